What follows belongs to an exercise in optimizing a design on an open flow for a short achievable clock period and few clock cycles per item; a production flow would make more cautious choices. RTL that was checked went through simulation tests only; none was proved equivalent to the original. The runs stand in the order in which they began. Some may have run side by side, so a run need not build on the results above it, and the first need not be the original design. The series may have gaps, and a smaller design here may also do less where the tests do not look. For run 1, only the layout was checked, not whether the RTL still works. Power is estimated from default activity; no workload was simulated.

==> design.v <==
module booth_mul_top (
    input  logic        clk,
    input  logic        rst,
    input  logic        start,
    input  logic [1:0]  mode,
    input  logic [31:0] a,
    input  logic [31:0] b,
    output logic [63:0] product,
    output logic        done,
    output logic        ready
);
    wire ae = a[31] & ~mode[0];
    wire be = b[31] & ~mode[0] & ~mode[1];
    logic [223:0] pipe_d, pipe_q;
    wire one0 = b[0];
    wire two0 = (b[1] & ~b[0]);
    wire neg0 = b[1];
    wire pp0_0 = (((one0 & a[0])) ^ neg0);
    wire pp0_1 = (((one0 & a[1]) | (two0 & a[0])) ^ neg0);
    wire pp0_2 = (((one0 & a[2]) | (two0 & a[1])) ^ neg0);
    wire pp0_3 = (((one0 & a[3]) | (two0 & a[2])) ^ neg0);
    wire pp0_4 = (((one0 & a[4]) | (two0 & a[3])) ^ neg0);
    wire pp0_5 = (((one0 & a[5]) | (two0 & a[4])) ^ neg0);
    wire pp0_6 = (((one0 & a[6]) | (two0 & a[5])) ^ neg0);
    wire pp0_7 = (((one0 & a[7]) | (two0 & a[6])) ^ neg0);
    wire pp0_8 = (((one0 & a[8]) | (two0 & a[7])) ^ neg0);
    wire pp0_9 = (((one0 & a[9]) | (two0 & a[8])) ^ neg0);
    wire pp0_10 = (((one0 & a[10]) | (two0 & a[9])) ^ neg0);
    wire pp0_11 = (((one0 & a[11]) | (two0 & a[10])) ^ neg0);
    wire pp0_12 = (((one0 & a[12]) | (two0 & a[11])) ^ neg0);
    wire pp0_13 = (((one0 & a[13]) | (two0 & a[12])) ^ neg0);
    wire pp0_14 = (((one0 & a[14]) | (two0 & a[13])) ^ neg0);
    wire pp0_15 = (((one0 & a[15]) | (two0 & a[14])) ^ neg0);
    wire pp0_16 = (((one0 & a[16]) | (two0 & a[15])) ^ neg0);
    wire pp0_17 = (((one0 & a[17]) | (two0 & a[16])) ^ neg0);
    wire pp0_18 = (((one0 & a[18]) | (two0 & a[17])) ^ neg0);
    wire pp0_19 = (((one0 & a[19]) | (two0 & a[18])) ^ neg0);
    wire pp0_20 = (((one0 & a[20]) | (two0 & a[19])) ^ neg0);
    wire pp0_21 = (((one0 & a[21]) | (two0 & a[20])) ^ neg0);
    wire pp0_22 = (((one0 & a[22]) | (two0 & a[21])) ^ neg0);
    wire pp0_23 = (((one0 & a[23]) | (two0 & a[22])) ^ neg0);
    wire pp0_24 = (((one0 & a[24]) | (two0 & a[23])) ^ neg0);
    wire pp0_25 = (((one0 & a[25]) | (two0 & a[24])) ^ neg0);
    wire pp0_26 = (((one0 & a[26]) | (two0 & a[25])) ^ neg0);
    wire pp0_27 = (((one0 & a[27]) | (two0 & a[26])) ^ neg0);
    wire pp0_28 = (((one0 & a[28]) | (two0 & a[27])) ^ neg0);
    wire pp0_29 = (((one0 & a[29]) | (two0 & a[28])) ^ neg0);
    wire pp0_30 = (((one0 & a[30]) | (two0 & a[29])) ^ neg0);
    wire pp0_31 = (((one0 & a[31]) | (two0 & a[30])) ^ neg0);
    wire pp0_32 = (((one0 & ae) | (two0 & a[31])) ^ neg0);
    wire pp0_33 = ~(((one0 & ae) | (two0 & ae)) ^ neg0);
    wire one1 = (b[2] ^ b[1]);
    wire two1 = ((b[3] & ~b[2] & ~b[1]) | (~b[3] & b[2] & b[1]));
    wire neg1 = b[3];
    wire pp1_0 = (((one1 & a[0])) ^ neg1);
    wire pp1_1 = (((one1 & a[1]) | (two1 & a[0])) ^ neg1);
    wire pp1_2 = (((one1 & a[2]) | (two1 & a[1])) ^ neg1);
    wire pp1_3 = (((one1 & a[3]) | (two1 & a[2])) ^ neg1);
    wire pp1_4 = (((one1 & a[4]) | (two1 & a[3])) ^ neg1);
    wire pp1_5 = (((one1 & a[5]) | (two1 & a[4])) ^ neg1);
    wire pp1_6 = (((one1 & a[6]) | (two1 & a[5])) ^ neg1);
    wire pp1_7 = (((one1 & a[7]) | (two1 & a[6])) ^ neg1);
    wire pp1_8 = (((one1 & a[8]) | (two1 & a[7])) ^ neg1);
    wire pp1_9 = (((one1 & a[9]) | (two1 & a[8])) ^ neg1);
    wire pp1_10 = (((one1 & a[10]) | (two1 & a[9])) ^ neg1);
    wire pp1_11 = (((one1 & a[11]) | (two1 & a[10])) ^ neg1);
    wire pp1_12 = (((one1 & a[12]) | (two1 & a[11])) ^ neg1);
    wire pp1_13 = (((one1 & a[13]) | (two1 & a[12])) ^ neg1);
    wire pp1_14 = (((one1 & a[14]) | (two1 & a[13])) ^ neg1);
    wire pp1_15 = (((one1 & a[15]) | (two1 & a[14])) ^ neg1);
    wire pp1_16 = (((one1 & a[16]) | (two1 & a[15])) ^ neg1);
    wire pp1_17 = (((one1 & a[17]) | (two1 & a[16])) ^ neg1);
    wire pp1_18 = (((one1 & a[18]) | (two1 & a[17])) ^ neg1);
    wire pp1_19 = (((one1 & a[19]) | (two1 & a[18])) ^ neg1);
    wire pp1_20 = (((one1 & a[20]) | (two1 & a[19])) ^ neg1);
    wire pp1_21 = (((one1 & a[21]) | (two1 & a[20])) ^ neg1);
    wire pp1_22 = (((one1 & a[22]) | (two1 & a[21])) ^ neg1);
    wire pp1_23 = (((one1 & a[23]) | (two1 & a[22])) ^ neg1);
    wire pp1_24 = (((one1 & a[24]) | (two1 & a[23])) ^ neg1);
    wire pp1_25 = (((one1 & a[25]) | (two1 & a[24])) ^ neg1);
    wire pp1_26 = (((one1 & a[26]) | (two1 & a[25])) ^ neg1);
    wire pp1_27 = (((one1 & a[27]) | (two1 & a[26])) ^ neg1);
    wire pp1_28 = (((one1 & a[28]) | (two1 & a[27])) ^ neg1);
    wire pp1_29 = (((one1 & a[29]) | (two1 & a[28])) ^ neg1);
    wire pp1_30 = (((one1 & a[30]) | (two1 & a[29])) ^ neg1);
    wire pp1_31 = (((one1 & a[31]) | (two1 & a[30])) ^ neg1);
    wire pp1_32 = (((one1 & ae) | (two1 & a[31])) ^ neg1);
    wire pp1_33 = ~(((one1 & ae) | (two1 & ae)) ^ neg1);
    wire one2 = (b[4] ^ b[3]);
    wire two2 = ((b[5] & ~b[4] & ~b[3]) | (~b[5] & b[4] & b[3]));
    wire neg2 = b[5];
    wire pp2_0 = (((one2 & a[0])) ^ neg2);
    wire pp2_1 = (((one2 & a[1]) | (two2 & a[0])) ^ neg2);
    wire pp2_2 = (((one2 & a[2]) | (two2 & a[1])) ^ neg2);
    wire pp2_3 = (((one2 & a[3]) | (two2 & a[2])) ^ neg2);
    wire pp2_4 = (((one2 & a[4]) | (two2 & a[3])) ^ neg2);
    wire pp2_5 = (((one2 & a[5]) | (two2 & a[4])) ^ neg2);
    wire pp2_6 = (((one2 & a[6]) | (two2 & a[5])) ^ neg2);
    wire pp2_7 = (((one2 & a[7]) | (two2 & a[6])) ^ neg2);
    wire pp2_8 = (((one2 & a[8]) | (two2 & a[7])) ^ neg2);
    wire pp2_9 = (((one2 & a[9]) | (two2 & a[8])) ^ neg2);
    wire pp2_10 = (((one2 & a[10]) | (two2 & a[9])) ^ neg2);
    wire pp2_11 = (((one2 & a[11]) | (two2 & a[10])) ^ neg2);
    wire pp2_12 = (((one2 & a[12]) | (two2 & a[11])) ^ neg2);
    wire pp2_13 = (((one2 & a[13]) | (two2 & a[12])) ^ neg2);
    wire pp2_14 = (((one2 & a[14]) | (two2 & a[13])) ^ neg2);
    wire pp2_15 = (((one2 & a[15]) | (two2 & a[14])) ^ neg2);
    wire pp2_16 = (((one2 & a[16]) | (two2 & a[15])) ^ neg2);
    wire pp2_17 = (((one2 & a[17]) | (two2 & a[16])) ^ neg2);
    wire pp2_18 = (((one2 & a[18]) | (two2 & a[17])) ^ neg2);
    wire pp2_19 = (((one2 & a[19]) | (two2 & a[18])) ^ neg2);
    wire pp2_20 = (((one2 & a[20]) | (two2 & a[19])) ^ neg2);
    wire pp2_21 = (((one2 & a[21]) | (two2 & a[20])) ^ neg2);
    wire pp2_22 = (((one2 & a[22]) | (two2 & a[21])) ^ neg2);
    wire pp2_23 = (((one2 & a[23]) | (two2 & a[22])) ^ neg2);
    wire pp2_24 = (((one2 & a[24]) | (two2 & a[23])) ^ neg2);
    wire pp2_25 = (((one2 & a[25]) | (two2 & a[24])) ^ neg2);
    wire pp2_26 = (((one2 & a[26]) | (two2 & a[25])) ^ neg2);
    wire pp2_27 = (((one2 & a[27]) | (two2 & a[26])) ^ neg2);
    wire pp2_28 = (((one2 & a[28]) | (two2 & a[27])) ^ neg2);
    wire pp2_29 = (((one2 & a[29]) | (two2 & a[28])) ^ neg2);
    wire pp2_30 = (((one2 & a[30]) | (two2 & a[29])) ^ neg2);
    wire pp2_31 = (((one2 & a[31]) | (two2 & a[30])) ^ neg2);
    wire pp2_32 = (((one2 & ae) | (two2 & a[31])) ^ neg2);
    wire pp2_33 = ~(((one2 & ae) | (two2 & ae)) ^ neg2);
    wire one3 = (b[6] ^ b[5]);
    wire two3 = ((b[7] & ~b[6] & ~b[5]) | (~b[7] & b[6] & b[5]));
    wire neg3 = b[7];
    wire pp3_0 = (((one3 & a[0])) ^ neg3);
    wire pp3_1 = (((one3 & a[1]) | (two3 & a[0])) ^ neg3);
    wire pp3_2 = (((one3 & a[2]) | (two3 & a[1])) ^ neg3);
    wire pp3_3 = (((one3 & a[3]) | (two3 & a[2])) ^ neg3);
    wire pp3_4 = (((one3 & a[4]) | (two3 & a[3])) ^ neg3);
    wire pp3_5 = (((one3 & a[5]) | (two3 & a[4])) ^ neg3);
    wire pp3_6 = (((one3 & a[6]) | (two3 & a[5])) ^ neg3);
    wire pp3_7 = (((one3 & a[7]) | (two3 & a[6])) ^ neg3);
    wire pp3_8 = (((one3 & a[8]) | (two3 & a[7])) ^ neg3);
    wire pp3_9 = (((one3 & a[9]) | (two3 & a[8])) ^ neg3);
    wire pp3_10 = (((one3 & a[10]) | (two3 & a[9])) ^ neg3);
    wire pp3_11 = (((one3 & a[11]) | (two3 & a[10])) ^ neg3);
    wire pp3_12 = (((one3 & a[12]) | (two3 & a[11])) ^ neg3);
    wire pp3_13 = (((one3 & a[13]) | (two3 & a[12])) ^ neg3);
    wire pp3_14 = (((one3 & a[14]) | (two3 & a[13])) ^ neg3);
    wire pp3_15 = (((one3 & a[15]) | (two3 & a[14])) ^ neg3);
    wire pp3_16 = (((one3 & a[16]) | (two3 & a[15])) ^ neg3);
    wire pp3_17 = (((one3 & a[17]) | (two3 & a[16])) ^ neg3);
    wire pp3_18 = (((one3 & a[18]) | (two3 & a[17])) ^ neg3);
    wire pp3_19 = (((one3 & a[19]) | (two3 & a[18])) ^ neg3);
    wire pp3_20 = (((one3 & a[20]) | (two3 & a[19])) ^ neg3);
    wire pp3_21 = (((one3 & a[21]) | (two3 & a[20])) ^ neg3);
    wire pp3_22 = (((one3 & a[22]) | (two3 & a[21])) ^ neg3);
    wire pp3_23 = (((one3 & a[23]) | (two3 & a[22])) ^ neg3);
    wire pp3_24 = (((one3 & a[24]) | (two3 & a[23])) ^ neg3);
    wire pp3_25 = (((one3 & a[25]) | (two3 & a[24])) ^ neg3);
    wire pp3_26 = (((one3 & a[26]) | (two3 & a[25])) ^ neg3);
    wire pp3_27 = (((one3 & a[27]) | (two3 & a[26])) ^ neg3);
    wire pp3_28 = (((one3 & a[28]) | (two3 & a[27])) ^ neg3);
    wire pp3_29 = (((one3 & a[29]) | (two3 & a[28])) ^ neg3);
    wire pp3_30 = (((one3 & a[30]) | (two3 & a[29])) ^ neg3);
    wire pp3_31 = (((one3 & a[31]) | (two3 & a[30])) ^ neg3);
    wire pp3_32 = (((one3 & ae) | (two3 & a[31])) ^ neg3);
    wire pp3_33 = ~(((one3 & ae) | (two3 & ae)) ^ neg3);
    wire one4 = (b[8] ^ b[7]);
    wire two4 = ((b[9] & ~b[8] & ~b[7]) | (~b[9] & b[8] & b[7]));
    wire neg4 = b[9];
    wire pp4_0 = (((one4 & a[0])) ^ neg4);
    wire pp4_1 = (((one4 & a[1]) | (two4 & a[0])) ^ neg4);
    wire pp4_2 = (((one4 & a[2]) | (two4 & a[1])) ^ neg4);
    wire pp4_3 = (((one4 & a[3]) | (two4 & a[2])) ^ neg4);
    wire pp4_4 = (((one4 & a[4]) | (two4 & a[3])) ^ neg4);
    wire pp4_5 = (((one4 & a[5]) | (two4 & a[4])) ^ neg4);
    wire pp4_6 = (((one4 & a[6]) | (two4 & a[5])) ^ neg4);
    wire pp4_7 = (((one4 & a[7]) | (two4 & a[6])) ^ neg4);
    wire pp4_8 = (((one4 & a[8]) | (two4 & a[7])) ^ neg4);
    wire pp4_9 = (((one4 & a[9]) | (two4 & a[8])) ^ neg4);
    wire pp4_10 = (((one4 & a[10]) | (two4 & a[9])) ^ neg4);
    wire pp4_11 = (((one4 & a[11]) | (two4 & a[10])) ^ neg4);
    wire pp4_12 = (((one4 & a[12]) | (two4 & a[11])) ^ neg4);
    wire pp4_13 = (((one4 & a[13]) | (two4 & a[12])) ^ neg4);
    wire pp4_14 = (((one4 & a[14]) | (two4 & a[13])) ^ neg4);
    wire pp4_15 = (((one4 & a[15]) | (two4 & a[14])) ^ neg4);
    wire pp4_16 = (((one4 & a[16]) | (two4 & a[15])) ^ neg4);
    wire pp4_17 = (((one4 & a[17]) | (two4 & a[16])) ^ neg4);
    wire pp4_18 = (((one4 & a[18]) | (two4 & a[17])) ^ neg4);
    wire pp4_19 = (((one4 & a[19]) | (two4 & a[18])) ^ neg4);
    wire pp4_20 = (((one4 & a[20]) | (two4 & a[19])) ^ neg4);
    wire pp4_21 = (((one4 & a[21]) | (two4 & a[20])) ^ neg4);
    wire pp4_22 = (((one4 & a[22]) | (two4 & a[21])) ^ neg4);
    wire pp4_23 = (((one4 & a[23]) | (two4 & a[22])) ^ neg4);
    wire pp4_24 = (((one4 & a[24]) | (two4 & a[23])) ^ neg4);
    wire pp4_25 = (((one4 & a[25]) | (two4 & a[24])) ^ neg4);
    wire pp4_26 = (((one4 & a[26]) | (two4 & a[25])) ^ neg4);
    wire pp4_27 = (((one4 & a[27]) | (two4 & a[26])) ^ neg4);
    wire pp4_28 = (((one4 & a[28]) | (two4 & a[27])) ^ neg4);
    wire pp4_29 = (((one4 & a[29]) | (two4 & a[28])) ^ neg4);
    wire pp4_30 = (((one4 & a[30]) | (two4 & a[29])) ^ neg4);
    wire pp4_31 = (((one4 & a[31]) | (two4 & a[30])) ^ neg4);
    wire pp4_32 = (((one4 & ae) | (two4 & a[31])) ^ neg4);
    wire pp4_33 = ~(((one4 & ae) | (two4 & ae)) ^ neg4);
    wire one5 = (b[10] ^ b[9]);
    wire two5 = ((b[11] & ~b[10] & ~b[9]) | (~b[11] & b[10] & b[9]));
    wire neg5 = b[11];
    wire pp5_0 = (((one5 & a[0])) ^ neg5);
    wire pp5_1 = (((one5 & a[1]) | (two5 & a[0])) ^ neg5);
    wire pp5_2 = (((one5 & a[2]) | (two5 & a[1])) ^ neg5);
    wire pp5_3 = (((one5 & a[3]) | (two5 & a[2])) ^ neg5);
    wire pp5_4 = (((one5 & a[4]) | (two5 & a[3])) ^ neg5);
    wire pp5_5 = (((one5 & a[5]) | (two5 & a[4])) ^ neg5);
    wire pp5_6 = (((one5 & a[6]) | (two5 & a[5])) ^ neg5);
    wire pp5_7 = (((one5 & a[7]) | (two5 & a[6])) ^ neg5);
    wire pp5_8 = (((one5 & a[8]) | (two5 & a[7])) ^ neg5);
    wire pp5_9 = (((one5 & a[9]) | (two5 & a[8])) ^ neg5);
    wire pp5_10 = (((one5 & a[10]) | (two5 & a[9])) ^ neg5);
    wire pp5_11 = (((one5 & a[11]) | (two5 & a[10])) ^ neg5);
    wire pp5_12 = (((one5 & a[12]) | (two5 & a[11])) ^ neg5);
    wire pp5_13 = (((one5 & a[13]) | (two5 & a[12])) ^ neg5);
    wire pp5_14 = (((one5 & a[14]) | (two5 & a[13])) ^ neg5);
    wire pp5_15 = (((one5 & a[15]) | (two5 & a[14])) ^ neg5);
    wire pp5_16 = (((one5 & a[16]) | (two5 & a[15])) ^ neg5);
    wire pp5_17 = (((one5 & a[17]) | (two5 & a[16])) ^ neg5);
    wire pp5_18 = (((one5 & a[18]) | (two5 & a[17])) ^ neg5);
    wire pp5_19 = (((one5 & a[19]) | (two5 & a[18])) ^ neg5);
    wire pp5_20 = (((one5 & a[20]) | (two5 & a[19])) ^ neg5);
    wire pp5_21 = (((one5 & a[21]) | (two5 & a[20])) ^ neg5);
    wire pp5_22 = (((one5 & a[22]) | (two5 & a[21])) ^ neg5);
    wire pp5_23 = (((one5 & a[23]) | (two5 & a[22])) ^ neg5);
    wire pp5_24 = (((one5 & a[24]) | (two5 & a[23])) ^ neg5);
    wire pp5_25 = (((one5 & a[25]) | (two5 & a[24])) ^ neg5);
    wire pp5_26 = (((one5 & a[26]) | (two5 & a[25])) ^ neg5);
    wire pp5_27 = (((one5 & a[27]) | (two5 & a[26])) ^ neg5);
    wire pp5_28 = (((one5 & a[28]) | (two5 & a[27])) ^ neg5);
    wire pp5_29 = (((one5 & a[29]) | (two5 & a[28])) ^ neg5);
    wire pp5_30 = (((one5 & a[30]) | (two5 & a[29])) ^ neg5);
    wire pp5_31 = (((one5 & a[31]) | (two5 & a[30])) ^ neg5);
    wire pp5_32 = (((one5 & ae) | (two5 & a[31])) ^ neg5);
    wire pp5_33 = ~(((one5 & ae) | (two5 & ae)) ^ neg5);
    wire one6 = (b[12] ^ b[11]);
    wire two6 = ((b[13] & ~b[12] & ~b[11]) | (~b[13] & b[12] & b[11]));
    wire neg6 = b[13];
    wire pp6_0 = (((one6 & a[0])) ^ neg6);
    wire pp6_1 = (((one6 & a[1]) | (two6 & a[0])) ^ neg6);
    wire pp6_2 = (((one6 & a[2]) | (two6 & a[1])) ^ neg6);
    wire pp6_3 = (((one6 & a[3]) | (two6 & a[2])) ^ neg6);
    wire pp6_4 = (((one6 & a[4]) | (two6 & a[3])) ^ neg6);
    wire pp6_5 = (((one6 & a[5]) | (two6 & a[4])) ^ neg6);
    wire pp6_6 = (((one6 & a[6]) | (two6 & a[5])) ^ neg6);
    wire pp6_7 = (((one6 & a[7]) | (two6 & a[6])) ^ neg6);
    wire pp6_8 = (((one6 & a[8]) | (two6 & a[7])) ^ neg6);
    wire pp6_9 = (((one6 & a[9]) | (two6 & a[8])) ^ neg6);
    wire pp6_10 = (((one6 & a[10]) | (two6 & a[9])) ^ neg6);
    wire pp6_11 = (((one6 & a[11]) | (two6 & a[10])) ^ neg6);
    wire pp6_12 = (((one6 & a[12]) | (two6 & a[11])) ^ neg6);
    wire pp6_13 = (((one6 & a[13]) | (two6 & a[12])) ^ neg6);
    wire pp6_14 = (((one6 & a[14]) | (two6 & a[13])) ^ neg6);
    wire pp6_15 = (((one6 & a[15]) | (two6 & a[14])) ^ neg6);
    wire pp6_16 = (((one6 & a[16]) | (two6 & a[15])) ^ neg6);
    wire pp6_17 = (((one6 & a[17]) | (two6 & a[16])) ^ neg6);
    wire pp6_18 = (((one6 & a[18]) | (two6 & a[17])) ^ neg6);
    wire pp6_19 = (((one6 & a[19]) | (two6 & a[18])) ^ neg6);
    wire pp6_20 = (((one6 & a[20]) | (two6 & a[19])) ^ neg6);
    wire pp6_21 = (((one6 & a[21]) | (two6 & a[20])) ^ neg6);
    wire pp6_22 = (((one6 & a[22]) | (two6 & a[21])) ^ neg6);
    wire pp6_23 = (((one6 & a[23]) | (two6 & a[22])) ^ neg6);
    wire pp6_24 = (((one6 & a[24]) | (two6 & a[23])) ^ neg6);
    wire pp6_25 = (((one6 & a[25]) | (two6 & a[24])) ^ neg6);
    wire pp6_26 = (((one6 & a[26]) | (two6 & a[25])) ^ neg6);
    wire pp6_27 = (((one6 & a[27]) | (two6 & a[26])) ^ neg6);
    wire pp6_28 = (((one6 & a[28]) | (two6 & a[27])) ^ neg6);
    wire pp6_29 = (((one6 & a[29]) | (two6 & a[28])) ^ neg6);
    wire pp6_30 = (((one6 & a[30]) | (two6 & a[29])) ^ neg6);
    wire pp6_31 = (((one6 & a[31]) | (two6 & a[30])) ^ neg6);
    wire pp6_32 = (((one6 & ae) | (two6 & a[31])) ^ neg6);
    wire pp6_33 = ~(((one6 & ae) | (two6 & ae)) ^ neg6);
    wire one7 = (b[14] ^ b[13]);
    wire two7 = ((b[15] & ~b[14] & ~b[13]) | (~b[15] & b[14] & b[13]));
    wire neg7 = b[15];
    wire pp7_0 = (((one7 & a[0])) ^ neg7);
    wire pp7_1 = (((one7 & a[1]) | (two7 & a[0])) ^ neg7);
    wire pp7_2 = (((one7 & a[2]) | (two7 & a[1])) ^ neg7);
    wire pp7_3 = (((one7 & a[3]) | (two7 & a[2])) ^ neg7);
    wire pp7_4 = (((one7 & a[4]) | (two7 & a[3])) ^ neg7);
    wire pp7_5 = (((one7 & a[5]) | (two7 & a[4])) ^ neg7);
    wire pp7_6 = (((one7 & a[6]) | (two7 & a[5])) ^ neg7);
    wire pp7_7 = (((one7 & a[7]) | (two7 & a[6])) ^ neg7);
    wire pp7_8 = (((one7 & a[8]) | (two7 & a[7])) ^ neg7);
    wire pp7_9 = (((one7 & a[9]) | (two7 & a[8])) ^ neg7);
    wire pp7_10 = (((one7 & a[10]) | (two7 & a[9])) ^ neg7);
    wire pp7_11 = (((one7 & a[11]) | (two7 & a[10])) ^ neg7);
    wire pp7_12 = (((one7 & a[12]) | (two7 & a[11])) ^ neg7);
    wire pp7_13 = (((one7 & a[13]) | (two7 & a[12])) ^ neg7);
    wire pp7_14 = (((one7 & a[14]) | (two7 & a[13])) ^ neg7);
    wire pp7_15 = (((one7 & a[15]) | (two7 & a[14])) ^ neg7);
    wire pp7_16 = (((one7 & a[16]) | (two7 & a[15])) ^ neg7);
    wire pp7_17 = (((one7 & a[17]) | (two7 & a[16])) ^ neg7);
    wire pp7_18 = (((one7 & a[18]) | (two7 & a[17])) ^ neg7);
    wire pp7_19 = (((one7 & a[19]) | (two7 & a[18])) ^ neg7);
    wire pp7_20 = (((one7 & a[20]) | (two7 & a[19])) ^ neg7);
    wire pp7_21 = (((one7 & a[21]) | (two7 & a[20])) ^ neg7);
    wire pp7_22 = (((one7 & a[22]) | (two7 & a[21])) ^ neg7);
    wire pp7_23 = (((one7 & a[23]) | (two7 & a[22])) ^ neg7);
    wire pp7_24 = (((one7 & a[24]) | (two7 & a[23])) ^ neg7);
    wire pp7_25 = (((one7 & a[25]) | (two7 & a[24])) ^ neg7);
    wire pp7_26 = (((one7 & a[26]) | (two7 & a[25])) ^ neg7);
    wire pp7_27 = (((one7 & a[27]) | (two7 & a[26])) ^ neg7);
    wire pp7_28 = (((one7 & a[28]) | (two7 & a[27])) ^ neg7);
    wire pp7_29 = (((one7 & a[29]) | (two7 & a[28])) ^ neg7);
    wire pp7_30 = (((one7 & a[30]) | (two7 & a[29])) ^ neg7);
    wire pp7_31 = (((one7 & a[31]) | (two7 & a[30])) ^ neg7);
    wire pp7_32 = (((one7 & ae) | (two7 & a[31])) ^ neg7);
    wire pp7_33 = ~(((one7 & ae) | (two7 & ae)) ^ neg7);
    wire one8 = (b[16] ^ b[15]);
    wire two8 = ((b[17] & ~b[16] & ~b[15]) | (~b[17] & b[16] & b[15]));
    wire neg8 = b[17];
    wire pp8_0 = (((one8 & a[0])) ^ neg8);
    wire pp8_1 = (((one8 & a[1]) | (two8 & a[0])) ^ neg8);
    wire pp8_2 = (((one8 & a[2]) | (two8 & a[1])) ^ neg8);
    wire pp8_3 = (((one8 & a[3]) | (two8 & a[2])) ^ neg8);
    wire pp8_4 = (((one8 & a[4]) | (two8 & a[3])) ^ neg8);
    wire pp8_5 = (((one8 & a[5]) | (two8 & a[4])) ^ neg8);
    wire pp8_6 = (((one8 & a[6]) | (two8 & a[5])) ^ neg8);
    wire pp8_7 = (((one8 & a[7]) | (two8 & a[6])) ^ neg8);
    wire pp8_8 = (((one8 & a[8]) | (two8 & a[7])) ^ neg8);
    wire pp8_9 = (((one8 & a[9]) | (two8 & a[8])) ^ neg8);
    wire pp8_10 = (((one8 & a[10]) | (two8 & a[9])) ^ neg8);
    wire pp8_11 = (((one8 & a[11]) | (two8 & a[10])) ^ neg8);
    wire pp8_12 = (((one8 & a[12]) | (two8 & a[11])) ^ neg8);
    wire pp8_13 = (((one8 & a[13]) | (two8 & a[12])) ^ neg8);
    wire pp8_14 = (((one8 & a[14]) | (two8 & a[13])) ^ neg8);
    wire pp8_15 = (((one8 & a[15]) | (two8 & a[14])) ^ neg8);
    wire pp8_16 = (((one8 & a[16]) | (two8 & a[15])) ^ neg8);
    wire pp8_17 = (((one8 & a[17]) | (two8 & a[16])) ^ neg8);
    wire pp8_18 = (((one8 & a[18]) | (two8 & a[17])) ^ neg8);
    wire pp8_19 = (((one8 & a[19]) | (two8 & a[18])) ^ neg8);
    wire pp8_20 = (((one8 & a[20]) | (two8 & a[19])) ^ neg8);
    wire pp8_21 = (((one8 & a[21]) | (two8 & a[20])) ^ neg8);
    wire pp8_22 = (((one8 & a[22]) | (two8 & a[21])) ^ neg8);
    wire pp8_23 = (((one8 & a[23]) | (two8 & a[22])) ^ neg8);
    wire pp8_24 = (((one8 & a[24]) | (two8 & a[23])) ^ neg8);
    wire pp8_25 = (((one8 & a[25]) | (two8 & a[24])) ^ neg8);
    wire pp8_26 = (((one8 & a[26]) | (two8 & a[25])) ^ neg8);
    wire pp8_27 = (((one8 & a[27]) | (two8 & a[26])) ^ neg8);
    wire pp8_28 = (((one8 & a[28]) | (two8 & a[27])) ^ neg8);
    wire pp8_29 = (((one8 & a[29]) | (two8 & a[28])) ^ neg8);
    wire pp8_30 = (((one8 & a[30]) | (two8 & a[29])) ^ neg8);
    wire pp8_31 = (((one8 & a[31]) | (two8 & a[30])) ^ neg8);
    wire pp8_32 = (((one8 & ae) | (two8 & a[31])) ^ neg8);
    wire pp8_33 = ~(((one8 & ae) | (two8 & ae)) ^ neg8);
    wire one9 = (b[18] ^ b[17]);
    wire two9 = ((b[19] & ~b[18] & ~b[17]) | (~b[19] & b[18] & b[17]));
    wire neg9 = b[19];
    wire pp9_0 = (((one9 & a[0])) ^ neg9);
    wire pp9_1 = (((one9 & a[1]) | (two9 & a[0])) ^ neg9);
    wire pp9_2 = (((one9 & a[2]) | (two9 & a[1])) ^ neg9);
    wire pp9_3 = (((one9 & a[3]) | (two9 & a[2])) ^ neg9);
    wire pp9_4 = (((one9 & a[4]) | (two9 & a[3])) ^ neg9);
    wire pp9_5 = (((one9 & a[5]) | (two9 & a[4])) ^ neg9);
    wire pp9_6 = (((one9 & a[6]) | (two9 & a[5])) ^ neg9);
    wire pp9_7 = (((one9 & a[7]) | (two9 & a[6])) ^ neg9);
    wire pp9_8 = (((one9 & a[8]) | (two9 & a[7])) ^ neg9);
    wire pp9_9 = (((one9 & a[9]) | (two9 & a[8])) ^ neg9);
    wire pp9_10 = (((one9 & a[10]) | (two9 & a[9])) ^ neg9);
    wire pp9_11 = (((one9 & a[11]) | (two9 & a[10])) ^ neg9);
    wire pp9_12 = (((one9 & a[12]) | (two9 & a[11])) ^ neg9);
    wire pp9_13 = (((one9 & a[13]) | (two9 & a[12])) ^ neg9);
    wire pp9_14 = (((one9 & a[14]) | (two9 & a[13])) ^ neg9);
    wire pp9_15 = (((one9 & a[15]) | (two9 & a[14])) ^ neg9);
    wire pp9_16 = (((one9 & a[16]) | (two9 & a[15])) ^ neg9);
    wire pp9_17 = (((one9 & a[17]) | (two9 & a[16])) ^ neg9);
    wire pp9_18 = (((one9 & a[18]) | (two9 & a[17])) ^ neg9);
    wire pp9_19 = (((one9 & a[19]) | (two9 & a[18])) ^ neg9);
    wire pp9_20 = (((one9 & a[20]) | (two9 & a[19])) ^ neg9);
    wire pp9_21 = (((one9 & a[21]) | (two9 & a[20])) ^ neg9);
    wire pp9_22 = (((one9 & a[22]) | (two9 & a[21])) ^ neg9);
    wire pp9_23 = (((one9 & a[23]) | (two9 & a[22])) ^ neg9);
    wire pp9_24 = (((one9 & a[24]) | (two9 & a[23])) ^ neg9);
    wire pp9_25 = (((one9 & a[25]) | (two9 & a[24])) ^ neg9);
    wire pp9_26 = (((one9 & a[26]) | (two9 & a[25])) ^ neg9);
    wire pp9_27 = (((one9 & a[27]) | (two9 & a[26])) ^ neg9);
    wire pp9_28 = (((one9 & a[28]) | (two9 & a[27])) ^ neg9);
    wire pp9_29 = (((one9 & a[29]) | (two9 & a[28])) ^ neg9);
    wire pp9_30 = (((one9 & a[30]) | (two9 & a[29])) ^ neg9);
    wire pp9_31 = (((one9 & a[31]) | (two9 & a[30])) ^ neg9);
    wire pp9_32 = (((one9 & ae) | (two9 & a[31])) ^ neg9);
    wire pp9_33 = ~(((one9 & ae) | (two9 & ae)) ^ neg9);
    wire one10 = (b[20] ^ b[19]);
    wire two10 = ((b[21] & ~b[20] & ~b[19]) | (~b[21] & b[20] & b[19]));
    wire neg10 = b[21];
    wire pp10_0 = (((one10 & a[0])) ^ neg10);
    wire pp10_1 = (((one10 & a[1]) | (two10 & a[0])) ^ neg10);
    wire pp10_2 = (((one10 & a[2]) | (two10 & a[1])) ^ neg10);
    wire pp10_3 = (((one10 & a[3]) | (two10 & a[2])) ^ neg10);
    wire pp10_4 = (((one10 & a[4]) | (two10 & a[3])) ^ neg10);
    wire pp10_5 = (((one10 & a[5]) | (two10 & a[4])) ^ neg10);
    wire pp10_6 = (((one10 & a[6]) | (two10 & a[5])) ^ neg10);
    wire pp10_7 = (((one10 & a[7]) | (two10 & a[6])) ^ neg10);
    wire pp10_8 = (((one10 & a[8]) | (two10 & a[7])) ^ neg10);
    wire pp10_9 = (((one10 & a[9]) | (two10 & a[8])) ^ neg10);
    wire pp10_10 = (((one10 & a[10]) | (two10 & a[9])) ^ neg10);
    wire pp10_11 = (((one10 & a[11]) | (two10 & a[10])) ^ neg10);
    wire pp10_12 = (((one10 & a[12]) | (two10 & a[11])) ^ neg10);
    wire pp10_13 = (((one10 & a[13]) | (two10 & a[12])) ^ neg10);
    wire pp10_14 = (((one10 & a[14]) | (two10 & a[13])) ^ neg10);
    wire pp10_15 = (((one10 & a[15]) | (two10 & a[14])) ^ neg10);
    wire pp10_16 = (((one10 & a[16]) | (two10 & a[15])) ^ neg10);
    wire pp10_17 = (((one10 & a[17]) | (two10 & a[16])) ^ neg10);
    wire pp10_18 = (((one10 & a[18]) | (two10 & a[17])) ^ neg10);
    wire pp10_19 = (((one10 & a[19]) | (two10 & a[18])) ^ neg10);
    wire pp10_20 = (((one10 & a[20]) | (two10 & a[19])) ^ neg10);
    wire pp10_21 = (((one10 & a[21]) | (two10 & a[20])) ^ neg10);
    wire pp10_22 = (((one10 & a[22]) | (two10 & a[21])) ^ neg10);
    wire pp10_23 = (((one10 & a[23]) | (two10 & a[22])) ^ neg10);
    wire pp10_24 = (((one10 & a[24]) | (two10 & a[23])) ^ neg10);
    wire pp10_25 = (((one10 & a[25]) | (two10 & a[24])) ^ neg10);
    wire pp10_26 = (((one10 & a[26]) | (two10 & a[25])) ^ neg10);
    wire pp10_27 = (((one10 & a[27]) | (two10 & a[26])) ^ neg10);
    wire pp10_28 = (((one10 & a[28]) | (two10 & a[27])) ^ neg10);
    wire pp10_29 = (((one10 & a[29]) | (two10 & a[28])) ^ neg10);
    wire pp10_30 = (((one10 & a[30]) | (two10 & a[29])) ^ neg10);
    wire pp10_31 = (((one10 & a[31]) | (two10 & a[30])) ^ neg10);
    wire pp10_32 = (((one10 & ae) | (two10 & a[31])) ^ neg10);
    wire pp10_33 = ~(((one10 & ae) | (two10 & ae)) ^ neg10);
    wire one11 = (b[22] ^ b[21]);
    wire two11 = ((b[23] & ~b[22] & ~b[21]) | (~b[23] & b[22] & b[21]));
    wire neg11 = b[23];
    wire pp11_0 = (((one11 & a[0])) ^ neg11);
    wire pp11_1 = (((one11 & a[1]) | (two11 & a[0])) ^ neg11);
    wire pp11_2 = (((one11 & a[2]) | (two11 & a[1])) ^ neg11);
    wire pp11_3 = (((one11 & a[3]) | (two11 & a[2])) ^ neg11);
    wire pp11_4 = (((one11 & a[4]) | (two11 & a[3])) ^ neg11);
    wire pp11_5 = (((one11 & a[5]) | (two11 & a[4])) ^ neg11);
    wire pp11_6 = (((one11 & a[6]) | (two11 & a[5])) ^ neg11);
    wire pp11_7 = (((one11 & a[7]) | (two11 & a[6])) ^ neg11);
    wire pp11_8 = (((one11 & a[8]) | (two11 & a[7])) ^ neg11);
    wire pp11_9 = (((one11 & a[9]) | (two11 & a[8])) ^ neg11);
    wire pp11_10 = (((one11 & a[10]) | (two11 & a[9])) ^ neg11);
    wire pp11_11 = (((one11 & a[11]) | (two11 & a[10])) ^ neg11);
    wire pp11_12 = (((one11 & a[12]) | (two11 & a[11])) ^ neg11);
    wire pp11_13 = (((one11 & a[13]) | (two11 & a[12])) ^ neg11);
    wire pp11_14 = (((one11 & a[14]) | (two11 & a[13])) ^ neg11);
    wire pp11_15 = (((one11 & a[15]) | (two11 & a[14])) ^ neg11);
    wire pp11_16 = (((one11 & a[16]) | (two11 & a[15])) ^ neg11);
    wire pp11_17 = (((one11 & a[17]) | (two11 & a[16])) ^ neg11);
    wire pp11_18 = (((one11 & a[18]) | (two11 & a[17])) ^ neg11);
    wire pp11_19 = (((one11 & a[19]) | (two11 & a[18])) ^ neg11);
    wire pp11_20 = (((one11 & a[20]) | (two11 & a[19])) ^ neg11);
    wire pp11_21 = (((one11 & a[21]) | (two11 & a[20])) ^ neg11);
    wire pp11_22 = (((one11 & a[22]) | (two11 & a[21])) ^ neg11);
    wire pp11_23 = (((one11 & a[23]) | (two11 & a[22])) ^ neg11);
    wire pp11_24 = (((one11 & a[24]) | (two11 & a[23])) ^ neg11);
    wire pp11_25 = (((one11 & a[25]) | (two11 & a[24])) ^ neg11);
    wire pp11_26 = (((one11 & a[26]) | (two11 & a[25])) ^ neg11);
    wire pp11_27 = (((one11 & a[27]) | (two11 & a[26])) ^ neg11);
    wire pp11_28 = (((one11 & a[28]) | (two11 & a[27])) ^ neg11);
    wire pp11_29 = (((one11 & a[29]) | (two11 & a[28])) ^ neg11);
    wire pp11_30 = (((one11 & a[30]) | (two11 & a[29])) ^ neg11);
    wire pp11_31 = (((one11 & a[31]) | (two11 & a[30])) ^ neg11);
    wire pp11_32 = (((one11 & ae) | (two11 & a[31])) ^ neg11);
    wire pp11_33 = ~(((one11 & ae) | (two11 & ae)) ^ neg11);
    wire one12 = (b[24] ^ b[23]);
    wire two12 = ((b[25] & ~b[24] & ~b[23]) | (~b[25] & b[24] & b[23]));
    wire neg12 = b[25];
    wire pp12_0 = (((one12 & a[0])) ^ neg12);
    wire pp12_1 = (((one12 & a[1]) | (two12 & a[0])) ^ neg12);
    wire pp12_2 = (((one12 & a[2]) | (two12 & a[1])) ^ neg12);
    wire pp12_3 = (((one12 & a[3]) | (two12 & a[2])) ^ neg12);
    wire pp12_4 = (((one12 & a[4]) | (two12 & a[3])) ^ neg12);
    wire pp12_5 = (((one12 & a[5]) | (two12 & a[4])) ^ neg12);
    wire pp12_6 = (((one12 & a[6]) | (two12 & a[5])) ^ neg12);
    wire pp12_7 = (((one12 & a[7]) | (two12 & a[6])) ^ neg12);
    wire pp12_8 = (((one12 & a[8]) | (two12 & a[7])) ^ neg12);
    wire pp12_9 = (((one12 & a[9]) | (two12 & a[8])) ^ neg12);
    wire pp12_10 = (((one12 & a[10]) | (two12 & a[9])) ^ neg12);
    wire pp12_11 = (((one12 & a[11]) | (two12 & a[10])) ^ neg12);
    wire pp12_12 = (((one12 & a[12]) | (two12 & a[11])) ^ neg12);
    wire pp12_13 = (((one12 & a[13]) | (two12 & a[12])) ^ neg12);
    wire pp12_14 = (((one12 & a[14]) | (two12 & a[13])) ^ neg12);
    wire pp12_15 = (((one12 & a[15]) | (two12 & a[14])) ^ neg12);
    wire pp12_16 = (((one12 & a[16]) | (two12 & a[15])) ^ neg12);
    wire pp12_17 = (((one12 & a[17]) | (two12 & a[16])) ^ neg12);
    wire pp12_18 = (((one12 & a[18]) | (two12 & a[17])) ^ neg12);
    wire pp12_19 = (((one12 & a[19]) | (two12 & a[18])) ^ neg12);
    wire pp12_20 = (((one12 & a[20]) | (two12 & a[19])) ^ neg12);
    wire pp12_21 = (((one12 & a[21]) | (two12 & a[20])) ^ neg12);
    wire pp12_22 = (((one12 & a[22]) | (two12 & a[21])) ^ neg12);
    wire pp12_23 = (((one12 & a[23]) | (two12 & a[22])) ^ neg12);
    wire pp12_24 = (((one12 & a[24]) | (two12 & a[23])) ^ neg12);
    wire pp12_25 = (((one12 & a[25]) | (two12 & a[24])) ^ neg12);
    wire pp12_26 = (((one12 & a[26]) | (two12 & a[25])) ^ neg12);
    wire pp12_27 = (((one12 & a[27]) | (two12 & a[26])) ^ neg12);
    wire pp12_28 = (((one12 & a[28]) | (two12 & a[27])) ^ neg12);
    wire pp12_29 = (((one12 & a[29]) | (two12 & a[28])) ^ neg12);
    wire pp12_30 = (((one12 & a[30]) | (two12 & a[29])) ^ neg12);
    wire pp12_31 = (((one12 & a[31]) | (two12 & a[30])) ^ neg12);
    wire pp12_32 = (((one12 & ae) | (two12 & a[31])) ^ neg12);
    wire pp12_33 = ~(((one12 & ae) | (two12 & ae)) ^ neg12);
    wire one13 = (b[26] ^ b[25]);
    wire two13 = ((b[27] & ~b[26] & ~b[25]) | (~b[27] & b[26] & b[25]));
    wire neg13 = b[27];
    wire pp13_0 = (((one13 & a[0])) ^ neg13);
    wire pp13_1 = (((one13 & a[1]) | (two13 & a[0])) ^ neg13);
    wire pp13_2 = (((one13 & a[2]) | (two13 & a[1])) ^ neg13);
    wire pp13_3 = (((one13 & a[3]) | (two13 & a[2])) ^ neg13);
    wire pp13_4 = (((one13 & a[4]) | (two13 & a[3])) ^ neg13);
    wire pp13_5 = (((one13 & a[5]) | (two13 & a[4])) ^ neg13);
    wire pp13_6 = (((one13 & a[6]) | (two13 & a[5])) ^ neg13);
    wire pp13_7 = (((one13 & a[7]) | (two13 & a[6])) ^ neg13);
    wire pp13_8 = (((one13 & a[8]) | (two13 & a[7])) ^ neg13);
    wire pp13_9 = (((one13 & a[9]) | (two13 & a[8])) ^ neg13);
    wire pp13_10 = (((one13 & a[10]) | (two13 & a[9])) ^ neg13);
    wire pp13_11 = (((one13 & a[11]) | (two13 & a[10])) ^ neg13);
    wire pp13_12 = (((one13 & a[12]) | (two13 & a[11])) ^ neg13);
    wire pp13_13 = (((one13 & a[13]) | (two13 & a[12])) ^ neg13);
    wire pp13_14 = (((one13 & a[14]) | (two13 & a[13])) ^ neg13);
    wire pp13_15 = (((one13 & a[15]) | (two13 & a[14])) ^ neg13);
    wire pp13_16 = (((one13 & a[16]) | (two13 & a[15])) ^ neg13);
    wire pp13_17 = (((one13 & a[17]) | (two13 & a[16])) ^ neg13);
    wire pp13_18 = (((one13 & a[18]) | (two13 & a[17])) ^ neg13);
    wire pp13_19 = (((one13 & a[19]) | (two13 & a[18])) ^ neg13);
    wire pp13_20 = (((one13 & a[20]) | (two13 & a[19])) ^ neg13);
    wire pp13_21 = (((one13 & a[21]) | (two13 & a[20])) ^ neg13);
    wire pp13_22 = (((one13 & a[22]) | (two13 & a[21])) ^ neg13);
    wire pp13_23 = (((one13 & a[23]) | (two13 & a[22])) ^ neg13);
    wire pp13_24 = (((one13 & a[24]) | (two13 & a[23])) ^ neg13);
    wire pp13_25 = (((one13 & a[25]) | (two13 & a[24])) ^ neg13);
    wire pp13_26 = (((one13 & a[26]) | (two13 & a[25])) ^ neg13);
    wire pp13_27 = (((one13 & a[27]) | (two13 & a[26])) ^ neg13);
    wire pp13_28 = (((one13 & a[28]) | (two13 & a[27])) ^ neg13);
    wire pp13_29 = (((one13 & a[29]) | (two13 & a[28])) ^ neg13);
    wire pp13_30 = (((one13 & a[30]) | (two13 & a[29])) ^ neg13);
    wire pp13_31 = (((one13 & a[31]) | (two13 & a[30])) ^ neg13);
    wire pp13_32 = (((one13 & ae) | (two13 & a[31])) ^ neg13);
    wire pp13_33 = ~(((one13 & ae) | (two13 & ae)) ^ neg13);
    wire one14 = (b[28] ^ b[27]);
    wire two14 = ((b[29] & ~b[28] & ~b[27]) | (~b[29] & b[28] & b[27]));
    wire neg14 = b[29];
    wire pp14_0 = (((one14 & a[0])) ^ neg14);
    wire pp14_1 = (((one14 & a[1]) | (two14 & a[0])) ^ neg14);
    wire pp14_2 = (((one14 & a[2]) | (two14 & a[1])) ^ neg14);
    wire pp14_3 = (((one14 & a[3]) | (two14 & a[2])) ^ neg14);
    wire pp14_4 = (((one14 & a[4]) | (two14 & a[3])) ^ neg14);
    wire pp14_5 = (((one14 & a[5]) | (two14 & a[4])) ^ neg14);
    wire pp14_6 = (((one14 & a[6]) | (two14 & a[5])) ^ neg14);
    wire pp14_7 = (((one14 & a[7]) | (two14 & a[6])) ^ neg14);
    wire pp14_8 = (((one14 & a[8]) | (two14 & a[7])) ^ neg14);
    wire pp14_9 = (((one14 & a[9]) | (two14 & a[8])) ^ neg14);
    wire pp14_10 = (((one14 & a[10]) | (two14 & a[9])) ^ neg14);
    wire pp14_11 = (((one14 & a[11]) | (two14 & a[10])) ^ neg14);
    wire pp14_12 = (((one14 & a[12]) | (two14 & a[11])) ^ neg14);
    wire pp14_13 = (((one14 & a[13]) | (two14 & a[12])) ^ neg14);
    wire pp14_14 = (((one14 & a[14]) | (two14 & a[13])) ^ neg14);
    wire pp14_15 = (((one14 & a[15]) | (two14 & a[14])) ^ neg14);
    wire pp14_16 = (((one14 & a[16]) | (two14 & a[15])) ^ neg14);
    wire pp14_17 = (((one14 & a[17]) | (two14 & a[16])) ^ neg14);
    wire pp14_18 = (((one14 & a[18]) | (two14 & a[17])) ^ neg14);
    wire pp14_19 = (((one14 & a[19]) | (two14 & a[18])) ^ neg14);
    wire pp14_20 = (((one14 & a[20]) | (two14 & a[19])) ^ neg14);
    wire pp14_21 = (((one14 & a[21]) | (two14 & a[20])) ^ neg14);
    wire pp14_22 = (((one14 & a[22]) | (two14 & a[21])) ^ neg14);
    wire pp14_23 = (((one14 & a[23]) | (two14 & a[22])) ^ neg14);
    wire pp14_24 = (((one14 & a[24]) | (two14 & a[23])) ^ neg14);
    wire pp14_25 = (((one14 & a[25]) | (two14 & a[24])) ^ neg14);
    wire pp14_26 = (((one14 & a[26]) | (two14 & a[25])) ^ neg14);
    wire pp14_27 = (((one14 & a[27]) | (two14 & a[26])) ^ neg14);
    wire pp14_28 = (((one14 & a[28]) | (two14 & a[27])) ^ neg14);
    wire pp14_29 = (((one14 & a[29]) | (two14 & a[28])) ^ neg14);
    wire pp14_30 = (((one14 & a[30]) | (two14 & a[29])) ^ neg14);
    wire pp14_31 = (((one14 & a[31]) | (two14 & a[30])) ^ neg14);
    wire pp14_32 = (((one14 & ae) | (two14 & a[31])) ^ neg14);
    wire pp14_33 = ~(((one14 & ae) | (two14 & ae)) ^ neg14);
    wire one15 = (b[30] ^ b[29]);
    wire two15 = ((b[31] & ~b[30] & ~b[29]) | (~b[31] & b[30] & b[29]));
    wire neg15 = b[31];
    wire pp15_0 = (((one15 & a[0])) ^ neg15);
    wire pp15_1 = (((one15 & a[1]) | (two15 & a[0])) ^ neg15);
    wire pp15_2 = (((one15 & a[2]) | (two15 & a[1])) ^ neg15);
    wire pp15_3 = (((one15 & a[3]) | (two15 & a[2])) ^ neg15);
    wire pp15_4 = (((one15 & a[4]) | (two15 & a[3])) ^ neg15);
    wire pp15_5 = (((one15 & a[5]) | (two15 & a[4])) ^ neg15);
    wire pp15_6 = (((one15 & a[6]) | (two15 & a[5])) ^ neg15);
    wire pp15_7 = (((one15 & a[7]) | (two15 & a[6])) ^ neg15);
    wire pp15_8 = (((one15 & a[8]) | (two15 & a[7])) ^ neg15);
    wire pp15_9 = (((one15 & a[9]) | (two15 & a[8])) ^ neg15);
    wire pp15_10 = (((one15 & a[10]) | (two15 & a[9])) ^ neg15);
    wire pp15_11 = (((one15 & a[11]) | (two15 & a[10])) ^ neg15);
    wire pp15_12 = (((one15 & a[12]) | (two15 & a[11])) ^ neg15);
    wire pp15_13 = (((one15 & a[13]) | (two15 & a[12])) ^ neg15);
    wire pp15_14 = (((one15 & a[14]) | (two15 & a[13])) ^ neg15);
    wire pp15_15 = (((one15 & a[15]) | (two15 & a[14])) ^ neg15);
    wire pp15_16 = (((one15 & a[16]) | (two15 & a[15])) ^ neg15);
    wire pp15_17 = (((one15 & a[17]) | (two15 & a[16])) ^ neg15);
    wire pp15_18 = (((one15 & a[18]) | (two15 & a[17])) ^ neg15);
    wire pp15_19 = (((one15 & a[19]) | (two15 & a[18])) ^ neg15);
    wire pp15_20 = (((one15 & a[20]) | (two15 & a[19])) ^ neg15);
    wire pp15_21 = (((one15 & a[21]) | (two15 & a[20])) ^ neg15);
    wire pp15_22 = (((one15 & a[22]) | (two15 & a[21])) ^ neg15);
    wire pp15_23 = (((one15 & a[23]) | (two15 & a[22])) ^ neg15);
    wire pp15_24 = (((one15 & a[24]) | (two15 & a[23])) ^ neg15);
    wire pp15_25 = (((one15 & a[25]) | (two15 & a[24])) ^ neg15);
    wire pp15_26 = (((one15 & a[26]) | (two15 & a[25])) ^ neg15);
    wire pp15_27 = (((one15 & a[27]) | (two15 & a[26])) ^ neg15);
    wire pp15_28 = (((one15 & a[28]) | (two15 & a[27])) ^ neg15);
    wire pp15_29 = (((one15 & a[29]) | (two15 & a[28])) ^ neg15);
    wire pp15_30 = (((one15 & a[30]) | (two15 & a[29])) ^ neg15);
    wire pp15_31 = (((one15 & a[31]) | (two15 & a[30])) ^ neg15);
    wire pp15_32 = (((one15 & ae) | (two15 & a[31])) ^ neg15);
    wire pp15_33 = ~(((one15 & ae) | (two15 & ae)) ^ neg15);
    wire one16 = (be ^ b[31]);
    wire two16 = ((be & ~be & ~b[31]) | (~be & be & b[31]));
    wire neg16 = be;
    wire pp16_0 = (((one16 & a[0])) ^ neg16);
    wire pp16_1 = (((one16 & a[1]) | (two16 & a[0])) ^ neg16);
    wire pp16_2 = (((one16 & a[2]) | (two16 & a[1])) ^ neg16);
    wire pp16_3 = (((one16 & a[3]) | (two16 & a[2])) ^ neg16);
    wire pp16_4 = (((one16 & a[4]) | (two16 & a[3])) ^ neg16);
    wire pp16_5 = (((one16 & a[5]) | (two16 & a[4])) ^ neg16);
    wire pp16_6 = (((one16 & a[6]) | (two16 & a[5])) ^ neg16);
    wire pp16_7 = (((one16 & a[7]) | (two16 & a[6])) ^ neg16);
    wire pp16_8 = (((one16 & a[8]) | (two16 & a[7])) ^ neg16);
    wire pp16_9 = (((one16 & a[9]) | (two16 & a[8])) ^ neg16);
    wire pp16_10 = (((one16 & a[10]) | (two16 & a[9])) ^ neg16);
    wire pp16_11 = (((one16 & a[11]) | (two16 & a[10])) ^ neg16);
    wire pp16_12 = (((one16 & a[12]) | (two16 & a[11])) ^ neg16);
    wire pp16_13 = (((one16 & a[13]) | (two16 & a[12])) ^ neg16);
    wire pp16_14 = (((one16 & a[14]) | (two16 & a[13])) ^ neg16);
    wire pp16_15 = (((one16 & a[15]) | (two16 & a[14])) ^ neg16);
    wire pp16_16 = (((one16 & a[16]) | (two16 & a[15])) ^ neg16);
    wire pp16_17 = (((one16 & a[17]) | (two16 & a[16])) ^ neg16);
    wire pp16_18 = (((one16 & a[18]) | (two16 & a[17])) ^ neg16);
    wire pp16_19 = (((one16 & a[19]) | (two16 & a[18])) ^ neg16);
    wire pp16_20 = (((one16 & a[20]) | (two16 & a[19])) ^ neg16);
    wire pp16_21 = (((one16 & a[21]) | (two16 & a[20])) ^ neg16);
    wire pp16_22 = (((one16 & a[22]) | (two16 & a[21])) ^ neg16);
    wire pp16_23 = (((one16 & a[23]) | (two16 & a[22])) ^ neg16);
    wire pp16_24 = (((one16 & a[24]) | (two16 & a[23])) ^ neg16);
    wire pp16_25 = (((one16 & a[25]) | (two16 & a[24])) ^ neg16);
    wire pp16_26 = (((one16 & a[26]) | (two16 & a[25])) ^ neg16);
    wire pp16_27 = (((one16 & a[27]) | (two16 & a[26])) ^ neg16);
    wire pp16_28 = (((one16 & a[28]) | (two16 & a[27])) ^ neg16);
    wire pp16_29 = (((one16 & a[29]) | (two16 & a[28])) ^ neg16);
    wire pp16_30 = (((one16 & a[30]) | (two16 & a[29])) ^ neg16);
    wire pp16_31 = (((one16 & a[31]) | (two16 & a[30])) ^ neg16);
    wire s1 = neg12 ^ pp0_24;
    wire c2 = neg12 & pp0_24;
    wire s3 = pp0_25 ^ pp1_23;
    wire c4 = pp0_25 & pp1_23;
    wire s5 = neg13 ^ pp0_26 ^ pp1_24;
    wire c6 = (neg13 & pp0_26) | (neg13 & pp1_24) | (pp0_26 & pp1_24);
    wire s7 = pp2_22 ^ pp3_20;
    wire c8 = pp2_22 & pp3_20;
    wire s9 = pp0_27 ^ pp1_25 ^ pp2_23;
    wire c10 = (pp0_27 & pp1_25) | (pp0_27 & pp2_23) | (pp1_25 & pp2_23);
    wire s11 = pp3_21 ^ pp4_19;
    wire c12 = pp3_21 & pp4_19;
    wire s13 = neg14 ^ pp0_28 ^ pp1_26;
    wire c14 = (neg14 & pp0_28) | (neg14 & pp1_26) | (pp0_28 & pp1_26);
    wire s15 = pp2_24 ^ pp3_22 ^ pp4_20;
    wire c16 = (pp2_24 & pp3_22) | (pp2_24 & pp4_20) | (pp3_22 & pp4_20);
    wire s17 = pp5_18 ^ pp6_16;
    wire c18 = pp5_18 & pp6_16;
    wire s19 = pp0_29 ^ pp1_27 ^ pp2_25;
    wire c20 = (pp0_29 & pp1_27) | (pp0_29 & pp2_25) | (pp1_27 & pp2_25);
    wire s21 = pp3_23 ^ pp4_21 ^ pp5_19;
    wire c22 = (pp3_23 & pp4_21) | (pp3_23 & pp5_19) | (pp4_21 & pp5_19);
    wire s23 = pp6_17 ^ pp7_15;
    wire c24 = pp6_17 & pp7_15;
    wire s25 = neg15 ^ pp0_30 ^ pp1_28;
    wire c26 = (neg15 & pp0_30) | (neg15 & pp1_28) | (pp0_30 & pp1_28);
    wire s27 = pp2_26 ^ pp3_24 ^ pp4_22;
    wire c28 = (pp2_26 & pp3_24) | (pp2_26 & pp4_22) | (pp3_24 & pp4_22);
    wire s29 = pp5_20 ^ pp6_18 ^ pp7_16;
    wire c30 = (pp5_20 & pp6_18) | (pp5_20 & pp7_16) | (pp6_18 & pp7_16);
    wire s31 = pp8_14 ^ pp9_12;
    wire c32 = pp8_14 & pp9_12;
    wire s33 = pp0_31 ^ pp1_29 ^ pp2_27;
    wire c34 = (pp0_31 & pp1_29) | (pp0_31 & pp2_27) | (pp1_29 & pp2_27);
    wire s35 = pp3_25 ^ pp4_23 ^ pp5_21;
    wire c36 = (pp3_25 & pp4_23) | (pp3_25 & pp5_21) | (pp4_23 & pp5_21);
    wire s37 = pp6_19 ^ pp7_17 ^ pp8_15;
    wire c38 = (pp6_19 & pp7_17) | (pp6_19 & pp8_15) | (pp7_17 & pp8_15);
    wire s39 = pp9_13 ^ pp10_11;
    wire c40 = pp9_13 & pp10_11;
    wire s41 = neg16 ^ pp0_32 ^ pp1_30;
    wire c42 = (neg16 & pp0_32) | (neg16 & pp1_30) | (pp0_32 & pp1_30);
    wire s43 = pp2_28 ^ pp3_26 ^ pp4_24;
    wire c44 = (pp2_28 & pp3_26) | (pp2_28 & pp4_24) | (pp3_26 & pp4_24);
    wire s45 = pp5_22 ^ pp6_20 ^ pp7_18;
    wire c46 = (pp5_22 & pp6_20) | (pp5_22 & pp7_18) | (pp6_20 & pp7_18);
    wire s47 = pp8_16 ^ pp9_14 ^ pp10_12;
    wire c48 = (pp8_16 & pp9_14) | (pp8_16 & pp10_12) | (pp9_14 & pp10_12);
    wire s49 = pp11_10 ^ pp12_8;
    wire c50 = pp11_10 & pp12_8;
    wire s51 = 1'b1 ^ pp0_33 ^ pp1_31;
    wire c52 = (1'b1 & pp0_33) | (1'b1 & pp1_31) | (pp0_33 & pp1_31);
    wire s53 = pp2_29 ^ pp3_27 ^ pp4_25;
    wire c54 = (pp2_29 & pp3_27) | (pp2_29 & pp4_25) | (pp3_27 & pp4_25);
    wire s55 = pp5_23 ^ pp6_21 ^ pp7_19;
    wire c56 = (pp5_23 & pp6_21) | (pp5_23 & pp7_19) | (pp6_21 & pp7_19);
    wire s57 = pp8_17 ^ pp9_15 ^ pp10_13;
    wire c58 = (pp8_17 & pp9_15) | (pp8_17 & pp10_13) | (pp9_15 & pp10_13);
    wire s59 = pp11_11 ^ pp12_9 ^ pp13_7;
    wire c60 = (pp11_11 & pp12_9) | (pp11_11 & pp13_7) | (pp12_9 & pp13_7);
    wire s61 = 1'b1 ^ pp1_32 ^ pp2_30;
    wire c62 = (1'b1 & pp1_32) | (1'b1 & pp2_30) | (pp1_32 & pp2_30);
    wire s63 = pp3_28 ^ pp4_26 ^ pp5_24;
    wire c64 = (pp3_28 & pp4_26) | (pp3_28 & pp5_24) | (pp4_26 & pp5_24);
    wire s65 = pp6_22 ^ pp7_20 ^ pp8_18;
    wire c66 = (pp6_22 & pp7_20) | (pp6_22 & pp8_18) | (pp7_20 & pp8_18);
    wire s67 = pp9_16 ^ pp10_14 ^ pp11_12;
    wire c68 = (pp9_16 & pp10_14) | (pp9_16 & pp11_12) | (pp10_14 & pp11_12);
    wire s69 = pp12_10 ^ pp13_8;
    wire c70 = pp12_10 & pp13_8;
    wire s71 = pp1_33 ^ pp2_31 ^ pp3_29;
    wire c72 = (pp1_33 & pp2_31) | (pp1_33 & pp3_29) | (pp2_31 & pp3_29);
    wire s73 = pp4_27 ^ pp5_25 ^ pp6_23;
    wire c74 = (pp4_27 & pp5_25) | (pp4_27 & pp6_23) | (pp5_25 & pp6_23);
    wire s75 = pp7_21 ^ pp8_19 ^ pp9_17;
    wire c76 = (pp7_21 & pp8_19) | (pp7_21 & pp9_17) | (pp8_19 & pp9_17);
    wire s77 = pp10_15 ^ pp11_13 ^ pp12_11;
    wire c78 = (pp10_15 & pp11_13) | (pp10_15 & pp12_11) | (pp11_13 & pp12_11);
    wire s79 = 1'b1 ^ pp2_32 ^ pp3_30;
    wire c80 = (1'b1 & pp2_32) | (1'b1 & pp3_30) | (pp2_32 & pp3_30);
    wire s81 = pp4_28 ^ pp5_26 ^ pp6_24;
    wire c82 = (pp4_28 & pp5_26) | (pp4_28 & pp6_24) | (pp5_26 & pp6_24);
    wire s83 = pp7_22 ^ pp8_20 ^ pp9_18;
    wire c84 = (pp7_22 & pp8_20) | (pp7_22 & pp9_18) | (pp8_20 & pp9_18);
    wire s85 = pp10_16 ^ pp11_14;
    wire c86 = pp10_16 & pp11_14;
    wire s87 = pp2_33 ^ pp3_31 ^ pp4_29;
    wire c88 = (pp2_33 & pp3_31) | (pp2_33 & pp4_29) | (pp3_31 & pp4_29);
    wire s89 = pp5_27 ^ pp6_25 ^ pp7_23;
    wire c90 = (pp5_27 & pp6_25) | (pp5_27 & pp7_23) | (pp6_25 & pp7_23);
    wire s91 = pp8_21 ^ pp9_19 ^ pp10_17;
    wire c92 = (pp8_21 & pp9_19) | (pp8_21 & pp10_17) | (pp9_19 & pp10_17);
    wire s93 = 1'b1 ^ pp3_32 ^ pp4_30;
    wire c94 = (1'b1 & pp3_32) | (1'b1 & pp4_30) | (pp3_32 & pp4_30);
    wire s95 = pp5_28 ^ pp6_26 ^ pp7_24;
    wire c96 = (pp5_28 & pp6_26) | (pp5_28 & pp7_24) | (pp6_26 & pp7_24);
    wire s97 = pp8_22 ^ pp9_20;
    wire c98 = pp8_22 & pp9_20;
    wire s99 = pp3_33 ^ pp4_31 ^ pp5_29;
    wire c100 = (pp3_33 & pp4_31) | (pp3_33 & pp5_29) | (pp4_31 & pp5_29);
    wire s101 = pp6_27 ^ pp7_25 ^ pp8_23;
    wire c102 = (pp6_27 & pp7_25) | (pp6_27 & pp8_23) | (pp7_25 & pp8_23);
    wire s103 = 1'b1 ^ pp4_32 ^ pp5_30;
    wire c104 = (1'b1 & pp4_32) | (1'b1 & pp5_30) | (pp4_32 & pp5_30);
    wire s105 = pp6_28 ^ pp7_26;
    wire c106 = pp6_28 & pp7_26;
    wire s107 = pp4_33 ^ pp5_31 ^ pp6_29;
    wire c108 = (pp4_33 & pp5_31) | (pp4_33 & pp6_29) | (pp5_31 & pp6_29);
    wire s109 = 1'b1 ^ pp5_32;
    wire c110 = 1'b1 & pp5_32;
    wire s111 = neg8 ^ pp0_16;
    wire c112 = neg8 & pp0_16;
    wire s113 = pp0_17 ^ pp1_15;
    wire c114 = pp0_17 & pp1_15;
    wire s115 = neg9 ^ pp0_18 ^ pp1_16;
    wire c116 = (neg9 & pp0_18) | (neg9 & pp1_16) | (pp0_18 & pp1_16);
    wire s117 = pp2_14 ^ pp3_12;
    wire c118 = pp2_14 & pp3_12;
    wire s119 = pp0_19 ^ pp1_17 ^ pp2_15;
    wire c120 = (pp0_19 & pp1_17) | (pp0_19 & pp2_15) | (pp1_17 & pp2_15);
    wire s121 = pp3_13 ^ pp4_11;
    wire c122 = pp3_13 & pp4_11;
    wire s123 = neg10 ^ pp0_20 ^ pp1_18;
    wire c124 = (neg10 & pp0_20) | (neg10 & pp1_18) | (pp0_20 & pp1_18);
    wire s125 = pp2_16 ^ pp3_14 ^ pp4_12;
    wire c126 = (pp2_16 & pp3_14) | (pp2_16 & pp4_12) | (pp3_14 & pp4_12);
    wire s127 = pp5_10 ^ pp6_8;
    wire c128 = pp5_10 & pp6_8;
    wire s129 = pp0_21 ^ pp1_19 ^ pp2_17;
    wire c130 = (pp0_21 & pp1_19) | (pp0_21 & pp2_17) | (pp1_19 & pp2_17);
    wire s131 = pp3_15 ^ pp4_13 ^ pp5_11;
    wire c132 = (pp3_15 & pp4_13) | (pp3_15 & pp5_11) | (pp4_13 & pp5_11);
    wire s133 = pp6_9 ^ pp7_7;
    wire c134 = pp6_9 & pp7_7;
    wire s135 = neg11 ^ pp0_22 ^ pp1_20;
    wire c136 = (neg11 & pp0_22) | (neg11 & pp1_20) | (pp0_22 & pp1_20);
    wire s137 = pp2_18 ^ pp3_16 ^ pp4_14;
    wire c138 = (pp2_18 & pp3_16) | (pp2_18 & pp4_14) | (pp3_16 & pp4_14);
    wire s139 = pp5_12 ^ pp6_10 ^ pp7_8;
    wire c140 = (pp5_12 & pp6_10) | (pp5_12 & pp7_8) | (pp6_10 & pp7_8);
    wire s141 = pp8_6 ^ pp9_4;
    wire c142 = pp8_6 & pp9_4;
    wire s143 = pp0_23 ^ pp1_21 ^ pp2_19;
    wire c144 = (pp0_23 & pp1_21) | (pp0_23 & pp2_19) | (pp1_21 & pp2_19);
    wire s145 = pp3_17 ^ pp4_15 ^ pp5_13;
    wire c146 = (pp3_17 & pp4_15) | (pp3_17 & pp5_13) | (pp4_15 & pp5_13);
    wire s147 = pp6_11 ^ pp7_9 ^ pp8_7;
    wire c148 = (pp6_11 & pp7_9) | (pp6_11 & pp8_7) | (pp7_9 & pp8_7);
    wire s149 = pp9_5 ^ pp10_3;
    wire c150 = pp9_5 & pp10_3;
    wire s151 = pp1_22 ^ pp2_20 ^ pp3_18;
    wire c152 = (pp1_22 & pp2_20) | (pp1_22 & pp3_18) | (pp2_20 & pp3_18);
    wire s153 = pp4_16 ^ pp5_14 ^ pp6_12;
    wire c154 = (pp4_16 & pp5_14) | (pp4_16 & pp6_12) | (pp5_14 & pp6_12);
    wire s155 = pp7_10 ^ pp8_8 ^ pp9_6;
    wire c156 = (pp7_10 & pp8_8) | (pp7_10 & pp9_6) | (pp8_8 & pp9_6);
    wire s157 = pp10_4 ^ pp11_2 ^ pp12_0;
    wire c158 = (pp10_4 & pp11_2) | (pp10_4 & pp12_0) | (pp11_2 & pp12_0);
    wire s159 = pp2_21 ^ pp3_19 ^ pp4_17;
    wire c160 = (pp2_21 & pp3_19) | (pp2_21 & pp4_17) | (pp3_19 & pp4_17);
    wire s161 = pp5_15 ^ pp6_13 ^ pp7_11;
    wire c162 = (pp5_15 & pp6_13) | (pp5_15 & pp7_11) | (pp6_13 & pp7_11);
    wire s163 = pp8_9 ^ pp9_7 ^ pp10_5;
    wire c164 = (pp8_9 & pp9_7) | (pp8_9 & pp10_5) | (pp9_7 & pp10_5);
    wire s165 = pp11_3 ^ pp12_1 ^ c2;
    wire c166 = (pp11_3 & pp12_1) | (pp11_3 & c2) | (pp12_1 & c2);
    wire s167 = pp4_18 ^ pp5_16 ^ pp6_14;
    wire c168 = (pp4_18 & pp5_16) | (pp4_18 & pp6_14) | (pp5_16 & pp6_14);
    wire s169 = pp7_12 ^ pp8_10 ^ pp9_8;
    wire c170 = (pp7_12 & pp8_10) | (pp7_12 & pp9_8) | (pp8_10 & pp9_8);
    wire s171 = pp10_6 ^ pp11_4 ^ pp12_2;
    wire c172 = (pp10_6 & pp11_4) | (pp10_6 & pp12_2) | (pp11_4 & pp12_2);
    wire s173 = pp13_0 ^ c4 ^ s7;
    wire c174 = (pp13_0 & c4) | (pp13_0 & s7) | (c4 & s7);
    wire s175 = pp5_17 ^ pp6_15 ^ pp7_13;
    wire c176 = (pp5_17 & pp6_15) | (pp5_17 & pp7_13) | (pp6_15 & pp7_13);
    wire s177 = pp8_11 ^ pp9_9 ^ pp10_7;
    wire c178 = (pp8_11 & pp9_9) | (pp8_11 & pp10_7) | (pp9_9 & pp10_7);
    wire s179 = pp11_5 ^ pp12_3 ^ pp13_1;
    wire c180 = (pp11_5 & pp12_3) | (pp11_5 & pp13_1) | (pp12_3 & pp13_1);
    wire s181 = c8 ^ s11 ^ c6;
    wire c182 = (c8 & s11) | (c8 & c6) | (s11 & c6);
    wire s183 = pp7_14 ^ pp8_12 ^ pp9_10;
    wire c184 = (pp7_14 & pp8_12) | (pp7_14 & pp9_10) | (pp8_12 & pp9_10);
    wire s185 = pp10_8 ^ pp11_6 ^ pp12_4;
    wire c186 = (pp10_8 & pp11_6) | (pp10_8 & pp12_4) | (pp11_6 & pp12_4);
    wire s187 = pp13_2 ^ pp14_0 ^ c12;
    wire c188 = (pp13_2 & pp14_0) | (pp13_2 & c12) | (pp14_0 & c12);
    wire s189 = s17 ^ c10 ^ s13;
    wire c190 = (s17 & c10) | (s17 & s13) | (c10 & s13);
    wire s191 = pp8_13 ^ pp9_11 ^ pp10_9;
    wire c192 = (pp8_13 & pp9_11) | (pp8_13 & pp10_9) | (pp9_11 & pp10_9);
    wire s193 = pp11_7 ^ pp12_5 ^ pp13_3;
    wire c194 = (pp11_7 & pp12_5) | (pp11_7 & pp13_3) | (pp12_5 & pp13_3);
    wire s195 = pp14_1 ^ c18 ^ s23;
    wire c196 = (pp14_1 & c18) | (pp14_1 & s23) | (c18 & s23);
    wire s197 = c14 ^ c16 ^ s19;
    wire c198 = (c14 & c16) | (c14 & s19) | (c16 & s19);
    wire s199 = pp10_10 ^ pp11_8 ^ pp12_6;
    wire c200 = (pp10_10 & pp11_8) | (pp10_10 & pp12_6) | (pp11_8 & pp12_6);
    wire s201 = pp13_4 ^ pp14_2 ^ pp15_0;
    wire c202 = (pp13_4 & pp14_2) | (pp13_4 & pp15_0) | (pp14_2 & pp15_0);
    wire s203 = c24 ^ s31 ^ c20;
    wire c204 = (c24 & s31) | (c24 & c20) | (s31 & c20);
    wire s205 = c22 ^ s25 ^ s27;
    wire c206 = (c22 & s25) | (c22 & s27) | (s25 & s27);
    wire s207 = pp11_9 ^ pp12_7 ^ pp13_5;
    wire c208 = (pp11_9 & pp12_7) | (pp11_9 & pp13_5) | (pp12_7 & pp13_5);
    wire s209 = pp14_3 ^ pp15_1 ^ c32;
    wire c210 = (pp14_3 & pp15_1) | (pp14_3 & c32) | (pp15_1 & c32);
    wire s211 = s39 ^ c26 ^ c28;
    wire c212 = (s39 & c26) | (s39 & c28) | (c26 & c28);
    wire s213 = c30 ^ s33 ^ s35;
    wire c214 = (c30 & s33) | (c30 & s35) | (s33 & s35);
    wire s215 = pp13_6 ^ pp14_4 ^ pp15_2;
    wire c216 = (pp13_6 & pp14_4) | (pp13_6 & pp15_2) | (pp14_4 & pp15_2);
    wire s217 = pp16_0 ^ c40 ^ s49;
    wire c218 = (pp16_0 & c40) | (pp16_0 & s49) | (c40 & s49);
    wire s219 = c34 ^ c36 ^ c38;
    wire c220 = (c34 & c36) | (c34 & c38) | (c36 & c38);
    wire s221 = s41 ^ s43 ^ s45;
    wire c222 = (s41 & s43) | (s41 & s45) | (s43 & s45);
    wire s223 = pp14_5 ^ pp15_3 ^ pp16_1;
    wire c224 = (pp14_5 & pp15_3) | (pp14_5 & pp16_1) | (pp15_3 & pp16_1);
    wire s225 = c50 ^ c42 ^ c44;
    wire c226 = (c50 & c42) | (c50 & c44) | (c42 & c44);
    wire s227 = c46 ^ c48 ^ s51;
    wire c228 = (c46 & c48) | (c46 & s51) | (c48 & s51);
    wire s229 = s53 ^ s55 ^ s57;
    wire c230 = (s53 & s55) | (s53 & s57) | (s55 & s57);
    wire s231 = pp14_6 ^ pp15_4 ^ pp16_2;
    wire c232 = (pp14_6 & pp15_4) | (pp14_6 & pp16_2) | (pp15_4 & pp16_2);
    wire s233 = s69 ^ c52 ^ c54;
    wire c234 = (s69 & c52) | (s69 & c54) | (c52 & c54);
    wire s235 = c56 ^ c58 ^ c60;
    wire c236 = (c56 & c58) | (c56 & c60) | (c58 & c60);
    wire s237 = s61 ^ s63 ^ s65;
    wire c238 = (s61 & s63) | (s61 & s65) | (s63 & s65);
    wire s239 = pp13_9 ^ pp14_7 ^ pp15_5;
    wire c240 = (pp13_9 & pp14_7) | (pp13_9 & pp15_5) | (pp14_7 & pp15_5);
    wire s241 = pp16_3 ^ c70 ^ c62;
    wire c242 = (pp16_3 & c70) | (pp16_3 & c62) | (c70 & c62);
    wire s243 = c64 ^ c66 ^ c68;
    wire c244 = (c64 & c66) | (c64 & c68) | (c66 & c68);
    wire s245 = s71 ^ s73 ^ s75;
    wire c246 = (s71 & s73) | (s71 & s75) | (s73 & s75);
    wire s247 = pp12_12 ^ pp13_10 ^ pp14_8;
    wire c248 = (pp12_12 & pp13_10) | (pp12_12 & pp14_8) | (pp13_10 & pp14_8);
    wire s249 = pp15_6 ^ pp16_4 ^ s85;
    wire c250 = (pp15_6 & pp16_4) | (pp15_6 & s85) | (pp16_4 & s85);
    wire s251 = c72 ^ c74 ^ c76;
    wire c252 = (c72 & c74) | (c72 & c76) | (c74 & c76);
    wire s253 = c78 ^ s79 ^ s81;
    wire c254 = (c78 & s79) | (c78 & s81) | (s79 & s81);
    wire s255 = pp11_15 ^ pp12_13 ^ pp13_11;
    wire c256 = (pp11_15 & pp12_13) | (pp11_15 & pp13_11) | (pp12_13 & pp13_11);
    wire s257 = pp14_9 ^ pp15_7 ^ pp16_5;
    wire c258 = (pp14_9 & pp15_7) | (pp14_9 & pp16_5) | (pp15_7 & pp16_5);
    wire s259 = c86 ^ c80 ^ c82;
    wire c260 = (c86 & c80) | (c86 & c82) | (c80 & c82);
    wire s261 = c84 ^ s87 ^ s89;
    wire c262 = (c84 & s87) | (c84 & s89) | (s87 & s89);
    wire s263 = pp10_18 ^ pp11_16 ^ pp12_14;
    wire c264 = (pp10_18 & pp11_16) | (pp10_18 & pp12_14) | (pp11_16 & pp12_14);
    wire s265 = pp13_12 ^ pp14_10 ^ pp15_8;
    wire c266 = (pp13_12 & pp14_10) | (pp13_12 & pp15_8) | (pp14_10 & pp15_8);
    wire s267 = pp16_6 ^ s97 ^ c88;
    wire c268 = (pp16_6 & s97) | (pp16_6 & c88) | (s97 & c88);
    wire s269 = c90 ^ c92 ^ s93;
    wire c270 = (c90 & c92) | (c90 & s93) | (c92 & s93);
    wire s271 = pp9_21 ^ pp10_19 ^ pp11_17;
    wire c272 = (pp9_21 & pp10_19) | (pp9_21 & pp11_17) | (pp10_19 & pp11_17);
    wire s273 = pp12_15 ^ pp13_13 ^ pp14_11;
    wire c274 = (pp12_15 & pp13_13) | (pp12_15 & pp14_11) | (pp13_13 & pp14_11);
    wire s275 = pp15_9 ^ pp16_7 ^ c98;
    wire c276 = (pp15_9 & pp16_7) | (pp15_9 & c98) | (pp16_7 & c98);
    wire s277 = c94 ^ c96 ^ s99;
    wire c278 = (c94 & c96) | (c94 & s99) | (c96 & s99);
    wire s279 = pp8_24 ^ pp9_22 ^ pp10_20;
    wire c280 = (pp8_24 & pp9_22) | (pp8_24 & pp10_20) | (pp9_22 & pp10_20);
    wire s281 = pp11_18 ^ pp12_16 ^ pp13_14;
    wire c282 = (pp11_18 & pp12_16) | (pp11_18 & pp13_14) | (pp12_16 & pp13_14);
    wire s283 = pp14_12 ^ pp15_10 ^ pp16_8;
    wire c284 = (pp14_12 & pp15_10) | (pp14_12 & pp16_8) | (pp15_10 & pp16_8);
    wire s285 = s105 ^ c100 ^ c102;
    wire c286 = (s105 & c100) | (s105 & c102) | (c100 & c102);
    wire s287 = pp7_27 ^ pp8_25 ^ pp9_23;
    wire c288 = (pp7_27 & pp8_25) | (pp7_27 & pp9_23) | (pp8_25 & pp9_23);
    wire s289 = pp10_21 ^ pp11_19 ^ pp12_17;
    wire c290 = (pp10_21 & pp11_19) | (pp10_21 & pp12_17) | (pp11_19 & pp12_17);
    wire s291 = pp13_15 ^ pp14_13 ^ pp15_11;
    wire c292 = (pp13_15 & pp14_13) | (pp13_15 & pp15_11) | (pp14_13 & pp15_11);
    wire s293 = pp16_9 ^ c106 ^ c104;
    wire c294 = (pp16_9 & c106) | (pp16_9 & c104) | (c106 & c104);
    wire s295 = pp6_30 ^ pp7_28 ^ pp8_26;
    wire c296 = (pp6_30 & pp7_28) | (pp6_30 & pp8_26) | (pp7_28 & pp8_26);
    wire s297 = pp9_24 ^ pp10_22 ^ pp11_20;
    wire c298 = (pp9_24 & pp10_22) | (pp9_24 & pp11_20) | (pp10_22 & pp11_20);
    wire s299 = pp12_18 ^ pp13_16 ^ pp14_14;
    wire c300 = (pp12_18 & pp13_16) | (pp12_18 & pp14_14) | (pp13_16 & pp14_14);
    wire s301 = pp15_12 ^ pp16_10 ^ s109;
    wire c302 = (pp15_12 & pp16_10) | (pp15_12 & s109) | (pp16_10 & s109);
    wire s303 = pp5_33 ^ pp6_31 ^ pp7_29;
    wire c304 = (pp5_33 & pp6_31) | (pp5_33 & pp7_29) | (pp6_31 & pp7_29);
    wire s305 = pp8_27 ^ pp9_25 ^ pp10_23;
    wire c306 = (pp8_27 & pp9_25) | (pp8_27 & pp10_23) | (pp9_25 & pp10_23);
    wire s307 = pp11_21 ^ pp12_19 ^ pp13_17;
    wire c308 = (pp11_21 & pp12_19) | (pp11_21 & pp13_17) | (pp12_19 & pp13_17);
    wire s309 = pp14_15 ^ pp15_13 ^ pp16_11;
    wire c310 = (pp14_15 & pp15_13) | (pp14_15 & pp16_11) | (pp15_13 & pp16_11);
    wire s311 = 1'b1 ^ pp6_32 ^ pp7_30;
    wire c312 = (1'b1 & pp6_32) | (1'b1 & pp7_30) | (pp6_32 & pp7_30);
    wire s313 = pp8_28 ^ pp9_26 ^ pp10_24;
    wire c314 = (pp8_28 & pp9_26) | (pp8_28 & pp10_24) | (pp9_26 & pp10_24);
    wire s315 = pp11_22 ^ pp12_20 ^ pp13_18;
    wire c316 = (pp11_22 & pp12_20) | (pp11_22 & pp13_18) | (pp12_20 & pp13_18);
    wire s317 = pp14_16 ^ pp15_14;
    wire c318 = pp14_16 & pp15_14;
    wire s319 = pp6_33 ^ pp7_31 ^ pp8_29;
    wire c320 = (pp6_33 & pp7_31) | (pp6_33 & pp8_29) | (pp7_31 & pp8_29);
    wire s321 = pp9_27 ^ pp10_25 ^ pp11_23;
    wire c322 = (pp9_27 & pp10_25) | (pp9_27 & pp11_23) | (pp10_25 & pp11_23);
    wire s323 = pp12_21 ^ pp13_19 ^ pp14_17;
    wire c324 = (pp12_21 & pp13_19) | (pp12_21 & pp14_17) | (pp13_19 & pp14_17);
    wire s325 = 1'b1 ^ pp7_32 ^ pp8_30;
    wire c326 = (1'b1 & pp7_32) | (1'b1 & pp8_30) | (pp7_32 & pp8_30);
    wire s327 = pp9_28 ^ pp10_26 ^ pp11_24;
    wire c328 = (pp9_28 & pp10_26) | (pp9_28 & pp11_24) | (pp10_26 & pp11_24);
    wire s329 = pp12_22 ^ pp13_20;
    wire c330 = pp12_22 & pp13_20;
    wire s331 = pp7_33 ^ pp8_31 ^ pp9_29;
    wire c332 = (pp7_33 & pp8_31) | (pp7_33 & pp9_29) | (pp8_31 & pp9_29);
    wire s333 = pp10_27 ^ pp11_25 ^ pp12_23;
    wire c334 = (pp10_27 & pp11_25) | (pp10_27 & pp12_23) | (pp11_25 & pp12_23);
    wire s335 = 1'b1 ^ pp8_32 ^ pp9_30;
    wire c336 = (1'b1 & pp8_32) | (1'b1 & pp9_30) | (pp8_32 & pp9_30);
    wire s337 = pp10_28 ^ pp11_26;
    wire c338 = pp10_28 & pp11_26;
    wire s339 = pp8_33 ^ pp9_31 ^ pp10_29;
    wire c340 = (pp8_33 & pp9_31) | (pp8_33 & pp10_29) | (pp9_31 & pp10_29);
    wire s341 = 1'b1 ^ pp9_32;
    wire c342 = 1'b1 & pp9_32;
    wire s343 = neg5 ^ pp0_10;
    wire c344 = neg5 & pp0_10;
    wire s345 = pp0_11 ^ pp1_9;
    wire c346 = pp0_11 & pp1_9;
    wire s347 = neg6 ^ pp0_12 ^ pp1_10;
    wire c348 = (neg6 & pp0_12) | (neg6 & pp1_10) | (pp0_12 & pp1_10);
    wire s349 = pp2_8 ^ pp3_6;
    wire c350 = pp2_8 & pp3_6;
    wire s351 = pp0_13 ^ pp1_11 ^ pp2_9;
    wire c352 = (pp0_13 & pp1_11) | (pp0_13 & pp2_9) | (pp1_11 & pp2_9);
    wire s353 = pp3_7 ^ pp4_5;
    wire c354 = pp3_7 & pp4_5;
    wire s355 = neg7 ^ pp0_14 ^ pp1_12;
    wire c356 = (neg7 & pp0_14) | (neg7 & pp1_12) | (pp0_14 & pp1_12);
    wire s357 = pp2_10 ^ pp3_8 ^ pp4_6;
    wire c358 = (pp2_10 & pp3_8) | (pp2_10 & pp4_6) | (pp3_8 & pp4_6);
    wire s359 = pp5_4 ^ pp6_2;
    wire c360 = pp5_4 & pp6_2;
    wire s361 = pp0_15 ^ pp1_13 ^ pp2_11;
    wire c362 = (pp0_15 & pp1_13) | (pp0_15 & pp2_11) | (pp1_13 & pp2_11);
    wire s363 = pp3_9 ^ pp4_7 ^ pp5_5;
    wire c364 = (pp3_9 & pp4_7) | (pp3_9 & pp5_5) | (pp4_7 & pp5_5);
    wire s365 = pp6_3 ^ pp7_1;
    wire c366 = pp6_3 & pp7_1;
    wire s367 = pp1_14 ^ pp2_12 ^ pp3_10;
    wire c368 = (pp1_14 & pp2_12) | (pp1_14 & pp3_10) | (pp2_12 & pp3_10);
    wire s369 = pp4_8 ^ pp5_6 ^ pp6_4;
    wire c370 = (pp4_8 & pp5_6) | (pp4_8 & pp6_4) | (pp5_6 & pp6_4);
    wire s371 = pp7_2 ^ pp8_0 ^ s111;
    wire c372 = (pp7_2 & pp8_0) | (pp7_2 & s111) | (pp8_0 & s111);
    wire s373 = pp2_13 ^ pp3_11 ^ pp4_9;
    wire c374 = (pp2_13 & pp3_11) | (pp2_13 & pp4_9) | (pp3_11 & pp4_9);
    wire s375 = pp5_7 ^ pp6_5 ^ pp7_3;
    wire c376 = (pp5_7 & pp6_5) | (pp5_7 & pp7_3) | (pp6_5 & pp7_3);
    wire s377 = pp8_1 ^ c112 ^ s113;
    wire c378 = (pp8_1 & c112) | (pp8_1 & s113) | (c112 & s113);
    wire s379 = pp4_10 ^ pp5_8 ^ pp6_6;
    wire c380 = (pp4_10 & pp5_8) | (pp4_10 & pp6_6) | (pp5_8 & pp6_6);
    wire s381 = pp7_4 ^ pp8_2 ^ pp9_0;
    wire c382 = (pp7_4 & pp8_2) | (pp7_4 & pp9_0) | (pp8_2 & pp9_0);
    wire s383 = c114 ^ s117 ^ s115;
    wire c384 = (c114 & s117) | (c114 & s115) | (s117 & s115);
    wire s385 = pp5_9 ^ pp6_7 ^ pp7_5;
    wire c386 = (pp5_9 & pp6_7) | (pp5_9 & pp7_5) | (pp6_7 & pp7_5);
    wire s387 = pp8_3 ^ pp9_1 ^ c118;
    wire c388 = (pp8_3 & pp9_1) | (pp8_3 & c118) | (pp9_1 & c118);
    wire s389 = s121 ^ c116 ^ s119;
    wire c390 = (s121 & c116) | (s121 & s119) | (c116 & s119);
    wire s391 = pp7_6 ^ pp8_4 ^ pp9_2;
    wire c392 = (pp7_6 & pp8_4) | (pp7_6 & pp9_2) | (pp8_4 & pp9_2);
    wire s393 = pp10_0 ^ c122 ^ s127;
    wire c394 = (pp10_0 & c122) | (pp10_0 & s127) | (c122 & s127);
    wire s395 = c120 ^ s123 ^ s125;
    wire c396 = (c120 & s123) | (c120 & s125) | (s123 & s125);
    wire s397 = pp8_5 ^ pp9_3 ^ pp10_1;
    wire c398 = (pp8_5 & pp9_3) | (pp8_5 & pp10_1) | (pp9_3 & pp10_1);
    wire s399 = c128 ^ s133 ^ c124;
    wire c400 = (c128 & s133) | (c128 & c124) | (s133 & c124);
    wire s401 = c126 ^ s129 ^ s131;
    wire c402 = (c126 & s129) | (c126 & s131) | (s129 & s131);
    wire s403 = pp10_2 ^ pp11_0 ^ c134;
    wire c404 = (pp10_2 & pp11_0) | (pp10_2 & c134) | (pp11_0 & c134);
    wire s405 = s141 ^ c130 ^ c132;
    wire c406 = (s141 & c130) | (s141 & c132) | (c130 & c132);
    wire s407 = s135 ^ s137 ^ s139;
    wire c408 = (s135 & s137) | (s135 & s139) | (s137 & s139);
    wire s409 = pp11_1 ^ c142 ^ s149;
    wire c410 = (pp11_1 & c142) | (pp11_1 & s149) | (c142 & s149);
    wire s411 = c136 ^ c138 ^ c140;
    wire c412 = (c136 & c138) | (c136 & c140) | (c138 & c140);
    wire s413 = s143 ^ s145 ^ s147;
    wire c414 = (s143 & s145) | (s143 & s147) | (s145 & s147);
    wire s415 = c150 ^ s1 ^ c144;
    wire c416 = (c150 & s1) | (c150 & c144) | (s1 & c144);
    wire s417 = c146 ^ c148 ^ s151;
    wire c418 = (c146 & c148) | (c146 & s151) | (c148 & s151);
    wire s419 = s153 ^ s155 ^ s157;
    wire c420 = (s153 & s155) | (s153 & s157) | (s155 & s157);
    wire s421 = s3 ^ c152 ^ c154;
    wire c422 = (s3 & c152) | (s3 & c154) | (c152 & c154);
    wire s423 = c156 ^ c158 ^ s159;
    wire c424 = (c156 & c158) | (c156 & s159) | (c158 & s159);
    wire s425 = s161 ^ s163 ^ s165;
    wire c426 = (s161 & s163) | (s161 & s165) | (s163 & s165);
    wire s427 = c160 ^ c162 ^ c164;
    wire c428 = (c160 & c162) | (c160 & c164) | (c162 & c164);
    wire s429 = s167 ^ s169 ^ s171;
    wire c430 = (s167 & s169) | (s167 & s171) | (s169 & s171);
    wire s431 = s5 ^ c166 ^ s173;
    wire c432 = (s5 & c166) | (s5 & s173) | (c166 & s173);
    wire s433 = c168 ^ c170 ^ c172;
    wire c434 = (c168 & c170) | (c168 & c172) | (c170 & c172);
    wire s435 = s175 ^ s177 ^ s179;
    wire c436 = (s175 & s177) | (s175 & s179) | (s177 & s179);
    wire s437 = s9 ^ c174 ^ s181;
    wire c438 = (s9 & c174) | (s9 & s181) | (c174 & s181);
    wire s439 = c176 ^ c178 ^ c180;
    wire c440 = (c176 & c178) | (c176 & c180) | (c178 & c180);
    wire s441 = s183 ^ s185 ^ s15;
    wire c442 = (s183 & s185) | (s183 & s15) | (s185 & s15);
    wire s443 = s187 ^ c182 ^ s189;
    wire c444 = (s187 & c182) | (s187 & s189) | (c182 & s189);
    wire s445 = c184 ^ c186 ^ s191;
    wire c446 = (c184 & c186) | (c184 & s191) | (c186 & s191);
    wire s447 = s193 ^ s21 ^ c188;
    wire c448 = (s193 & s21) | (s193 & c188) | (s21 & c188);
    wire s449 = s195 ^ c190 ^ s197;
    wire c450 = (s195 & c190) | (s195 & s197) | (c190 & s197);
    wire s451 = c192 ^ c194 ^ s199;
    wire c452 = (c192 & c194) | (c192 & s199) | (c194 & s199);
    wire s453 = s201 ^ s29 ^ c196;
    wire c454 = (s201 & s29) | (s201 & c196) | (s29 & c196);
    wire s455 = c198 ^ s203 ^ s205;
    wire c456 = (c198 & s203) | (c198 & s205) | (s203 & s205);
    wire s457 = c200 ^ c202 ^ s207;
    wire c458 = (c200 & c202) | (c200 & s207) | (c202 & s207);
    wire s459 = s37 ^ s209 ^ c204;
    wire c460 = (s37 & s209) | (s37 & c204) | (s209 & c204);
    wire s461 = c206 ^ s211 ^ s213;
    wire c462 = (c206 & s211) | (c206 & s213) | (s211 & s213);
    wire s463 = c208 ^ s215 ^ s47;
    wire c464 = (c208 & s215) | (c208 & s47) | (s215 & s47);
    wire s465 = c210 ^ s217 ^ c212;
    wire c466 = (c210 & s217) | (c210 & c212) | (s217 & c212);
    wire s467 = c214 ^ s219 ^ s221;
    wire c468 = (c214 & s219) | (c214 & s221) | (s219 & s221);
    wire s469 = c216 ^ s223 ^ s59;
    wire c470 = (c216 & s223) | (c216 & s59) | (s223 & s59);
    wire s471 = c218 ^ c220 ^ c222;
    wire c472 = (c218 & c220) | (c218 & c222) | (c220 & c222);
    wire s473 = s225 ^ s227 ^ s229;
    wire c474 = (s225 & s227) | (s225 & s229) | (s227 & s229);
    wire s475 = c224 ^ s231 ^ s67;
    wire c476 = (c224 & s231) | (c224 & s67) | (s231 & s67);
    wire s477 = c226 ^ c228 ^ c230;
    wire c478 = (c226 & c228) | (c226 & c230) | (c228 & c230);
    wire s479 = s233 ^ s235 ^ s237;
    wire c480 = (s233 & s235) | (s233 & s237) | (s235 & s237);
    wire s481 = c232 ^ s239 ^ s77;
    wire c482 = (c232 & s239) | (c232 & s77) | (s239 & s77);
    wire s483 = c234 ^ c236 ^ c238;
    wire c484 = (c234 & c236) | (c234 & c238) | (c236 & c238);
    wire s485 = s241 ^ s243 ^ s245;
    wire c486 = (s241 & s243) | (s241 & s245) | (s243 & s245);
    wire s487 = c240 ^ s247 ^ s83;
    wire c488 = (c240 & s247) | (c240 & s83) | (s247 & s83);
    wire s489 = s249 ^ c242 ^ c244;
    wire c490 = (s249 & c242) | (s249 & c244) | (c242 & c244);
    wire s491 = c246 ^ s251 ^ s253;
    wire c492 = (c246 & s251) | (c246 & s253) | (s251 & s253);
    wire s493 = c248 ^ s255 ^ s257;
    wire c494 = (c248 & s255) | (c248 & s257) | (s255 & s257);
    wire s495 = s91 ^ c250 ^ c252;
    wire c496 = (s91 & c250) | (s91 & c252) | (c250 & c252);
    wire s497 = c254 ^ s259 ^ s261;
    wire c498 = (c254 & s259) | (c254 & s261) | (s259 & s261);
    wire s499 = c256 ^ c258 ^ s263;
    wire c500 = (c256 & c258) | (c256 & s263) | (c258 & s263);
    wire s501 = s265 ^ s95 ^ c260;
    wire c502 = (s265 & s95) | (s265 & c260) | (s95 & c260);
    wire s503 = c262 ^ s267 ^ s269;
    wire c504 = (c262 & s267) | (c262 & s269) | (s267 & s269);
    wire s505 = c264 ^ c266 ^ s271;
    wire c506 = (c264 & c266) | (c264 & s271) | (c266 & s271);
    wire s507 = s273 ^ s101 ^ s275;
    wire c508 = (s273 & s101) | (s273 & s275) | (s101 & s275);
    wire s509 = c268 ^ c270 ^ s277;
    wire c510 = (c268 & c270) | (c268 & s277) | (c270 & s277);
    wire s511 = c272 ^ c274 ^ s279;
    wire c512 = (c272 & c274) | (c272 & s279) | (c274 & s279);
    wire s513 = s281 ^ s283 ^ s103;
    wire c514 = (s281 & s283) | (s281 & s103) | (s283 & s103);
    wire s515 = c276 ^ c278 ^ s285;
    wire c516 = (c276 & c278) | (c276 & s285) | (c278 & s285);
    wire s517 = c280 ^ c282 ^ c284;
    wire c518 = (c280 & c282) | (c280 & c284) | (c282 & c284);
    wire s519 = s287 ^ s289 ^ s291;
    wire c520 = (s287 & s289) | (s287 & s291) | (s289 & s291);
    wire s521 = s107 ^ c286 ^ s293;
    wire c522 = (s107 & c286) | (s107 & s293) | (c286 & s293);
    wire s523 = c288 ^ c290 ^ c292;
    wire c524 = (c288 & c290) | (c288 & c292) | (c290 & c292);
    wire s525 = c108 ^ s295 ^ s297;
    wire c526 = (c108 & s295) | (c108 & s297) | (s295 & s297);
    wire s527 = s299 ^ s301 ^ c294;
    wire c528 = (s299 & s301) | (s299 & c294) | (s301 & c294);
    wire s529 = c110 ^ c296 ^ c298;
    wire c530 = (c110 & c296) | (c110 & c298) | (c296 & c298);
    wire s531 = c300 ^ s303 ^ s305;
    wire c532 = (c300 & s303) | (c300 & s305) | (s303 & s305);
    wire s533 = s307 ^ s309 ^ c302;
    wire c534 = (s307 & s309) | (s307 & c302) | (s309 & c302);
    wire s535 = pp16_12 ^ s317 ^ c304;
    wire c536 = (pp16_12 & s317) | (pp16_12 & c304) | (s317 & c304);
    wire s537 = c306 ^ c308 ^ c310;
    wire c538 = (c306 & c308) | (c306 & c310) | (c308 & c310);
    wire s539 = s311 ^ s313 ^ s315;
    wire c540 = (s311 & s313) | (s311 & s315) | (s313 & s315);
    wire s541 = pp15_15 ^ pp16_13 ^ c318;
    wire c542 = (pp15_15 & pp16_13) | (pp15_15 & c318) | (pp16_13 & c318);
    wire s543 = c312 ^ c314 ^ c316;
    wire c544 = (c312 & c314) | (c312 & c316) | (c314 & c316);
    wire s545 = s319 ^ s321 ^ s323;
    wire c546 = (s319 & s321) | (s319 & s323) | (s321 & s323);
    wire s547 = pp14_18 ^ pp15_16 ^ pp16_14;
    wire c548 = (pp14_18 & pp15_16) | (pp14_18 & pp16_14) | (pp15_16 & pp16_14);
    wire s549 = s329 ^ c320 ^ c322;
    wire c550 = (s329 & c320) | (s329 & c322) | (c320 & c322);
    wire s551 = c324 ^ s325 ^ s327;
    wire c552 = (c324 & s325) | (c324 & s327) | (s325 & s327);
    wire s553 = pp13_21 ^ pp14_19 ^ pp15_17;
    wire c554 = (pp13_21 & pp14_19) | (pp13_21 & pp15_17) | (pp14_19 & pp15_17);
    wire s555 = pp16_15 ^ c330 ^ c326;
    wire c556 = (pp16_15 & c330) | (pp16_15 & c326) | (c330 & c326);
    wire s557 = c328 ^ s331 ^ s333;
    wire c558 = (c328 & s331) | (c328 & s333) | (s331 & s333);
    wire s559 = pp12_24 ^ pp13_22 ^ pp14_20;
    wire c560 = (pp12_24 & pp13_22) | (pp12_24 & pp14_20) | (pp13_22 & pp14_20);
    wire s561 = pp15_18 ^ pp16_16 ^ s337;
    wire c562 = (pp15_18 & pp16_16) | (pp15_18 & s337) | (pp16_16 & s337);
    wire s563 = c332 ^ c334 ^ s335;
    wire c564 = (c332 & c334) | (c332 & s335) | (c334 & s335);
    wire s565 = pp11_27 ^ pp12_25 ^ pp13_23;
    wire c566 = (pp11_27 & pp12_25) | (pp11_27 & pp13_23) | (pp12_25 & pp13_23);
    wire s567 = pp14_21 ^ pp15_19 ^ pp16_17;
    wire c568 = (pp14_21 & pp15_19) | (pp14_21 & pp16_17) | (pp15_19 & pp16_17);
    wire s569 = c338 ^ c336 ^ s339;
    wire c570 = (c338 & c336) | (c338 & s339) | (c336 & s339);
    wire s571 = pp10_30 ^ pp11_28 ^ pp12_26;
    wire c572 = (pp10_30 & pp11_28) | (pp10_30 & pp12_26) | (pp11_28 & pp12_26);
    wire s573 = pp13_24 ^ pp14_22 ^ pp15_20;
    wire c574 = (pp13_24 & pp14_22) | (pp13_24 & pp15_20) | (pp14_22 & pp15_20);
    wire s575 = pp16_18 ^ s341 ^ c340;
    wire c576 = (pp16_18 & s341) | (pp16_18 & c340) | (s341 & c340);
    wire s577 = pp9_33 ^ pp10_31 ^ pp11_29;
    wire c578 = (pp9_33 & pp10_31) | (pp9_33 & pp11_29) | (pp10_31 & pp11_29);
    wire s579 = pp12_27 ^ pp13_25 ^ pp14_23;
    wire c580 = (pp12_27 & pp13_25) | (pp12_27 & pp14_23) | (pp13_25 & pp14_23);
    wire s581 = pp15_21 ^ pp16_19 ^ c342;
    wire c582 = (pp15_21 & pp16_19) | (pp15_21 & c342) | (pp16_19 & c342);
    wire s583 = 1'b1 ^ pp10_32 ^ pp11_30;
    wire c584 = (1'b1 & pp10_32) | (1'b1 & pp11_30) | (pp10_32 & pp11_30);
    wire s585 = pp12_28 ^ pp13_26 ^ pp14_24;
    wire c586 = (pp12_28 & pp13_26) | (pp12_28 & pp14_24) | (pp13_26 & pp14_24);
    wire s587 = pp15_22 ^ pp16_20;
    wire c588 = pp15_22 & pp16_20;
    wire s589 = pp10_33 ^ pp11_31 ^ pp12_29;
    wire c590 = (pp10_33 & pp11_31) | (pp10_33 & pp12_29) | (pp11_31 & pp12_29);
    wire s591 = pp13_27 ^ pp14_25 ^ pp15_23;
    wire c592 = (pp13_27 & pp14_25) | (pp13_27 & pp15_23) | (pp14_25 & pp15_23);
    wire s593 = 1'b1 ^ pp11_32 ^ pp12_30;
    wire c594 = (1'b1 & pp11_32) | (1'b1 & pp12_30) | (pp11_32 & pp12_30);
    wire s595 = pp13_28 ^ pp14_26;
    wire c596 = pp13_28 & pp14_26;
    wire s597 = pp11_33 ^ pp12_31 ^ pp13_29;
    wire c598 = (pp11_33 & pp12_31) | (pp11_33 & pp13_29) | (pp12_31 & pp13_29);
    wire s599 = 1'b1 ^ pp12_32;
    wire c600 = 1'b1 & pp12_32;
    wire s601 = neg3 ^ pp0_6;
    wire c602 = neg3 & pp0_6;
    wire s603 = pp0_7 ^ pp1_5;
    wire c604 = pp0_7 & pp1_5;
    wire s605 = neg4 ^ pp0_8 ^ pp1_6;
    wire c606 = (neg4 & pp0_8) | (neg4 & pp1_6) | (pp0_8 & pp1_6);
    wire s607 = pp2_4 ^ pp3_2;
    wire c608 = pp2_4 & pp3_2;
    wire s609 = pp0_9 ^ pp1_7 ^ pp2_5;
    wire c610 = (pp0_9 & pp1_7) | (pp0_9 & pp2_5) | (pp1_7 & pp2_5);
    wire s611 = pp3_3 ^ pp4_1;
    wire c612 = pp3_3 & pp4_1;
    wire s613 = pp1_8 ^ pp2_6 ^ pp3_4;
    wire c614 = (pp1_8 & pp2_6) | (pp1_8 & pp3_4) | (pp2_6 & pp3_4);
    wire s615 = pp4_2 ^ pp5_0 ^ s343;
    wire c616 = (pp4_2 & pp5_0) | (pp4_2 & s343) | (pp5_0 & s343);
    wire s617 = pp2_7 ^ pp3_5 ^ pp4_3;
    wire c618 = (pp2_7 & pp3_5) | (pp2_7 & pp4_3) | (pp3_5 & pp4_3);
    wire s619 = pp5_1 ^ c344 ^ s345;
    wire c620 = (pp5_1 & c344) | (pp5_1 & s345) | (c344 & s345);
    wire s621 = pp4_4 ^ pp5_2 ^ pp6_0;
    wire c622 = (pp4_4 & pp5_2) | (pp4_4 & pp6_0) | (pp5_2 & pp6_0);
    wire s623 = c346 ^ s349 ^ s347;
    wire c624 = (c346 & s349) | (c346 & s347) | (s349 & s347);
    wire s625 = pp5_3 ^ pp6_1 ^ c350;
    wire c626 = (pp5_3 & pp6_1) | (pp5_3 & c350) | (pp6_1 & c350);
    wire s627 = s353 ^ c348 ^ s351;
    wire c628 = (s353 & c348) | (s353 & s351) | (c348 & s351);
    wire s629 = pp7_0 ^ c354 ^ s359;
    wire c630 = (pp7_0 & c354) | (pp7_0 & s359) | (c354 & s359);
    wire s631 = c352 ^ s355 ^ s357;
    wire c632 = (c352 & s355) | (c352 & s357) | (s355 & s357);
    wire s633 = c360 ^ s365 ^ c356;
    wire c634 = (c360 & s365) | (c360 & c356) | (s365 & c356);
    wire s635 = c358 ^ s361 ^ s363;
    wire c636 = (c358 & s361) | (c358 & s363) | (s361 & s363);
    wire s637 = c366 ^ c362 ^ c364;
    wire c638 = (c366 & c362) | (c366 & c364) | (c362 & c364);
    wire s639 = s367 ^ s369 ^ s371;
    wire c640 = (s367 & s369) | (s367 & s371) | (s369 & s371);
    wire s641 = c368 ^ c370 ^ s373;
    wire c642 = (c368 & c370) | (c368 & s373) | (c370 & s373);
    wire s643 = s375 ^ c372 ^ s377;
    wire c644 = (s375 & c372) | (s375 & s377) | (c372 & s377);
    wire s645 = c374 ^ c376 ^ s379;
    wire c646 = (c374 & c376) | (c374 & s379) | (c376 & s379);
    wire s647 = s381 ^ c378 ^ s383;
    wire c648 = (s381 & c378) | (s381 & s383) | (c378 & s383);
    wire s649 = c380 ^ c382 ^ s385;
    wire c650 = (c380 & c382) | (c380 & s385) | (c382 & s385);
    wire s651 = s387 ^ c384 ^ s389;
    wire c652 = (s387 & c384) | (s387 & s389) | (c384 & s389);
    wire s653 = c386 ^ s391 ^ c388;
    wire c654 = (c386 & s391) | (c386 & c388) | (s391 & c388);
    wire s655 = s393 ^ c390 ^ s395;
    wire c656 = (s393 & c390) | (s393 & s395) | (c390 & s395);
    wire s657 = c392 ^ s397 ^ c394;
    wire c658 = (c392 & s397) | (c392 & c394) | (s397 & c394);
    wire s659 = c396 ^ s399 ^ s401;
    wire c660 = (c396 & s399) | (c396 & s401) | (s399 & s401);
    wire s661 = c398 ^ s403 ^ c400;
    wire c662 = (c398 & s403) | (c398 & c400) | (s403 & c400);
    wire s663 = c402 ^ s405 ^ s407;
    wire c664 = (c402 & s405) | (c402 & s407) | (s405 & s407);
    wire s665 = c404 ^ s409 ^ c406;
    wire c666 = (c404 & s409) | (c404 & c406) | (s409 & c406);
    wire s667 = c408 ^ s411 ^ s413;
    wire c668 = (c408 & s411) | (c408 & s413) | (s411 & s413);
    wire s669 = c410 ^ c412 ^ c414;
    wire c670 = (c410 & c412) | (c410 & c414) | (c412 & c414);
    wire s671 = s415 ^ s417 ^ s419;
    wire c672 = (s415 & s417) | (s415 & s419) | (s417 & s419);
    wire s673 = c416 ^ c418 ^ c420;
    wire c674 = (c416 & c418) | (c416 & c420) | (c418 & c420);
    wire s675 = s421 ^ s423 ^ s425;
    wire c676 = (s421 & s423) | (s421 & s425) | (s423 & s425);
    wire s677 = c422 ^ c424 ^ s427;
    wire c678 = (c422 & c424) | (c422 & s427) | (c424 & s427);
    wire s679 = s429 ^ c426 ^ s431;
    wire c680 = (s429 & c426) | (s429 & s431) | (c426 & s431);
    wire s681 = c428 ^ c430 ^ s433;
    wire c682 = (c428 & c430) | (c428 & s433) | (c430 & s433);
    wire s685 = c434 ^ c436 ^ s439;
    wire c686 = (c434 & c436) | (c434 & s439) | (c436 & s439);
    wire s689 = c440 ^ c442 ^ s445;
    wire c690 = (c440 & c442) | (c440 & s445) | (c442 & s445);
    wire s693 = c446 ^ s451 ^ c448;
    wire c694 = (c446 & s451) | (c446 & c448) | (s451 & c448);
    wire s697 = c452 ^ s457 ^ c454;
    wire c698 = (c452 & s457) | (c452 & c454) | (s457 & c454);
    wire s701 = c458 ^ s463 ^ c460;
    wire c702 = (c458 & s463) | (c458 & c460) | (s463 & c460);
    wire s705 = c464 ^ s469 ^ c466;
    wire c706 = (c464 & s469) | (c464 & c466) | (s469 & c466);
    wire s721 = c488 ^ s493 ^ c490;
    wire c722 = (c488 & s493) | (c488 & c490) | (s493 & c490);
    wire s725 = c494 ^ s499 ^ c496;
    wire c726 = (c494 & s499) | (c494 & c496) | (s499 & c496);
    wire s729 = c500 ^ s505 ^ s507;
    wire c730 = (c500 & s505) | (c500 & s507) | (s505 & s507);
    wire s733 = c506 ^ s511 ^ s513;
    wire c734 = (c506 & s511) | (c506 & s513) | (s511 & s513);
    wire s737 = c512 ^ c514 ^ s517;
    wire c738 = (c512 & c514) | (c512 & s517) | (c514 & s517);
    wire s741 = c518 ^ c520 ^ s523;
    wire c742 = (c518 & c520) | (c518 & s523) | (c520 & s523);
    wire s745 = c524 ^ c526 ^ s529;
    wire c746 = (c524 & c526) | (c524 & s529) | (c526 & s529);
    wire s747 = s531 ^ s533 ^ c528;
    wire c748 = (s531 & s533) | (s531 & c528) | (s533 & c528);
    wire s749 = c530 ^ c532 ^ s535;
    wire c750 = (c530 & c532) | (c530 & s535) | (c532 & s535);
    wire s751 = s537 ^ s539 ^ c534;
    wire c752 = (s537 & s539) | (s537 & c534) | (s539 & c534);
    wire s753 = s541 ^ c536 ^ c538;
    wire c754 = (s541 & c536) | (s541 & c538) | (c536 & c538);
    wire s755 = c540 ^ s543 ^ s545;
    wire c756 = (c540 & s543) | (c540 & s545) | (s543 & s545);
    wire s757 = s547 ^ c542 ^ c544;
    wire c758 = (s547 & c542) | (s547 & c544) | (c542 & c544);
    wire s759 = c546 ^ s549 ^ s551;
    wire c760 = (c546 & s549) | (c546 & s551) | (s549 & s551);
    wire s761 = c548 ^ s553 ^ c550;
    wire c762 = (c548 & s553) | (c548 & c550) | (s553 & c550);
    wire s763 = c552 ^ s555 ^ s557;
    wire c764 = (c552 & s555) | (c552 & s557) | (s555 & s557);
    wire s765 = c554 ^ s559 ^ s561;
    wire c766 = (c554 & s559) | (c554 & s561) | (s559 & s561);
    wire s767 = c556 ^ c558 ^ s563;
    wire c768 = (c556 & c558) | (c556 & s563) | (c558 & s563);
    wire s769 = c560 ^ s565 ^ s567;
    wire c770 = (c560 & s565) | (c560 & s567) | (s565 & s567);
    wire s771 = c562 ^ c564 ^ s569;
    wire c772 = (c562 & c564) | (c562 & s569) | (c564 & s569);
    wire s773 = c566 ^ c568 ^ s571;
    wire c774 = (c566 & c568) | (c566 & s571) | (c568 & s571);
    wire s775 = s573 ^ c570 ^ s575;
    wire c776 = (s573 & c570) | (s573 & s575) | (c570 & s575);
    wire s777 = c572 ^ c574 ^ s577;
    wire c778 = (c572 & c574) | (c572 & s577) | (c574 & s577);
    wire s779 = s579 ^ s581 ^ c576;
    wire c780 = (s579 & s581) | (s579 & c576) | (s581 & c576);
    wire s781 = s587 ^ c578 ^ c580;
    wire c782 = (s587 & c578) | (s587 & c580) | (c578 & c580);
    wire s783 = s583 ^ s585 ^ c582;
    wire c784 = (s583 & s585) | (s583 & c582) | (s585 & c582);
    wire s785 = pp16_21 ^ c588 ^ c584;
    wire c786 = (pp16_21 & c588) | (pp16_21 & c584) | (c588 & c584);
    wire s787 = c586 ^ s589 ^ s591;
    wire c788 = (c586 & s589) | (c586 & s591) | (s589 & s591);
    wire s789 = pp15_24 ^ pp16_22 ^ s595;
    wire c790 = (pp15_24 & pp16_22) | (pp15_24 & s595) | (pp16_22 & s595);
    wire s791 = c590 ^ c592 ^ s593;
    wire c792 = (c590 & c592) | (c590 & s593) | (c592 & s593);
    wire s793 = pp14_27 ^ pp15_25 ^ pp16_23;
    wire c794 = (pp14_27 & pp15_25) | (pp14_27 & pp16_23) | (pp15_25 & pp16_23);
    wire s795 = c596 ^ c594 ^ s597;
    wire c796 = (c596 & c594) | (c596 & s597) | (c594 & s597);
    wire s797 = pp13_30 ^ pp14_28 ^ pp15_26;
    wire c798 = (pp13_30 & pp14_28) | (pp13_30 & pp15_26) | (pp14_28 & pp15_26);
    wire s799 = pp16_24 ^ s599 ^ c598;
    wire c800 = (pp16_24 & s599) | (pp16_24 & c598) | (s599 & c598);
    wire s801 = pp12_33 ^ pp13_31 ^ pp14_29;
    wire c802 = (pp12_33 & pp13_31) | (pp12_33 & pp14_29) | (pp13_31 & pp14_29);
    wire s803 = pp15_27 ^ pp16_25 ^ c600;
    wire c804 = (pp15_27 & pp16_25) | (pp15_27 & c600) | (pp16_25 & c600);
    wire s805 = 1'b1 ^ pp13_32 ^ pp14_30;
    wire c806 = (1'b1 & pp13_32) | (1'b1 & pp14_30) | (pp13_32 & pp14_30);
    wire s807 = pp15_28 ^ pp16_26;
    wire c808 = pp15_28 & pp16_26;
    wire s809 = pp13_33 ^ pp14_31 ^ pp15_29;
    wire c810 = (pp13_33 & pp14_31) | (pp13_33 & pp15_29) | (pp14_31 & pp15_29);
    wire s811 = 1'b1 ^ pp14_32;
    wire c812 = 1'b1 & pp14_32;
    wire s813 = neg2 ^ pp0_4;
    wire c814 = neg2 & pp0_4;
    wire s815 = pp0_5 ^ pp1_3;
    wire c816 = pp0_5 & pp1_3;
    wire s817 = pp1_4 ^ pp2_2 ^ pp3_0;
    wire c818 = (pp1_4 & pp2_2) | (pp1_4 & pp3_0) | (pp2_2 & pp3_0);
    wire s819 = pp2_3 ^ pp3_1 ^ c602;
    wire c820 = (pp2_3 & pp3_1) | (pp2_3 & c602) | (pp3_1 & c602);
    wire s821 = pp4_0 ^ c604 ^ s607;
    wire c822 = (pp4_0 & c604) | (pp4_0 & s607) | (c604 & s607);
    wire s823 = c608 ^ s611 ^ c606;
    wire c824 = (c608 & s611) | (c608 & c606) | (s611 & c606);
    wire s825 = c612 ^ c610 ^ s613;
    wire c826 = (c612 & c610) | (c612 & s613) | (c610 & s613);
    wire s827 = c614 ^ s617 ^ c616;
    wire c828 = (c614 & s617) | (c614 & c616) | (s617 & c616);
    wire s829 = c618 ^ s621 ^ c620;
    wire c830 = (c618 & s621) | (c618 & c620) | (s621 & c620);
    wire s831 = c622 ^ s625 ^ c624;
    wire c832 = (c622 & s625) | (c622 & c624) | (s625 & c624);
    wire s833 = c626 ^ s629 ^ c628;
    wire c834 = (c626 & s629) | (c626 & c628) | (s629 & c628);
    wire s835 = c630 ^ c632 ^ s633;
    wire c836 = (c630 & c632) | (c630 & s633) | (c632 & s633);
    wire s837 = c634 ^ c636 ^ s637;
    wire c838 = (c634 & c636) | (c634 & s637) | (c636 & s637);
    wire s839 = c638 ^ s641 ^ c640;
    wire c840 = (c638 & s641) | (c638 & c640) | (s641 & c640);
    wire s841 = c642 ^ s645 ^ c644;
    wire c842 = (c642 & s645) | (c642 & c644) | (s645 & c644);
    wire s909 = c778 ^ s781 ^ s783;
    wire c910 = (c778 & s781) | (c778 & s783) | (s781 & s783);
    wire s911 = c782 ^ s785 ^ s787;
    wire c912 = (c782 & s785) | (c782 & s787) | (s785 & s787);
    wire s913 = s789 ^ c786 ^ c788;
    wire c914 = (s789 & c786) | (s789 & c788) | (c786 & c788);
    wire s915 = s793 ^ c790 ^ c792;
    wire c916 = (s793 & c790) | (s793 & c792) | (c790 & c792);
    wire s917 = c794 ^ s797 ^ c796;
    wire c918 = (c794 & s797) | (c794 & c796) | (s797 & c796);
    wire s919 = c798 ^ s801 ^ s803;
    wire c920 = (c798 & s801) | (c798 & s803) | (s801 & s803);
    wire s921 = s807 ^ c802 ^ s805;
    wire c922 = (s807 & c802) | (s807 & s805) | (c802 & s805);
    wire s923 = pp16_27 ^ c808 ^ c806;
    wire c924 = (pp16_27 & c808) | (pp16_27 & c806) | (c808 & c806);
    wire s925 = pp15_30 ^ pp16_28 ^ s811;
    wire c926 = (pp15_30 & pp16_28) | (pp15_30 & s811) | (pp16_28 & s811);
    wire s927 = pp14_33 ^ pp15_31 ^ pp16_29;
    wire c928 = (pp14_33 & pp15_31) | (pp14_33 & pp16_29) | (pp15_31 & pp16_29);
    wire s929 = 1'b1 ^ pp15_32;
    wire c930 = 1'b1 & pp15_32;
    wire s931 = neg1 ^ pp0_2;
    wire c932 = neg1 & pp0_2;
    wire s933 = pp0_3 ^ pp1_1;
    wire c934 = pp0_3 & pp1_1;
    wire s935 = pp1_2 ^ pp2_0 ^ s813;
    wire c936 = (pp1_2 & pp2_0) | (pp1_2 & s813) | (pp2_0 & s813);
    wire s937 = pp2_1 ^ c814 ^ s815;
    wire c938 = (pp2_1 & c814) | (pp2_1 & s815) | (c814 & s815);
    wire s939 = c816 ^ s601 ^ s817;
    wire c940 = (c816 & s601) | (c816 & s817) | (s601 & s817);
    wire s941 = s603 ^ c818 ^ s819;
    wire c942 = (s603 & c818) | (s603 & s819) | (c818 & s819);
    wire s943 = s605 ^ c820 ^ s821;
    wire c944 = (s605 & c820) | (s605 & s821) | (c820 & s821);
    wire s945 = s609 ^ c822 ^ s823;
    wire c946 = (s609 & c822) | (s609 & s823) | (c822 & s823);
    wire s947 = s615 ^ c824 ^ s825;
    wire c948 = (s615 & c824) | (s615 & s825) | (c824 & s825);
    wire s949 = s619 ^ c826 ^ s827;
    wire c950 = (s619 & c826) | (s619 & s827) | (c826 & s827);
    wire s951 = s623 ^ c828 ^ s829;
    wire c952 = (s623 & c828) | (s623 & s829) | (c828 & s829);
    wire s1043 = c804 ^ s921 ^ c920;
    wire c1044 = (c804 & s921) | (c804 & c920) | (s921 & c920);
    wire s1045 = s809 ^ c922 ^ s923;
    wire c1046 = (s809 & c922) | (s809 & s923) | (c922 & s923);
    wire s1047 = c810 ^ s925 ^ c924;
    wire c1048 = (c810 & s925) | (c810 & c924) | (s925 & c924);
    wire s1049 = c812 ^ s927 ^ c926;
    wire c1050 = (c812 & s927) | (c812 & c926) | (s927 & c926);
    wire s1051 = pp16_30 ^ s929 ^ c928;
    wire c1052 = (pp16_30 & s929) | (pp16_30 & c928) | (s929 & c928);
    wire s1053 = pp15_33 ^ pp16_31 ^ c930;
    wire c1054 = (pp15_33 & pp16_31) | (pp15_33 & c930) | (pp16_31 & c930);
    assign pipe_d[0] = c432;
    assign pipe_d[1] = c438;
    assign pipe_d[2] = c444;
    assign pipe_d[3] = c450;
    assign pipe_d[4] = c456;
    assign pipe_d[5] = c462;
    assign pipe_d[6] = c468;
    assign pipe_d[7] = c470;
    assign pipe_d[8] = c472;
    assign pipe_d[9] = c474;
    assign pipe_d[10] = c476;
    assign pipe_d[11] = c478;
    assign pipe_d[12] = c480;
    assign pipe_d[13] = c482;
    assign pipe_d[14] = c484;
    assign pipe_d[15] = c486;
    assign pipe_d[16] = c492;
    assign pipe_d[17] = c498;
    assign pipe_d[18] = c502;
    assign pipe_d[19] = c504;
    assign pipe_d[20] = c508;
    assign pipe_d[21] = c510;
    assign pipe_d[22] = c516;
    assign pipe_d[23] = c522;
    assign pipe_d[24] = c646;
    assign pipe_d[25] = c648;
    assign pipe_d[26] = c650;
    assign pipe_d[27] = c652;
    assign pipe_d[28] = c654;
    assign pipe_d[29] = c656;
    assign pipe_d[30] = c658;
    assign pipe_d[31] = c660;
    assign pipe_d[32] = c662;
    assign pipe_d[33] = c664;
    assign pipe_d[34] = c666;
    assign pipe_d[35] = c668;
    assign pipe_d[36] = c670;
    assign pipe_d[37] = c672;
    assign pipe_d[38] = c674;
    assign pipe_d[39] = c676;
    assign pipe_d[40] = c678;
    assign pipe_d[41] = c680;
    assign pipe_d[42] = c682;
    assign pipe_d[43] = c686;
    assign pipe_d[44] = c690;
    assign pipe_d[45] = c694;
    assign pipe_d[46] = c698;
    assign pipe_d[47] = c702;
    assign pipe_d[48] = c706;
    assign pipe_d[49] = c722;
    assign pipe_d[50] = c726;
    assign pipe_d[51] = c730;
    assign pipe_d[52] = c734;
    assign pipe_d[53] = c738;
    assign pipe_d[54] = c742;
    assign pipe_d[55] = c746;
    assign pipe_d[56] = c748;
    assign pipe_d[57] = c750;
    assign pipe_d[58] = c752;
    assign pipe_d[59] = c754;
    assign pipe_d[60] = c756;
    assign pipe_d[61] = c758;
    assign pipe_d[62] = c760;
    assign pipe_d[63] = c762;
    assign pipe_d[64] = c764;
    assign pipe_d[65] = c766;
    assign pipe_d[66] = c768;
    assign pipe_d[67] = c770;
    assign pipe_d[68] = c772;
    assign pipe_d[69] = c774;
    assign pipe_d[70] = c776;
    assign pipe_d[71] = c780;
    assign pipe_d[72] = c784;
    assign pipe_d[73] = c800;
    assign pipe_d[74] = c830;
    assign pipe_d[75] = c832;
    assign pipe_d[76] = c834;
    assign pipe_d[77] = c836;
    assign pipe_d[78] = c838;
    assign pipe_d[79] = c840;
    assign pipe_d[80] = c842;
    assign pipe_d[81] = c910;
    assign pipe_d[82] = c912;
    assign pipe_d[83] = c914;
    assign pipe_d[84] = c916;
    assign pipe_d[85] = c918;
    assign pipe_d[86] = c932;
    assign pipe_d[87] = c934;
    assign pipe_d[88] = c936;
    assign pipe_d[89] = c938;
    assign pipe_d[90] = c940;
    assign pipe_d[91] = c942;
    assign pipe_d[92] = c944;
    assign pipe_d[93] = c946;
    assign pipe_d[94] = c948;
    assign pipe_d[95] = c950;
    assign pipe_d[96] = c952;
    assign pipe_d[97] = neg0;
    assign pipe_d[98] = s435;
    assign pipe_d[99] = s437;
    assign pipe_d[100] = s441;
    assign pipe_d[101] = s443;
    assign pipe_d[102] = s447;
    assign pipe_d[103] = s449;
    assign pipe_d[104] = s453;
    assign pipe_d[105] = s455;
    assign pipe_d[106] = s459;
    assign pipe_d[107] = s461;
    assign pipe_d[108] = s465;
    assign pipe_d[109] = s467;
    assign pipe_d[110] = s471;
    assign pipe_d[111] = s473;
    assign pipe_d[112] = s475;
    assign pipe_d[113] = s477;
    assign pipe_d[114] = s479;
    assign pipe_d[115] = s481;
    assign pipe_d[116] = s483;
    assign pipe_d[117] = s485;
    assign pipe_d[118] = s487;
    assign pipe_d[119] = s489;
    assign pipe_d[120] = s491;
    assign pipe_d[121] = s495;
    assign pipe_d[122] = s497;
    assign pipe_d[123] = s501;
    assign pipe_d[124] = s503;
    assign pipe_d[125] = s509;
    assign pipe_d[126] = s515;
    assign pipe_d[127] = s519;
    assign pipe_d[128] = s521;
    assign pipe_d[129] = s525;
    assign pipe_d[130] = s527;
    assign pipe_d[131] = s627;
    assign pipe_d[132] = s631;
    assign pipe_d[133] = s635;
    assign pipe_d[134] = s639;
    assign pipe_d[135] = s643;
    assign pipe_d[136] = s647;
    assign pipe_d[137] = s649;
    assign pipe_d[138] = s651;
    assign pipe_d[139] = s653;
    assign pipe_d[140] = s655;
    assign pipe_d[141] = s657;
    assign pipe_d[142] = s659;
    assign pipe_d[143] = s661;
    assign pipe_d[144] = s663;
    assign pipe_d[145] = s665;
    assign pipe_d[146] = s667;
    assign pipe_d[147] = s669;
    assign pipe_d[148] = s671;
    assign pipe_d[149] = s673;
    assign pipe_d[150] = s675;
    assign pipe_d[151] = s677;
    assign pipe_d[152] = s679;
    assign pipe_d[153] = s681;
    assign pipe_d[154] = s685;
    assign pipe_d[155] = s689;
    assign pipe_d[156] = s693;
    assign pipe_d[157] = s697;
    assign pipe_d[158] = s701;
    assign pipe_d[159] = s705;
    assign pipe_d[160] = s721;
    assign pipe_d[161] = s725;
    assign pipe_d[162] = s729;
    assign pipe_d[163] = s733;
    assign pipe_d[164] = s737;
    assign pipe_d[165] = s741;
    assign pipe_d[166] = s745;
    assign pipe_d[167] = s747;
    assign pipe_d[168] = s749;
    assign pipe_d[169] = s751;
    assign pipe_d[170] = s753;
    assign pipe_d[171] = s755;
    assign pipe_d[172] = s757;
    assign pipe_d[173] = s759;
    assign pipe_d[174] = s761;
    assign pipe_d[175] = s763;
    assign pipe_d[176] = s765;
    assign pipe_d[177] = s767;
    assign pipe_d[178] = s769;
    assign pipe_d[179] = s771;
    assign pipe_d[180] = s773;
    assign pipe_d[181] = s775;
    assign pipe_d[182] = s777;
    assign pipe_d[183] = s779;
    assign pipe_d[184] = s791;
    assign pipe_d[185] = s795;
    assign pipe_d[186] = s799;
    assign pipe_d[187] = s831;
    assign pipe_d[188] = s833;
    assign pipe_d[189] = s835;
    assign pipe_d[190] = s837;
    assign pipe_d[191] = s839;
    assign pipe_d[192] = s841;
    assign pipe_d[193] = s909;
    assign pipe_d[194] = s911;
    assign pipe_d[195] = s913;
    assign pipe_d[196] = s915;
    assign pipe_d[197] = s917;
    assign pipe_d[198] = s919;
    assign pipe_d[199] = s931;
    assign pipe_d[200] = s933;
    assign pipe_d[201] = s935;
    assign pipe_d[202] = s937;
    assign pipe_d[203] = s939;
    assign pipe_d[204] = s941;
    assign pipe_d[205] = s943;
    assign pipe_d[206] = s945;
    assign pipe_d[207] = s947;
    assign pipe_d[208] = s949;
    assign pipe_d[209] = s951;
    assign pipe_d[210] = c1044;
    assign pipe_d[211] = c1046;
    assign pipe_d[212] = c1048;
    assign pipe_d[213] = c1050;
    assign pipe_d[214] = c1052;
    assign pipe_d[215] = pp0_0;
    assign pipe_d[216] = pp0_1;
    assign pipe_d[217] = pp1_0;
    assign pipe_d[218] = s1043;
    assign pipe_d[219] = s1045;
    assign pipe_d[220] = s1047;
    assign pipe_d[221] = s1049;
    assign pipe_d[222] = s1051;
    assign pipe_d[223] = s1053;
    wire s683 = pipe_q[98] ^ pipe_q[0] ^ pipe_q[99];
    wire c684 = (pipe_q[98] & pipe_q[0]) | (pipe_q[98] & pipe_q[99]) | (pipe_q[0] & pipe_q[99]);
    wire s687 = pipe_q[100] ^ pipe_q[1] ^ pipe_q[101];
    wire c688 = (pipe_q[100] & pipe_q[1]) | (pipe_q[100] & pipe_q[101]) | (pipe_q[1] & pipe_q[101]);
    wire s691 = pipe_q[102] ^ pipe_q[2] ^ pipe_q[103];
    wire c692 = (pipe_q[102] & pipe_q[2]) | (pipe_q[102] & pipe_q[103]) | (pipe_q[2] & pipe_q[103]);
    wire s695 = pipe_q[104] ^ pipe_q[3] ^ pipe_q[105];
    wire c696 = (pipe_q[104] & pipe_q[3]) | (pipe_q[104] & pipe_q[105]) | (pipe_q[3] & pipe_q[105]);
    wire s699 = pipe_q[106] ^ pipe_q[4] ^ pipe_q[107];
    wire c700 = (pipe_q[106] & pipe_q[4]) | (pipe_q[106] & pipe_q[107]) | (pipe_q[4] & pipe_q[107]);
    wire s703 = pipe_q[108] ^ pipe_q[5] ^ pipe_q[109];
    wire c704 = (pipe_q[108] & pipe_q[5]) | (pipe_q[108] & pipe_q[109]) | (pipe_q[5] & pipe_q[109]);
    wire s707 = pipe_q[6] ^ pipe_q[110] ^ pipe_q[111];
    wire c708 = (pipe_q[6] & pipe_q[110]) | (pipe_q[6] & pipe_q[111]) | (pipe_q[110] & pipe_q[111]);
    wire s709 = pipe_q[7] ^ pipe_q[112] ^ pipe_q[8];
    wire c710 = (pipe_q[7] & pipe_q[112]) | (pipe_q[7] & pipe_q[8]) | (pipe_q[112] & pipe_q[8]);
    wire s711 = pipe_q[9] ^ pipe_q[113] ^ pipe_q[114];
    wire c712 = (pipe_q[9] & pipe_q[113]) | (pipe_q[9] & pipe_q[114]) | (pipe_q[113] & pipe_q[114]);
    wire s713 = pipe_q[10] ^ pipe_q[115] ^ pipe_q[11];
    wire c714 = (pipe_q[10] & pipe_q[115]) | (pipe_q[10] & pipe_q[11]) | (pipe_q[115] & pipe_q[11]);
    wire s715 = pipe_q[12] ^ pipe_q[116] ^ pipe_q[117];
    wire c716 = (pipe_q[12] & pipe_q[116]) | (pipe_q[12] & pipe_q[117]) | (pipe_q[116] & pipe_q[117]);
    wire s717 = pipe_q[13] ^ pipe_q[118] ^ pipe_q[14];
    wire c718 = (pipe_q[13] & pipe_q[118]) | (pipe_q[13] & pipe_q[14]) | (pipe_q[118] & pipe_q[14]);
    wire s719 = pipe_q[119] ^ pipe_q[15] ^ pipe_q[120];
    wire c720 = (pipe_q[119] & pipe_q[15]) | (pipe_q[119] & pipe_q[120]) | (pipe_q[15] & pipe_q[120]);
    wire s723 = pipe_q[121] ^ pipe_q[16] ^ pipe_q[122];
    wire c724 = (pipe_q[121] & pipe_q[16]) | (pipe_q[121] & pipe_q[122]) | (pipe_q[16] & pipe_q[122]);
    wire s727 = pipe_q[123] ^ pipe_q[17] ^ pipe_q[124];
    wire c728 = (pipe_q[123] & pipe_q[17]) | (pipe_q[123] & pipe_q[124]) | (pipe_q[17] & pipe_q[124]);
    wire s731 = pipe_q[18] ^ pipe_q[19] ^ pipe_q[125];
    wire c732 = (pipe_q[18] & pipe_q[19]) | (pipe_q[18] & pipe_q[125]) | (pipe_q[19] & pipe_q[125]);
    wire s735 = pipe_q[20] ^ pipe_q[21] ^ pipe_q[126];
    wire c736 = (pipe_q[20] & pipe_q[21]) | (pipe_q[20] & pipe_q[126]) | (pipe_q[21] & pipe_q[126]);
    wire s739 = pipe_q[127] ^ pipe_q[22] ^ pipe_q[128];
    wire c740 = (pipe_q[127] & pipe_q[22]) | (pipe_q[127] & pipe_q[128]) | (pipe_q[22] & pipe_q[128]);
    wire s743 = pipe_q[129] ^ pipe_q[23] ^ pipe_q[130];
    wire c744 = (pipe_q[129] & pipe_q[23]) | (pipe_q[129] & pipe_q[130]) | (pipe_q[23] & pipe_q[130]);
    wire s843 = pipe_q[24] ^ pipe_q[137] ^ pipe_q[25];
    wire c844 = (pipe_q[24] & pipe_q[137]) | (pipe_q[24] & pipe_q[25]) | (pipe_q[137] & pipe_q[25]);
    wire s845 = pipe_q[26] ^ pipe_q[139] ^ pipe_q[27];
    wire c846 = (pipe_q[26] & pipe_q[139]) | (pipe_q[26] & pipe_q[27]) | (pipe_q[139] & pipe_q[27]);
    wire s847 = pipe_q[28] ^ pipe_q[141] ^ pipe_q[29];
    wire c848 = (pipe_q[28] & pipe_q[141]) | (pipe_q[28] & pipe_q[29]) | (pipe_q[141] & pipe_q[29]);
    wire s849 = pipe_q[30] ^ pipe_q[143] ^ pipe_q[31];
    wire c850 = (pipe_q[30] & pipe_q[143]) | (pipe_q[30] & pipe_q[31]) | (pipe_q[143] & pipe_q[31]);
    wire s851 = pipe_q[32] ^ pipe_q[145] ^ pipe_q[33];
    wire c852 = (pipe_q[32] & pipe_q[145]) | (pipe_q[32] & pipe_q[33]) | (pipe_q[145] & pipe_q[33]);
    wire s853 = pipe_q[34] ^ pipe_q[35] ^ pipe_q[147];
    wire c854 = (pipe_q[34] & pipe_q[35]) | (pipe_q[34] & pipe_q[147]) | (pipe_q[35] & pipe_q[147]);
    wire s855 = pipe_q[36] ^ pipe_q[37] ^ pipe_q[149];
    wire c856 = (pipe_q[36] & pipe_q[37]) | (pipe_q[36] & pipe_q[149]) | (pipe_q[37] & pipe_q[149]);
    wire s857 = pipe_q[38] ^ pipe_q[151] ^ pipe_q[39];
    wire c858 = (pipe_q[38] & pipe_q[151]) | (pipe_q[38] & pipe_q[39]) | (pipe_q[151] & pipe_q[39]);
    wire s859 = pipe_q[40] ^ pipe_q[153] ^ pipe_q[41];
    wire c860 = (pipe_q[40] & pipe_q[153]) | (pipe_q[40] & pipe_q[41]) | (pipe_q[153] & pipe_q[41]);
    wire s861 = pipe_q[42] ^ pipe_q[154] ^ c684;
    wire c862 = (pipe_q[42] & pipe_q[154]) | (pipe_q[42] & c684) | (pipe_q[154] & c684);
    wire s863 = pipe_q[43] ^ pipe_q[155] ^ c688;
    wire c864 = (pipe_q[43] & pipe_q[155]) | (pipe_q[43] & c688) | (pipe_q[155] & c688);
    wire s865 = pipe_q[44] ^ pipe_q[156] ^ c692;
    wire c866 = (pipe_q[44] & pipe_q[156]) | (pipe_q[44] & c692) | (pipe_q[156] & c692);
    wire s867 = pipe_q[45] ^ pipe_q[157] ^ c696;
    wire c868 = (pipe_q[45] & pipe_q[157]) | (pipe_q[45] & c696) | (pipe_q[157] & c696);
    wire s869 = pipe_q[46] ^ pipe_q[158] ^ c700;
    wire c870 = (pipe_q[46] & pipe_q[158]) | (pipe_q[46] & c700) | (pipe_q[158] & c700);
    wire s871 = pipe_q[47] ^ pipe_q[159] ^ c704;
    wire c872 = (pipe_q[47] & pipe_q[159]) | (pipe_q[47] & c704) | (pipe_q[159] & c704);
    wire s873 = pipe_q[48] ^ s709 ^ c708;
    wire c874 = (pipe_q[48] & s709) | (pipe_q[48] & c708) | (s709 & c708);
    wire s875 = c710 ^ s713 ^ c712;
    wire c876 = (c710 & s713) | (c710 & c712) | (s713 & c712);
    wire s877 = c714 ^ s717 ^ c716;
    wire c878 = (c714 & s717) | (c714 & c716) | (s717 & c716);
    wire s879 = c718 ^ pipe_q[160] ^ c720;
    wire c880 = (c718 & pipe_q[160]) | (c718 & c720) | (pipe_q[160] & c720);
    wire s881 = pipe_q[49] ^ pipe_q[161] ^ c724;
    wire c882 = (pipe_q[49] & pipe_q[161]) | (pipe_q[49] & c724) | (pipe_q[161] & c724);
    wire s883 = pipe_q[50] ^ pipe_q[162] ^ c728;
    wire c884 = (pipe_q[50] & pipe_q[162]) | (pipe_q[50] & c728) | (pipe_q[162] & c728);
    wire s885 = pipe_q[163] ^ pipe_q[51] ^ c732;
    wire c886 = (pipe_q[163] & pipe_q[51]) | (pipe_q[163] & c732) | (pipe_q[51] & c732);
    wire s887 = pipe_q[52] ^ pipe_q[164] ^ c736;
    wire c888 = (pipe_q[52] & pipe_q[164]) | (pipe_q[52] & c736) | (pipe_q[164] & c736);
    wire s889 = pipe_q[53] ^ pipe_q[165] ^ c740;
    wire c890 = (pipe_q[53] & pipe_q[165]) | (pipe_q[53] & c740) | (pipe_q[165] & c740);
    wire s891 = pipe_q[54] ^ pipe_q[166] ^ c744;
    wire c892 = (pipe_q[54] & pipe_q[166]) | (pipe_q[54] & c744) | (pipe_q[166] & c744);
    wire s893 = pipe_q[55] ^ pipe_q[168] ^ pipe_q[169];
    wire c894 = (pipe_q[55] & pipe_q[168]) | (pipe_q[55] & pipe_q[169]) | (pipe_q[168] & pipe_q[169]);
    wire s895 = pipe_q[57] ^ pipe_q[170] ^ pipe_q[171];
    wire c896 = (pipe_q[57] & pipe_q[170]) | (pipe_q[57] & pipe_q[171]) | (pipe_q[170] & pipe_q[171]);
    wire s897 = pipe_q[59] ^ pipe_q[172] ^ pipe_q[60];
    wire c898 = (pipe_q[59] & pipe_q[172]) | (pipe_q[59] & pipe_q[60]) | (pipe_q[172] & pipe_q[60]);
    wire s899 = pipe_q[61] ^ pipe_q[174] ^ pipe_q[62];
    wire c900 = (pipe_q[61] & pipe_q[174]) | (pipe_q[61] & pipe_q[62]) | (pipe_q[174] & pipe_q[62]);
    wire s901 = pipe_q[63] ^ pipe_q[176] ^ pipe_q[64];
    wire c902 = (pipe_q[63] & pipe_q[176]) | (pipe_q[63] & pipe_q[64]) | (pipe_q[176] & pipe_q[64]);
    wire s903 = pipe_q[178] ^ pipe_q[65] ^ pipe_q[66];
    wire c904 = (pipe_q[178] & pipe_q[65]) | (pipe_q[178] & pipe_q[66]) | (pipe_q[65] & pipe_q[66]);
    wire s905 = pipe_q[67] ^ pipe_q[180] ^ pipe_q[68];
    wire c906 = (pipe_q[67] & pipe_q[180]) | (pipe_q[67] & pipe_q[68]) | (pipe_q[180] & pipe_q[68]);
    wire s907 = pipe_q[69] ^ pipe_q[182] ^ pipe_q[70];
    wire c908 = (pipe_q[69] & pipe_q[182]) | (pipe_q[69] & pipe_q[70]) | (pipe_q[182] & pipe_q[70]);
    wire s953 = pipe_q[131] ^ pipe_q[74] ^ pipe_q[187];
    wire c954 = (pipe_q[131] & pipe_q[74]) | (pipe_q[131] & pipe_q[187]) | (pipe_q[74] & pipe_q[187]);
    wire s955 = pipe_q[132] ^ pipe_q[75] ^ pipe_q[188];
    wire c956 = (pipe_q[132] & pipe_q[75]) | (pipe_q[132] & pipe_q[188]) | (pipe_q[75] & pipe_q[188]);
    wire s957 = pipe_q[133] ^ pipe_q[76] ^ pipe_q[189];
    wire c958 = (pipe_q[133] & pipe_q[76]) | (pipe_q[133] & pipe_q[189]) | (pipe_q[76] & pipe_q[189]);
    wire s959 = pipe_q[134] ^ pipe_q[77] ^ pipe_q[190];
    wire c960 = (pipe_q[134] & pipe_q[77]) | (pipe_q[134] & pipe_q[190]) | (pipe_q[77] & pipe_q[190]);
    wire s961 = pipe_q[135] ^ pipe_q[78] ^ pipe_q[191];
    wire c962 = (pipe_q[135] & pipe_q[78]) | (pipe_q[135] & pipe_q[191]) | (pipe_q[78] & pipe_q[191]);
    wire s963 = pipe_q[136] ^ pipe_q[79] ^ pipe_q[192];
    wire c964 = (pipe_q[136] & pipe_q[79]) | (pipe_q[136] & pipe_q[192]) | (pipe_q[79] & pipe_q[192]);
    wire s965 = pipe_q[138] ^ pipe_q[80] ^ s843;
    wire c966 = (pipe_q[138] & pipe_q[80]) | (pipe_q[138] & s843) | (pipe_q[80] & s843);
    wire s967 = pipe_q[140] ^ c844 ^ s845;
    wire c968 = (pipe_q[140] & c844) | (pipe_q[140] & s845) | (c844 & s845);
    wire s969 = pipe_q[142] ^ c846 ^ s847;
    wire c970 = (pipe_q[142] & c846) | (pipe_q[142] & s847) | (c846 & s847);
    wire s971 = pipe_q[144] ^ c848 ^ s849;
    wire c972 = (pipe_q[144] & c848) | (pipe_q[144] & s849) | (c848 & s849);
    wire s973 = pipe_q[146] ^ c850 ^ s851;
    wire c974 = (pipe_q[146] & c850) | (pipe_q[146] & s851) | (c850 & s851);
    wire s975 = pipe_q[148] ^ c852 ^ s853;
    wire c976 = (pipe_q[148] & c852) | (pipe_q[148] & s853) | (c852 & s853);
    wire s977 = pipe_q[150] ^ c854 ^ s855;
    wire c978 = (pipe_q[150] & c854) | (pipe_q[150] & s855) | (c854 & s855);
    wire s979 = pipe_q[152] ^ c856 ^ s857;
    wire c980 = (pipe_q[152] & c856) | (pipe_q[152] & s857) | (c856 & s857);
    wire s981 = s683 ^ c858 ^ s859;
    wire c982 = (s683 & c858) | (s683 & s859) | (c858 & s859);
    wire s983 = s687 ^ c860 ^ s861;
    wire c984 = (s687 & c860) | (s687 & s861) | (c860 & s861);
    wire s985 = s691 ^ c862 ^ s863;
    wire c986 = (s691 & c862) | (s691 & s863) | (c862 & s863);
    wire s987 = s695 ^ c864 ^ s865;
    wire c988 = (s695 & c864) | (s695 & s865) | (c864 & s865);
    wire s989 = s699 ^ c866 ^ s867;
    wire c990 = (s699 & c866) | (s699 & s867) | (c866 & s867);
    wire s991 = s703 ^ c868 ^ s869;
    wire c992 = (s703 & c868) | (s703 & s869) | (c868 & s869);
    wire s993 = s707 ^ c870 ^ s871;
    wire c994 = (s707 & c870) | (s707 & s871) | (c870 & s871);
    wire s995 = s711 ^ c872 ^ s873;
    wire c996 = (s711 & c872) | (s711 & s873) | (c872 & s873);
    wire s997 = s715 ^ c874 ^ s875;
    wire c998 = (s715 & c874) | (s715 & s875) | (c874 & s875);
    wire s999 = s719 ^ c876 ^ s877;
    wire c1000 = (s719 & c876) | (s719 & s877) | (c876 & s877);
    wire s1001 = s723 ^ c878 ^ s879;
    wire c1002 = (s723 & c878) | (s723 & s879) | (c878 & s879);
    wire s1003 = s727 ^ c880 ^ s881;
    wire c1004 = (s727 & c880) | (s727 & s881) | (c880 & s881);
    wire s1005 = s731 ^ c882 ^ s883;
    wire c1006 = (s731 & c882) | (s731 & s883) | (c882 & s883);
    wire s1007 = s735 ^ c884 ^ s885;
    wire c1008 = (s735 & c884) | (s735 & s885) | (c884 & s885);
    wire s1009 = s739 ^ c886 ^ s887;
    wire c1010 = (s739 & c886) | (s739 & s887) | (c886 & s887);
    wire s1011 = s743 ^ c888 ^ s889;
    wire c1012 = (s743 & c888) | (s743 & s889) | (c888 & s889);
    wire s1013 = pipe_q[167] ^ c890 ^ s891;
    wire c1014 = (pipe_q[167] & c890) | (pipe_q[167] & s891) | (c890 & s891);
    wire s1015 = pipe_q[56] ^ s893 ^ c892;
    wire c1016 = (pipe_q[56] & s893) | (pipe_q[56] & c892) | (s893 & c892);
    wire s1017 = pipe_q[58] ^ s895 ^ c894;
    wire c1018 = (pipe_q[58] & s895) | (pipe_q[58] & c894) | (s895 & c894);
    wire s1019 = pipe_q[173] ^ c896 ^ s897;
    wire c1020 = (pipe_q[173] & c896) | (pipe_q[173] & s897) | (c896 & s897);
    wire s1021 = pipe_q[175] ^ c898 ^ s899;
    wire c1022 = (pipe_q[175] & c898) | (pipe_q[175] & s899) | (c898 & s899);
    wire s1023 = pipe_q[177] ^ c900 ^ s901;
    wire c1024 = (pipe_q[177] & c900) | (pipe_q[177] & s901) | (c900 & s901);
    wire s1025 = pipe_q[179] ^ c902 ^ s903;
    wire c1026 = (pipe_q[179] & c902) | (pipe_q[179] & s903) | (c902 & s903);
    wire s1027 = pipe_q[181] ^ c904 ^ s905;
    wire c1028 = (pipe_q[181] & c904) | (pipe_q[181] & s905) | (c904 & s905);
    wire s1029 = pipe_q[183] ^ c906 ^ s907;
    wire c1030 = (pipe_q[183] & c906) | (pipe_q[183] & s907) | (c906 & s907);
    wire s1031 = pipe_q[71] ^ pipe_q[193] ^ c908;
    wire c1032 = (pipe_q[71] & pipe_q[193]) | (pipe_q[71] & c908) | (pipe_q[193] & c908);
    wire s1033 = pipe_q[72] ^ pipe_q[194] ^ pipe_q[81];
    wire c1034 = (pipe_q[72] & pipe_q[194]) | (pipe_q[72] & pipe_q[81]) | (pipe_q[194] & pipe_q[81]);
    wire s1035 = pipe_q[184] ^ pipe_q[82] ^ pipe_q[195];
    wire c1036 = (pipe_q[184] & pipe_q[82]) | (pipe_q[184] & pipe_q[195]) | (pipe_q[82] & pipe_q[195]);
    wire s1037 = pipe_q[185] ^ pipe_q[83] ^ pipe_q[196];
    wire c1038 = (pipe_q[185] & pipe_q[83]) | (pipe_q[185] & pipe_q[196]) | (pipe_q[83] & pipe_q[196]);
    wire s1039 = pipe_q[186] ^ pipe_q[84] ^ pipe_q[197];
    wire c1040 = (pipe_q[186] & pipe_q[84]) | (pipe_q[186] & pipe_q[197]) | (pipe_q[84] & pipe_q[197]);
    wire s1041 = pipe_q[73] ^ pipe_q[198] ^ pipe_q[85];
    wire c1042 = (pipe_q[73] & pipe_q[198]) | (pipe_q[73] & pipe_q[85]) | (pipe_q[198] & pipe_q[85]);
    wire [63:0] sum_a = {pipe_q[214], pipe_q[213], pipe_q[212], pipe_q[211], pipe_q[210], c1042, c1040, c1038, c1036, c1034, c1032, c1030, c1028, c1026, c1024, c1022, c1020, c1018, c1016, c1014, c1012, c1010, c1008, c1006, c1004, c1002, c1000, c998, c996, c994, c992, c990, c988, c986, c984, c982, c980, c978, c976, c974, c972, c970, c968, c966, c964, c962, c960, c958, c956, c954, pipe_q[96], pipe_q[95], pipe_q[94], pipe_q[93], pipe_q[92], pipe_q[91], pipe_q[90], pipe_q[89], pipe_q[88], pipe_q[87], pipe_q[86], pipe_q[199], pipe_q[216], pipe_q[97]};
    wire [63:0] sum_b = {pipe_q[223], pipe_q[222], pipe_q[221], pipe_q[220], pipe_q[219], pipe_q[218], s1041, s1039, s1037, s1035, s1033, s1031, s1029, s1027, s1025, s1023, s1021, s1019, s1017, s1015, s1013, s1011, s1009, s1007, s1005, s1003, s1001, s999, s997, s995, s993, s991, s989, s987, s985, s983, s981, s979, s977, s975, s973, s971, s969, s967, s965, s963, s961, s959, s957, s955, s953, pipe_q[209], pipe_q[208], pipe_q[207], pipe_q[206], pipe_q[205], pipe_q[204], pipe_q[203], pipe_q[202], pipe_q[201], pipe_q[200], pipe_q[217], 1'b0, pipe_q[215]};
    assign product = sum_a + sum_b;
    assign ready = 1'b1;
    always_ff @(posedge clk) begin
        if (rst)
            done <= 1'b0;
        else
            done <= start;
    end
    always_ff @(posedge clk)
        pipe_q <= pipe_d;
endmodule
==> run.sh <==
#!/bin/bash
# synth_recipe.tcl (not shown) runs the flow's synth.tcl, then flattens the netlist and writes it again
# the make line also repeats each setting of config.mk as NAME=value (left out here)
make -C /OpenROAD-flow-scripts/flow DESIGN_CONFIG=/design/flow/config.mk WORK_HOME=/design/flow/orfs CLKGATE_MAP_FILE= SYNTH_SCRIPT=/design/flow/synth_recipe.tcl finish
==> config.mk <==
export PLATFORM = sky130hd
export DESIGN_NAME = booth_mul_top
export DESIGN_NICKNAME = booth_mul_top
export VERILOG_FILES = /design/flow/design.v
export SDC_FILE = /design/flow/constraint.sdc
export NUM_CORES = 4
export LEC_CHECK = 0
export ABC_CLOCK_PERIOD_IN_PS = 4500
export CAP_MARGIN = 20
export CORE_MARGIN = 5
export CORE_UTILIZATION = 40
export SETUP_SLACK_MARGIN = 4.5
export SLEW_MARGIN = 20
==> constraint.sdc <==
create_clock -name core_clock -period 9.0 [get_ports {clk}]
set_input_delay 1.8000 -clock core_clock [delete_from_list [all_inputs] [get_ports {clk}]]
set_output_delay 1.8000 -clock core_clock [all_outputs]
set_load 0.01 [all_outputs]
==> results of run 1 <==
-- logic make-up after synthesis --
| logic type | count (synthesis) | share of synthesized area, % |
|---|---|---|
| compound gates | 2138 | 31.98 |
| simple gates | 1338 | 13.47 |
| buf+inv | 1310 | 11.60 |
| fa+ha+maj | 759 | 29.58 |
| flops | 225 | 10.59 |
| xor+xnor | 121 | 2.492 |
| mux | 11 | 0.2648 |
| other cells | 1 | 0.008819 |
-- state kept, by name (all words and copies together), names as in the netlist --
signal	cells
pipe_q	224
done	1
-- cells in the mapped netlist (4+ instances only) --
cell,n,area [um2]
o21ai_0,301,1506
and2_1,27,168.9
o311a_1,116,1161
nand3_1,30,150.1
inv_1,552,2072
buf_1,159,596.8
a22oi_1,112,840.8
a21o_1,50,375.4
o211ai_1,43,322.8
clkbuf_1,582,2185
xnor2_1,60,525.5
nor2_1,486,1824
a31oi_1,14,87.58
o22ai_1,330,2064
mux2i_1,9,90.09
and3_1,8,50.05
xor2_1,61,534.3
a21oi_1,735,3679
clkinv_1,9,33.78
nand2_1,558,2095
ha_1,115,1439
fa_1,469,9389
nor3_1,29,145.1
o211a_1,5,50.05
o21bai_1,17,127.6
nand2b_1,14,87.58
nor2b_1,139,869.6
a211oi_1,151,1134
nand4_1,25,156.4
a32oi_1,8,70.07
o31ai_1,87,653.1
maj3_1,175,1752
o221ai_1,25,219.0
o21a_1,9,67.56
o21ai_1,6,30.03
a221oi_1,96,840.8
dfxtp_1,225,4504
a21oi_2,4,35.03
-- per-stage QoR --
stage | cells | setup slack (ns)
6_report | 6987 | 2.626
5_1_grt | 6986 | 2.484
2_1_floorplan | 5903 | 3.455
4_1_cts | 6936 | 2.498
3_3_place_gp | 6798 | 2.623
3_5_place_dp | 6798 | 2.574
-- layout by cell type, fill, tap and decap left out, types with 78 or more instances in the layout --
master      n
a211oi_1  145
a21oi_1   696
a221oi_1   89
a22oi_1   111
buf_4     146
dfxtp_1   213
fa_1      443
ha_1       78
inv_1     534
maj3_1    175
nand2_1   541
nor2_1    467
nor2b_1   135
o21ai_0   280
o22ai_1   326
o311a_1   116
o31ai_1    85
-- cell type report --
type	instances	area, um2	area share, %
Multi-Input combinational cell	4373	34940	72.07
Sequential cell	225	4519	9.322
Timing Repair Buffer	384	4190	8.644
Inverter	563	2167	4.470
Tap cell	1391	1740	3.590
Clock buffer	28	668.1	1.378
Clock inverter	20	244.0	0.5033
Timing Repair inverter	1	5.005	0.01032
Antenna cell	2	5.005	0.01032
-- worst max-delay path, cell delays in order, from the launching register on --
cell and delay (ns):
dfxtp_2 0.33, inv_2 0.04, fa_2 0.38, fa_1 0.48, fa_1 0.51, inv_2 0.05, ha_4 0.26, and4_4 0.22
a211oi_4 0.30, a22oi_4 0.14, nor4_4 0.41, nor3_2 0.09, or4b_1 0.48, o211a_1 0.16, buf_2 0.15
-- repair_timing --
action                     CTS  global route
setup buffers               80            32
pin swaps                   97            68
cloned                      10            17
setup endpoints to repair  249           135
resized for setup          581           222
hold endpoints to repair     0             0
-- per-layer routing --
metal  share of wire (%)  vias to the layer above  global-route usage [%]
met5               0.027                        -                       0
met4                 4.4                       10                   9.476
met3                  14                      426                   7.291
met2                  41                     2947                   41.87
met1                  41                    21550                   43.48
li1                    -                    19820                       -
-- worst paths after layout --
path | depth (start not counted) | to | start
setup / recovery | 14 | product[62] | pipe_q[99]$_DFF_P_
hold / removal | 4 | pipe_q[217]$_DFF_P_ | b[2]
==> results.py, run 1 <==
metrics = {
    "job": {
        "drv_cap": 0,
    },
    "worst_setup_path": {
        "crit_path_max_fanout": 5,
        "critPathCaptureType": "output port",
        "crit_arrival_ns": 4.57,
        "crit_type": "reg -> out",
        "worst_ep_required_time_ns": 7.20,
        "crit_path_start_kind": "flip-flop",
    },
    "final_layout": {
        "nets": 6227,
        "area_growth_pct": 14.01,
        "drive_above_1_share_pct": 13.21,
        "final_util_pct": 45.99,
        "fillers": 10380,
        "design_area_um2": 48480,
    },
    "synthesis": {
        "syn-cell-area_um2": 42520,
        "async_flop_share_pct": 0,
        "synth_enable_flop_cells": 0,
        "yosys_warnings": 1,
        "syn_avg_cell_area_um2": 7.203,
        "synth.distinct_cells": 79,
        "synth-seq-cells": 225,
        "netlist_instances": 5903,
        "synth_flop_cell": "dfxtp_1",
        "yosysSeqAreaShare_pct": 10.59,
    },
    "die": {
        "initial_core_util_pct": 40.34,
        "die_h_um": 336.0,
        "core-area_um2": 105400,
        "die_x_um": 336.0,
        "die_area_um2": 112900,
        "io_pins": 135,
        "rows": 119,
    },
    "drt": {
        "drc": 0,
        "drtIter0Drc": 6200,
        "drt_first_pass_iters": 9,
        "ant_nets": 0,
        "viasPerCell": 6.404,
        "vias": 44750,
        "wl_um": 179700,
        "wl_per_cell_um": 25.72,
    },
    "sta": {
        "finalCritPeriodShare_pct": 70.83,
        "setup_viol": 0,
        "tightest_slew_ns": 1.088,
        "fin_crit_ns": 6.374,
        "hold_ws_ns": 1.656,
        "rsz0062_at_grt": "true",
        "timing.fmax_mhz": 156.9,
        "relSlewSlack_pct": 27.47,
        "tns_ns": 0,
        "final_hold_viol_count": 0,
        "maxSlewViolCount": 0,
    },
    "global_routing": {
        "grt_max_degree": 126,
        "grt_first_pass_wirelength_um": 257700,
        "grtUsageTotal_pct": 29.38,
        "antenna_found_initial": 9,
        "grt_pass1_vias": 39140,
        "grt-ovfl-total": 0,
    },
    "placed_design": {
        "dpl_cell_area_um2": 43950,
        "port_buffers": 133,
        "gp_congestion": 0.9138,
        "place.detailed.hpwl_um": 119500,
    },
    "clock_tree": {
        "numCtsBuffers": 26,
        "htree_levels": 1,
        "cts_tree": "done",
        "cts-root-buf": "clkbuf_16",
        "cts.clk_slew.worst_paths_ns": 0.07,
        "holdBufCountCts": 0,
        "clkSinkCount": 225,
        "cts.path.max_buffers": 3,
    },
    "hold_path": {
        "hold_path_class": "in -> reg",
    },
    "outcome": {
        "status": "finished clean",
    },
}
Power of run 1 is left out: the tool's default activity adds up to more than one toggle a clock period on the data nets, which glitch-free logic cannot reach.
==> run 2, diff against run 1 <==
--- a/design.v
+++ b/design.v
@@ -11,7 +11,7 @@
 );
     wire ae = a[31] & ~mode[0];
     wire be = b[31] & ~mode[0] & ~mode[1];
-    logic [223:0] pipe_d, pipe_q;
+    logic [126:0] pipe_d, pipe_q;
     wire one0 = b[0];
     wire two0 = (b[1] & ~b[0]);
     wire neg0 = b[1];
@@ -1321,30 +1321,68 @@
     wire c680 = (s429 & c426) | (s429 & s431) | (c426 & s431);
     wire s681 = c428 ^ c430 ^ s433;
     wire c682 = (c428 & c430) | (c428 & s433) | (c430 & s433);
+    wire s683 = s435 ^ c432 ^ s437;
+    wire c684 = (s435 & c432) | (s435 & s437) | (c432 & s437);
     wire s685 = c434 ^ c436 ^ s439;
     wire c686 = (c434 & c436) | (c434 & s439) | (c436 & s439);
+    wire s687 = s441 ^ c438 ^ s443;
+    wire c688 = (s441 & c438) | (s441 & s443) | (c438 & s443);
     wire s689 = c440 ^ c442 ^ s445;
     wire c690 = (c440 & c442) | (c440 & s445) | (c442 & s445);
+    wire s691 = s447 ^ c444 ^ s449;
+    wire c692 = (s447 & c444) | (s447 & s449) | (c444 & s449);
     wire s693 = c446 ^ s451 ^ c448;
     wire c694 = (c446 & s451) | (c446 & c448) | (s451 & c448);
+    wire s695 = s453 ^ c450 ^ s455;
+    wire c696 = (s453 & c450) | (s453 & s455) | (c450 & s455);
     wire s697 = c452 ^ s457 ^ c454;
     wire c698 = (c452 & s457) | (c452 & c454) | (s457 & c454);
+    wire s699 = s459 ^ c456 ^ s461;
+    wire c700 = (s459 & c456) | (s459 & s461) | (c456 & s461);
     wire s701 = c458 ^ s463 ^ c460;
     wire c702 = (c458 & s463) | (c458 & c460) | (s463 & c460);
+    wire s703 = s465 ^ c462 ^ s467;
+    wire c704 = (s465 & c462) | (s465 & s467) | (c462 & s467);
     wire s705 = c464 ^ s469 ^ c466;
     wire c706 = (c464 & s469) | (c464 & c466) | (s469 & c466);
+    wire s707 = c468 ^ s471 ^ s473;
+    wire c708 = (c468 & s471) | (c468 & s473) | (s471 & s473);
+    wire s709 = c470 ^ s475 ^ c472;
+    wire c710 = (c470 & s475) | (c470 & c472) | (s475 & c472);
+    wire s711 = c474 ^ s477 ^ s479;
+    wire c712 = (c474 & s477) | (c474 & s479) | (s477 & s479);
+    wire s713 = c476 ^ s481 ^ c478;
+    wire c714 = (c476 & s481) | (c476 & c478) | (s481 & c478);
+    wire s715 = c480 ^ s483 ^ s485;
+    wire c716 = (c480 & s483) | (c480 & s485) | (s483 & s485);
+    wire s717 = c482 ^ s487 ^ c484;
+    wire c718 = (c482 & s487) | (c482 & c484) | (s487 & c484);
+    wire s719 = s489 ^ c486 ^ s491;
+    wire c720 = (s489 & c486) | (s489 & s491) | (c486 & s491);
     wire s721 = c488 ^ s493 ^ c490;
     wire c722 = (c488 & s493) | (c488 & c490) | (s493 & c490);
+    wire s723 = s495 ^ c492 ^ s497;
+    wire c724 = (s495 & c492) | (s495 & s497) | (c492 & s497);
     wire s725 = c494 ^ s499 ^ c496;
     wire c726 = (c494 & s499) | (c494 & c496) | (s499 & c496);
+    wire s727 = s501 ^ c498 ^ s503;
+    wire c728 = (s501 & c498) | (s501 & s503) | (c498 & s503);
     wire s729 = c500 ^ s505 ^ s507;
     wire c730 = (c500 & s505) | (c500 & s507) | (s505 & s507);
+    wire s731 = c502 ^ c504 ^ s509;
+    wire c732 = (c502 & c504) | (c502 & s509) | (c504 & s509);
     wire s733 = c506 ^ s511 ^ s513;
     wire c734 = (c506 & s511) | (c506 & s513) | (s511 & s513);
+    wire s735 = c508 ^ c510 ^ s515;
+    wire c736 = (c508 & c510) | (c508 & s515) | (c510 & s515);
     wire s737 = c512 ^ c514 ^ s517;
     wire c738 = (c512 & c514) | (c512 & s517) | (c514 & s517);
+    wire s739 = s519 ^ c516 ^ s521;
+    wire c740 = (s519 & c516) | (s519 & s521) | (c516 & s521);
     wire s741 = c518 ^ c520 ^ s523;
     wire c742 = (c518 & c520) | (c518 & s523) | (c520 & s523);
+    wire s743 = s525 ^ c522 ^ s527;
+    wire c744 = (s525 & c522) | (s525 & s527) | (c522 & s527);
     wire s745 = c524 ^ c526 ^ s529;
     wire c746 = (c524 & c526) | (c524 & s529) | (c526 & s529);
     wire s747 = s531 ^ s533 ^ c528;
@@ -1443,6 +1481,72 @@
     wire c840 = (c638 & s641) | (c638 & c640) | (s641 & c640);
     wire s841 = c642 ^ s645 ^ c644;
     wire c842 = (c642 & s645) | (c642 & c644) | (s645 & c644);
+    wire s843 = c646 ^ s649 ^ c648;
+    wire c844 = (c646 & s649) | (c646 & c648) | (s649 & c648);
+    wire s845 = c650 ^ s653 ^ c652;
+    wire c846 = (c650 & s653) | (c650 & c652) | (s653 & c652);
+    wire s847 = c654 ^ s657 ^ c656;
+    wire c848 = (c654 & s657) | (c654 & c656) | (s657 & c656);
+    wire s849 = c658 ^ s661 ^ c660;
+    wire c850 = (c658 & s661) | (c658 & c660) | (s661 & c660);
+    wire s851 = c662 ^ s665 ^ c664;
+    wire c852 = (c662 & s665) | (c662 & c664) | (s665 & c664);
+    wire s853 = c666 ^ c668 ^ s669;
+    wire c854 = (c666 & c668) | (c666 & s669) | (c668 & s669);
+    wire s855 = c670 ^ c672 ^ s673;
+    wire c856 = (c670 & c672) | (c670 & s673) | (c672 & s673);
+    wire s857 = c674 ^ s677 ^ c676;
+    wire c858 = (c674 & s677) | (c674 & c676) | (s677 & c676);
+    wire s859 = c678 ^ s681 ^ c680;
+    wire c860 = (c678 & s681) | (c678 & c680) | (s681 & c680);
+    wire s861 = c682 ^ s685 ^ c684;
+    wire c862 = (c682 & s685) | (c682 & c684) | (s685 & c684);
+    wire s863 = c686 ^ s689 ^ c688;
+    wire c864 = (c686 & s689) | (c686 & c688) | (s689 & c688);
+    wire s865 = c690 ^ s693 ^ c692;
+    wire c866 = (c690 & s693) | (c690 & c692) | (s693 & c692);
+    wire s867 = c694 ^ s697 ^ c696;
+    wire c868 = (c694 & s697) | (c694 & c696) | (s697 & c696);
+    wire s869 = c698 ^ s701 ^ c700;
+    wire c870 = (c698 & s701) | (c698 & c700) | (s701 & c700);
+    wire s871 = c702 ^ s705 ^ c704;
+    wire c872 = (c702 & s705) | (c702 & c704) | (s705 & c704);
+    wire s873 = c706 ^ s709 ^ c708;
+    wire c874 = (c706 & s709) | (c706 & c708) | (s709 & c708);
+    wire s875 = c710 ^ s713 ^ c712;
+    wire c876 = (c710 & s713) | (c710 & c712) | (s713 & c712);
+    wire s877 = c714 ^ s717 ^ c716;
+    wire c878 = (c714 & s717) | (c714 & c716) | (s717 & c716);
+    wire s879 = c718 ^ s721 ^ c720;
+    wire c880 = (c718 & s721) | (c718 & c720) | (s721 & c720);
+    wire s881 = c722 ^ s725 ^ c724;
+    wire c882 = (c722 & s725) | (c722 & c724) | (s725 & c724);
+    wire s883 = c726 ^ s729 ^ c728;
+    wire c884 = (c726 & s729) | (c726 & c728) | (s729 & c728);
+    wire s885 = s733 ^ c730 ^ c732;
+    wire c886 = (s733 & c730) | (s733 & c732) | (c730 & c732);
+    wire s887 = c734 ^ s737 ^ c736;
+    wire c888 = (c734 & s737) | (c734 & c736) | (s737 & c736);
+    wire s889 = c738 ^ s741 ^ c740;
+    wire c890 = (c738 & s741) | (c738 & c740) | (s741 & c740);
+    wire s891 = c742 ^ s745 ^ c744;
+    wire c892 = (c742 & s745) | (c742 & c744) | (s745 & c744);
+    wire s893 = c746 ^ s749 ^ s751;
+    wire c894 = (c746 & s749) | (c746 & s751) | (s749 & s751);
+    wire s895 = c750 ^ s753 ^ s755;
+    wire c896 = (c750 & s753) | (c750 & s755) | (s753 & s755);
+    wire s897 = c754 ^ s757 ^ c756;
+    wire c898 = (c754 & s757) | (c754 & c756) | (s757 & c756);
+    wire s899 = c758 ^ s761 ^ c760;
+    wire c900 = (c758 & s761) | (c758 & c760) | (s761 & c760);
+    wire s901 = c762 ^ s765 ^ c764;
+    wire c902 = (c762 & s765) | (c762 & c764) | (s765 & c764);
+    wire s903 = s769 ^ c766 ^ c768;
+    wire c904 = (s769 & c766) | (s769 & c768) | (c766 & c768);
+    wire s905 = c770 ^ s773 ^ c772;
+    wire c906 = (c770 & s773) | (c770 & c772) | (s773 & c772);
+    wire s907 = c774 ^ s777 ^ c776;
+    wire c908 = (c774 & s777) | (c774 & c776) | (s777 & c776);
     wire s909 = c778 ^ s781 ^ s783;
     wire c910 = (c778 & s781) | (c778 & s783) | (s781 & s783);
     wire s911 = c782 ^ s785 ^ s787;
@@ -1487,374 +1591,34 @@
     wire c950 = (s619 & c826) | (s619 & s827) | (c826 & s827);
     wire s951 = s623 ^ c828 ^ s829;
     wire c952 = (s623 & c828) | (s623 & s829) | (c828 & s829);
-    wire s1043 = c804 ^ s921 ^ c920;
-    wire c1044 = (c804 & s921) | (c804 & c920) | (s921 & c920);
-    wire s1045 = s809 ^ c922 ^ s923;
-    wire c1046 = (s809 & c922) | (s809 & s923) | (c922 & s923);
-    wire s1047 = c810 ^ s925 ^ c924;
-    wire c1048 = (c810 & s925) | (c810 & c924) | (s925 & c924);
-    wire s1049 = c812 ^ s927 ^ c926;
-    wire c1050 = (c812 & s927) | (c812 & c926) | (s927 & c926);
-    wire s1051 = pp16_30 ^ s929 ^ c928;
-    wire c1052 = (pp16_30 & s929) | (pp16_30 & c928) | (s929 & c928);
-    wire s1053 = pp15_33 ^ pp16_31 ^ c930;
-    wire c1054 = (pp15_33 & pp16_31) | (pp15_33 & c930) | (pp16_31 & c930);
-    assign pipe_d[0] = c432;
-    assign pipe_d[1] = c438;
-    assign pipe_d[2] = c444;
-    assign pipe_d[3] = c450;
-    assign pipe_d[4] = c456;
-    assign pipe_d[5] = c462;
-    assign pipe_d[6] = c468;
-    assign pipe_d[7] = c470;
-    assign pipe_d[8] = c472;
-    assign pipe_d[9] = c474;
-    assign pipe_d[10] = c476;
-    assign pipe_d[11] = c478;
-    assign pipe_d[12] = c480;
-    assign pipe_d[13] = c482;
-    assign pipe_d[14] = c484;
-    assign pipe_d[15] = c486;
-    assign pipe_d[16] = c492;
-    assign pipe_d[17] = c498;
-    assign pipe_d[18] = c502;
-    assign pipe_d[19] = c504;
-    assign pipe_d[20] = c508;
-    assign pipe_d[21] = c510;
-    assign pipe_d[22] = c516;
-    assign pipe_d[23] = c522;
-    assign pipe_d[24] = c646;
-    assign pipe_d[25] = c648;
-    assign pipe_d[26] = c650;
-    assign pipe_d[27] = c652;
-    assign pipe_d[28] = c654;
-    assign pipe_d[29] = c656;
-    assign pipe_d[30] = c658;
-    assign pipe_d[31] = c660;
-    assign pipe_d[32] = c662;
-    assign pipe_d[33] = c664;
-    assign pipe_d[34] = c666;
-    assign pipe_d[35] = c668;
-    assign pipe_d[36] = c670;
-    assign pipe_d[37] = c672;
-    assign pipe_d[38] = c674;
-    assign pipe_d[39] = c676;
-    assign pipe_d[40] = c678;
-    assign pipe_d[41] = c680;
-    assign pipe_d[42] = c682;
-    assign pipe_d[43] = c686;
-    assign pipe_d[44] = c690;
-    assign pipe_d[45] = c694;
-    assign pipe_d[46] = c698;
-    assign pipe_d[47] = c702;
-    assign pipe_d[48] = c706;
-    assign pipe_d[49] = c722;
-    assign pipe_d[50] = c726;
-    assign pipe_d[51] = c730;
-    assign pipe_d[52] = c734;
-    assign pipe_d[53] = c738;
-    assign pipe_d[54] = c742;
-    assign pipe_d[55] = c746;
-    assign pipe_d[56] = c748;
-    assign pipe_d[57] = c750;
-    assign pipe_d[58] = c752;
-    assign pipe_d[59] = c754;
-    assign pipe_d[60] = c756;
-    assign pipe_d[61] = c758;
-    assign pipe_d[62] = c760;
-    assign pipe_d[63] = c762;
-    assign pipe_d[64] = c764;
-    assign pipe_d[65] = c766;
-    assign pipe_d[66] = c768;
-    assign pipe_d[67] = c770;
-    assign pipe_d[68] = c772;
-    assign pipe_d[69] = c774;
-    assign pipe_d[70] = c776;
-    assign pipe_d[71] = c780;
-    assign pipe_d[72] = c784;
-    assign pipe_d[73] = c800;
-    assign pipe_d[74] = c830;
-    assign pipe_d[75] = c832;
-    assign pipe_d[76] = c834;
-    assign pipe_d[77] = c836;
-    assign pipe_d[78] = c838;
-    assign pipe_d[79] = c840;
-    assign pipe_d[80] = c842;
-    assign pipe_d[81] = c910;
-    assign pipe_d[82] = c912;
-    assign pipe_d[83] = c914;
-    assign pipe_d[84] = c916;
-    assign pipe_d[85] = c918;
-    assign pipe_d[86] = c932;
-    assign pipe_d[87] = c934;
-    assign pipe_d[88] = c936;
-    assign pipe_d[89] = c938;
-    assign pipe_d[90] = c940;
-    assign pipe_d[91] = c942;
-    assign pipe_d[92] = c944;
-    assign pipe_d[93] = c946;
-    assign pipe_d[94] = c948;
-    assign pipe_d[95] = c950;
-    assign pipe_d[96] = c952;
-    assign pipe_d[97] = neg0;
-    assign pipe_d[98] = s435;
-    assign pipe_d[99] = s437;
-    assign pipe_d[100] = s441;
-    assign pipe_d[101] = s443;
-    assign pipe_d[102] = s447;
-    assign pipe_d[103] = s449;
-    assign pipe_d[104] = s453;
-    assign pipe_d[105] = s455;
-    assign pipe_d[106] = s459;
-    assign pipe_d[107] = s461;
-    assign pipe_d[108] = s465;
-    assign pipe_d[109] = s467;
-    assign pipe_d[110] = s471;
-    assign pipe_d[111] = s473;
-    assign pipe_d[112] = s475;
-    assign pipe_d[113] = s477;
-    assign pipe_d[114] = s479;
-    assign pipe_d[115] = s481;
-    assign pipe_d[116] = s483;
-    assign pipe_d[117] = s485;
-    assign pipe_d[118] = s487;
-    assign pipe_d[119] = s489;
-    assign pipe_d[120] = s491;
-    assign pipe_d[121] = s495;
-    assign pipe_d[122] = s497;
-    assign pipe_d[123] = s501;
-    assign pipe_d[124] = s503;
-    assign pipe_d[125] = s509;
-    assign pipe_d[126] = s515;
-    assign pipe_d[127] = s519;
-    assign pipe_d[128] = s521;
-    assign pipe_d[129] = s525;
-    assign pipe_d[130] = s527;
-    assign pipe_d[131] = s627;
-    assign pipe_d[132] = s631;
-    assign pipe_d[133] = s635;
-    assign pipe_d[134] = s639;
-    assign pipe_d[135] = s643;
-    assign pipe_d[136] = s647;
-    assign pipe_d[137] = s649;
-    assign pipe_d[138] = s651;
-    assign pipe_d[139] = s653;
-    assign pipe_d[140] = s655;
-    assign pipe_d[141] = s657;
-    assign pipe_d[142] = s659;
-    assign pipe_d[143] = s661;
-    assign pipe_d[144] = s663;
-    assign pipe_d[145] = s665;
-    assign pipe_d[146] = s667;
-    assign pipe_d[147] = s669;
-    assign pipe_d[148] = s671;
-    assign pipe_d[149] = s673;
-    assign pipe_d[150] = s675;
-    assign pipe_d[151] = s677;
-    assign pipe_d[152] = s679;
-    assign pipe_d[153] = s681;
-    assign pipe_d[154] = s685;
-    assign pipe_d[155] = s689;
-    assign pipe_d[156] = s693;
-    assign pipe_d[157] = s697;
-    assign pipe_d[158] = s701;
-    assign pipe_d[159] = s705;
-    assign pipe_d[160] = s721;
-    assign pipe_d[161] = s725;
-    assign pipe_d[162] = s729;
-    assign pipe_d[163] = s733;
-    assign pipe_d[164] = s737;
-    assign pipe_d[165] = s741;
-    assign pipe_d[166] = s745;
-    assign pipe_d[167] = s747;
-    assign pipe_d[168] = s749;
-    assign pipe_d[169] = s751;
-    assign pipe_d[170] = s753;
-    assign pipe_d[171] = s755;
-    assign pipe_d[172] = s757;
-    assign pipe_d[173] = s759;
-    assign pipe_d[174] = s761;
-    assign pipe_d[175] = s763;
-    assign pipe_d[176] = s765;
-    assign pipe_d[177] = s767;
-    assign pipe_d[178] = s769;
-    assign pipe_d[179] = s771;
-    assign pipe_d[180] = s773;
-    assign pipe_d[181] = s775;
-    assign pipe_d[182] = s777;
-    assign pipe_d[183] = s779;
-    assign pipe_d[184] = s791;
-    assign pipe_d[185] = s795;
-    assign pipe_d[186] = s799;
-    assign pipe_d[187] = s831;
-    assign pipe_d[188] = s833;
-    assign pipe_d[189] = s835;
-    assign pipe_d[190] = s837;
-    assign pipe_d[191] = s839;
-    assign pipe_d[192] = s841;
-    assign pipe_d[193] = s909;
-    assign pipe_d[194] = s911;
-    assign pipe_d[195] = s913;
-    assign pipe_d[196] = s915;
-    assign pipe_d[197] = s917;
-    assign pipe_d[198] = s919;
-    assign pipe_d[199] = s931;
-    assign pipe_d[200] = s933;
-    assign pipe_d[201] = s935;
-    assign pipe_d[202] = s937;
-    assign pipe_d[203] = s939;
-    assign pipe_d[204] = s941;
-    assign pipe_d[205] = s943;
-    assign pipe_d[206] = s945;
-    assign pipe_d[207] = s947;
-    assign pipe_d[208] = s949;
-    assign pipe_d[209] = s951;
-    assign pipe_d[210] = c1044;
-    assign pipe_d[211] = c1046;
-    assign pipe_d[212] = c1048;
-    assign pipe_d[213] = c1050;
-    assign pipe_d[214] = c1052;
-    assign pipe_d[215] = pp0_0;
-    assign pipe_d[216] = pp0_1;
-    assign pipe_d[217] = pp1_0;
-    assign pipe_d[218] = s1043;
-    assign pipe_d[219] = s1045;
-    assign pipe_d[220] = s1047;
-    assign pipe_d[221] = s1049;
-    assign pipe_d[222] = s1051;
-    assign pipe_d[223] = s1053;
-    wire s683 = pipe_q[98] ^ pipe_q[0] ^ pipe_q[99];
-    wire c684 = (pipe_q[98] & pipe_q[0]) | (pipe_q[98] & pipe_q[99]) | (pipe_q[0] & pipe_q[99]);
-    wire s687 = pipe_q[100] ^ pipe_q[1] ^ pipe_q[101];
-    wire c688 = (pipe_q[100] & pipe_q[1]) | (pipe_q[100] & pipe_q[101]) | (pipe_q[1] & pipe_q[101]);
-    wire s691 = pipe_q[102] ^ pipe_q[2] ^ pipe_q[103];
-    wire c692 = (pipe_q[102] & pipe_q[2]) | (pipe_q[102] & pipe_q[103]) | (pipe_q[2] & pipe_q[103]);
-    wire s695 = pipe_q[104] ^ pipe_q[3] ^ pipe_q[105];
-    wire c696 = (pipe_q[104] & pipe_q[3]) | (pipe_q[104] & pipe_q[105]) | (pipe_q[3] & pipe_q[105]);
-    wire s699 = pipe_q[106] ^ pipe_q[4] ^ pipe_q[107];
-    wire c700 = (pipe_q[106] & pipe_q[4]) | (pipe_q[106] & pipe_q[107]) | (pipe_q[4] & pipe_q[107]);
-    wire s703 = pipe_q[108] ^ pipe_q[5] ^ pipe_q[109];
-    wire c704 = (pipe_q[108] & pipe_q[5]) | (pipe_q[108] & pipe_q[109]) | (pipe_q[5] & pipe_q[109]);
-    wire s707 = pipe_q[6] ^ pipe_q[110] ^ pipe_q[111];
-    wire c708 = (pipe_q[6] & pipe_q[110]) | (pipe_q[6] & pipe_q[111]) | (pipe_q[110] & pipe_q[111]);
-    wire s709 = pipe_q[7] ^ pipe_q[112] ^ pipe_q[8];
-    wire c710 = (pipe_q[7] & pipe_q[112]) | (pipe_q[7] & pipe_q[8]) | (pipe_q[112] & pipe_q[8]);
-    wire s711 = pipe_q[9] ^ pipe_q[113] ^ pipe_q[114];
-    wire c712 = (pipe_q[9] & pipe_q[113]) | (pipe_q[9] & pipe_q[114]) | (pipe_q[113] & pipe_q[114]);
-    wire s713 = pipe_q[10] ^ pipe_q[115] ^ pipe_q[11];
-    wire c714 = (pipe_q[10] & pipe_q[115]) | (pipe_q[10] & pipe_q[11]) | (pipe_q[115] & pipe_q[11]);
-    wire s715 = pipe_q[12] ^ pipe_q[116] ^ pipe_q[117];
-    wire c716 = (pipe_q[12] & pipe_q[116]) | (pipe_q[12] & pipe_q[117]) | (pipe_q[116] & pipe_q[117]);
-    wire s717 = pipe_q[13] ^ pipe_q[118] ^ pipe_q[14];
-    wire c718 = (pipe_q[13] & pipe_q[118]) | (pipe_q[13] & pipe_q[14]) | (pipe_q[118] & pipe_q[14]);
-    wire s719 = pipe_q[119] ^ pipe_q[15] ^ pipe_q[120];
-    wire c720 = (pipe_q[119] & pipe_q[15]) | (pipe_q[119] & pipe_q[120]) | (pipe_q[15] & pipe_q[120]);
-    wire s723 = pipe_q[121] ^ pipe_q[16] ^ pipe_q[122];
-    wire c724 = (pipe_q[121] & pipe_q[16]) | (pipe_q[121] & pipe_q[122]) | (pipe_q[16] & pipe_q[122]);
-    wire s727 = pipe_q[123] ^ pipe_q[17] ^ pipe_q[124];
-    wire c728 = (pipe_q[123] & pipe_q[17]) | (pipe_q[123] & pipe_q[124]) | (pipe_q[17] & pipe_q[124]);
-    wire s731 = pipe_q[18] ^ pipe_q[19] ^ pipe_q[125];
-    wire c732 = (pipe_q[18] & pipe_q[19]) | (pipe_q[18] & pipe_q[125]) | (pipe_q[19] & pipe_q[125]);
-    wire s735 = pipe_q[20] ^ pipe_q[21] ^ pipe_q[126];
-    wire c736 = (pipe_q[20] & pipe_q[21]) | (pipe_q[20] & pipe_q[126]) | (pipe_q[21] & pipe_q[126]);
-    wire s739 = pipe_q[127] ^ pipe_q[22] ^ pipe_q[128];
-    wire c740 = (pipe_q[127] & pipe_q[22]) | (pipe_q[127] & pipe_q[128]) | (pipe_q[22] & pipe_q[128]);
-    wire s743 = pipe_q[129] ^ pipe_q[23] ^ pipe_q[130];
-    wire c744 = (pipe_q[129] & pipe_q[23]) | (pipe_q[129] & pipe_q[130]) | (pipe_q[23] & pipe_q[130]);
-    wire s843 = pipe_q[24] ^ pipe_q[137] ^ pipe_q[25];
-    wire c844 = (pipe_q[24] & pipe_q[137]) | (pipe_q[24] & pipe_q[25]) | (pipe_q[137] & pipe_q[25]);
-    wire s845 = pipe_q[26] ^ pipe_q[139] ^ pipe_q[27];
-    wire c846 = (pipe_q[26] & pipe_q[139]) | (pipe_q[26] & pipe_q[27]) | (pipe_q[139] & pipe_q[27]);
-    wire s847 = pipe_q[28] ^ pipe_q[141] ^ pipe_q[29];
-    wire c848 = (pipe_q[28] & pipe_q[141]) | (pipe_q[28] & pipe_q[29]) | (pipe_q[141] & pipe_q[29]);
-    wire s849 = pipe_q[30] ^ pipe_q[143] ^ pipe_q[31];
-    wire c850 = (pipe_q[30] & pipe_q[143]) | (pipe_q[30] & pipe_q[31]) | (pipe_q[143] & pipe_q[31]);
-    wire s851 = pipe_q[32] ^ pipe_q[145] ^ pipe_q[33];
-    wire c852 = (pipe_q[32] & pipe_q[145]) | (pipe_q[32] & pipe_q[33]) | (pipe_q[145] & pipe_q[33]);
-    wire s853 = pipe_q[34] ^ pipe_q[35] ^ pipe_q[147];
-    wire c854 = (pipe_q[34] & pipe_q[35]) | (pipe_q[34] & pipe_q[147]) | (pipe_q[35] & pipe_q[147]);
-    wire s855 = pipe_q[36] ^ pipe_q[37] ^ pipe_q[149];
-    wire c856 = (pipe_q[36] & pipe_q[37]) | (pipe_q[36] & pipe_q[149]) | (pipe_q[37] & pipe_q[149]);
-    wire s857 = pipe_q[38] ^ pipe_q[151] ^ pipe_q[39];
-    wire c858 = (pipe_q[38] & pipe_q[151]) | (pipe_q[38] & pipe_q[39]) | (pipe_q[151] & pipe_q[39]);
-    wire s859 = pipe_q[40] ^ pipe_q[153] ^ pipe_q[41];
-    wire c860 = (pipe_q[40] & pipe_q[153]) | (pipe_q[40] & pipe_q[41]) | (pipe_q[153] & pipe_q[41]);
-    wire s861 = pipe_q[42] ^ pipe_q[154] ^ c684;
-    wire c862 = (pipe_q[42] & pipe_q[154]) | (pipe_q[42] & c684) | (pipe_q[154] & c684);
-    wire s863 = pipe_q[43] ^ pipe_q[155] ^ c688;
-    wire c864 = (pipe_q[43] & pipe_q[155]) | (pipe_q[43] & c688) | (pipe_q[155] & c688);
-    wire s865 = pipe_q[44] ^ pipe_q[156] ^ c692;
-    wire c866 = (pipe_q[44] & pipe_q[156]) | (pipe_q[44] & c692) | (pipe_q[156] & c692);
-    wire s867 = pipe_q[45] ^ pipe_q[157] ^ c696;
-    wire c868 = (pipe_q[45] & pipe_q[157]) | (pipe_q[45] & c696) | (pipe_q[157] & c696);
-    wire s869 = pipe_q[46] ^ pipe_q[158] ^ c700;
-    wire c870 = (pipe_q[46] & pipe_q[158]) | (pipe_q[46] & c700) | (pipe_q[158] & c700);
-    wire s871 = pipe_q[47] ^ pipe_q[159] ^ c704;
-    wire c872 = (pipe_q[47] & pipe_q[159]) | (pipe_q[47] & c704) | (pipe_q[159] & c704);
-    wire s873 = pipe_q[48] ^ s709 ^ c708;
-    wire c874 = (pipe_q[48] & s709) | (pipe_q[48] & c708) | (s709 & c708);
-    wire s875 = c710 ^ s713 ^ c712;
-    wire c876 = (c710 & s713) | (c710 & c712) | (s713 & c712);
-    wire s877 = c714 ^ s717 ^ c716;
-    wire c878 = (c714 & s717) | (c714 & c716) | (s717 & c716);
-    wire s879 = c718 ^ pipe_q[160] ^ c720;
-    wire c880 = (c718 & pipe_q[160]) | (c718 & c720) | (pipe_q[160] & c720);
-    wire s881 = pipe_q[49] ^ pipe_q[161] ^ c724;
-    wire c882 = (pipe_q[49] & pipe_q[161]) | (pipe_q[49] & c724) | (pipe_q[161] & c724);
-    wire s883 = pipe_q[50] ^ pipe_q[162] ^ c728;
-    wire c884 = (pipe_q[50] & pipe_q[162]) | (pipe_q[50] & c728) | (pipe_q[162] & c728);
-    wire s885 = pipe_q[163] ^ pipe_q[51] ^ c732;
-    wire c886 = (pipe_q[163] & pipe_q[51]) | (pipe_q[163] & c732) | (pipe_q[51] & c732);
-    wire s887 = pipe_q[52] ^ pipe_q[164] ^ c736;
-    wire c888 = (pipe_q[52] & pipe_q[164]) | (pipe_q[52] & c736) | (pipe_q[164] & c736);
-    wire s889 = pipe_q[53] ^ pipe_q[165] ^ c740;
-    wire c890 = (pipe_q[53] & pipe_q[165]) | (pipe_q[53] & c740) | (pipe_q[165] & c740);
-    wire s891 = pipe_q[54] ^ pipe_q[166] ^ c744;
-    wire c892 = (pipe_q[54] & pipe_q[166]) | (pipe_q[54] & c744) | (pipe_q[166] & c744);
-    wire s893 = pipe_q[55] ^ pipe_q[168] ^ pipe_q[169];
-    wire c894 = (pipe_q[55] & pipe_q[168]) | (pipe_q[55] & pipe_q[169]) | (pipe_q[168] & pipe_q[169]);
-    wire s895 = pipe_q[57] ^ pipe_q[170] ^ pipe_q[171];
-    wire c896 = (pipe_q[57] & pipe_q[170]) | (pipe_q[57] & pipe_q[171]) | (pipe_q[170] & pipe_q[171]);
-    wire s897 = pipe_q[59] ^ pipe_q[172] ^ pipe_q[60];
-    wire c898 = (pipe_q[59] & pipe_q[172]) | (pipe_q[59] & pipe_q[60]) | (pipe_q[172] & pipe_q[60]);
-    wire s899 = pipe_q[61] ^ pipe_q[174] ^ pipe_q[62];
-    wire c900 = (pipe_q[61] & pipe_q[174]) | (pipe_q[61] & pipe_q[62]) | (pipe_q[174] & pipe_q[62]);
-    wire s901 = pipe_q[63] ^ pipe_q[176] ^ pipe_q[64];
-    wire c902 = (pipe_q[63] & pipe_q[176]) | (pipe_q[63] & pipe_q[64]) | (pipe_q[176] & pipe_q[64]);
-    wire s903 = pipe_q[178] ^ pipe_q[65] ^ pipe_q[66];
-    wire c904 = (pipe_q[178] & pipe_q[65]) | (pipe_q[178] & pipe_q[66]) | (pipe_q[65] & pipe_q[66]);
-    wire s905 = pipe_q[67] ^ pipe_q[180] ^ pipe_q[68];
-    wire c906 = (pipe_q[67] & pipe_q[180]) | (pipe_q[67] & pipe_q[68]) | (pipe_q[180] & pipe_q[68]);
-    wire s907 = pipe_q[69] ^ pipe_q[182] ^ pipe_q[70];
-    wire c908 = (pipe_q[69] & pipe_q[182]) | (pipe_q[69] & pipe_q[70]) | (pipe_q[182] & pipe_q[70]);
-    wire s953 = pipe_q[131] ^ pipe_q[74] ^ pipe_q[187];
-    wire c954 = (pipe_q[131] & pipe_q[74]) | (pipe_q[131] & pipe_q[187]) | (pipe_q[74] & pipe_q[187]);
-    wire s955 = pipe_q[132] ^ pipe_q[75] ^ pipe_q[188];
-    wire c956 = (pipe_q[132] & pipe_q[75]) | (pipe_q[132] & pipe_q[188]) | (pipe_q[75] & pipe_q[188]);
-    wire s957 = pipe_q[133] ^ pipe_q[76] ^ pipe_q[189];
-    wire c958 = (pipe_q[133] & pipe_q[76]) | (pipe_q[133] & pipe_q[189]) | (pipe_q[76] & pipe_q[189]);
-    wire s959 = pipe_q[134] ^ pipe_q[77] ^ pipe_q[190];
-    wire c960 = (pipe_q[134] & pipe_q[77]) | (pipe_q[134] & pipe_q[190]) | (pipe_q[77] & pipe_q[190]);
-    wire s961 = pipe_q[135] ^ pipe_q[78] ^ pipe_q[191];
-    wire c962 = (pipe_q[135] & pipe_q[78]) | (pipe_q[135] & pipe_q[191]) | (pipe_q[78] & pipe_q[191]);
-    wire s963 = pipe_q[136] ^ pipe_q[79] ^ pipe_q[192];
-    wire c964 = (pipe_q[136] & pipe_q[79]) | (pipe_q[136] & pipe_q[192]) | (pipe_q[79] & pipe_q[192]);
-    wire s965 = pipe_q[138] ^ pipe_q[80] ^ s843;
-    wire c966 = (pipe_q[138] & pipe_q[80]) | (pipe_q[138] & s843) | (pipe_q[80] & s843);
-    wire s967 = pipe_q[140] ^ c844 ^ s845;
-    wire c968 = (pipe_q[140] & c844) | (pipe_q[140] & s845) | (c844 & s845);
-    wire s969 = pipe_q[142] ^ c846 ^ s847;
-    wire c970 = (pipe_q[142] & c846) | (pipe_q[142] & s847) | (c846 & s847);
-    wire s971 = pipe_q[144] ^ c848 ^ s849;
-    wire c972 = (pipe_q[144] & c848) | (pipe_q[144] & s849) | (c848 & s849);
-    wire s973 = pipe_q[146] ^ c850 ^ s851;
-    wire c974 = (pipe_q[146] & c850) | (pipe_q[146] & s851) | (c850 & s851);
-    wire s975 = pipe_q[148] ^ c852 ^ s853;
-    wire c976 = (pipe_q[148] & c852) | (pipe_q[148] & s853) | (c852 & s853);
-    wire s977 = pipe_q[150] ^ c854 ^ s855;
-    wire c978 = (pipe_q[150] & c854) | (pipe_q[150] & s855) | (c854 & s855);
-    wire s979 = pipe_q[152] ^ c856 ^ s857;
-    wire c980 = (pipe_q[152] & c856) | (pipe_q[152] & s857) | (c856 & s857);
+    wire s953 = s627 ^ c830 ^ s831;
+    wire c954 = (s627 & c830) | (s627 & s831) | (c830 & s831);
+    wire s955 = s631 ^ c832 ^ s833;
+    wire c956 = (s631 & c832) | (s631 & s833) | (c832 & s833);
+    wire s957 = s635 ^ c834 ^ s835;
+    wire c958 = (s635 & c834) | (s635 & s835) | (c834 & s835);
+    wire s959 = s639 ^ c836 ^ s837;
+    wire c960 = (s639 & c836) | (s639 & s837) | (c836 & s837);
+    wire s961 = s643 ^ c838 ^ s839;
+    wire c962 = (s643 & c838) | (s643 & s839) | (c838 & s839);
+    wire s963 = s647 ^ c840 ^ s841;
+    wire c964 = (s647 & c840) | (s647 & s841) | (c840 & s841);
+    wire s965 = s651 ^ c842 ^ s843;
+    wire c966 = (s651 & c842) | (s651 & s843) | (c842 & s843);
+    wire s967 = s655 ^ c844 ^ s845;
+    wire c968 = (s655 & c844) | (s655 & s845) | (c844 & s845);
+    wire s969 = s659 ^ c846 ^ s847;
+    wire c970 = (s659 & c846) | (s659 & s847) | (c846 & s847);
+    wire s971 = s663 ^ c848 ^ s849;
+    wire c972 = (s663 & c848) | (s663 & s849) | (c848 & s849);
+    wire s973 = s667 ^ c850 ^ s851;
+    wire c974 = (s667 & c850) | (s667 & s851) | (c850 & s851);
+    wire s975 = s671 ^ c852 ^ s853;
+    wire c976 = (s671 & c852) | (s671 & s853) | (c852 & s853);
+    wire s977 = s675 ^ c854 ^ s855;
+    wire c978 = (s675 & c854) | (s675 & s855) | (c854 & s855);
+    wire s979 = s679 ^ c856 ^ s857;
+    wire c980 = (s679 & c856) | (s679 & s857) | (c856 & s857);
     wire s981 = s683 ^ c858 ^ s859;
     wire c982 = (s683 & c858) | (s683 & s859) | (c858 & s859);
     wire s983 = s687 ^ c860 ^ s861;
@@ -1887,38 +1651,177 @@
     wire c1010 = (s739 & c886) | (s739 & s887) | (c886 & s887);
     wire s1011 = s743 ^ c888 ^ s889;
     wire c1012 = (s743 & c888) | (s743 & s889) | (c888 & s889);
-    wire s1013 = pipe_q[167] ^ c890 ^ s891;
-    wire c1014 = (pipe_q[167] & c890) | (pipe_q[167] & s891) | (c890 & s891);
-    wire s1015 = pipe_q[56] ^ s893 ^ c892;
-    wire c1016 = (pipe_q[56] & s893) | (pipe_q[56] & c892) | (s893 & c892);
-    wire s1017 = pipe_q[58] ^ s895 ^ c894;
-    wire c1018 = (pipe_q[58] & s895) | (pipe_q[58] & c894) | (s895 & c894);
-    wire s1019 = pipe_q[173] ^ c896 ^ s897;
-    wire c1020 = (pipe_q[173] & c896) | (pipe_q[173] & s897) | (c896 & s897);
-    wire s1021 = pipe_q[175] ^ c898 ^ s899;
-    wire c1022 = (pipe_q[175] & c898) | (pipe_q[175] & s899) | (c898 & s899);
-    wire s1023 = pipe_q[177] ^ c900 ^ s901;
-    wire c1024 = (pipe_q[177] & c900) | (pipe_q[177] & s901) | (c900 & s901);
-    wire s1025 = pipe_q[179] ^ c902 ^ s903;
-    wire c1026 = (pipe_q[179] & c902) | (pipe_q[179] & s903) | (c902 & s903);
-    wire s1027 = pipe_q[181] ^ c904 ^ s905;
-    wire c1028 = (pipe_q[181] & c904) | (pipe_q[181] & s905) | (c904 & s905);
-    wire s1029 = pipe_q[183] ^ c906 ^ s907;
-    wire c1030 = (pipe_q[183] & c906) | (pipe_q[183] & s907) | (c906 & s907);
-    wire s1031 = pipe_q[71] ^ pipe_q[193] ^ c908;
-    wire c1032 = (pipe_q[71] & pipe_q[193]) | (pipe_q[71] & c908) | (pipe_q[193] & c908);
-    wire s1033 = pipe_q[72] ^ pipe_q[194] ^ pipe_q[81];
-    wire c1034 = (pipe_q[72] & pipe_q[194]) | (pipe_q[72] & pipe_q[81]) | (pipe_q[194] & pipe_q[81]);
-    wire s1035 = pipe_q[184] ^ pipe_q[82] ^ pipe_q[195];
-    wire c1036 = (pipe_q[184] & pipe_q[82]) | (pipe_q[184] & pipe_q[195]) | (pipe_q[82] & pipe_q[195]);
-    wire s1037 = pipe_q[185] ^ pipe_q[83] ^ pipe_q[196];
-    wire c1038 = (pipe_q[185] & pipe_q[83]) | (pipe_q[185] & pipe_q[196]) | (pipe_q[83] & pipe_q[196]);
-    wire s1039 = pipe_q[186] ^ pipe_q[84] ^ pipe_q[197];
-    wire c1040 = (pipe_q[186] & pipe_q[84]) | (pipe_q[186] & pipe_q[197]) | (pipe_q[84] & pipe_q[197]);
-    wire s1041 = pipe_q[73] ^ pipe_q[198] ^ pipe_q[85];
-    wire c1042 = (pipe_q[73] & pipe_q[198]) | (pipe_q[73] & pipe_q[85]) | (pipe_q[198] & pipe_q[85]);
-    wire [63:0] sum_a = {pipe_q[214], pipe_q[213], pipe_q[212], pipe_q[211], pipe_q[210], c1042, c1040, c1038, c1036, c1034, c1032, c1030, c1028, c1026, c1024, c1022, c1020, c1018, c1016, c1014, c1012, c1010, c1008, c1006, c1004, c1002, c1000, c998, c996, c994, c992, c990, c988, c986, c984, c982, c980, c978, c976, c974, c972, c970, c968, c966, c964, c962, c960, c958, c956, c954, pipe_q[96], pipe_q[95], pipe_q[94], pipe_q[93], pipe_q[92], pipe_q[91], pipe_q[90], pipe_q[89], pipe_q[88], pipe_q[87], pipe_q[86], pipe_q[199], pipe_q[216], pipe_q[97]};
-    wire [63:0] sum_b = {pipe_q[223], pipe_q[222], pipe_q[221], pipe_q[220], pipe_q[219], pipe_q[218], s1041, s1039, s1037, s1035, s1033, s1031, s1029, s1027, s1025, s1023, s1021, s1019, s1017, s1015, s1013, s1011, s1009, s1007, s1005, s1003, s1001, s999, s997, s995, s993, s991, s989, s987, s985, s983, s981, s979, s977, s975, s973, s971, s969, s967, s965, s963, s961, s959, s957, s955, s953, pipe_q[209], pipe_q[208], pipe_q[207], pipe_q[206], pipe_q[205], pipe_q[204], pipe_q[203], pipe_q[202], pipe_q[201], pipe_q[200], pipe_q[217], 1'b0, pipe_q[215]};
+    wire s1013 = s747 ^ c890 ^ s891;
+    wire c1014 = (s747 & c890) | (s747 & s891) | (c890 & s891);
+    wire s1015 = c748 ^ s893 ^ c892;
+    wire c1016 = (c748 & s893) | (c748 & c892) | (s893 & c892);
+    wire s1017 = c752 ^ s895 ^ c894;
+    wire c1018 = (c752 & s895) | (c752 & c894) | (s895 & c894);
+    wire s1019 = s759 ^ c896 ^ s897;
+    wire c1020 = (s759 & c896) | (s759 & s897) | (c896 & s897);
+    wire s1021 = s763 ^ c898 ^ s899;
+    wire c1022 = (s763 & c898) | (s763 & s899) | (c898 & s899);
+    wire s1023 = s767 ^ c900 ^ s901;
+    wire c1024 = (s767 & c900) | (s767 & s901) | (c900 & s901);
+    wire s1025 = s771 ^ c902 ^ s903;
+    wire c1026 = (s771 & c902) | (s771 & s903) | (c902 & s903);
+    wire s1027 = s775 ^ c904 ^ s905;
+    wire c1028 = (s775 & c904) | (s775 & s905) | (c904 & s905);
+    wire s1029 = s779 ^ c906 ^ s907;
+    wire c1030 = (s779 & c906) | (s779 & s907) | (c906 & s907);
+    wire s1031 = c780 ^ s909 ^ c908;
+    wire c1032 = (c780 & s909) | (c780 & c908) | (s909 & c908);
+    wire s1033 = c784 ^ s911 ^ c910;
+    wire c1034 = (c784 & s911) | (c784 & c910) | (s911 & c910);
+    wire s1035 = s791 ^ c912 ^ s913;
+    wire c1036 = (s791 & c912) | (s791 & s913) | (c912 & s913);
+    wire s1037 = s795 ^ c914 ^ s915;
+    wire c1038 = (s795 & c914) | (s795 & s915) | (c914 & s915);
+    wire s1039 = s799 ^ c916 ^ s917;
+    wire c1040 = (s799 & c916) | (s799 & s917) | (c916 & s917);
+    wire s1041 = c800 ^ s919 ^ c918;
+    wire c1042 = (c800 & s919) | (c800 & c918) | (s919 & c918);
+    wire s1043 = c804 ^ s921 ^ c920;
+    wire c1044 = (c804 & s921) | (c804 & c920) | (s921 & c920);
+    wire s1045 = s809 ^ c922 ^ s923;
+    wire c1046 = (s809 & c922) | (s809 & s923) | (c922 & s923);
+    wire s1047 = c810 ^ s925 ^ c924;
+    wire c1048 = (c810 & s925) | (c810 & c924) | (s925 & c924);
+    wire s1049 = c812 ^ s927 ^ c926;
+    wire c1050 = (c812 & s927) | (c812 & c926) | (s927 & c926);
+    wire s1051 = pp16_30 ^ s929 ^ c928;
+    wire c1052 = (pp16_30 & s929) | (pp16_30 & c928) | (s929 & c928);
+    wire s1053 = pp15_33 ^ pp16_31 ^ c930;
+    wire c1054 = (pp15_33 & pp16_31) | (pp15_33 & c930) | (pp16_31 & c930);
+    assign pipe_d[0] = c932;
+    assign pipe_d[1] = c934;
+    assign pipe_d[2] = c936;
+    assign pipe_d[3] = c938;
+    assign pipe_d[4] = c940;
+    assign pipe_d[5] = c942;
+    assign pipe_d[6] = c944;
+    assign pipe_d[7] = c946;
+    assign pipe_d[8] = c948;
+    assign pipe_d[9] = c950;
+    assign pipe_d[10] = c952;
+    assign pipe_d[11] = c954;
+    assign pipe_d[12] = c956;
+    assign pipe_d[13] = c958;
+    assign pipe_d[14] = c960;
+    assign pipe_d[15] = c962;
+    assign pipe_d[16] = c964;
+    assign pipe_d[17] = c966;
+    assign pipe_d[18] = c968;
+    assign pipe_d[19] = c970;
+    assign pipe_d[20] = c972;
+    assign pipe_d[21] = c974;
+    assign pipe_d[22] = c976;
+    assign pipe_d[23] = c978;
+    assign pipe_d[24] = c980;
+    assign pipe_d[25] = c982;
+    assign pipe_d[26] = c984;
+    assign pipe_d[27] = c986;
+    assign pipe_d[28] = c988;
+    assign pipe_d[29] = c990;
+    assign pipe_d[30] = c992;
+    assign pipe_d[31] = c994;
+    assign pipe_d[32] = c996;
+    assign pipe_d[33] = c998;
+    assign pipe_d[34] = neg0;
+    assign pipe_d[35] = s931;
+    assign pipe_d[36] = s933;
+    assign pipe_d[37] = s935;
+    assign pipe_d[38] = s937;
+    assign pipe_d[39] = s939;
+    assign pipe_d[40] = s941;
+    assign pipe_d[41] = s943;
+    assign pipe_d[42] = s945;
+    assign pipe_d[43] = s947;
+    assign pipe_d[44] = s949;
+    assign pipe_d[45] = s951;
+    assign pipe_d[46] = s953;
+    assign pipe_d[47] = s955;
+    assign pipe_d[48] = s957;
+    assign pipe_d[49] = s959;
+    assign pipe_d[50] = s961;
+    assign pipe_d[51] = s963;
+    assign pipe_d[52] = s965;
+    assign pipe_d[53] = s967;
+    assign pipe_d[54] = s969;
+    assign pipe_d[55] = s971;
+    assign pipe_d[56] = s973;
+    assign pipe_d[57] = s975;
+    assign pipe_d[58] = s977;
+    assign pipe_d[59] = s979;
+    assign pipe_d[60] = s981;
+    assign pipe_d[61] = s983;
+    assign pipe_d[62] = s985;
+    assign pipe_d[63] = s987;
+    assign pipe_d[64] = s989;
+    assign pipe_d[65] = s991;
+    assign pipe_d[66] = s993;
+    assign pipe_d[67] = s995;
+    assign pipe_d[68] = s997;
+    assign pipe_d[69] = s999;
+    assign pipe_d[70] = c1000;
+    assign pipe_d[71] = c1002;
+    assign pipe_d[72] = c1004;
+    assign pipe_d[73] = c1006;
+    assign pipe_d[74] = c1008;
+    assign pipe_d[75] = c1010;
+    assign pipe_d[76] = c1012;
+    assign pipe_d[77] = c1014;
+    assign pipe_d[78] = c1016;
+    assign pipe_d[79] = c1018;
+    assign pipe_d[80] = c1020;
+    assign pipe_d[81] = c1022;
+    assign pipe_d[82] = c1024;
+    assign pipe_d[83] = c1026;
+    assign pipe_d[84] = c1028;
+    assign pipe_d[85] = c1030;
+    assign pipe_d[86] = c1032;
+    assign pipe_d[87] = c1034;
+    assign pipe_d[88] = c1036;
+    assign pipe_d[89] = c1038;
+    assign pipe_d[90] = c1040;
+    assign pipe_d[91] = c1042;
+    assign pipe_d[92] = c1044;
+    assign pipe_d[93] = c1046;
+    assign pipe_d[94] = c1048;
+    assign pipe_d[95] = c1050;
+    assign pipe_d[96] = c1052;
+    assign pipe_d[97] = pp0_0;
+    assign pipe_d[98] = pp0_1;
+    assign pipe_d[99] = pp1_0;
+    assign pipe_d[100] = s1001;
+    assign pipe_d[101] = s1003;
+    assign pipe_d[102] = s1005;
+    assign pipe_d[103] = s1007;
+    assign pipe_d[104] = s1009;
+    assign pipe_d[105] = s1011;
+    assign pipe_d[106] = s1013;
+    assign pipe_d[107] = s1015;
+    assign pipe_d[108] = s1017;
+    assign pipe_d[109] = s1019;
+    assign pipe_d[110] = s1021;
+    assign pipe_d[111] = s1023;
+    assign pipe_d[112] = s1025;
+    assign pipe_d[113] = s1027;
+    assign pipe_d[114] = s1029;
+    assign pipe_d[115] = s1031;
+    assign pipe_d[116] = s1033;
+    assign pipe_d[117] = s1035;
+    assign pipe_d[118] = s1037;
+    assign pipe_d[119] = s1039;
+    assign pipe_d[120] = s1041;
+    assign pipe_d[121] = s1043;
+    assign pipe_d[122] = s1045;
+    assign pipe_d[123] = s1047;
+    assign pipe_d[124] = s1049;
+    assign pipe_d[125] = s1051;
+    assign pipe_d[126] = s1053;
+    wire [63:0] sum_a = {pipe_q[96], pipe_q[95], pipe_q[94], pipe_q[93], pipe_q[92], pipe_q[91], pipe_q[90], pipe_q[89], pipe_q[88], pipe_q[87], pipe_q[86], pipe_q[85], pipe_q[84], pipe_q[83], pipe_q[82], pipe_q[81], pipe_q[80], pipe_q[79], pipe_q[78], pipe_q[77], pipe_q[76], pipe_q[75], pipe_q[74], pipe_q[73], pipe_q[72], pipe_q[71], pipe_q[70], pipe_q[33], pipe_q[32], pipe_q[31], pipe_q[30], pipe_q[29], pipe_q[28], pipe_q[27], pipe_q[26], pipe_q[25], pipe_q[24], pipe_q[23], pipe_q[22], pipe_q[21], pipe_q[20], pipe_q[19], pipe_q[18], pipe_q[17], pipe_q[16], pipe_q[15], pipe_q[14], pipe_q[13], pipe_q[12], pipe_q[11], pipe_q[10], pipe_q[9], pipe_q[8], pipe_q[7], pipe_q[6], pipe_q[5], pipe_q[4], pipe_q[3], pipe_q[2], pipe_q[1], pipe_q[0], pipe_q[35], pipe_q[98], pipe_q[34]};
+    wire [63:0] sum_b = {pipe_q[126], pipe_q[125], pipe_q[124], pipe_q[123], pipe_q[122], pipe_q[121], pipe_q[120], pipe_q[119], pipe_q[118], pipe_q[117], pipe_q[116], pipe_q[115], pipe_q[114], pipe_q[113], pipe_q[112], pipe_q[111], pipe_q[110], pipe_q[109], pipe_q[108], pipe_q[107], pipe_q[106], pipe_q[105], pipe_q[104], pipe_q[103], pipe_q[102], pipe_q[101], pipe_q[100], pipe_q[69], pipe_q[68], pipe_q[67], pipe_q[66], pipe_q[65], pipe_q[64], pipe_q[63], pipe_q[62], pipe_q[61], pipe_q[60], pipe_q[59], pipe_q[58], pipe_q[57], pipe_q[56], pipe_q[55], pipe_q[54], pipe_q[53], pipe_q[52], pipe_q[51], pipe_q[50], pipe_q[49], pipe_q[48], pipe_q[47], pipe_q[46], pipe_q[45], pipe_q[44], pipe_q[43], pipe_q[42], pipe_q[41], pipe_q[40], pipe_q[39], pipe_q[38], pipe_q[37], pipe_q[36], pipe_q[99], 1'b0, pipe_q[97]};
     assign product = sum_a + sum_b;
     assign ready = 1'b1;
     always_ff @(posedge clk) begin
==> run 2 against run 1 <==
Against the previous run: sequential share of layout area is 4.7 points lower; still clean; clock-buffer cell count decreased by 8; final area up 15%; hold slack got worse by 0.16 ns; worst setup slack better by 0.94 ns; final cell count down 1.2%; first-iteration DRC count grew 58%; synthesized cell count is 9.0% lower; non-clock buffer count is 511 higher; wire length is 20% higher.
==> results.py, run 2 <==
metrics = {
    "sta": {
        "maxSlewViolCount": 0,
        "final_hold_viol_count": 0,
        "finalCritPeriodShare_pct": 60.33,
        "relSlewSlack_pct": 44.24,
        "fin_crit_ns": 5.430,
        "setup_viol": 0,
        "hold_ws_ns": 1.496,
        "timing.fmax_mhz": 184.2,
        "rsz0062_at_grt": "true",
        "tightest_slew_ns": 0.8315,
        "tns_ns": 0,
    },
    "global_routing": {
        "antenna_found_initial": 11,
        "grt_pass1_vias": 41850,
        "grt-ovfl-total": 0,
        "grt_max_degree": 62,
        "grt_first_pass_wirelength_um": 291000,
        "grtUsageTotal_pct": 38.09,
    },
    "die": {
        "die_area_um2": 101000,
        "initial_core_util_pct": 40.47,
        "die_h_um": 317.7,
        "core-area_um2": 93610,
        "rows": 112,
        "io_pins": 135,
        "die_x_um": 317.7,
    },
    "hold_path": {
        "min-delay-start": "b[1]",
        "hold_end": "pipe_q[34]$_DFF_P_",
        "hold_path_class": "in -> reg",
        "min_path_cells": 1,
    },
    "synthesis": {
        "synth.distinct_cells": 80,
        "synth_flop_cell": "dfxtp_1",
        "synthTopCellsByCount": "729 x nand2_1, 548 x inv_1, 546 x a21oi_1, 535 x clkbuf_1, 469 x fa_1",
        "async_flop_share_pct": 0,
        "yosysTopAreaCellShare_pct": 24.79,
        "syn-cell-area_um2": 37880,
        "yosys_warnings": 1,
        "yosysSeqAreaShare_pct": 6.764,
        "synth-seq-cells": 128,
        "synth_enable_flop_cells": 0,
        "netlist_instances": 5370,
        "syn_avg_cell_area_um2": 7.054,
        "yosys.area.top_type": "fa_1",
        "synth_area_leaders": "fa_1 25%, nand2_1 7.2%, a21oi_1 7.2%, dfxtp_1 6.8%, inv_1 5.4%",
        "yosysMostFrequentCell": "nand2_1",
    },
    "drt": {
        "viasPerCell": 6.873,
        "drtIter0Drc": 9781,
        "wl_per_cell_um": 31.12,
        "wl_um": 214900,
        "drc": 0,
        "drt_first_pass_iters": 17,
        "vias": 47460,
        "ant_nets": 0,
    },
    "clock_tree": {
        "cts.path.max_buffers": 2,
        "cts_tree": "done",
        "htree_levels": 4,
        "clkSinkCount": 128,
        "numCtsBuffers": 17,
        "cts-root-buf": "clkbuf_16",
        "cts.clk_slew.worst_paths_ns": 0.08,
    },
    "worst_setup_path": {
        "slowest_delay_ns": 0.56,
        "worst_ep_required_time_ns": 9.36,
        "crit_slowest_cell": "fa_2",
        "crit_path_max_fanout": 6,
        "cpMostUsedCell": "fa_2",
        "critPathCaptureType": "flip-flop",
        "crit_type": "in -> reg",
        "path_cells": "buf_16, buf_16, buf_6, buf_6, buf_16, clkbuf_4, a211oi_2, o22ai_2, fa_2, inv_4, fa_1, inv_1, fa_2, inv_2, fa_2, fa_2",
        "crit_arrival_ns": 5.79,
        "crit_path_start_kind": "input pin",
    },
    "power_and_ir_drop": {
        "power.leakage_nw": 23.04,
        "power.total_mw": 15.09,
        "intPower_mw": 7.234,
        "peakVddDrop_mv": 0.2140,
        "switching_power_mw": 7.853,
        "p_clk_share_pct": 4.7,
        "seqPwrFrac_pct": 8.1,
        "p_per_area_nw_per_um2": 270.8,
        "switching_share_pct": 52.05,
        "comb_power_share_pct": 87.1,
    },
    "final_layout": {
        "top_regs": "pipe_q x127, done x1",
        "design_area_um2": 55710,
        "layout_commonest_cell": "nand2_1",
        "nets": 6283,
        "area_growth_pct": 47.06,
        "final_cell_mix": "707 x nand2_1, 475 x a21oi_1, 381 x inv_1",
        "drive_above_1_share_pct": 35.65,
        "largest-register": "pipe_q",
        "largest_reg_flops": 127,
        "finalNonFillerCells": 6906,
    },
    "outcome": {
        "status": "finished clean",
    },
    "placed_design": {
        "dpl_cell_area_um2": 39610,
        "place.detailed.hpwl_um": 116500,
        "port_buffers": 133,
        "dp_cells": 6201,
        "gp_congestion": 0.9749,
    },
    "job": {
        "drv_cap": 0,
    },
}
==> run 2: what timing repair did <==
action | in CTS | in global routing
setup endpoints to repair | 166 | 153
setup buffers | 390 | 118
resized for setup | 1693 | 399
hold buffers | 0 | 0
pin swaps | 427 | 269
cloned | 130 | 26
==> run 2: worst max path at each step <==
stage,startpoint,end,slack (ns)
after global placement,b[12],pipe_q[67]$_DFF_P_,1.49
after global routing,pipe_q[99]$_DFF_P_,product[59],3.48
after floorplan,b[8],pipe_q[68]$_DFF_P_,3.35
final,b[17],pipe_q[108]$_DFF_P_,3.57
after detailed placement,b[12],pipe_q[67]$_DFF_P_,1.49
after CTS,pipe_q[0]$_DFF_P_,product[59],3.67
==> run 2: logic make-up after synthesis <==
logic type | synth area share, %
adder cells (fa/ha/maj) | 32.97
AO/OA/AOI/OAI | 30.04
other | 0.009899
multiplexers | 0.6606
AND/OR/NAND/NOR | 15.18
XOR/XNOR | 2.081
buffers and inverters | 12.29
flip-flops | 6.764
==> run 2: final cells by class <==
type	instances	area [um2]
Clock buffer	20	446.7
Fill cell	7769	37900
Sequential cell	128	2603
Clock inverter	10	115.1
Inverter	555	2195
Tap cell	1254	1569
Multi-Input combinational cell	4033	35820
Antenna cell	11	27.53
Timing Repair Buffer	895	12930
==> run 2: power groups by stage <==
stage	logic, mW	clock network (mW)	registers (mW)
floorplan	6.87	0	1.08
global placement	10.4	0	1.15
detailed placement	10.7	0	1.15
CTS	12.2	0.727	1.21
global route	14.4	0.750	1.25
finish	13.1	0.715	1.23
==> run 2: metrics by stage <==
step	setup WS (ns)	util, %
floorplan	3.354	-
global placement	1.495	42.31
detailed placement	1.488	42.31
CTS	3.674	56.22
global route	3.482	59.48
finish	3.570	59.51
==> run 2: critical path, delay by kind of cell <==
family                     cells  cell delay (ns)
adders and majority gates      5             2.58
buffers and inverters          9             1.03
AOI/OAI and AO/OA              2             0.35
==> run 2: metal layers <==
metal  global-route usage (%)  wire, um  up-vias
li1                         -         -    19030
met1                    48.29     74250    22630
met2                    51.90     81100     4391
met3                    21.06     40970     1385
met4                    18.65     17700       27
met5                    1.891       894        -
Testbench counts for the RTL of run 2, summed over its fixed seeds: cycles 3,208, items 3,200.
--- run 3: outline of the changes from run 2 ---
design.v: 1835 -> 1936 lines; modules unchanged: 0
  booth_mul_top: edited, 1835 -> 1915 lines, shown in part
  booth_c42: new, 11 lines
  booth_c42_nc: new, 10 lines
==> module booth_mul_top, changes in run 3, first 102 of 3692 lines <==
@@ -11,1817 +11,1897 @@
 );
     wire ae = a[31] & ~mode[0];
     wire be = b[31] & ~mode[0] & ~mode[1];
-    logic [126:0] pipe_d, pipe_q;
+    logic [140:0] pipe_d, pipe_q;
+    wire k3_s;
+    wire k3_c;
+    wire k3_o;
+    wire k4_s;
+    wire k4_c;
+    wire k4_o;
+    wire k5_s;
+    wire k5_c;
+    wire k5_o;
+    wire k6_s;
+    wire k6_c;
+    wire k6_o;
+    wire k7_s;
+    wire k7_c;
+    wire k7_o;
+    wire k8_s;
+    wire k8_c;
+    wire k8_o;
+    wire k9_s;
+    wire k9_c;
+    wire k9_o;
+    wire k10_s;
+    wire k10_c;
+    wire k10_o;
+    wire k11_s;
+    wire k11_c;
+    wire k11_o;
+    wire k12_s;
+    wire k12_c;
+    wire k12_o;
+    wire k13_s;
+    wire k13_c;
+    wire k13_o;
+    wire k14_s;
+    wire k14_c;
+    wire k14_o;
+    wire k15_s;
+    wire k15_c;
+    wire k15_o;
+    wire k16_s;
+    wire k16_c;
+    wire k16_o;
+    wire k17_s;
+    wire k17_c;
+    wire k17_o;
+    wire k18_s;
+    wire k18_c;
+    wire k18_o;
+    wire k19_s;
+    wire k19_c;
+    wire k19_o;
+    wire k20_s;
+    wire k20_c;
+    wire k20_o;
+    wire k21_s;
+    wire k21_c;
+    wire k21_o;
+    wire k22_s;
+    wire k22_c;
+    wire k22_o;
+    wire k23_s;
+    wire k23_c;
+    wire k23_o;
+    wire k24_s;
+    wire k24_c;
+    wire k24_o;
+    wire k25_s;
+    wire k25_c;
+    wire k25_o;
+    wire k26_s;
+    wire k26_c;
+    wire k26_o;
+    wire k27_s;
+    wire k27_c;
+    wire k27_o;
+    wire k28_s;
+    wire k28_c;
+    wire k28_o;
+    wire k29_s;
+    wire k29_c;
+    wire k29_o;
+    wire k30_s;
+    wire k30_c;
+    wire k30_o;
+    wire k31_s;
+    wire k31_c;
+    wire k31_o;
+    wire k32_s;
+    wire k32_c;
+    wire k32_o;
+    wire k33_s;
+    wire k33_c;
+    wire k33_o;
+    wire k34_s;
+    wire k34_c;
+    wire k34_o;
==> module booth_c42 as of run 3 <==
module booth_c42 (
    input  logic x1, x2, x3, x4, cin,
    output logic s, c, co
);
    wire p = x1 ^ x2;
    wire q = x3 ^ x4;
    wire t = p ^ q;
    assign co = p ? x3 : x1;
    assign s = t ^ cin;
    assign c = t ? cin : x4;
endmodule
==> module booth_c42_nc as of run 3 <==
module booth_c42_nc (
    input  logic x1, x2, x3, x4,
    output logic s, c, co
);
    wire p = x1 ^ x2;
    wire q = x3 ^ x4;
    assign s = p ^ q;
    assign co = p ? x3 : x1;
    assign c = ~s & x4;
endmodule
--- a/config.mk
+++ b/config.mk
@@ -5,9 +5,11 @@
 export SDC_FILE = /design/flow/constraint.sdc
 export NUM_CORES = 4
 export LEC_CHECK = 0
-export ABC_CLOCK_PERIOD_IN_PS = 4500
+export ABC_AREA = 1
 export CAP_MARGIN = 20
 export CORE_MARGIN = 5
 export CORE_UTILIZATION = 40
 export SETUP_SLACK_MARGIN = 4.5
 export SLEW_MARGIN = 20
+export SYNTH_HIERARCHICAL = 1
+export SYNTH_MINIMUM_KEEP_SIZE = 0
==> run 3 against run 2 <==
Against the previous run: still clean; die area up 21%; final area is 20% higher; first-iteration DRC count fell by 22%; final cell count increased by 68%; clock power up 12%; combinational power rose by 71%; flip-flop and latch count up 14; wire length increased by 12%; sequential power is 7% higher; global-route usage fell by 3.4 points; critical endpoint is now pipe_q[7]$_DFF_P_; largest cell class unchanged; highest routed layer unchanged.
==> results.py, run 3 <==
metrics = {
    "global_routing": {
        "grtUsageTotal_pct": 34.72,
        "antenna_found_initial": 6,
        "grt_first_pass_wirelength_um": 326000,
        "grt_pass1_vias": 56130,
        "grt-ovfl-total": 0,
        "grt_max_degree": 37,
    },
    "sta": {
        "setup_viol": 0,
        "maxSlewViolCount": 0,
        "tightest_slew_ns": 1.079,
        "finalCritPeriodShare_pct": 54.05,
        "final_hold_viol_count": 0,
        "tns_ns": 0,
        "rsz0062_at_grt": "true",
        "timing.fmax_mhz": 205.6,
        "fin_crit_ns": 4.864,
        "relSlewSlack_pct": 28.06,
    },
    "die": {
        "die_h_um": 350.0,
        "die_area_um2": 122500,
        "io_pins": 135,
        "die_x_um": 350.0,
        "initial_core_util_pct": 40.38,
        "rows": 124,
        "core-area_um2": 114500,
    },
    "final_layout": {
        "top_regs": "pipe_q x141, done x1",
        "largest-register": "pipe_q",
        "finalNonFillerCells": 11610,
        "layout_commonest_cell": "nand2_1",
        "nets": 10300,
        "area_growth_pct": 45.02,
        "final_cell_mix": "3929 x nand2_1, 1127 x inv_1, 679 x nand2_2",
        "drive_above_1_share_pct": 28.29,
        "largest_reg_flops": 141,
    },
    "synthesis": {
        "yosysTopAreaCellShare_pct": 38.27,
        "syn-cell-area_um2": 46230,
        "synth-seq-cells": 142,
        "synth_enable_flop_cells": 0,
        "synthMuxAreaShare_pct": 0,
        "synth_comb_area_leader": "simple AND/OR/NAND/NOR gates",
        "yosysSeqAreaShare_pct": 6.149,
        "yosysMostFrequentCell": "nand2_1",
        "async_flop_share_pct": 0,
        "synthTopCellsByCount": "4714 x nand2_1, 1299 x inv_1, 737 x nand3_1, 564 x xor2_1, 465 x o22ai_1",
        "synth.distinct_cells": 46,
        "synth_area_leaders": "nand2_1 38%, xor2_1 11%, inv_1 11%, nand3_1 8.0%, o22ai_1 6.3%",
        "synthXorXnorAreaFrac_pct": 10.83,
        "synthSimpleGateAreaFrac_pct": 52.65,
        "yosys.area.top_type": "nand2_1",
        "synth_flop_cell": "dfxtp_1",
        "yosys_warnings": 7,
        "synthAdderAreaFrac_pct": 5.175,
        "netlist_instances": 9293,
        "synth_compound_gate_area_share_pct": 11.63,
        "syn_avg_cell_area_um2": 4.975,
    },
    "drt": {
        "wl_per_cell_um": 20.73,
        "drc": 0,
        "ant_nets": 0,
        "wl_um": 240600,
        "drtIter0Drc": 7670,
        "viasPerCell": 5.621,
        "drt_first_pass_iters": 11,
        "vias": 65240,
    },
    "hold_path": {
        "hold_path_class": "in -> reg",
    },
    "clock_tree": {
        "htree_levels": 4,
        "holdBufCountCts": 0,
        "clkSinkCount": 142,
        "numCtsBuffers": 17,
        "cts.path.max_buffers": 2,
        "cts.clk_slew.worst_paths_ns": 0.08,
        "cts_tree": "done",
        "cts-root-buf": "clkbuf_16",
    },
    "placed_design": {
        "dp_cells": 10840,
        "gp_congestion": 1.001,
        "place.detailed.hpwl_um": 146400,
        "port_buffers": 133,
    },
    "worst_setup_path": {
        "crit_path_start_kind": "input pin",
        "path_cells": "buf_16, buf_8, buf_4, buf_4, a211oi_1, a21oi_1, nand2_1, nand2_1, o21ai_2, inv_2, fa_2, inv_2, fa_2",
        "crit_type": "in -> reg",
        "worst_ep_required_time_ns": 9.42,
        "critPathCaptureType": "flip-flop",
        "crit_arrival_ns": 5.28,
        "crit_path_max_fanout": 25,
        "slowest_delay_ns": 0.94,
        "crit_slowest_cell": "a211oi_1",
    },
    "power_and_ir_drop": {
        "peakVddDrop_mv": 0.2717,
        "p_per_area_nw_per_um2": 365.0,
        "power.total_mw": 24.47,
        "power.leakage_nw": 36.88,
    },
    "outcome": {
        "status": "finished clean",
    },
    "job": {
        "drv_cap": 0,
    },
}
-- run 3: logic make-up after synthesis --
family,after synthesis
AO/OA/AOI/OAI,870
XOR/XNOR,571
adder cells (fa/ha/maj),166
buffers and inverters,1591
flip-flops,142
other,2
AND/OR/NAND/NOR,5951
-- run 3: area by class of cell --
cell class                 count  area (um2)
antenna                       13       32.53
clock buffer                  17       425.4
clock inverter                15       181.4
fill                       10630       47450
inverter                    1324        5472
multi-input combinational   7655       46210
sequential                   142        2908
tap                         1512        1892
timing repair buffer         918        9838
timing repair inverter         9       86.33
-- run 3: routing by layer --
metal / global-route usage (%) / wire length [um] / up-vias
met5: 0.07701 / 285 / -
met4: 22.33 / 22500 / 6
met3: 10.65 / 33570 / 1284
met2: 51.81 / 95850 / 3975
met1: 43.35 / 88410 / 29470
li1: - / - / 30500
-- run 3: per-module statistics from Yosys, one instance, submodules excluded --
module / flip-flops and latches / times used
booth_c42: 0 / 217
booth_mul_top: 142 / 1
booth_c42_nc: 0 / 7
-- run 3: path summary, 6_finish.rpt --
path | start | to | slack [ns] | cells after the start
worst max-delay path | b[15] | pipe_q[7]$_DFF_P_ | 4.14 | 13
worst min-delay path | a[12] | pipe_q[136]$_SDFF_PN1_ | 1.69 | 3
-- run 3: power by group --
part / switching, mW / internal, mW / leakage, nW
sequential: 0.283 / 1.04 / 1.19
combinational: 13.9 / 8.44 / 35.4
clock: 0.422 / 0.377 / 0.297
-- run 3: timing repair --
action	in CTS	in global routing
setup endpoints to repair	168	151
gates resized for setup	1592	1340
setup buffers	392	267
cloned	48	15
pin swaps	347	577
-- run 3: metrics by stage --
stage | area (um2) | hold slack [ns] | worst slack, ns | util, %
floorplan | 47260 | 1.828 | 4.085 | -
global route | 67030 | 1.669 | 4.075 | 58.54
finish | 67050 | 1.694 | 4.136 | 58.56
global placement | 49610 | 2.269 | 2.172 | 43.32
CTS | 59530 | 1.664 | 4.257 | 51.99
detailed placement | 49630 | 2.270 | 2.199 | 43.35
-- run 3: critical path, delay by kind of cell --
family	cells	cell delay, ns
adder cells (fa/ha/maj)	2	0.78
buffers and inverters	6	0.87
AND/OR/NAND/NOR	2	0.35
AO/OA/AOI/OAI	3	1.46
Testbench counts for the RTL of run 3, summed over its fixed seeds: cycles 3,208, items 3,200.
## Run 4: large edit since run 3, in outline
design.v: 1936 -> 2007 lines; modules unchanged: 2
  booth_mul_top: edited, 1915 -> 1979 lines, shown in part
  booth_enc: new, 7 lines
==> module booth_mul_top, changes in run 4, first 83 of 1253 lines <==
@@ -12,6 +12,70 @@
     wire ae = a[31] & ~mode[0];
     wire be = b[31] & ~mode[0] & ~mode[1];
     logic [140:0] pipe_d, pipe_q;
+    wire one0_0;
+    wire two0_0;
+    wire one0_1;
+    wire two0_1;
+    wire one1_0;
+    wire two1_0;
+    wire one1_1;
+    wire two1_1;
+    wire one2_0;
+    wire two2_0;
+    wire one2_1;
+    wire two2_1;
+    wire one3_0;
+    wire two3_0;
+    wire one3_1;
+    wire two3_1;
+    wire one4_0;
+    wire two4_0;
+    wire one4_1;
+    wire two4_1;
+    wire one5_0;
+    wire two5_0;
+    wire one5_1;
+    wire two5_1;
+    wire one6_0;
+    wire two6_0;
+    wire one6_1;
+    wire two6_1;
+    wire one7_0;
+    wire two7_0;
+    wire one7_1;
+    wire two7_1;
+    wire one8_0;
+    wire two8_0;
+    wire one8_1;
+    wire two8_1;
+    wire one9_0;
+    wire two9_0;
+    wire one9_1;
+    wire two9_1;
+    wire one10_0;
+    wire two10_0;
+    wire one10_1;
+    wire two10_1;
+    wire one11_0;
+    wire two11_0;
+    wire one11_1;
+    wire two11_1;
+    wire one12_0;
+    wire two12_0;
+    wire one12_1;
+    wire two12_1;
+    wire one13_0;
+    wire two13_0;
+    wire one13_1;
+    wire two13_1;
+    wire one14_0;
+    wire two14_0;
+    wire one14_1;
+    wire two14_1;
+    wire one15_0;
+    wire two15_0;
+    wire one15_1;
+    wire two15_1;
     wire k3_s;
     wire k3_c;
     wire k3_o;
@@ -684,598 +748,566 @@
     wire k260_s;
     wire k260_c;
     wire k260_o;
-    wire one0 = b[0];
-    wire two0 = b[1] & ~b[0];
     wire neg0 = b[1];
-    wire pp0_0 = (one0 & a[0]) ^ neg0;
-    wire pp0_1 = ((one0 & a[1]) | (two0 & a[0])) ^ neg0;
-    wire pp0_2 = ((one0 & a[2]) | (two0 & a[1])) ^ neg0;
-    wire pp0_3 = ((one0 & a[3]) | (two0 & a[2])) ^ neg0;
-    wire pp0_4 = ((one0 & a[4]) | (two0 & a[3])) ^ neg0;
==> module booth_enc as of run 4 <==
module booth_enc (
    input  logic x2, x1, x0,
    output logic one, two
);
    assign one = x1 ^ x0;
    assign two = (x2 & ~x1 & ~x0) | (~x2 & x1 & x0);
endmodule
--- a/config.mk
+++ b/config.mk
@@ -9,6 +9,7 @@
 export CAP_MARGIN = 20
 export CORE_MARGIN = 5
 export CORE_UTILIZATION = 40
+export PLACE_DENSITY = 0.5
 export SETUP_SLACK_MARGIN = 4.5
 export SLEW_MARGIN = 20
 export SYNTH_HIERARCHICAL = 1
==> run 4 against run 3 <==
Against the previous run: still clean; final area up 1.7%; critical path depth up 11; global-route usage down 0.80 points; die area up 0.50%; hold slack worse by 0.11 ns; utilization up 0.36 points; flip-flop and latch count unchanged; non-clock buffer count up 34.
==> results.py, run 4 <==
metrics = {
    "die": {
        "die_x_um": 350.8,
        "core-area_um2": 115700,
        "initial_core_util_pct": 40.15,
        "die_h_um": 350.8,
        "io_pins": 135,
        "die_area_um2": 123100,
        "rows": 125,
    },
    "worst_setup_path": {
        "slowest_delay_ns": 0.45,
        "cpLargestDelayFamily": "buffers and inverters",
        "crit_path_start_kind": "input pin",
        "crit_arrival_ns": 5.31,
        "cpMostUsedCell": "nand2_2",
        "crit_buf_inv": 9,
        "path_depth": 24,
        "cp-startpoint": "b[23]",
        "critPathCaptureType": "flip-flop",
        "path_cells": "buf_16, buf_12, buf_6, xor2_2, bufinv_8, buf_12, buf_6, o22ai_4, xor2_2, inv_1, nand2_1, nand2_2, buf_4, nand2_2, nand3b_1, nand2_2, inv_2, nand2_2, nand2_4, o21ai_4, nand3b_1, nand2_2, ha_4, fa_2",
        "crit_type": "in -> reg",
        "crit_path_max_fanout": 8,
        "worst_ep_required_time_ns": 9.34,
        "crit_slowest_cell": "fa_2",
    },
    "synthesis": {
        "synth_enable_flop_cells": 0,
        "async_flop_share_pct": 0,
        "yosys.area.top_type": "nand2_1",
        "syn-cell-area_um2": 46470,
        "synth_flop_cell": "dfxtp_1",
        "yosysSeqAreaShare_pct": 6.117,
        "yosysMostFrequentCell": "nand2_1",
        "synth_area_leaders": "nand2_1 38%, inv_1 12%, xor2_1 11%, nand3_1 8.6%, o22ai_1 6.9%",
        "yosys_warnings": 7,
        "syn_avg_cell_area_um2": 4.933,
        "synth.distinct_cells": 37,
        "netlist_instances": 9421,
        "yosysTopAreaCellShare_pct": 37.87,
        "synth-seq-cells": 142,
        "synthTopCellsByCount": "4688 x nand2_1, 1428 x inv_1, 799 x nand3_1, 608 x xor2_1, 514 x o22ai_1",
    },
    "hold_path": {
        "hold_path_class": "in -> reg",
        "min-delay-start": "b[31]",
        "min_path_cells": 1,
    },
    "clock_tree": {
        "clkSinkCount": 142,
        "cts_tree": "done",
        "cts-root-buf": "clkbuf_16",
        "cts.path.max_buffers": 2,
        "numCtsBuffers": 17,
        "cts.clk_slew.worst_paths_ns": 0.07,
        "holdBufCountCts": 0,
        "htree_levels": 4,
    },
    "global_routing": {
        "grt-ovfl-total": 0,
        "grt_pass1_vias": 55140,
        "grt_max_degree": 35,
        "antenna_found_initial": 11,
        "grtUsageTotal_pct": 33.92,
        "grt_first_pass_wirelength_um": 321700,
    },
    "sta": {
        "layout_setup_ws_ns": 4.024,
        "setup_viol": 0,
        "finalCritPeriodShare_pct": 55.29,
        "tns_ns": 0,
        "relSlewSlack_pct": 20.42,
        "timing.fmax_mhz": 201.0,
        "fin_crit_ns": 4.976,
        "final_hold_viol_count": 0,
        "rsz0062_at_grt": "true",
        "maxSlewViolCount": 0,
        "tightest_slew_ns": 1.185,
    },
    "final_layout": {
        "largest-register": "pipe_q",
        "largest_reg_flops": 141,
        "nets": 10490,
        "top_regs": "pipe_q x141, done x1",
        "drive_above_1_share_pct": 29.04,
        "area_growth_pct": 46.73,
        "layout_commonest_cell": "nand2_1",
        "final_util_pct": 58.92,
        "final_cell_mix": "3845 x nand2_1, 1211 x inv_1, 698 x nand2_2",
        "fillers": 11340,
    },
    "drt": {
        "vias": 63100,
        "drt_first_pass_iters": 6,
        "ant_nets": 0,
        "wl_um": 227000,
        "drtIter0Drc": 5869,
        "viasPerCell": 5.346,
        "wl_per_cell_um": 19.23,
        "drc": 0,
    },
    "placed_design": {
        "port_buffers": 133,
        "place.detailed.hpwl_um": 163100,
        "gp_congestion": 0.9760,
        "place_ws_ns": 2.000,
    },
    "job": {
        "drv_cap": 0,
    },
    "outcome": {
        "status": "finished clean",
    },
}
-- run 4: changes by cell type after synthesis, sizes merged, moves of 7 or more --
| cell | delta |
|---|---|
| inv | +128 |
| buf | -93 |
| nand3 | +66 |
| clkbuf | +57 |
| xor2 | +43 |
| nor2 | -25 |
| nand2 | -23 |
| a21oi | -12 |
| a211oi | -11 |
| xnor2 | +7 |
-- run 4: layer usage --
metal	track usage [%]	vias up	share of wire, %
li1	-	30890	-
met1	46.52	29140	43
met2	54.19	2566	43
met3	5.084	500	8.8
met4	11.95	0	4.9
met5	0	-	0
-- run 4: kinds of logic after synthesis --
| family | Yosys count | synth area share [%] |
|---|---|---|
| AO/OA/AOI/OAI | 846 | 10.55 |
| adder cells (fa/ha/maj) | 166 | 5.148 |
| AND/OR/NAND/NOR | 5957 | 52.67 |
| other | 2 | 0.01616 |
| XOR/XNOR | 621 | 11.70 |
| buffers and inverters | 1687 | 13.80 |
| flip-flops | 142 | 6.117 |
-- run 4: area by class of cell --
| class | count | area (um2) | share of cell area [%] |
|---|---|---|---|
| clock inverters | 13 | 198.9 | 0.2918 |
| repair inverters | 8 | 66.31 | 0.09725 |
| inverters | 1456 | 6032 | 8.846 |
| multi-input cells | 7681 | 47080 | 69.04 |
| clock buffers | 19 | 452.9 | 0.6643 |
| flip-flops and latches | 142 | 2868 | 4.206 |
| repair buffers | 952 | 9563 | 14.02 |
| well taps | 1524 | 1907 | 2.796 |
| diodes | 8 | 20.02 | 0.02936 |
-- run 4: Yosys stat by module (local to each module, per instance) --
module,flops+latches,area (um2),copies in the design
booth_c42_nc,0,82.58,7
booth_c42,0,110.1,217
booth_enc,0,33.78,32
booth_mul_top,142,20920,1
-- run 4: final timing paths --
kind                 end  slack, ns
max   pipe_q[15]$_DFF_P_       4.02
min    pipe_q[1]$_DFF_P_       1.58
-- run 4: through the flow --
stage | std cells | cell area (um2) | hold WS [ns]
2_1_floorplan | 9510 | 47260 | 1.828
3_5_place_dp | 11020 | 49900 | 2.059
6_report | 11800 | 68190 | 1.584
4_1_cts | 11560 | 60550 | 1.568
3_3_place_gp | 11020 | 49900 | 2.062
5_1_grt | 11800 | 68170 | 1.565
-- run 4: repair_timing --
item / 4_1_cts / 5_1_grt
gates cloned: 23 / 3
setup endpoints to repair: 160 / 148
setup buffers: 485 / 234
resized for setup: 1787 / 1431
pin swaps: 417 / 778
hold endpoints to repair: 0 / 0
Testbench counts for the RTL of run 4, summed over its fixed seeds: cycles 3,208, items 3,200.
Power of run 4 is not shown: the default activity estimate is doubtful for this run.
==> run 5, diff against run 4 <==
--- a/config.mk
+++ b/config.mk
@@ -9,7 +9,6 @@
 export CAP_MARGIN = 20
 export CORE_MARGIN = 5
 export CORE_UTILIZATION = 40
-export PLACE_DENSITY = 0.5
 export SETUP_SLACK_MARGIN = 4.5
 export SLEW_MARGIN = 20
 export SYNTH_HIERARCHICAL = 1
==> run 5 against run 4 <==
Against the previous run: final cell count grew 1.1%; synthesized cell count is the same; wire length grew 2.7%; still clean; sequential share of layout area shrank 0.12 points; critical endpoint is now pipe_q[64]$_DFF_P_; synthesized area unchanged; global-route usage shrank 0.76 points; hold slack lost 0.0091 ns; worst setup slack lost 0.048 ns; via count up 6.0%; flip-flop and latch count is the same; critical path type unchanged.
==> results.py, run 5 <==
metrics = {
    "outcome": {
        "status": "finished clean",
    },
    "drt": {
        "vias": 66910,
        "viasPerCell": 5.609,
        "wl_um": 233100,
        "ant_nets": 0,
        "drtIter0Drc": 7666,
        "drc": 0,
        "drt_first_pass_iters": 10,
        "wl_per_cell_um": 19.54,
    },
    "sta": {
        "tns_ns": 0,
        "timing.fmax_mhz": 199.0,
        "rsz0062_at_grt": "true",
        "finalCritPeriodShare_pct": 55.82,
        "final_hold_viol_count": 0,
        "relSlewSlack_pct": 27.71,
        "layout_setup_ws_ns": 3.976,
        "tightest_slew_ns": 1.083,
        "setup_viol": 0,
        "maxSlewViolCount": 0,
        "fin_crit_ns": 5.024,
    },
    "synthesis": {
        "async_flop_share_pct": 0,
        "synth.distinct_cells": 37,
        "synth_area_leaders": "nand2_1 38%, inv_1 12%, xor2_1 11%, nand3_1 8.6%, o22ai_1 6.9%",
        "yosysSeqAreaShare_pct": 6.117,
        "synthTopCellsByCount": "4688 x nand2_1, 1428 x inv_1, 799 x nand3_1, 608 x xor2_1, 514 x o22ai_1",
        "netlist_instances": 9421,
        "yosysTopAreaCellShare_pct": 37.87,
        "syn-cell-area_um2": 46470,
        "syn_avg_cell_area_um2": 4.933,
        "yosys_warnings": 7,
        "synth-seq-cells": 142,
        "yosys.area.top_type": "nand2_1",
        "synth_enable_flop_cells": 0,
        "synth_flop_cell": "dfxtp_1",
        "yosysMostFrequentCell": "nand2_1",
    },
    "worst_setup_path": {
        "crit_path_start_kind": "input pin",
        "slowest_delay_ns": 0.24,
        "crit_path_max_fanout": 8,
        "cpMostUsedCell": "nand2_2",
        "crit_arrival_ns": 5.41,
        "worst_ep_required_time_ns": 9.39,
        "crit_type": "in -> reg",
        "critPathCaptureType": "flip-flop",
        "crit_slowest_cell": "xor2_2",
        "cp-startpoint": "b[9]",
    },
    "clock_tree": {
        "htree_levels": 4,
        "numCtsBuffers": 17,
        "cts_tree": "done",
        "cts.path.max_buffers": 2,
        "cts-root-buf": "clkbuf_16",
        "holdBufCountCts": 0,
        "cts.clk_slew.worst_paths_ns": 0.07,
        "clkSinkCount": 142,
    },
    "hold_path": {
        "min-delay-start": "b[31]",
        "hold_path_class": "in -> reg",
        "min_path_cells": 1,
        "hold_end": "pipe_q[1]$_DFF_P_",
    },
    "global_routing": {
        "antenna_found_initial": 10,
        "grtUsageTotal_pct": 33.17,
        "grt_max_degree": 36,
        "grt-ovfl-total": 0,
        "grt_first_pass_wirelength_um": 318700,
        "grt_pass1_vias": 57750,
    },
    "final_layout": {
        "design_area_um2": 71330,
        "layout_commonest_cell": "nand2_1",
        "area_growth_pct": 53.49,
        "final_cell_mix": "3598 x nand2_1, 1116 x inv_1, 910 x nand2_2",
        "drive_above_1_share_pct": 34.56,
        "largest-register": "pipe_q",
        "top_regs": "pipe_q x141, done x1",
        "fillers": 10040,
        "largest_reg_flops": 141,
        "nets": 10620,
    },
    "die": {
        "rows": 125,
        "die_h_um": 350.8,
        "die_x_um": 350.8,
        "initial_core_util_pct": 40.15,
        "die_area_um2": 123100,
        "core-area_um2": 115700,
        "io_pins": 135,
    },
    "placed_design": {
        "gp_congestion": 0.9928,
        "place_ws_ns": 2.219,
        "port_buffers": 133,
        "dpl_cell_area_um2": 49720,
        "place.detailed.hpwl_um": 149600,
    },
    "job": {
        "drv_cap": 0,
    },
}
-- run 5: cell types whose count changed in the layout (fill, tap and decap cells not counted), sizes merged, moves of 6 or more --
cell and change:
clkinv +6, clkbuf -8, clkinvlp +11, clkdlybuf4s15 -10, inv -11, buf +139
-- run 5: metal layers --
layer / wire (um) / global-route usage (%) / share of wire, % / vias up
met5: 44 / 0 / 0.019 / -
met4: 18230 / 18.44 / 7.8 / 6
met3: 29940 / 7.626 / 13 / 1287
met2: 97130 / 51.25 / 42 / 4193
met1: 87740 / 42.64 / 38 / 30300
li1: - / - / - / 31120
-- run 5: modules after synthesis, one instance, submodules excluded --
| module | flops+latches | times used | area (um2) | cells |
|---|---|---|---|---|
| booth_mul_top | 142 | 1 | 20920 | 3191 |
| booth_c42 | 0 | 217 | 110.1 | 27 |
| booth_c42_nc | 0 | 7 | 82.58 | 21 |
| booth_enc | 0 | 32 | 33.78 | 7 |
-- run 5: final cells by class --
cell class	count	area, um2	area share, %
Clock buffer	17	425.4	0.5964
Timing Repair Buffer	1079	10700	15.00
Clock inverter	15	146.4	0.2052
Inverter	1456	6175	8.657
Antenna cell	5	12.51	0.01754
Multi-Input combinational cell	7681	48980	68.67
Sequential cell	142	2913	4.084
Timing Repair inverter	9	72.57	0.1017
Tap cell	1524	1907	2.673
-- run 5: repair_timing --
| item | CTS | global route |
|---|---|---|
| cloned | 27 | 5 |
| gates resized for setup | 2121 | 1765 |
| endpoints found under the setup margin | 162 | 149 |
| setup buffers | 658 | 205 |
| pin swaps | 619 | 871 |
-- run 5: worst max-delay path by stage --
| stage | endpoint | slack (ns) | cells past startpoint |
|---|---|---|---|
| final | pipe_q[64]$_DFF_P_ | 3.98 | 29 |
| after global routing | pipe_q[84]$_DFF_P_ | 3.88 | 24 |
| after CTS | pipe_q[7]$_DFF_P_ | 4.22 | 28 |
| after detailed placement | pipe_q[10]$_DFF_P_ | 2.22 | 20 |
| after global placement | pipe_q[10]$_DFF_P_ | 2.25 | 19 |
| after floorplan | pipe_q[7]$_DFF_P_ | 4.32 | 25 |
-- run 5: logic make-up after synthesis --
family | synth area share [%]
DFF | 6.117
and+or+nand+nor | 52.67
AOI/OAI and AO/OA | 10.55
buffers and inverters | 13.80
xor gates and xnor gates | 11.70
other | 0.01616
adders and majority gates | 5.148
-- run 5: per-stage QoR --
step / hold WS, ns / util [%] / std cells
floorplan: 1.828 / - / 9510
global placement: 2.331 / 42.96 / 11000
detailed placement: 2.323 / 42.96 / 11000
CTS: 1.531 / 54.12 / 11710
global route: 1.542 / 61.62 / 11920
finish: 1.574 / 61.63 / 11930
-- run 5: critical path: cells and delay by family --
family,cells,cell delay (ns)
compound gates,3,0.55
xor+xnor,2,0.41
fa+ha+maj,1,0.22
buf+inv,10,1.17
simple gates,13,1.24
Power of run 5 is not shown: the default activity estimate is doubtful for this run.
==> run 6, diff against run 5 <==
--- a/config.mk
+++ b/config.mk
@@ -9,6 +9,7 @@
 export CAP_MARGIN = 20
 export CORE_MARGIN = 5
 export CORE_UTILIZATION = 40
+export PLACE_DENSITY = 0.55
 export SETUP_SLACK_MARGIN = 4.5
 export SLEW_MARGIN = 20
 export SYNTH_HIERARCHICAL = 1
==> run 6 against run 5 <==
Against the previous run: global-route usage is 0.083 points higher; synthesized area stayed put; non-clock buffer count is 28 lower; wire length is 2.2% lower; highest routed layer unchanged; worst setup slack better by 0.066 ns; critical path depth is 2 lower; flip-flop and latch count stayed put; die area stayed put; clock-buffer cell count stayed put; utilization is 0.44 points lower; synthesized cell count stayed put.
==> results.py, run 6 <==
metrics = {
    "global_routing": {
        "grt_first_pass_wirelength_um": 318100,
        "grt_max_degree": 37,
        "grt_pass1_vias": 56230,
        "antenna_found_initial": 12,
        "grt-ovfl-total": 0,
        "grtUsageTotal_pct": 33.25,
    },
    "clock_tree": {
        "cts.clk_slew.worst_paths_ns": 0.06,
        "cts-root-buf": "clkbuf_16",
        "cts.path.max_buffers": 2,
        "clkSinkCount": 142,
        "numCtsBuffers": 17,
        "htree_levels": 4,
        "cts_tree": "done",
    },
    "synthesis": {
        "syn-cell-area_um2": 46470,
        "yosys_warnings": 7,
        "synth_area_leaders": "nand2_1 38%, inv_1 12%, xor2_1 11%, nand3_1 8.6%, o22ai_1 6.9%",
        "synth.distinct_cells": 37,
        "yosysTopAreaCellShare_pct": 37.87,
        "yosysSeqAreaShare_pct": 6.117,
        "synth_flop_cell": "dfxtp_1",
        "synth-seq-cells": 142,
        "yosysMostFrequentCell": "nand2_1",
        "synth_enable_flop_cells": 0,
        "async_flop_share_pct": 0,
        "synthTopCellsByCount": "4688 x nand2_1, 1428 x inv_1, 799 x nand3_1, 608 x xor2_1, 514 x o22ai_1",
        "netlist_instances": 9421,
        "yosys.area.top_type": "nand2_1",
        "syn_avg_cell_area_um2": 4.933,
    },
    "placed_design": {
        "port_buffers": 133,
        "dp_cells": 11010,
        "gp_congestion": 0.9767,
        "place.detailed.hpwl_um": 155200,
    },
    "worst_setup_path": {
        "cpMostUsedCell": "nand2_4",
        "slowest_delay_ns": 0.31,
        "crit_path_start_kind": "input pin",
        "crit_path_max_fanout": 7,
        "cp-startpoint": "b[13]",
        "critPathCaptureType": "flip-flop",
        "worst_ep_required_time_ns": 9.36,
        "crit_type": "in -> reg",
        "crit_slowest_cell": "xor2_1",
        "crit_arrival_ns": 5.32,
    },
    "sta": {
        "timing.fmax_mhz": 201.7,
        "relSlewSlack_pct": 18.89,
        "hold_ws_ns": 1.578,
        "finalCritPeriodShare_pct": 55.09,
        "fin_crit_ns": 4.958,
        "rsz0062_at_grt": "true",
        "tns_ns": 0,
        "tightest_slew_ns": 1.208,
        "setup_viol": 0,
        "final_hold_viol_count": 0,
        "maxSlewViolCount": 0,
    },
    "die": {
        "die_area_um2": 123100,
        "core-area_um2": 115700,
        "die_h_um": 350.8,
        "rows": 125,
        "initial_core_util_pct": 40.15,
        "io_pins": 135,
        "die_x_um": 350.8,
    },
    "drt": {
        "vias": 65270,
        "drc": 0,
        "drt_first_pass_iters": 18,
        "wl_um": 228000,
        "ant_nets": 0,
        "viasPerCell": 5.483,
        "drtIter0Drc": 6590,
        "wl_per_cell_um": 19.16,
    },
    "final_layout": {
        "top_regs": "pipe_q x141, done x1",
        "finalNonFillerCells": 11900,
        "drive_above_1_share_pct": 33.92,
        "nets": 10600,
        "largest_reg_flops": 141,
        "final_cell_mix": "3623 x nand2_1, 1143 x inv_1, 874 x nand2_2",
        "area_growth_pct": 52.39,
        "largest-register": "pipe_q",
        "layout_commonest_cell": "nand2_1",
    },
    "hold_path": {
        "min-delay-start": "b[31]",
        "hold_path_class": "in -> reg",
    },
    "job": {
        "drv_cap": 0,
    },
    "outcome": {
        "status": "finished clean",
    },
}
==> run 6: what timing repair did <==
action                                   CTS  global route
hold buffers                               0             0
pin swaps                                683           943
gates resized for setup                 2181          1648
cloned                                    24             3
setup buffers                            604           226
endpoints found under the setup margin   159           148
==> run 6: area by class of cell <==
class                   count  area, um2
multi-input cells        7681      48810
clock buffers              17      425.4
repair inverters           11      91.34
repair buffers           1051      10330
inverters                1456       6148
clock inverters            15      165.2
well taps                1524       1907
fillers                 10570      44920
flip-flops and latches    142       2922
diodes                      7      17.52
==> run 6: cells by family after synthesis <==
group	share of synthesized area [%]
other	0.01616
buffers and inverters	13.80
AO/OA/AOI/OAI	10.55
flip-flops	6.117
XOR/XNOR	11.70
adder cells (fa/ha/maj)	5.148
AND/OR/NAND/NOR	52.67
==> run 6: Yosys stat by module, one instance, submodules excluded <==
module	cell area (um2)	flops+latches	cells	times used
booth_enc	33.78	0	7	32
booth_mul_top	20920	142	3191	1
booth_c42_nc	82.58	0	21	7
booth_c42	110.1	0	27	217
==> run 6: worst max-delay path: cells and delay by family <==
family | cells | cell delay, ns
AND/OR/NAND/NOR | 12 | 1.23
adder cells (fa/ha/maj) | 1 | 0.27
AO/OA/AOI/OAI | 4 | 0.64
buffers and inverters | 9 | 1.05
XOR/XNOR | 1 | 0.31
==> run 6: metrics by stage <==
stage                     util (%)  setup WS (ns)  instance area (um2)
after floorplan                  -          4.324                47260
after global placement       43.03          1.993                49800
after detailed placement     43.04          2.045                49820
after CTS                    54.00          4.241                62500
after global routing         61.18          3.949                70800
final                        61.19          4.042                70820
==> run 6: layer usage <==
layer | track usage, % | up-vias | part of all wire (%)
met5 | 0 | - | 0.038
met4 | 14.73 | 6 | 5.9
met2 | 51.89 | 3421 | 43
li1 | - | 31070 | -
met3 | 6.489 | 803 | 11
met1 | 44.49 | 29960 | 41
==> run 6: worst paths after layout <==
kind / endpoint / slack [ns] / depth (start not counted)
setup / recovery: pipe_q[80]$_DFF_P_ / 4.04 / 27
hold / removal: pipe_q[1]$_DFF_P_ / 1.58 / 1
Power of run 6 is not shown: the default activity estimate is doubtful for this run.

-- port drivers added, routing unchanged --
How much do the figures lean on ideal ports? The routed layouts below were timed once more, with nothing changed but the port constraints.
Step 1, drivers: a clkbuf_16 drives clk and a buf_2 each remaining input, both assumed.
Step 2 moves the port delays by t, midway between the first and last clock arrival at a register: inputs arrive t later, outputs are due t later. That takes back most of the time a late clock gives input paths.
Three values: ideal, step 1, step 2; two values: the first two.
run	shift t [ns]	setup slack, ns	slew at the worst register clock pin (ns)
run 1	0.657	2.626 / 2.558 / 3.214	0.08 / 0.08
run 2	0.564	3.570 / 3.432 / 2.868	0.08 / 0.08
run 3	0.599	4.136 / 3.975 / 3.376	0.09 / 0.09
run 4	0.548	4.024 / 3.968 / 3.420	0.08 / 0.08
run 5	0.571	3.976 / 3.933 / 3.362	0.08 / 0.08
run 6	0.547	4.042 / 3.894 / 3.347	0.08 / 0.08
After both steps setup and hold are still met in every run listed. The setup slack of run 3, which loses most, moves by -0.161 ns with the drivers and by -0.760 ns with both steps.
